Background: an optimization exercise with open tools, aiming at small area, a short achievable clock period and few clock cycles. Do not read the settings as production practice.
At most, simulation tests tie the RTL to the original design; equivalence was not proved.
The runs stand in the order in which they began. Some may have run side by side, so a run need not build on the results above it, and the first need not be the original design.
The series may have gaps, and a smaller design here may also do less where the tests do not look.
The RTL of runs 2 to 7, 10 to 12, 16, 29 and 30 was laid out without a check of its function.

--- flow/run.sh ---
#!/bin/bash
# synth_recipe.tcl (not shown) runs the flow's synth.tcl, then flattens the netlist and writes it again
# the make line also repeats each setting of config.mk as NAME=value (left out here)
make -C /OpenROAD-flow-scripts/flow DESIGN_CONFIG=/design/flow/config.mk WORK_HOME=/design/flow/orfs CLKGATE_MAP_FILE= SYNTH_SCRIPT=/design/flow/synth_recipe.tcl finish
--- flow/config.mk ---
export PLATFORM = sky130hd
export DESIGN_NAME = agu_tile_stream
export DESIGN_NICKNAME = agu_tile_stream
export VERILOG_FILES = /design/flow/design.v
export SDC_FILE = /design/flow/constraint.sdc
export NUM_CORES = 4
export LEC_CHECK = 0
export CAP_MARGIN = 20
export CORE_MARGIN = 2
export CORE_UTILIZATION = 40
export PLACE_DENSITY = 0.6
export SLEW_MARGIN = 20
--- flow/constraint.sdc ---
create_clock -name core_clock -period 13.5 [get_ports {clk}]
set_input_delay 2.7000 -clock core_clock [delete_from_list [all_inputs] [get_ports {clk}]]
set_output_delay 2.7000 -clock core_clock [all_outputs]
set_load 0.01 [all_outputs]
--- flow/design.v ---
module agu_tile_lane #(
  parameter int              AW        = 32,
  parameter int              IW        = 16,
  parameter int              LANE      = 0,
  parameter logic [AW-1:0]   NULL_ADDR = '1
) (
  input  logic [AW-1:0] base_i,
  input  logic [AW-1:0] idx0_i,
  input  logic [1:0]    shift_i,
  input  logic [IW-1:0] col_i,
  input  logic [IW-1:0] ecols_i,
  output logic [AW-1:0] addr_o,
  output logic          null_o
);
  logic [AW-1:0] idx;
  assign null_o = ({1'b0, col_i} + (IW+1)'(LANE)) >= {1'b0, ecols_i};
  assign idx    = idx0_i + AW'(LANE);
  assign addr_o = null_o ? NULL_ADDR : base_i + (idx << shift_i);
endmodule
module agu_tile_stream #(
  parameter int                    ADDR_WIDTH = 32,
  parameter int                    IDX_WIDTH  = 16,
  parameter int                    LANES      = 4,
  parameter int                    FIFO_DEPTH = 4,
  parameter logic [ADDR_WIDTH-1:0] NULL_ADDR  = '1
) (
  input  logic                  clk,
  input  logic                  rst,
  input  logic                  cfg_valid_i,
  output logic                  cfg_ready_o,
  input  logic [IDX_WIDTH-1:0]  mat_m_i, mat_k_i, mat_n_i,
  input  logic [IDX_WIDTH-1:0]  tm_i, tn_i, tk_i,
  input  logic [ADDR_WIDTH-1:0] base_a_i, base_b_i, base_c_i,
  input  logic [1:0]            elem_shift_i,
  input  logic                  tile_req_i,
  output logic                  tile_done_o,
  output logic                  all_tiles_done_o,
  output logic                  busy_o,
  output logic                  out_valid,
  input  logic                  out_ready,
  output logic [LANES*ADDR_WIDTH-1:0] out_addr,
  output logic [LANES-1:0]      out_null,
  output logic [1:0]            out_id,
  output logic                  out_last
);
  localparam int AW = ADDR_WIDTH;
  localparam int IW = IDX_WIDTH;
  localparam int PW = (FIFO_DEPTH > 1) ? $clog2(FIFO_DEPTH) : 1;
  localparam int CW = $clog2(FIFO_DEPTH + 1);
  typedef enum logic [2:0] {S_IDLE, S_WAIT, S_GEN_A, S_GEN_B, S_GEN_C, S_TEND, S_DONE} state_e;
  typedef struct packed {
    logic [LANES-1:0][AW-1:0] addr;
    logic [LANES-1:0]         nul;
    logic [1:0]               id;
    logic                     last;
  } beat_t;
  state_e state_q, state_d;
  logic [IW-1:0] m_q, k_q, n_q, tm_q, tn_q, tk_q;
  logic [AW-1:0] ba_q, bb_q, bc_q;
  logic [1:0]    sh_q;
  logic [IW-1:0] mo_q, no_q, ko_q, r_q, c_q;
  logic          cfg_acc, zero_cfg, gen, push, pop, last_pop;
  logic          col_end, row_end, seg_end, last_k, last_n, last_m, beat_last;
  logic [IW-1:0] rem_m, rem_n, rem_k, etm, etn, etk;
  logic [IW-1:0] rows, ecols, row_base, col_base, stride;
  logic [AW-1:0] base, idx0;
  logic [1:0]    id;
  logic [LANES-1:0][AW-1:0] lane_addr;
  logic [LANES-1:0]         lane_null;
  assign cfg_acc  = cfg_valid_i & cfg_ready_o;
  assign zero_cfg = (mat_m_i == '0) | (mat_k_i == '0) | (mat_n_i == '0) |
                    (tm_i == '0) | (tn_i == '0) | (tk_i == '0);
  assign rem_m  = m_q - mo_q;
  assign rem_n  = n_q - no_q;
  assign rem_k  = k_q - ko_q;
  assign etm    = (rem_m < tm_q) ? rem_m : tm_q;
  assign etn    = (rem_n < tn_q) ? rem_n : tn_q;
  assign etk    = (rem_k < tk_q) ? rem_k : tk_q;
  assign last_m = rem_m <= tm_q;
  assign last_n = rem_n <= tn_q;
  assign last_k = rem_k <= tk_q;
  always_comb begin
    rows = etm; ecols = etk; row_base = mo_q; col_base = ko_q; stride = k_q; base = ba_q; id = 2'b00;
    unique case (state_q)
      S_GEN_B: begin rows = etk; ecols = etn; row_base = ko_q; col_base = no_q;
                     stride = n_q; base = bb_q; id = 2'b01; end
      S_GEN_C: begin rows = etm; ecols = etn; row_base = mo_q; col_base = no_q;
                     stride = n_q; base = bc_q; id = 2'b10; end
      default: ;
    endcase
  end
  assign idx0 = (AW'(row_base) + AW'(r_q)) * AW'(stride) + AW'(col_base) + AW'(c_q);
  for (genvar l = 0; l < LANES; l++) begin : g_lane
    agu_tile_lane #(.AW(AW), .IW(IW), .LANE(l), .NULL_ADDR(NULL_ADDR)) u_lane (
      .base_i(base), .idx0_i(idx0), .shift_i(sh_q), .col_i(c_q), .ecols_i(ecols),
      .addr_o(lane_addr[l]), .null_o(lane_null[l]));
  end
  localparam int BW = LANES*AW + LANES + 3;
  logic [BW-1:0] fifo_q [FIFO_DEPTH];
  beat_t         head, beat_in;
  logic [PW-1:0] wp_q, rp_q;
  logic [CW-1:0] cnt_q;
  assign gen       = (state_q == S_GEN_A) | (state_q == S_GEN_B) | (state_q == S_GEN_C);
  assign push      = gen & (cnt_q < CW'(FIFO_DEPTH));
  assign col_end   = ({1'b0, c_q} + (IW+1)'(LANES)) >= {1'b0, ecols};
  assign row_end   = r_q == (rows - IW'(1));
  assign seg_end   = col_end & row_end;
  assign beat_last = seg_end & (((state_q == S_GEN_B) & ~last_k) | (state_q == S_GEN_C));
  assign beat_in   = {lane_addr, lane_null, id, beat_last};
  assign out_valid = (cnt_q != '0);
  assign head      = out_valid ? fifo_q[rp_q] : '0;
  assign out_addr  = head.addr;
  assign out_null  = head.nul;
  assign out_id    = head.id;
  assign out_last  = head.last;
  assign pop       = out_valid & out_ready;
  assign last_pop         = pop & head.last;
  always_ff @(posedge clk) if (push) fifo_q[wp_q] <= beat_in;
  always_ff @(posedge clk or posedge rst) begin
    if (rst) begin
      wp_q <= '0; rp_q <= '0; cnt_q <= '0;
    end else begin
      if (push) wp_q <= (wp_q == PW'(FIFO_DEPTH-1)) ? '0 : wp_q + PW'(1);
      if (pop)  rp_q <= (rp_q == PW'(FIFO_DEPTH-1)) ? '0 : rp_q + PW'(1);
      cnt_q <= cnt_q + CW'(push) - CW'(pop);
    end
  end
  always_ff @(posedge clk or posedge rst) begin
    if (rst) state_q <= S_IDLE;
    else     state_q <= state_d;
  end
  always_comb begin
    state_d = state_q;
    unique case (state_q)
      S_IDLE, S_DONE: if (cfg_acc) state_d = zero_cfg ? S_DONE : S_WAIT;
      S_WAIT:  if (tile_req_i)      state_d = S_GEN_A;
      S_GEN_A: if (push & seg_end)  state_d = S_GEN_B;
      S_GEN_B: if (push & seg_end)  state_d = last_k ? S_GEN_C : S_TEND;
      S_GEN_C: if (push & seg_end)  state_d = S_TEND;
      S_TEND:  if (last_pop)        state_d = (last_m & last_n & last_k) ? S_DONE : S_WAIT;
      default: state_d = S_IDLE;
    endcase
  end
  always_comb begin
    cfg_ready_o = 1'b0; busy_o = 1'b0; all_tiles_done_o = 1'b0; tile_done_o = 1'b0;
    unique case (state_q)
      S_IDLE:  cfg_ready_o = 1'b1;
      S_DONE:  begin cfg_ready_o = 1'b1; all_tiles_done_o = 1'b1; end
      S_TEND:  begin busy_o = 1'b1; tile_done_o = last_pop; end
      default: busy_o = 1'b1;
    endcase
  end
  always_ff @(posedge clk or posedge rst) begin
    if (rst) begin
      m_q <= '0; k_q <= '0; n_q <= '0; tm_q <= '0; tn_q <= '0; tk_q <= '0;
      ba_q <= '0; bb_q <= '0; bc_q <= '0; sh_q <= '0;
      mo_q <= '0; no_q <= '0; ko_q <= '0; r_q <= '0; c_q <= '0;
    end else begin
      if (cfg_acc) begin
        m_q <= mat_m_i; k_q <= mat_k_i; n_q <= mat_n_i;
        tm_q <= tm_i; tn_q <= tn_i; tk_q <= tk_i;
        ba_q <= base_a_i; bb_q <= base_b_i; bc_q <= base_c_i; sh_q <= elem_shift_i;
        mo_q <= '0; no_q <= '0; ko_q <= '0; r_q <= '0; c_q <= '0;
      end
      if (push) begin
        if (col_end) begin
          c_q <= '0;
          r_q <= row_end ? '0 : r_q + IW'(1);
        end else begin
          c_q <= c_q + IW'(LANES);
        end
      end
      if ((state_q == S_TEND) && last_pop) begin
        if (!last_k) ko_q <= ko_q + tk_q;
        else begin
          ko_q <= '0;
          if (!last_n) no_q <= no_q + tn_q;
          else begin
            no_q <= '0;
            if (!last_m) mo_q <= mo_q + tm_q;
          end
        end
      end
    end
  end
endmodule
==> flow_metrics.py, run 1 <==
metrics = {
    "detailed_routing": {
        "dr.pass1.iters": 6,
        "via_per_inst": 5.53,
        "drt-wirelength-per-cell_um": 22.2,
        "routed-via-count": 47997,
        "wl_mm": 192,
        "drc": 0,
        "antenna_left": 0,
        "drt_iter0_drc": 3393,
    },
    "critical_path": {
        "cp.arrival_ns": 13.10,
        "cp_slowest_cell": "xor2_1",
        "endpoint_kind": "flop",
        "cp.required_ns": 13.95,
        "worst-path-max-fanout": 16,
        "crit_buf_inv": 6,
        "setup.worst_path.class": "reg2reg",
        "worst_setup_path_start_kind": "flop",
        "crit_family": "compound AO/OA/AOI/OAI gates",
        "cpMostUsedCell": "fa_1",
        "max_stage_delay_ns": 0.61,
    },
    "grt": {
        "grt_pass1_wl_mm": 293,
        "grt_pass1_vias": 48042,
        "antenna_found_initial": 3,
        "grt_usage_pct": 24.1,
        "overflow": 0,
        "grt_max_degree": 108,
    },
    "finish": {
        "final_cells": 8672,
        "antenna_cells": 0,
        "multi_input_area_um2": 36300,
        "seq_area_um2": 23300,
        "layout-drive-gt1-share_pct": 8.00,
        "fillers": 14503,
        "nets": 7447,
        "area_growth_pct": 14.8,
    },
    "synthesis": {
        "synthDistinctLibCells": 112,
        "synth_nets": 7172,
        "netlist_area_um2": 62400,
        "yosysMostFrequentCell": "nand2_1",
        "ys.flop_type": "edfxtp_1",
        "synthArstFlopShare_pct": 34.3,
        "ys_ff_latch": 822,
        "yosys-top-cells-count": "1041 x nand2_1, 540 x edfxtp_1, 523 x inv_1",
        "synth_area_leaders": "edfxtp_1 26%, dfrtp_1 11%, ha_1 9.0%",
        "synth_warnings": 1,
        "yosys.area.top_type": "edfxtp_1",
        "synth_edf_count": 540,
        "ys_seq_area_share_pct": 37.3,
        "syn_avg_cell_area_um2": 9.95,
        "netlist_instances": 6273,
        "synth_top_area_share_pct": 26.0,
    },
    "placement": {
        "place_congestion": 0.957,
        "place_inst": 8490,
        "place.detailed.hpwl_mm": 147,
        "io_buffers": 338,
    },
    "die": {
        "num_io_pins": 339,
        "dieArea_um2": 159000,
        "core_area_um2": 155000,
        "num_rows": 144,
        "die_width_um": 399,
        "die_y_um": 399,
        "start_util_pct": 40.4,
    },
    "cts": {
        "htreeDepth": 3,
        "clk_pin_slew_ns": 0.06,
        "tritoncts": "done",
        "worst_skew_pair.late_latency_ns": 0.75,
        "cts_hold_buf": 0,
        "cts_sinks": 822,
        "clock_path_buffers": 3,
        "cts_buffers": 93,
        "cts-root-buf": "clkbuf_16",
    },
    "sta": {
        "drv_slew": 0,
        "finalSetupViolCount": 0,
        "worst_pin_slew_ns": 1.14,
        "hold_viol": 0,
        "finClkSkew_ns": 0.0598,
        "fin_crit_sh_pct": 93.7,
        "fmax_ghz": 0.0791,
        "min_period_ns": 12.65,
        "maxSlewHeadroom_pct": 23.8,
        "whs_ns": 0.473,
        "tns_ns": 0,
    },
    "min_path": {
        "min_path_type": "reg2reg",
    },
    "flow_run": {
        "maxCapViolations": 0,
    },
    "run_status": {
        "status": "finished clean",
    },
}
[state kept, by name (all words and copies together), names as in the netlist, 32 cells and up]
signal  flops
bc_q       32
ba_q       32
bb_q       32
fifo_q    540
[placed cells by master (no fill, tap or decap), types with 21 or more instances in the layout]
| cell type | count |
|---|---|
| xnor2_1 | 201 |
| edfxtp_1 | 540 |
| o21ai_0 | 272 |
| nand3_1 | 110 |
| ha_1 | 451 |
| and2_1 | 179 |
| nor2b_1 | 52 |
| o211ai_1 | 23 |
| a211oi_1 | 35 |
| fa_1 | 249 |
| buf_4 | 121 |
| nand2_1 | 1039 |
| clkbuf_16 | 94 |
| dfrtp_1 | 278 |
| o21a_1 | 42 |
| inv_1 | 519 |
| a21oi_1 | 250 |
| nand4_1 | 50 |
| nand2b_1 | 76 |
| o21bai_1 | 40 |
| nor2_1 | 345 |
| a31oi_1 | 54 |
| nor4_1 | 36 |
| mux2i_1 | 219 |
| a21o_1 | 100 |
| nor3_1 | 82 |
| and3_1 | 51 |
| o21ai_1 | 28 |
| or3_1 | 36 |
| mux4_2 | 137 |
| clkdlybuf4s50_1 | 338 |
| o31ai_1 | 21 |
| xor2_1 | 129 |
[final cells by class]
class / count / area share [%]
repair buffers: 461 / 6.05
clock buffers: 118 / 3.49
clock inverters: 57 / 0.950
multi-input cells: 4647 / 50.7
inverters: 523 / 2.75
well taps: 2044 / 3.57
flip-flops and latches: 822 / 32.5
[worst register-to-register path, delay by kind of cell (launching register included)]
| family | cells | cell delay (ns) |
|---|---|---|
| AO/OA/AOI/OAI | 20 | 3.96 |
| buffers and inverters | 6 | 0.47 |
| AND/OR/NAND/NOR | 10 | 2.10 |
| XOR/XNOR | 4 | 1.11 |
| adder cells (fa/ha/maj) | 9 | 3.96 |
| multiplexers | 2 | 0.36 |
| flip-flops | 1 | 0.39 |
[what timing repair did]
action                     CTS  global route
gates cloned                 0             0
pin swaps                    0             4
gates resized for setup      1            13
setup buffers                0             7
setup endpoints to repair    4           144
[cells by family (layout without fill, tap and decap cells)]
logic type / Yosys count / count (layout) / synth area share (%)
and+or+nand+nor: 2148 / 2148 / 15.8
DFF: 822 / 822 / 37.3
buffers and inverters: 804 / 1159 / 4.89
adders and majority gates: 700 / 700 / 17.0
muxes: 369 / 369 / 8.69
xor gates and xnor gates: 337 / 337 / 4.83
AOI/OAI and AO/OA: 1093 / 1093 / 11.5
[path summary, 6_finish.rpt]
check,start,to,slack (ns),cells past startpoint
max in group asynchronous,rst,sh_q[1],8.75,4
min in group asynchronous,rst,n_q[8],2.49,2
max reg2reg,state_q[2],fifo_q[3][134],0.85,51
min reg2reg,bc_q[19],bc_q[19],0.47,2
max,state_q[2],fifo_q[3][134],0.85,51
min,bc_q[19],bc_q[19],0.47,2
[metrics by stage]
stage,utilization [%],cell area (um^2),worst slack [ns]
2_1_floorplan,-,62400,0.394
3_3_place_gp,44.2,68300,0.195
3_5_place_dp,44.2,68300,-0.148
4_1_cts,46.3,71500,0.0498
5_1_grt,46.3,71600,-0.0141
6_report,46.3,71600,0.854
[metal layers]
layer | vias up | part of all wire, % | global-route usage [%]
li1 | 22555 | - | -
met1 | 23731 | 44 | 32.0
met2 | 1385 | 48 | 40.3
met3 | 322 | 5.0 | 2.96
met4 | 4 | 3.9 | 8.84
met5 | - | 0.012 | 0
Testbench counts, summed over its fixed seeds: cycles 114,598.
Power of run 1 is left out: the tool's default activity adds up to more than one toggle a clock period on the data nets, which glitch-free logic cannot reach.
==> run 2, diff against run 1 <==
==> flow/design.v (replaced) <==
module agu_tile_stream #(
  parameter int                    ADDR_WIDTH = 32,
  parameter int                    IDX_WIDTH  = 16,
  parameter int                    LANES      = 4,
  parameter int                    FIFO_DEPTH = 4,
  parameter logic [ADDR_WIDTH-1:0] NULL_ADDR  = '1
) (
  input  logic                  clk,
  input  logic                  rst,
  input  logic                  cfg_valid_i,
  output logic                  cfg_ready_o,
  input  logic [IDX_WIDTH-1:0]  mat_m_i, mat_k_i, mat_n_i,
  input  logic [IDX_WIDTH-1:0]  tm_i, tn_i, tk_i,
  input  logic [ADDR_WIDTH-1:0] base_a_i, base_b_i, base_c_i,
  input  logic [1:0]            elem_shift_i,
  input  logic                  tile_req_i,
  output logic                  tile_done_o,
  output logic                  all_tiles_done_o,
  output logic                  busy_o,
  output logic                  out_valid,
  input  logic                  out_ready,
  output logic [LANES*ADDR_WIDTH-1:0] out_addr,
  output logic [LANES-1:0]      out_null,
  output logic [1:0]            out_id,
  output logic                  out_last
);
  localparam int AW = ADDR_WIDTH;
  localparam int IW = IDX_WIDTH;
  localparam int SW = IW + 3;               
  localparam int LB = $clog2(LANES) + 3;    
  localparam logic [1:0] SEG_A = 2'd0, SEG_B = 2'd1, SEG_C = 2'd2;
  logic busy_q, init_q, run_q, done_q;
  logic [1:0]    seg_q, sh_q;
  logic          lk_q, lm_q;                
  logic [IW-1:0] k_q, n_q, tm_q, tn_q, tk_q;
  logic [IW-1:0] rm_q, rn_q, rk_q;
  logic [IW-1:0] rr_q, rc_q;                
  logic [AW-1:0] p_q, r_q, am_q, bk_q, bb_q, cm_q;
  logic cfg_acc, zero_cfg, valid, pop;
  logic last_m, last_n, last_k, col_end, row_end, seg_end, beat_last, walk_end;
  logic [IW-1:0] em, en, ek;
  logic [IW:0]   dm, dn, dk;
  assign cfg_acc  = cfg_valid_i & ~busy_q;
  assign zero_cfg = (mat_m_i == '0) | (mat_k_i == '0) | (mat_n_i == '0) |
                    (tm_i == '0) | (tn_i == '0) | (tk_i == '0);
  assign dm     = {1'b0, rm_q} - {1'b0, tm_q};
  assign dn     = {1'b0, rn_q} - {1'b0, tn_q};
  assign dk     = {1'b0, rk_q} - {1'b0, tk_q};
  assign last_m = dm[IW] | (dm[IW-1:0] == '0);
  assign last_n = dn[IW] | (dn[IW-1:0] == '0);
  assign last_k = dk[IW] | (dk[IW-1:0] == '0);
  assign em     = last_m ? rm_q : tm_q;
  assign en     = last_n ? rn_q : tn_q;
  assign ek     = last_k ? rk_q : tk_q;
  assign col_end   = (rc_q[IW-1:2] == '0) | (rc_q == IW'(LANES));
  assign row_end   = rr_q == IW'(1);
  assign seg_end   = col_end & row_end;
  assign beat_last = seg_end & (((seg_q == SEG_B) & ~lk_q) | (seg_q == SEG_C));
  assign walk_end  = (seg_q == SEG_C) & lm_q & last_n;
  assign valid       = busy_q & ~init_q & (run_q | tile_req_i);
  assign pop         = valid & out_ready;
  assign out_valid        = valid;
  assign tile_done_o      = out_ready & run_q & beat_last;
  assign cfg_ready_o      = ~busy_q;
  assign busy_o           = busy_q;
  assign all_tiles_done_o = done_q;
  assign out_id           = seg_q;
  assign out_last         = beat_last;
  logic [AW-LB-1:0] hi, hi1;
  logic [LANES:0][AW-1:0] lane;             
  assign hi  = p_q[AW-1:LB];
  assign hi1 = hi + 1'b1;
  for (genvar l = 1; l <= LANES; l++) begin : g_lane
    logic [LB:0] lo;
    assign lo      = {1'b0, p_q[LB-1:0]} + ((LB+1)'(l) << sh_q);
    assign lane[l] = {lo[LB] ? hi1 : hi, lo[LB-1:0]};
  end
  assign lane[0] = p_q;
  assign out_null[0]  = 1'b0;
  assign out_addr[AW-1:0] = lane[0];
  for (genvar l = 1; l < LANES; l++) begin : g_out
    assign out_null[l]          = (rc_q[IW-1:2] == '0) & (rc_q[1:0] <= 2'(l));
    assign out_addr[l*AW +: AW] = out_null[l] ? NULL_ADDR : lane[l];
  end
  logic          start, rowadv, to_b, to_c;
  logic [IW-1:0] ytop, ysub;
  logic [SW-1:0] y_s, z_s;
  logic [AW-1:0] x, madd, uadd;
  assign start  = init_q | (pop & beat_last);
  assign rowadv = col_end & ~row_end;
  assign to_b   = seg_end & (seg_q == SEG_A);
  assign to_c   = seg_end & (seg_q == SEG_B) & lk_q;
  always_comb begin
    x = r_q; ytop = n_q; ysub = rn_q;
    if (start)       begin x = am_q; ytop = k_q; ysub = rk_q; end
    else if (rowadv) begin ysub = '0; if (seg_q == SEG_A) ytop = k_q; end
    else if (to_b)   x = bk_q;
    else             x = cm_q;
  end
  assign y_s  = SW'(ytop - ysub) << sh_q;
  assign madd = x + AW'(y_s);
  assign z_s  = SW'((seg_q == SEG_A) ? rk_q : rn_q) << sh_q;
  assign uadd = r_q + AW'(z_s);
  always_ff @(posedge clk or posedge rst) begin
    if (rst) begin
      busy_q <= 1'b0; init_q <= 1'b0; run_q <= 1'b0; done_q <= 1'b0;
    end else if (cfg_acc) begin
      busy_q <= ~zero_cfg; init_q <= ~zero_cfg; run_q <= 1'b0; done_q <= zero_cfg;
    end else if (busy_q) begin
      init_q <= 1'b0;
      if (tile_req_i) run_q <= 1'b1;
      if (pop & beat_last) begin
        run_q <= 1'b0;
        if (walk_end) begin busy_q <= 1'b0; done_q <= 1'b1; end
      end
    end
  end
  always_ff @(posedge clk) begin
    if (cfg_acc) begin
      k_q <= mat_k_i; n_q <= mat_n_i; tm_q <= tm_i; tn_q <= tn_i; tk_q <= tk_i;
      sh_q <= elem_shift_i;
      rm_q <= mat_m_i; rn_q <= mat_n_i; rk_q <= mat_k_i;
      am_q <= base_a_i; bk_q <= base_b_i; bb_q <= base_b_i; cm_q <= base_c_i;
    end else if (start) begin
      seg_q <= SEG_A;
      p_q <= madd; r_q <= madd;
      rr_q <= em; rc_q <= ek;
      if (~init_q & lk_q) rn_q <= last_n ? n_q : dn[IW-1:0];
      if (~init_q & lk_q & last_n) cm_q <= uadd;
      if (~init_q & ~lk_q) bk_q <= uadd;
    end else if (pop) begin
      if (!col_end) begin
        p_q  <= lane[LANES];
        rc_q <= rc_q - IW'(LANES);
      end else begin
        p_q  <= madd; r_q <= madd;
        rc_q <= ((seg_q == SEG_A) & ~to_b) ? ek : en;
        if (rowadv) rr_q <= rr_q - IW'(1);
        if (to_b) begin
          seg_q <= SEG_B; rr_q <= ek;
          lk_q  <= last_k;
          rk_q  <= last_k ? k_q : dk[IW-1:0];
          if (last_n & last_k) am_q <= uadd;
        end
        if (to_c) begin
          seg_q <= SEG_C; rr_q <= em;
          lm_q  <= last_m;
          bk_q  <= bb_q;
          if (last_n) rm_q <= dm[IW-1:0];
        end
      end
    end
  end
endmodule
--- a/flow/config.mk
+++ b/flow/config.mk
@@ -11,2 +11,3 @@
 export PLACE_DENSITY = 0.6
+export SETUP_SLACK_MARGIN = 5
 export SLEW_MARGIN = 20
==> run 2 against run 1 <==
  * Setup slack improved by 4.4 ns
  * Sequential share of layout area rose by 1.3 points
  * Worst hold slack improved by 0.077 ns
  * Largest cell class unchanged
==> flow_metrics.py, run 2 <==
metrics = {
    "synthesis": {
        "synth_warnings": 1,
        "synth_comb_area_leader": "simple AND/OR/NAND/NOR gates",
        "yosys-top-cells-count": "415 x nand2_1, 358 x edfxtp_1, 235 x o21ai_0",
        "synthAdderAreaFrac_pct": 6.76,
        "yosysMostFrequentCell": "nand2_1",
        "ys_ff_latch": 362,
        "synth_area_leaders": "edfxtp_1 41%, nand2_1 6.0%, ha_1 6.0%",
        "synthXorXnorAreaFrac_pct": 5.61,
        "yosys.area.top_type": "edfxtp_1",
        "netlist_instances": 2814,
        "synthDistinctLibCells": 92,
        "netlist_area_um2": 25900,
        "synth_nets": 3147,
        "synth_mux_area_share_pct": 5.26,
        "synth_edf_count": 358,
        "synthArstFlopShare_pct": 1.10,
        "ys_seq_area_share_pct": 41.9,
        "synthSimpleGateAreaFrac_pct": 18.6,
        "syn_avg_cell_area_um2": 9.21,
        "synth_top_area_share_pct": 41.5,
        "synth_compound_area_share_pct": 17.9,
        "ys.flop_type": "edfxtp_1",
    },
    "placement": {
        "post-place-ws_ns": 3.45,
        "io_buffers": 337,
        "place_congestion": 0.977,
        "place.detailed.hpwl_mm": 73.6,
    },
    "sta": {
        "tns_ns": 0,
        "rsz0062_at_grt": "no",
        "hold_viol": 0,
        "drv_slew": 0,
        "fmax_ghz": 0.121,
        "maxSlewHeadroom_pct": 25.5,
        "finClkSkew_ns": 0.0257,
        "min_period_ns": 8.27,
        "timing.final.ws_setup_ns": 5.23,
        "worst_pin_slew_ns": 1.11,
        "finalSetupViolCount": 0,
        "fin_crit_sh_pct": 61.3,
    },
    "run_status": {
        "status": "finished clean",
    },
    "cts": {
        "clk_pin_slew_ns": 0.06,
        "cts_sinks": 362,
        "cts-root-buf": "clkbuf_16",
        "tritoncts": "done",
        "clock_path_buffers": 3,
        "cts_hold_buf": 0,
        "cts_buffers": 43,
        "worst_skew_pair.late_latency_ns": 0.58,
        "htreeDepth": 2,
    },
    "finish": {
        "nets": 3441,
        "area_growth_pct": 23.8,
        "layout_common_cells": "414 x nand2_1, 358 x edfxtp_1, 335 x clkdlybuf4s50_1, 226 x o21ai_0, 174 x nor2_1",
        "postLayoutCoreUtil_pct": 49.9,
        "layout-drive-gt1-share_pct": 7.16,
        "final_common_cell": "nand2_1",
    },
    "die": {
        "start_util_pct": 40.3,
        "num_rows": 93,
        "die_width_um": 258,
        "die_y_um": 258,
        "num_io_pins": 339,
        "dieArea_um2": 66800,
        "core_area_um2": 64200,
    },
    "flow_run": {
        "maxCapViolations": 0,
    },
    "grt": {
        "grt_pass1_wl_mm": 140,
        "overflow": 0,
        "grt_usage_pct": 27.7,
        "grt_pass1_vias": 22196,
        "antenna_found_initial": 4,
        "grt_max_degree": 197,
    },
    "critical_path": {
        "endpoint_kind": "flop",
        "worst_setup_path_start_kind": "input port",
        "setup.worst_path.class": "in2reg",
        "max_stage_delay_ns": 0.42,
        "worst-path-max-fanout": 10,
        "cp.required_ns": 13.83,
        "cp.arrival_ns": 8.60,
        "cp_slowest_cell": "a2111o_1",
    },
    "min_path": {
        "min_path_type": "reg2reg",
    },
    "detailed_routing": {
        "via_per_inst": 5.80,
        "drc": 0,
        "routed-via-count": 23214,
        "drt-wirelength-per-cell_um": 23.9,
        "dr.pass1.iters": 6,
        "antenna_left": 0,
        "wl_mm": 95.5,
        "drt_iter0_drc": 2073,
    },
}
## run 2: cell types whose count changed after synthesis, sizes merged, moves of 169 or more
cell / before / now
dfrtp: 282 / 4
edfxtp: 540 / 358
fa: 249 / 10
ha: 451 / 124
inv: 523 / 119
nand2: 1041 / 415
nor2: 350 / 181
## run 2: worst paths after layout
| check | slack (ns) | depth (start not counted) | from | to |
|---|---|---|---|---|
| max | 5.23 | 29 | out_ready | p_q[31] |
| min | 0.55 | 2 | bb_q[5] | bk_q[5] |
| max reg2reg | 5.59 | 29 | rr_q[3] | p_q[31] |
| min reg2reg | 0.55 | 2 | bb_q[5] | bk_q[5] |
| max in group asynchronous | 11.04 | 2 | rst | run_q |
| min in group asynchronous | 2.31 | 2 | rst | init_q |
## run 2: timing repair
| item | 4_1_cts | 5_1_grt |
|---|---|---|
| endpoints found under the setup margin | 35 | 25 |
| pin swaps | 22 | 23 |
| cloned | 3 | 0 |
| setup buffers | 23 | 7 |
| endpoints found under the hold margin | 0 | 0 |
| gates resized for setup | 20 | 18 |
## run 2: cell type report
| cell class | count | area, um^2 |
|---|---|---|
| Inverter | 120 | 458 |
| Tap cell | 855 | 1070 |
| Sequential cell | 362 | 10900 |
| Antenna cell | 2 | 5.00 |
| Fill cell | 5998 | 32200 |
| Multi-Input combinational cell | 2185 | 14300 |
| Clock inverter | 24 | 338 |
| Timing Repair Buffer | 396 | 3870 |
| Clock buffer | 55 | 1180 |
## run 2: cells by family (layout without fill, tap and decap cells)
logic type      Yosys count  after routing
fa+ha+maj               134            134
xor+xnor                166            166
compound gates          726            728
buf+inv                 269            595
flops                   362            362
simple gates           1022           1022
other cells               1              3
mux                     134            134
## run 2: routing by layer
| layer | global-route usage (%) | routed length [um] | vias up |
|---|---|---|---|
| met1 | 38.6 | 43000 | 11264 |
| met4 | 7.87 | 2690 | 6 |
| met2 | 43.9 | 42400 | 883 |
| met3 | 5.09 | 7390 | 116 |
| met5 | 0 | 38 | - |
| li1 | - | - | 10945 |
## run 2: critical path: cells and delay by family
family                     cells  cell delay [ns]
AOI/OAI and AO/OA             14             3.19
adders and majority gates      3             0.89
buffers and inverters          5             0.67
muxes                          2             0.45
and+or+nand+nor                3             0.43
xor gates and xnor gates       2             0.26
## run 2: per-stage QoR
step	hold slack, ns	cells	cell area (um^2)
2_1_floorplan	0.497	2814	26000
3_3_place_gp	0.530	3884	30100
3_5_place_dp	0.536	3884	30100
4_1_cts	0.555	3989	31900
5_1_grt	0.571	3997	32100
6_report	0.550	3999	32100
Power of run 2 is not shown: the default activity estimate is doubtful for this run.
==> run 3, diff against run 2 <==
--- a/flow/config.mk
+++ b/flow/config.mk
@@ -11,3 +11,2 @@
 export PLACE_DENSITY = 0.6
-export SETUP_SLACK_MARGIN = 5
 export SLEW_MARGIN = 20
==> run 3 against run 2 <==
  * Design area is 2.3% lower
  * Sequential share of layout area is 0.79 points higher
  * Clock skew is 0.0020 ns higher
  * Largest cell class unchanged
  * Critical path type unchanged
  * Highest routed layer unchanged
  * Global-route usage is 0.83 points lower
  * Register-to-register slack worse by 0.67 ns
  * Via count is 1.1% lower
  * Critical endpoint is now p_q[24]
  * Critical path depth is 2 higher
==> flow_metrics.py, run 3 <==
metrics = {
    "run_status": {
        "status": "finished clean",
    },
    "detailed_routing": {
        "routed-via-count": 22948,
        "antenna_left": 0,
        "drc": 0,
        "dr.pass1.iters": 6,
        "drt-wirelength-per-cell_um": 23.3,
        "wl_mm": 92.1,
        "drt_iter0_drc": 2132,
        "via_per_inst": 5.79,
    },
    "critical_path": {
        "max_stage_delay_ns": 0.63,
        "setup.worst_path.class": "in2reg",
        "cpMostUsedCell": "a21oi_1",
        "cp.arrival_ns": 10.23,
        "cp.required_ns": 13.83,
        "endpoint_kind": "flop",
        "cp_slowest_cell": "a31oi_4",
        "worst-path-max-fanout": 25,
        "worst_setup_path_start_kind": "input port",
    },
    "grt": {
        "grt_pass1_wl_mm": 136,
        "antenna_found_initial": 6,
        "grt_pass1_vias": 21575,
        "grt_usage_pct": 26.8,
        "overflow": 0,
        "grt_max_degree": 101,
    },
    "synthesis": {
        "synthAdderAreaFrac_pct": 6.76,
        "syn_avg_cell_area_um2": 9.21,
        "synth_compound_area_share_pct": 17.9,
        "ys_seq_area_share_pct": 41.9,
        "ys_ff_latch": 362,
        "ys.flop_type": "edfxtp_1",
        "synthSimpleGateAreaFrac_pct": 18.6,
        "synth_comb_area_leader": "simple AND/OR/NAND/NOR gates",
        "synth_area_leaders": "edfxtp_1 41%, nand2_1 6.0%, ha_1 6.0%",
        "synth_mux_area_share_pct": 5.26,
        "synthXorXnorAreaFrac_pct": 5.61,
        "synthDistinctLibCells": 92,
        "yosysMostFrequentCell": "nand2_1",
        "synthArstFlopShare_pct": 1.10,
        "yosys-top-cells-count": "415 x nand2_1, 358 x edfxtp_1, 235 x o21ai_0",
        "synth_nets": 3147,
        "synth_warnings": 1,
        "synth_edf_count": 358,
        "netlist_area_um2": 25900,
        "synth_top_area_share_pct": 41.5,
        "netlist_instances": 2814,
        "yosys.area.top_type": "edfxtp_1",
    },
    "finish": {
        "fillers": 6019,
        "multi_input_area_um2": 14100,
        "final_common_cell": "nand2_1",
        "seq_area_um2": 10900,
        "layout_common_cells": "414 x nand2_1, 358 x edfxtp_1, 337 x clkdlybuf4s50_1, 232 x o21ai_0, 177 x nor2_1",
        "layout-drive-gt1-share_pct": 4.80,
        "nets": 3411,
        "area_growth_pct": 21.0,
    },
    "die": {
        "dieArea_um2": 66800,
        "die_width_um": 258,
        "core_area_um2": 64200,
        "num_rows": 93,
        "start_util_pct": 40.3,
        "num_io_pins": 339,
        "die_y_um": 258,
    },
    "sta": {
        "finClkSkew_ns": 0.0277,
        "fin_crit_sh_pct": 73.3,
        "rsz0062_at_grt": "no",
        "hold_viol": 0,
        "tns_ns": 0,
        "min_period_ns": 9.90,
        "drv_slew": 0,
        "fmax_ghz": 0.101,
        "maxSlewHeadroom_pct": 18.1,
        "finalSetupViolCount": 0,
        "worst_pin_slew_ns": 1.19,
    },
    "cts": {
        "clock_path_buffers": 3,
        "cts_hold_buf": 0,
        "cts_resized": 0,
        "tritoncts": "done",
        "cts-root-buf": "clkbuf_16",
        "cts_buffers": 40,
        "cts_sinks": 362,
        "htreeDepth": 2,
        "worst_skew_pair.late_latency_ns": 0.58,
        "cts_setup_buffers": 0,
        "clk_pin_slew_ns": 0.06,
    },
    "placement": {
        "io_buffers": 337,
        "place_congestion": 0.971,
        "place.detailed.hpwl_mm": 71.4,
    },
    "min_path": {
        "min_path_type": "reg2reg",
    },
    "flow_run": {
        "maxCapViolations": 0,
    },
}
-- run 3: cell counts after synthesis --
No cell type changed its count.
-- run 3: area by class of cell --
class	instances	share of cell area [%]
Tap cell	855	3.41
Clock buffer	55	3.54
Multi-Input combinational cell	2183	45.0
Sequential cell	362	34.6
Inverter	120	1.46
Clock inverter	12	0.399
Timing Repair Buffer	371	11.6
Antenna cell	2	0.0160
-- run 3: critical path: cells and delay by family --
kind            cells  cell delay (ns)
mux                 3             0.77
compound gates     14             3.41
fa+ha+maj           3             0.97
simple gates        5             1.32
buf+inv             4             0.79
xor+xnor            2             0.27
-- run 3: final timing paths --
check,startpoint,to,slack [ns],cells past startpoint
setup / recovery,tile_req_i,p_q[24],3.60,31
hold / removal,bb_q[5],bk_q[5],0.55,2
setup reg to reg,rr_q[2],p_q[24],4.92,31
hold reg to reg,bb_q[5],bk_q[5],0.55,2
max in group asynchronous,rst,busy_q,11.04,2
min in group asynchronous,rst,done_q,2.30,2
-- run 3: metal layers --
metal | routed length (um) | vias up | track usage, %
met5 | 46 | - | 0
met4 | 2590 | 8 | 7.84
met3 | 7590 | 130 | 5.44
met2 | 40300 | 940 | 41.2
met1 | 41500 | 11020 | 38.2
li1 | - | 10850 | -
-- run 3: cells by family after synthesis --
group | Yosys count
flops | 362
mux | 134
fa+ha+maj | 134
buf+inv | 269
compound gates | 726
xor+xnor | 166
simple gates | 1022
other cells | 1
-- run 3: stage by stage --
stage | hold slack, ns | instance area, um^2 | util, % | worst slack, ns | cells
global placement | 0.535 | 30100 | 46.8 | 2.90 | 3890
CTS | 0.552 | 31300 | 48.8 | 3.39 | 3957
finish | 0.551 | 31300 | 48.8 | 3.60 | 3960
detailed placement | 0.539 | 30100 | 46.8 | 2.78 | 3890
global route | 0.576 | 31300 | 48.8 | 3.14 | 3958
floorplan | 0.497 | 25900 | - | 4.36 | 2814
Power of run 3 is not shown: the default activity estimate is doubtful for this run.
==> run 4, diff against run 3 <==
==> flow/design.v (replaced) <==
module agu_tile_stream #(
  parameter int                    ADDR_WIDTH = 32,
  parameter int                    IDX_WIDTH  = 16,
  parameter int                    LANES      = 4,
  parameter int                    FIFO_DEPTH = 4,
  parameter logic [ADDR_WIDTH-1:0] NULL_ADDR  = '1
) (
  input  logic                  clk,
  input  logic                  rst,
  input  logic                  cfg_valid_i,
  output logic                  cfg_ready_o,
  input  logic [IDX_WIDTH-1:0]  mat_m_i, mat_k_i, mat_n_i,
  input  logic [IDX_WIDTH-1:0]  tm_i, tn_i, tk_i,
  input  logic [ADDR_WIDTH-1:0] base_a_i, base_b_i, base_c_i,
  input  logic [1:0]            elem_shift_i,
  input  logic                  tile_req_i,
  output logic                  tile_done_o,
  output logic                  all_tiles_done_o,
  output logic                  busy_o,
  output logic                  out_valid,
  input  logic                  out_ready,
  output logic [LANES*ADDR_WIDTH-1:0] out_addr,
  output logic [LANES-1:0]      out_null,
  output logic [1:0]            out_id,
  output logic                  out_last
);
  localparam int AW = ADDR_WIDTH;
  localparam int IW = IDX_WIDTH;
  localparam int SW = IW + 3;               
  localparam int LB = $clog2(LANES) + 3;    
  localparam logic [1:0] SEG_A = 2'd0, SEG_B = 2'd1, SEG_C = 2'd2;
  logic busy_q, init_q, armed_q, run_q, done_q, last_q;
  logic [1:0]    seg_q, sh_q;
  logic          lk_q, lm_q;                
  logic          ce_q, re_q;                
  logic [IW-1:0] k_q, n_q, tm_q, tn_q, tk_q;
  logic [IW-1:0] rm_q, rn_q, rk_q;
  logic [IW-1:0] rr_q, rc_q;                
  logic [AW-1:0] p_q, r_q, am_q, bk_q, bb_q, cm_q;
  logic cfg_acc, zero_cfg, valid, pop, adv;
  logic last_m, last_n, last_k, walk_end;
  logic [IW-1:0] em, en, ek;
  logic [IW:0]   dm, dn, dk;
  assign cfg_acc  = cfg_valid_i & ~busy_q;
  assign zero_cfg = (mat_m_i == '0) | (mat_k_i == '0) | (mat_n_i == '0) |
                    (tm_i == '0) | (tn_i == '0) | (tk_i == '0);
  assign dm     = {1'b0, rm_q} - {1'b0, tm_q};
  assign dn     = {1'b0, rn_q} - {1'b0, tn_q};
  assign dk     = {1'b0, rk_q} - {1'b0, tk_q};
  assign last_m = dm[IW] | (dm[IW-1:0] == '0);
  assign last_n = dn[IW] | (dn[IW-1:0] == '0);
  assign last_k = dk[IW] | (dk[IW-1:0] == '0);
  assign em     = last_m ? rm_q : tm_q;
  assign en     = last_n ? rn_q : tn_q;
  assign ek     = last_k ? rk_q : tk_q;
  assign walk_end = (seg_q == SEG_C) & lm_q & last_n;
  assign valid = run_q | (armed_q & tile_req_i);
  assign pop   = valid & out_ready;
  assign adv   = pop | init_q;
  assign out_valid        = valid;
  assign tile_done_o      = out_ready & last_q;
  assign cfg_ready_o      = ~busy_q;
  assign busy_o           = busy_q;
  assign all_tiles_done_o = done_q;
  assign out_id           = seg_q;
  assign out_last         = last_q;
  logic [AW-LB-1:0] hi, hi1;
  assign hi  = p_q[AW-1:LB];
  assign hi1 = hi + 1'b1;
  assign out_null[0]      = 1'b0;
  assign out_addr[AW-1:0] = p_q;
  for (genvar l = 1; l < LANES; l++) begin : g_lane
    logic [LB:0] lo;
    assign lo                   = {1'b0, p_q[LB-1:0]} + ((LB+1)'(l) << sh_q);
    assign out_null[l]          = (rc_q[IW-1:2] == '0) & (rc_q[1:0] <= 2'(l));
    assign out_addr[l*AW +: AW] = out_null[l] ? NULL_ADDR : {lo[LB] ? hi1 : hi, lo[LB-1:0]};
  end
  logic          start, inrow, rowadv, to_b, to_c, ce_n, re_n, lk_n;
  logic [1:0]    seg_n;
  logic [IW-1:0] ytop, ysub, w_n, h_n;
  logic [SW-1:0] y_s, z_s;
  logic [AW-1:0] x, madd, uadd;
  assign start  = init_q | last_q;
  assign inrow  = ~start & ~ce_q;
  assign rowadv = ~start & ce_q & ~re_q;
  assign to_b   = ~start & ce_q & re_q & (seg_q == SEG_A);
  assign to_c   = ~start & ce_q & re_q & (seg_q == SEG_B);
  always_comb begin
    x = r_q; ytop = n_q; ysub = '0;
    if (start)       begin x = am_q; ytop = k_q; ysub = rk_q; end
    else if (inrow)  begin x = p_q; ytop = IW'(LANES); end
    else if (rowadv) begin if (seg_q == SEG_A) ytop = k_q; end
    else if (to_b)   begin x = bk_q; ysub = rn_q; end
    else             begin x = cm_q; ysub = rn_q; end
  end
  assign y_s  = SW'(ytop - ysub) << sh_q;
  assign madd = x + AW'(y_s);
  assign z_s  = SW'((seg_q == SEG_A) ? rk_q : rn_q) << sh_q;
  assign uadd = r_q + AW'(z_s);
  always_comb begin
    seg_n = seg_q; lk_n = lk_q;
    w_n = (seg_q == SEG_A) ? ek : en;
    h_n = rr_q - IW'(1);
    if (start)     begin seg_n = SEG_A; w_n = ek; h_n = em; end
    else if (to_b) begin seg_n = SEG_B; w_n = en; h_n = ek; lk_n = last_k; end
    else if (to_c) begin seg_n = SEG_C; w_n = en; h_n = em; end
  end
  assign ce_n = inrow ? (rc_q <= IW'(2*LANES)) : (w_n <= IW'(LANES));
  assign re_n = inrow ? re_q : (h_n == IW'(1));
  always_ff @(posedge clk or posedge rst) begin
    if (rst) begin
      busy_q <= 1'b0; init_q <= 1'b0; armed_q <= 1'b0; run_q <= 1'b0;
      done_q <= 1'b0; last_q <= 1'b0;
    end else if (cfg_acc) begin
      busy_q <= ~zero_cfg; init_q <= ~zero_cfg; armed_q <= 1'b0; run_q <= 1'b0;
      done_q <= zero_cfg; last_q <= 1'b0;
    end else begin
      init_q <= 1'b0;
      if (init_q) armed_q <= 1'b1;
      if (busy_q & tile_req_i) run_q <= 1'b1;
      if (adv) last_q <= ce_n & re_n & ((seg_n == SEG_C) | ((seg_n == SEG_B) & ~lk_n));
      if (pop & last_q) begin
        run_q <= 1'b0;
        if (walk_end) begin busy_q <= 1'b0; armed_q <= 1'b0; done_q <= 1'b1; end
      end
    end
  end
  always_ff @(posedge clk) begin
    if (cfg_acc) begin
      k_q <= mat_k_i; n_q <= mat_n_i; tm_q <= tm_i; tn_q <= tn_i; tk_q <= tk_i;
      sh_q <= elem_shift_i;
      rm_q <= mat_m_i; rn_q <= mat_n_i; rk_q <= mat_k_i;
      am_q <= base_a_i; bk_q <= base_b_i; bb_q <= base_b_i; cm_q <= base_c_i;
    end else if (adv) begin
      p_q <= madd;
      if (!inrow) begin r_q <= madd; rc_q <= w_n; rr_q <= h_n; end
      else rc_q <= rc_q - IW'(LANES);
      seg_q <= seg_n; lk_q <= lk_n; ce_q <= ce_n; re_q <= re_n;
      if (last_q) begin
        if (lk_q) rn_q <= last_n ? n_q : dn[IW-1:0];
        if (lk_q & last_n) cm_q <= uadd;
        if (~lk_q) bk_q <= uadd;
      end
      if (to_b) begin
        rk_q <= last_k ? k_q : dk[IW-1:0];
        if (last_n & last_k) am_q <= uadd;
      end
      if (to_c) begin
        lm_q <= last_m;
        bk_q <= bb_q;
        if (last_n) rm_q <= dm[IW-1:0];
      end
    end
  end
endmodule
--- a/flow/config.mk
+++ b/flow/config.mk
@@ -11,2 +11,3 @@
 export PLACE_DENSITY = 0.6
+export SETUP_SLACK_MARGIN = 5
 export SLEW_MARGIN = 20
==> run 4 against run 3 <==
  * First-iteration DRC count is 8.9% higher
  * Still clean on timing, DRC and antenna
  * Setup slack improved by 1.9 ns
  * Highest routed layer is now met4
  * Largest cell class unchanged
  * Synthesized cell count is 2.8% higher
  * Cell count is 2.1% higher
  * Clock skew decreased by 0.0025 ns
  * Die area increased by 1.2%
  * Core utilization rose by 0.51 points
  * Flip-flop and latch count grew 4
  * Register-to-register slack gained 1.1 ns
==> flow_metrics.py, run 4 <==
metrics = {
    "critical_path": {
        "r2r_start": "last_q",
        "setup.worst_path.class": "reg2out",
        "cp_slowest_cell": "clkdlybuf4s50_1",
        "crit_start": "p_q[5]",
        "crit_buf_inv": 2,
        "cpMostUsedCell": "nand3_1",
        "cp.required_ns": 10.80,
        "crit_path_cell_trace": "ha_1, nand3_1, nor2_1, and3_1, and3_1, nand3_1, nor2_1, and3_1, and3_1, nand3_1, inv_1, nand3_1, or3_1, nand3_1, clkdlybuf4s50_1",
        "max_stage_delay_ns": 0.58,
        "worst-path-max-fanout": 9,
        "crit_family": "simple AND/OR/NAND/NOR gates",
        "worst_setup_path_start_kind": "flop",
        "endpoint_kind": "primary output",
        "cp.arrival_ns": 5.29,
    },
    "sta": {
        "fin_crit_sh_pct": 59.2,
        "drv_slew": 0,
        "hold_viol": 0,
        "min_period_ns": 7.99,
        "worst_pin_slew_ns": 1.13,
        "tns_ns": 0,
        "maxSlewHeadroom_pct": 24.4,
        "rsz0062_at_grt": "no",
        "fmax_ghz": 0.125,
        "whs_ns": 0.532,
        "finClkSkew_ns": 0.0251,
        "finalSetupViolCount": 0,
    },
    "cts": {
        "cts_setup_buffers": 0,
        "cts_resized": 0,
        "cts_buffers": 44,
        "htreeDepth": 2,
        "worst_skew_pair.late_latency_ns": 0.58,
        "clk_pin_slew_ns": 0.06,
        "tritoncts": "done",
        "cts_sinks": 366,
        "cts-root-buf": "clkbuf_16",
        "clock_path_buffers": 3,
        "cts_hold_buf": 0,
    },
    "synthesis": {
        "synth_warnings": 1,
        "syn_avg_cell_area_um2": 9.06,
        "synth_top_area_share_pct": 41.2,
        "synth_area_leaders": "edfxtp_1 41%, nand2_1 6.1%, ha_1 5.8%",
        "ys_seq_area_share_pct": 41.8,
        "ys.flop_type": "edfxtp_1",
        "yosys-top-cells-count": "427 x nand2_1, 360 x edfxtp_1, 240 x nor2_1",
        "yosys.area.top_type": "edfxtp_1",
        "synthDistinctLibCells": 113,
        "netlist_instances": 2894,
        "synthArstFlopShare_pct": 1.64,
        "ys_ff_latch": 366,
        "netlist_area_um2": 26200,
        "synth_edf_count": 360,
        "yosysMostFrequentCell": "nand2_1",
        "synth_nets": 3223,
    },
    "finish": {
        "area_growth_pct": 21.4,
        "antenna_cells": 0,
        "postLayoutCoreUtil_pct": 49.3,
        "layout-drive-gt1-share_pct": 5.49,
        "final_common_cell": "nand2_1",
        "fillers": 6045,
        "layout_common_cells": "425 x nand2_1, 360 x edfxtp_1, 337 x clkdlybuf4s50_1, 238 x nor2_1, 234 x a21oi_1",
        "nets": 3481,
        "multi_input_area_um2": 14200,
        "final_cells": 4043,
        "seq_area_um2": 11000,
    },
    "grt": {
        "grt_pass1_vias": 23201,
        "grt_max_degree": 98,
        "grt_usage_pct": 28.0,
        "grt_pass1_wl_mm": 144,
        "overflow": 0,
        "antenna_found_initial": 0,
    },
    "min_path": {
        "hold_path.startpoint": "done_q",
        "min_path_type": "reg2reg",
    },
    "detailed_routing": {
        "drt_iter0_drc": 2321,
        "drc": 0,
        "routed-via-count": 24080,
        "antenna_left": 0,
        "wl_mm": 96.7,
        "dr.pass1.iters": 6,
        "drt-wirelength-per-cell_um": 23.9,
        "via_per_inst": 5.96,
    },
    "die": {
        "num_rows": 93,
        "dieArea_um2": 67600,
        "start_util_pct": 40.6,
        "die_y_um": 260,
        "die_width_um": 260,
        "num_io_pins": 339,
        "core_area_um2": 64600,
    },
    "run_status": {
        "status": "finished clean",
    },
    "flow_run": {
        "maxCapViolations": 0,
    },
    "placement": {
        "place.detailed.hpwl_mm": 73.4,
        "place_congestion": 0.987,
        "io_buffers": 337,
        "place_inst": 3961,
    },
}
run 4: cell count changes in the layout (fill, tap and decap cells not counted), moves of 15 or more:
| cell | delta |
|---|---|
| nor3_1 | +17 |
| nand3_1 | -29 |
| and3_1 | +16 |
| a21oi_1 | +82 |
| nor2_1 | +61 |
| a311oi_1 | +34 |
| mux2i_1 | -49 |
| xor2_1 | -15 |
| or3_1 | -29 |
| o21ai_0 | -33 |
run 4: tightest hold or removal path, stage by stage, from the launching register on:
cell and delay [ns]:
dfrtp_1 0.38, inv_1 0.06, a21oi_1 0.05
run 4: layout make-up:
class	count	area share, %
clock buffers	57	3.81
clock inverters	25	0.841
inverters	123	1.48
multi-input cells	2242	44.6
flip-flops and latches	366	34.4
well taps	855	3.36
repair buffers	375	11.5
run 4: kinds of logic (layout without fill, tap and decap cells):
family	count (synthesis)	after routing	synth area share, %
fa+ha+maj	130	130	6.46
other cells	1	1	0.0143
compound gates	812	812	20.0
buf+inv	286	580	4.41
xor+xnor	144	144	4.84
flops	366	366	41.8
mux	78	78	3.17
simple gates	1077	1077	19.3
run 4: path summary, 6_finish.rpt:
check | slack [ns] | end | depth (start not counted)
max | 5.51 | out_addr[91] | 15
min | 0.53 | done_q | 2
max reg2reg | 6.04 | r_q[29] | 29
min reg2reg | 0.53 | done_q | 2
max in group asynchronous | 10.89 | last_q | 2
min in group asynchronous | 2.37 | done_q | 2
run 4: routing by layer:
layer | vias up | share of wire [%] | global-route usage (%)
met4 | 0 | 4.1 | 11.2
li1 | 11165 | - | -
met2 | 1142 | 45 | 44.2
met5 | - | 0 | 0
met1 | 11590 | 43 | 38.1
met3 | 183 | 8.0 | 4.68
run 4: metrics by stage:
step | instance area (um^2) | setup WS [ns]
floorplan | 26200 | 6.23
finish | 31800 | 5.51
global route | 31800 | 5.01
detailed placement | 30400 | 6.18
global placement | 30400 | 6.36
CTS | 31800 | 5.56
Power of run 4 is not shown: the default activity estimate is doubtful for this run.
==> run 5, diff against run 4 <==
--- a/flow/config.mk
+++ b/flow/config.mk
@@ -7,2 +7,3 @@
 export LEC_CHECK = 0
+export ABC_AREA = 1
 export CAP_MARGIN = 20
==> run 5 against run 4 <==
  * Via count rose by 3.0%
  * Largest cell class unchanged
  * Critical path depth up 25
  * Synthesized cell count grew 18%
  * Setup slack better by 0.29 ns
  * Fmax increased by 3.8%
  * Core utilization decreased by 0.55 points
  * Non-clock buffer count down 8
==> flow_metrics.py, run 5 <==
metrics = {
    "detailed_routing": {
        "wl_mm": 95.6,
        "antenna_left": 0,
        "drt_iter0_drc": 2684,
        "drt-wirelength-per-cell_um": 20.8,
        "drc": 0,
        "routed-via-count": 24814,
        "dr.pass1.iters": 7,
        "via_per_inst": 5.40,
    },
    "synthesis": {
        "netlist_area_um2": 26400,
        "syn_avg_cell_area_um2": 7.71,
        "ys_seq_area_share_pct": 41.5,
        "synthDistinctLibCells": 61,
        "synth_nets": 3756,
        "yosysMostFrequentCell": "nand2_1",
        "ys.flop_type": "edfxtp_1",
        "synth_top_area_share_pct": 40.9,
        "synthArstFlopShare_pct": 1.64,
        "synth_warnings": 1,
        "netlist_instances": 3427,
        "synth_area_leaders": "edfxtp_1 41%, nand2_1 15%, ha_1 5.7%",
        "ys_ff_latch": 366,
        "synth_edf_count": 360,
        "yosys.area.top_type": "edfxtp_1",
        "yosys-top-cells-count": "1030 x nand2_1, 387 x inv_1, 360 x edfxtp_1",
    },
    "grt": {
        "antenna_found_initial": 3,
        "grt_max_degree": 95,
        "overflow": 0,
        "grt_pass1_wl_mm": 142,
        "grt_usage_pct": 27.6,
        "grt_pass1_vias": 23020,
    },
    "die": {
        "dieArea_um2": 68100,
        "die_y_um": 261,
        "num_io_pins": 339,
        "core_area_um2": 65500,
        "start_util_pct": 40.3,
        "die_width_um": 261,
        "num_rows": 94,
    },
    "sta": {
        "fin_crit_sh_pct": 57.0,
        "drv_slew": 0,
        "worst_pin_slew_ns": 1.05,
        "whs_ns": 0.511,
        "rsz0062_at_grt": "no",
        "hold_viol": 0,
        "timing.final.ws_setup_ns": 5.81,
        "finalSetupViolCount": 0,
        "min_period_ns": 7.69,
        "fmax_ghz": 0.130,
        "finClkSkew_ns": 0.0399,
        "tns_ns": 0,
        "maxSlewHeadroom_pct": 29.8,
    },
    "finish": {
        "nets": 4030,
        "area_growth_pct": 20.9,
        "postLayoutCoreUtil_pct": 48.8,
        "fillers": 6455,
        "layout_common_cells": "1029 x nand2_1, 386 x inv_1, 360 x edfxtp_1, 337 x clkdlybuf4s50_1, 279 x o21ai_0",
        "final_common_cell": "nand2_1",
        "layout-drive-gt1-share_pct": 4.77,
    },
    "placement": {
        "post-place-ws_ns": 5.51,
        "io_buffers": 337,
        "place.detailed.hpwl_mm": 74.4,
        "place_congestion": 0.966,
    },
    "critical_path": {
        "worst-path-max-fanout": 55,
        "cp_slowest_cell": "o221ai_1",
        "reg2reg_slack_ns": 5.81,
        "endpoint_kind": "flop",
        "setup.worst_path.class": "reg2reg",
        "cp.arrival_ns": 8.02,
        "max_stage_delay_ns": 0.48,
        "cp.required_ns": 13.82,
        "cpMostUsedCell": "nand2_1",
        "worst_setup_path_start_kind": "flop",
    },
    "cts": {
        "cts_buffers": 44,
        "worst_skew_pair.late_latency_ns": 0.60,
        "cts-root-buf": "clkbuf_16",
        "tritoncts": "done",
        "cts_setup_buffers": 0,
        "clock_path_buffers": 3,
        "cts_sinks": 366,
        "htreeDepth": 2,
        "clk_pin_slew_ns": 0.06,
    },
    "min_path": {
        "min_path_type": "reg2reg",
    },
    "run_status": {
        "status": "finished clean",
    },
    "flow_run": {
        "maxCapViolations": 0,
    },
}
-- run 5: changes by cell type after synthesis, moves of 32 or more --
cell      previous run  this run
o211ai_1            16        56
a21o_1              53         5
nor3_1              58        20
a21oi_1            235       163
xnor2_1             78        46
inv_1              120       387
and3_1              67         1
o21ai_0            202       281
nand2_1            427      1030
a311oi_1            35         0
mux2i_1             68        16
nand3_1             74       202
-- run 5: worst max-delay path: cells and delay by family, from the launching register on --
kind,cells,cell delay (ns)
xor+xnor,1,0.13
simple gates,17,2.50
buf+inv,9,1.49
fa+ha+maj,2,0.84
flops,1,0.45
compound gates,11,1.90
-- run 5: metal layers --
layer | GRT usage (%) | wire length [um] | vias up
li1 | - | - | 12075
met1 | 40.9 | 43900 | 11602
met2 | 42.1 | 41000 | 993
met3 | 4.51 | 8120 | 144
met4 | 6.62 | 2570 | 0
met5 | 0 | 0 | -
-- run 5: final timing paths --
check,start,end,cells past startpoint
worst min-delay path,armed_q,armed_q,2
worst min register to register,armed_q,armed_q,2
worst max register to register,last_q,r_q[31],40
worst max-delay path,last_q,r_q[31],40
max in group asynchronous,rst,done_q,2
min in group asynchronous,rst,last_q,2
-- run 5: logic make-up (layout without fill, tap and decap cells) --
family,Yosys count,after routing,synth area share [%]
other cells,1,2,0.0142
mux,16,16,0.606
simple gates,1611,1611,25.7
fa+ha+maj,130,130,6.41
flops,366,366,41.5
compound gates,631,631,13.5
xor+xnor,123,123,4.08
buf+inv,549,856,8.17
-- run 5: final cells by class --
| class | count | area [um^2] | share of cell area (%) |
|---|---|---|---|
| timing repair buffer | 367 | 3600 | 11.3 |
| tap | 864 | 1080 | 3.38 |
| inverter | 410 | 1560 | 4.89 |
| sequential | 366 | 11000 | 34.3 |
| antenna | 1 | 2.50 | 0.00783 |
| clock buffer | 54 | 1140 | 3.56 |
| clock inverter | 25 | 233 | 0.729 |
| multi-input combinational | 2512 | 13400 | 41.8 |
-- run 5: timing repair --
action                                  CTS  global route
hold buffers                              0             0
endpoints found under the setup margin    0            26
gates resized for setup                   0             3
-- run 5: stage by stage --
| stage | std cells | instance area, um^2 |
|---|---|---|
| 3_5_place_dp | 4519 | 30600 |
| 5_1_grt | 4598 | 31900 |
| 6_report | 4599 | 31900 |
| 4_1_cts | 4598 | 31900 |
| 2_1_floorplan | 3427 | 26400 |
| 3_3_place_gp | 4519 | 30600 |
Power of run 5 is not shown: the default activity estimate is doubtful for this run.
==> run 6, diff against run 5 <==
--- a/flow/design.v
+++ b/flow/design.v
@@ -30,2 +30,3 @@
   localparam int LB = $clog2(LANES) + 3;    
+  localparam int HW = AW - LB;
   localparam logic [1:0] SEG_A = 2'd0, SEG_B = 2'd1, SEG_C = 2'd2;
@@ -36,3 +37,3 @@
   logic [IW-1:0] k_q, n_q, tm_q, tn_q, tk_q;
-  logic [IW-1:0] rm_q, rn_q, rk_q;
+  logic [IW-1:0] rm_q, rn_q, rk_q, ko_q, no_q;
   logic [IW-1:0] rr_q, rc_q;                
@@ -66,5 +67,12 @@
   assign out_last         = last_q;
-  logic [AW-LB-1:0] hi, hi1;
-  assign hi  = p_q[AW-1:LB];
-  assign hi1 = hi + 1'b1;
+  logic [HW-1:0] hi, t;
+  assign hi = p_q[AW-1:LB];
+  always_comb begin
+    logic [HW-1:0] g;
+    g = hi;
+    for (int s = 1; s < HW; s = s * 2)
+      for (int i = HW - 1; i >= 0; i--)
+        if ((i / s) % 2 == 1) g[i] = g[i] & g[(i / s) * s - 1];
+    t = {g[HW-2:0], 1'b1};                
+  end
   assign out_null[0]      = 1'b0;
@@ -75,3 +83,4 @@
     assign out_null[l]          = (rc_q[IW-1:2] == '0) & (rc_q[1:0] <= 2'(l));
-    assign out_addr[l*AW +: AW] = out_null[l] ? NULL_ADDR : {lo[LB] ? hi1 : hi, lo[LB-1:0]};
+    assign out_addr[l*AW +: AW] = out_null[l] ? NULL_ADDR
+                                              : {hi ^ (t & {HW{lo[LB]}}), lo[LB-1:0]};
   end
@@ -79,3 +88,3 @@
   logic [1:0]    seg_n;
-  logic [IW-1:0] ytop, ysub, w_n, h_n;
+  logic [IW-1:0] y, w_n, h_n;
   logic [SW-1:0] y_s, z_s;
@@ -88,10 +97,10 @@
   always_comb begin
-    x = r_q; ytop = n_q; ysub = '0;
-    if (start)       begin x = am_q; ytop = k_q; ysub = rk_q; end
-    else if (inrow)  begin x = p_q; ytop = IW'(LANES); end
-    else if (rowadv) begin if (seg_q == SEG_A) ytop = k_q; end
-    else if (to_b)   begin x = bk_q; ysub = rn_q; end
-    else             begin x = cm_q; ysub = rn_q; end
+    x = r_q; y = n_q;
+    if (start)       begin x = am_q; y = ko_q; end
+    else if (inrow)  begin x = p_q;  y = IW'(LANES); end
+    else if (rowadv) begin if (seg_q == SEG_A) y = k_q; end
+    else if (to_b)   begin x = bk_q; y = no_q; end
+    else             begin x = cm_q; y = no_q; end
   end
-  assign y_s  = SW'(ytop - ysub) << sh_q;
+  assign y_s  = SW'(y) << sh_q;
   assign madd = x + AW'(y_s);
@@ -128,6 +137,6 @@
   always_ff @(posedge clk) begin
-    if (cfg_acc) begin
+    if (!busy_q) begin
       k_q <= mat_k_i; n_q <= mat_n_i; tm_q <= tm_i; tn_q <= tn_i; tk_q <= tk_i;
       sh_q <= elem_shift_i;
-      rm_q <= mat_m_i; rn_q <= mat_n_i; rk_q <= mat_k_i;
+      rm_q <= mat_m_i; rn_q <= mat_n_i; rk_q <= mat_k_i; ko_q <= '0; no_q <= '0;
       am_q <= base_a_i; bk_q <= base_b_i; bb_q <= base_b_i; cm_q <= base_c_i;
@@ -139,3 +148,6 @@
       if (last_q) begin
-        if (lk_q) rn_q <= last_n ? n_q : dn[IW-1:0];
+        if (lk_q) begin
+          rn_q <= last_n ? n_q : dn[IW-1:0];
+          no_q <= last_n ? '0 : no_q + tn_q;
+        end
         if (lk_q & last_n) cm_q <= uadd;
@@ -145,2 +157,3 @@
         rk_q <= last_k ? k_q : dk[IW-1:0];
+        ko_q <= last_k ? '0 : ko_q + tk_q;
         if (last_n & last_k) am_q <= uadd;
==> run 6 against run 5 <==
  * Critical path type is now reg2out
  * Critical path depth decreased by 17
  * Core utilization down 0.095 points
  * Fmax down 2.7%
  * Die area grew 6.6%
  * Design area increased by 6.5%
==> flow_metrics.py, run 6 <==
metrics = {
    "critical_path": {
        "max_stage_delay_ns": 0.58,
        "worst_setup_path_start_kind": "flop",
        "setup.worst_path.class": "reg2out",
        "cpMostUsedCell": "nand2_2",
        "cp.required_ns": 10.80,
        "cp.arrival_ns": 5.21,
        "worst-path-max-fanout": 35,
        "endpoint_kind": "primary output",
        "crit_path_cell_trace": "buf_4, inv_2, ha_1, ha_1, nand3_1, nand2_1, a21oi_1, o21ai_2, nand2_4, nor3_4, nand2_2, nor2_4, inv_2, nor3_4, nand3_2, nor2_2, nand2_2, nor2_4, nand2_2, nand2_1, inv_1, o21ai_1, clkdlybuf4s50_1",
        "cp_slowest_cell": "clkdlybuf4s50_1",
    },
    "placement": {
        "place_congestion": 0.959,
        "io_buffers": 337,
        "place_inst": 4852,
        "place.detailed.hpwl_mm": 80.3,
    },
    "finish": {
        "fillers": 6981,
        "seq_area_um2": 11600,
        "multi_input_area_um2": 14300,
        "postLayoutCoreUtil_pct": 48.7,
        "final_common_cell": "nand2_1",
        "nets": 4306,
        "layout-drive-gt1-share_pct": 4.60,
        "final_cells": 4938,
        "area_growth_pct": 20.7,
        "antenna_cells": 0,
        "layout_common_cells": "988 x nand2_1, 456 x inv_1, 360 x edfxtp_1, 337 x clkdlybuf4s50_1, 333 x o21ai_0",
    },
    "cts": {
        "cts_hold_buf": 0,
        "cts_sinks": 398,
        "worst_skew_pair.late_latency_ns": 0.62,
        "cts_resized": 0,
        "htreeDepth": 2,
        "clk_pin_slew_ns": 0.06,
        "cts_setup_buffers": 0,
        "clock_path_buffers": 3,
        "cts_buffers": 46,
        "cts-root-buf": "clkbuf_16",
        "tritoncts": "done",
    },
    "synthesis": {
        "synthArstFlopShare_pct": 1.51,
        "netlist_area_um2": 28200,
        "netlist_instances": 3682,
        "synth_edf_count": 360,
        "yosys-top-cells-count": "988 x nand2_1, 456 x inv_1, 360 x edfxtp_1",
        "synth_warnings": 1,
        "ys_seq_area_share_pct": 41.2,
        "synthDistinctLibCells": 68,
        "yosysMostFrequentCell": "nand2_1",
        "ys.flop_type": "edfxtp_1",
        "yosys.area.top_type": "edfxtp_1",
        "synth_nets": 4028,
        "synth_area_leaders": "edfxtp_1 38%, nand2_1 13%, ha_1 6.1%",
        "ys_ff_latch": 398,
        "synth_top_area_share_pct": 38.4,
        "syn_avg_cell_area_um2": 7.65,
    },
    "min_path": {
        "min_path_type": "reg2reg",
    },
    "die": {
        "num_rows": 97,
        "core_area_um2": 69900,
        "dieArea_um2": 72600,
        "num_io_pins": 339,
        "start_util_pct": 40.3,
        "die_y_um": 269,
        "die_width_um": 269,
    },
    "detailed_routing": {
        "routed-via-count": 26473,
        "via_per_inst": 5.36,
        "drt-wirelength-per-cell_um": 20.8,
        "antenna_left": 0,
        "drc": 0,
        "wl_mm": 103,
        "dr.pass1.iters": 9,
        "drt_iter0_drc": 2867,
    },
    "run_status": {
        "status": "finished clean",
    },
    "grt": {
        "grt_pass1_vias": 24673,
        "grt_usage_pct": 27.5,
        "overflow": 0,
        "antenna_found_initial": 1,
        "grt_pass1_wl_mm": 153,
        "grt_max_degree": 96,
    },
    "sta": {
        "drv_slew": 0,
        "maxSlewHeadroom_pct": 26.0,
        "fin_crit_sh_pct": 58.6,
        "fmax_ghz": 0.126,
        "finalSetupViolCount": 0,
        "worst_pin_slew_ns": 1.11,
        "rsz0062_at_grt": "no",
        "tns_ns": 0,
        "min_period_ns": 7.91,
        "hold_viol": 0,
        "finClkSkew_ns": 0.0291,
    },
    "flow_run": {
        "maxCapViolations": 0,
    },
}
[run 6: path summary, 6_finish.rpt]
check / startpoint / endpoint / slack [ns] / cells past startpoint
min: done_q / done_q / 0.51 / 2
max reg2reg: last_q / r_q[30] / 6.22 / 29
max: sh_q[1] / out_addr[124] / 5.59 / 23
min reg2reg: done_q / done_q / 0.51 / 2
min in group asynchronous: rst / init_q / 2.31 / 2
max in group asynchronous: rst / busy_q / 10.97 / 2
[run 6: per-stage QoR]
step	worst slack [ns]	hold WS, ns	cell area, um^2
floorplan	5.15	0.449	28200
detailed placement	6.24	0.492	32400
CTS	5.58	0.508	34000
finish	5.59	0.510	34000
global placement	6.32	0.486	32400
global route	5.13	0.535	34000
[run 6: cells by family after synthesis]
logic type	after synthesis	synth area share, %
multiplexers	34	1.23
buffers and inverters	601	8.17
AND/OR/NAND/NOR	1723	25.9
other	1	0.0133
adder cells (fa/ha/maj)	147	6.79
XOR/XNOR	110	3.42
flip-flops	398	41.2
AO/OA/AOI/OAI	668	13.3
[run 6: per-layer routing]
| layer | up-vias | GRT usage [%] | share of wire [%] | wire, um |
|---|---|---|---|---|
| met3 | 136 | 4.90 | 8.5 | 8730 |
| met2 | 1101 | 41.7 | 43 | 44100 |
| met4 | 0 | 7.19 | 2.6 | 2650 |
| met1 | 12292 | 40.3 | 46 | 47300 |
| met5 | - | 0 | 0 | 0 |
| li1 | 12944 | - | - | - |
[run 6: final cells by class]
cell class / instances / area share, %
tap: 940 / 3.46
clock buffer: 51 / 3.44
clock inverter: 35 / 1.17
inverter: 469 / 5.20
timing repair buffer: 362 / 10.5
multi-input combinational: 2683 / 42.2
sequential: 398 / 34.1
[run 6: critical path: cells and delay by family (launching register included)]
kind | cells | cell delay (ns)
adders and majority gates | 2 | 0.71
and+or+nand+nor | 13 | 1.54
buffers and inverters | 5 | 1.40
AOI/OAI and AO/OA | 3 | 0.59
DFF | 1 | 0.35
Power of run 6 is not shown: the default activity estimate is doubtful for this run.
==> run 7, diff against run 6 <==
==> flow/flow/run.sh (new file) <==
#!/bin/bash
# The standard layout (standard.sh: its synthesis, floorplan, power grid,
# placement, CTS and routing unchanged), with one difference: the buffers that
# placement puts on every input and output port are sky130_fd_sc_hd__buf_2
# cells instead of the default delay-cell buffers.
set -euo pipefail
export BUFFER_PORTS_ARGS="-buffer_cell sky130_fd_sc_hd__buf_2"
bash standard.sh finish > flow_make.log 2>&1
==> flow/standard.sh (new file) <==
#!/bin/bash
# synth_recipe.tcl (not shown) runs the flow's synth.tcl, then flattens the netlist and writes it again
# the make line also repeats each setting of config.mk as NAME=value (left out here)
make -C /OpenROAD-flow-scripts/flow DESIGN_CONFIG=/design/flow/config.mk WORK_HOME=/design/flow/orfs CLKGATE_MAP_FILE= SYNTH_SCRIPT=/design/flow/synth_recipe.tcl "${@:-finish}"
removed: flow/run.sh
==> run 7 against run 6 <==
  * Still clean
  * Global-route usage about the same
  * Core utilization decreased by 2.4 points
  * Highest routed layer unchanged
  * Routed wire length fell by 0.26%
==> flow_metrics.py, run 7 <==
metrics = {
    "detailed_routing": {
        "wl_mm": 103,
        "drt_iter0_drc": 2697,
        "drt-wirelength-per-cell_um": 20.8,
        "drc": 0,
        "via_per_inst": 5.35,
        "antenna_left": 0,
        "routed-via-count": 26425,
        "dr.pass1.iters": 7,
    },
    "critical_path": {
        "cp.arrival_ns": 4.69,
        "cp_slowest_cell": "inv_2",
        "reg2reg_to": "p_q[31]",
        "worst_setup_path_start_kind": "flop",
        "cp.required_ns": 10.80,
        "worst-path-max-fanout": 35,
        "reg2reg_slack_ns": 6.67,
        "cpMostUsedCell": "inv_1",
        "max_stage_delay_ns": 0.48,
        "r2r_start": "last_q",
        "crit_path_cell_trace": "buf_4, inv_2, ha_1, ha_1, inv_1, fa_1, inv_1, a31oi_1, inv_1, nand2_1, nor2_1, inv_1, nor2_1, inv_1, nor2_1, nand2_1, nor2_1, inv_1, nor2_1, a21oi_1, o21ai_0, buf_2",
        "r2r_cells": 26,
        "endpoint_kind": "primary output",
        "setup.worst_path.class": "reg2out",
    },
    "die": {
        "dieArea_um2": 72600,
        "die_y_um": 269,
        "core_area_um2": 69900,
        "start_util_pct": 40.3,
        "num_io_pins": 339,
        "die_width_um": 269,
        "num_rows": 97,
    },
    "sta": {
        "fin_crit_sh_pct": 54.8,
        "maxSlewHeadroom_pct": 30.4,
        "worst_pin_slew_ns": 1.04,
        "finalSetupViolCount": 0,
        "fmax_ghz": 0.135,
        "drv_slew": 0,
        "hold_viol": 0,
        "tns_ns": 0,
        "finClkSkew_ns": 0.0222,
        "min_period_ns": 7.39,
        "rsz0062_at_grt": "no",
    },
    "min_path": {
        "hold_depth": 2,
        "min_to": "ko_q[14]",
        "min_path_type": "reg2reg",
        "hold_path.startpoint": "ko_q[14]",
    },
    "cts": {
        "cts-root-buf": "clkbuf_16",
        "tritoncts": "done",
        "cts_setup_buffers": 0,
        "htreeDepth": 2,
        "clk_pin_slew_ns": 0.06,
        "cts_hold_buf": 0,
        "cts_resized": 0,
        "cts_buffers": 47,
        "clock_path_buffers": 3,
        "cts_sinks": 398,
        "worst_skew_pair.late_latency_ns": 0.61,
    },
    "finish": {
        "layout_common_cells": "988 x nand2_1, 456 x inv_1, 360 x edfxtp_1, 337 x buf_2, 333 x o21ai_0",
        "nets": 4308,
        "layout-drive-gt1-share_pct": 13.1,
        "area_growth_pct": 14.8,
        "final_common_cell": "nand2_1",
    },
    "synthesis": {
        "synth_area_leaders": "edfxtp_1 38%, nand2_1 13%, ha_1 6.1%",
        "synthDistinctLibCells": 68,
        "synth_warnings": 1,
        "yosys-top-cells-count": "988 x nand2_1, 456 x inv_1, 360 x edfxtp_1",
        "synth_top_area_share_pct": 38.4,
        "synth_nets": 4028,
        "ys_ff_latch": 398,
        "ys_seq_area_share_pct": 41.2,
        "netlist_area_um2": 28200,
        "synthArstFlopShare_pct": 1.51,
        "netlist_instances": 3682,
        "synth_edf_count": 360,
        "yosysMostFrequentCell": "nand2_1",
        "syn_avg_cell_area_um2": 7.65,
        "yosys.area.top_type": "edfxtp_1",
        "ys.flop_type": "edfxtp_1",
    },
    "grt": {
        "grt_max_degree": 101,
        "grt_pass1_wl_mm": 152,
        "grt_pass1_vias": 24603,
        "overflow": 0,
        "grt_usage_pct": 27.5,
        "antenna_found_initial": 2,
    },
    "placement": {
        "place.detailed.hpwl_mm": 80.1,
        "place_congestion": 0.970,
        "io_buffers": 337,
    },
    "run_status": {
        "status": "finished clean",
    },
    "flow_run": {
        "maxCapViolations": 0,
    },
}
==> run 7: cells by family after synthesis <==
| kind of cell | synth area share (%) |
|---|---|
| mux | 1.23 |
| other cells | 0.0133 |
| buf+inv | 8.17 |
| xor+xnor | 3.42 |
| simple gates | 25.9 |
| flops | 41.2 |
| fa+ha+maj | 6.79 |
| compound gates | 13.3 |
==> run 7: final cells by class <==
class / count / area, um^2
fill: 7129 / 37600
multi-input combinational: 2683 / 14300
sequential: 398 / 11600
timing repair buffer: 363 / 1890
inverter: 469 / 1770
clock buffer: 54 / 1230
tap: 940 / 1180
clock inverter: 34 / 327
antenna: 1 / 2.50
==> run 7: worst max path at each step <==
stage	startpoint	to	cells after the start
2_1_floorplan	tile_req_i	r_q[0]	7
3_3_place_gp	sh_q[1]	out_addr[124]	23
3_5_place_dp	sh_q[1]	out_addr[122]	19
4_1_cts	sh_q[1]	out_addr[122]	19
5_1_grt	sh_q[1]	out_addr[92]	22
6_report	sh_q[1]	out_addr[94]	22
==> run 7: critical path, delay by kind of cell, from the launching register on <==
kind | cells | cell delay, ns
adder cells (fa/ha/maj) | 3 | 0.88
buffers and inverters | 9 | 1.54
AND/OR/NAND/NOR | 7 | 0.88
flip-flops | 1 | 0.35
AO/OA/AOI/OAI | 3 | 0.43
==> run 7: stage by stage <==
step                      cell area (um^2)  utilization, %  worst slack (ns)  instances  hold slack, ns
after floorplan                      28200               -              5.15       3682           0.449
after global placement               30800            44.0              6.75       4852           0.487
after detailed placement             30800            44.0              6.70       4853           0.486
after CTS                            32300            46.3              6.06       4941           0.510
after global routing                 32400            46.3              5.50       4942           0.527
final                                32400            46.3              6.11       4942           0.508
==> run 7: per-layer routing <==
layer	GRT usage [%]	vias up	part of all wire, %
met3	5.70	137	8.7
met4	7.78	0	2.8
met5	0	-	0
met2	40.7	1059	42
met1	40.4	12284	46
li1	-	12945	-
Power of run 7 is not shown: the default activity estimate is doubtful for this run.
==> run 8, diff against run 7 <==
--- a/flow/design.v
+++ b/flow/design.v
@@ -67,12 +67,5 @@
   assign out_last         = last_q;
-  logic [HW-1:0] hi, t;
+  logic [HW-1:0]    hi, t_q;
+  logic [LANES-1:1] c_q;
   assign hi = p_q[AW-1:LB];
-  always_comb begin
-    logic [HW-1:0] g;
-    g = hi;
-    for (int s = 1; s < HW; s = s * 2)
-      for (int i = HW - 1; i >= 0; i--)
-        if ((i / s) % 2 == 1) g[i] = g[i] & g[(i / s) * s - 1];
-    t = {g[HW-2:0], 1'b1};                
-  end
   assign out_null[0]      = 1'b0;
@@ -80,9 +73,10 @@
   for (genvar l = 1; l < LANES; l++) begin : g_lane
-    logic [LB:0] lo;
-    assign lo                   = {1'b0, p_q[LB-1:0]} + ((LB+1)'(l) << sh_q);
+    logic [LB-1:0] lo;
+    assign lo                   = p_q[LB-1:0] + (LB'(l) << sh_q);
     assign out_null[l]          = (rc_q[IW-1:2] == '0) & (rc_q[1:0] <= 2'(l));
-    assign out_addr[l*AW +: AW] = out_null[l] ? NULL_ADDR
-                                              : {hi ^ (t & {HW{lo[LB]}}), lo[LB-1:0]};
+    assign out_addr[l*AW +: AW] = out_null[l] ? NULL_ADDR : {hi ^ (t_q & {HW{c_q[l]}}), lo};
   end
-  logic          start, inrow, rowadv, to_b, to_c, ce_n, re_n, lk_n;
+  localparam int EV_START = 0, EV_INROW = 1, EV_ROW = 2, EV_TOB = 3, EV_TOC = 4;
+  logic [4:0]    ev_q, ev_n;
+  logic          start, inrow, rowadv, to_b, to_c, ce_n, re_n, lk_n, last_n_beat;
   logic [1:0]    seg_n;
@@ -91,14 +85,15 @@
   logic [AW-1:0] x, madd, uadd;
-  assign start  = init_q | last_q;
-  assign inrow  = ~start & ~ce_q;
-  assign rowadv = ~start & ce_q & ~re_q;
-  assign to_b   = ~start & ce_q & re_q & (seg_q == SEG_A);
-  assign to_c   = ~start & ce_q & re_q & (seg_q == SEG_B);
+  logic [HW-1:0] t_n;
+  logic [LANES-1:1] c_n;
+  assign start  = ev_q[EV_START];
+  assign inrow  = ev_q[EV_INROW];
+  assign rowadv = ev_q[EV_ROW];
+  assign to_b   = ev_q[EV_TOB];
+  assign to_c   = ev_q[EV_TOC];
   always_comb begin
-    x = r_q; y = n_q;
-    if (start)       begin x = am_q; y = ko_q; end
-    else if (inrow)  begin x = p_q;  y = IW'(LANES); end
-    else if (rowadv) begin if (seg_q == SEG_A) y = k_q; end
-    else if (to_b)   begin x = bk_q; y = no_q; end
-    else             begin x = cm_q; y = no_q; end
+    x = ({AW{start}} & am_q) | ({AW{inrow}} & p_q) | ({AW{rowadv}} & r_q) |
+        ({AW{to_b}} & bk_q) | ({AW{to_c}} & cm_q);
+    y = ({IW{start}} & ko_q) | ({IW{inrow}} & IW'(LANES)) |
+        ({IW{rowadv & (seg_q == SEG_A)}} & k_q) | ({IW{rowadv & (seg_q != SEG_A)}} & n_q) |
+        ({IW{to_b | to_c}} & no_q);
   end
@@ -106,2 +101,15 @@
   assign madd = x + AW'(y_s);
+  always_comb begin
+    logic [HW-1:0] g;
+    g = madd[AW-1:LB];
+    for (int s = 1; s < HW; s = s * 2)
+      for (int i = HW - 1; i >= 0; i--)
+        if ((i / s) % 2 == 1) g[i] = g[i] & g[(i / s) * s - 1];
+    t_n = {g[HW-2:0], 1'b1};              
+  end
+  for (genvar l = 1; l < LANES; l++) begin : g_carry
+    logic [LB:0] lo;
+    assign lo     = {1'b0, madd[LB-1:0]} + ((LB+1)'(l) << sh_q);
+    assign c_n[l] = lo[LB];
+  end
   assign z_s  = SW'((seg_q == SEG_A) ? rk_q : rn_q) << sh_q;
@@ -118,2 +126,11 @@
   assign re_n = inrow ? re_q : (h_n == IW'(1));
+  assign last_n_beat = ce_n & re_n & ((seg_n == SEG_C) | ((seg_n == SEG_B) & ~lk_n));
+  always_comb begin
+    ev_n = '0;
+    if (last_n_beat)           ev_n[EV_START] = 1'b1;
+    else if (!ce_n)            ev_n[EV_INROW] = 1'b1;
+    else if (!re_n)            ev_n[EV_ROW]   = 1'b1;
+    else if (seg_n == SEG_A)   ev_n[EV_TOB]   = 1'b1;
+    else                       ev_n[EV_TOC]   = 1'b1;
+  end
   always_ff @(posedge clk or posedge rst) begin
@@ -129,3 +146,3 @@
       if (busy_q & tile_req_i) run_q <= 1'b1;
-      if (adv) last_q <= ce_n & re_n & ((seg_n == SEG_C) | ((seg_n == SEG_B) & ~lk_n));
+      if (adv) last_q <= last_n_beat;
       if (pop & last_q) begin
@@ -142,4 +159,5 @@
       am_q <= base_a_i; bk_q <= base_b_i; bb_q <= base_b_i; cm_q <= base_c_i;
+      ev_q <= 5'(1 << EV_START);
     end else if (adv) begin
-      p_q <= madd;
+      p_q <= madd; t_q <= t_n; c_q <= c_n; ev_q <= ev_n;
       if (!inrow) begin r_q <= madd; rc_q <= w_n; rr_q <= h_n; end
--- a/flow/config.mk
+++ b/flow/config.mk
@@ -7,3 +7,2 @@
 export LEC_CHECK = 0
-export ABC_AREA = 1
 export CAP_MARGIN = 20
==> run 8 against run 7 <==
  * Still clean
  * Clock skew increased by 0.0056 ns
  * Critical path depth fell by 13
  * First-iteration DRC count fell by 14%
  * Synthesized cell count is 20% lower
  * Critical path type unchanged
  * Critical endpoint is now out_addr[100]
  * Largest cell class unchanged
  * Highest routed layer is now met5
==> flow_metrics.py, run 8 <==
metrics = {
    "run_status": {
        "status": "finished clean",
    },
    "sta": {
        "finalSetupViolCount": 0,
        "whs_ns": 0.489,
        "min_period_ns": 6.84,
        "fmax_ghz": 0.146,
        "finClkSkew_ns": 0.0278,
        "tns_ns": 0,
        "drv_slew": 0,
        "maxSlewHeadroom_pct": 29.1,
        "hold_viol": 0,
        "fin_crit_sh_pct": 50.7,
        "worst_pin_slew_ns": 1.06,
        "rsz0062_at_grt": "no",
    },
    "synthesis": {
        "yosysMostFrequentCell": "nand2_1",
        "synth_mux_area_share_pct": 5.50,
        "synth_compound_area_share_pct": 16.9,
        "netlist_area_um2": 28400,
        "netlist_instances": 2955,
        "ys.flop_type": "edfxtp_1",
        "ys_ff_latch": 430,
        "synth_top_area_share_pct": 40.9,
        "synthArstFlopShare_pct": 1.40,
        "syn_avg_cell_area_um2": 9.61,
        "synth_nets": 3309,
        "yosys.area.top_type": "edfxtp_1",
        "synth_edf_count": 387,
        "synth_warnings": 1,
        "yosys-top-cells-count": "478 x nand2_1, 387 x edfxtp_1, 209 x nor2_1",
        "synthDistinctLibCells": 88,
        "ys_seq_area_share_pct": 44.1,
        "synthSimpleGateAreaFrac_pct": 15.6,
        "synth_area_leaders": "edfxtp_1 41%, ha_1 6.4%, nand2_1 6.3%",
        "synthXorXnorAreaFrac_pct": 6.45,
        "synth_comb_area_leader": "compound AO/OA/AOI/OAI gates",
        "synthAdderAreaFrac_pct": 7.09,
    },
    "detailed_routing": {
        "wl_mm": 93.1,
        "drt-wirelength-per-cell_um": 22.1,
        "top_layer": "met5",
        "drt_iter0_drc": 2314,
        "routed-via-count": 23780,
        "routed-wl-met3_mm": 8.07,
        "via_per_inst": 5.64,
        "dr.pass1.iters": 6,
        "antenna_left": 0,
        "drc": 0,
        "wl_met1_mm": 39.7,
        "wl_met2_mm": 42.2,
    },
    "critical_path": {
        "reg2reg_to": "t_q[26]",
        "crit_buf_inv": 2,
        "endpoint_kind": "primary output",
        "r2r_start": "seg_q[1]",
        "cp_slowest_cell": "edfxtp_1",
        "crit_path_cell_trace": "inv_1, ha_1, ha_1, fa_1, a21o_1, a21oi_1, xnor2_1, nand2_1, buf_2",
        "r2r_cells": 22,
        "worst_setup_path_start_kind": "flop",
        "max_stage_delay_ns": 0.92,
        "reg2reg_slack_ns": 6.99,
        "cp.required_ns": 10.80,
        "cp-endpoint": "out_addr[100]",
        "crit_family": "adder cells",
        "cpMostUsedCell": "ha_1",
        "cp.arrival_ns": 4.14,
        "critical_path_depth": 9,
        "setup.worst_path.class": "reg2out",
        "crit_start": "sh_q[0]",
        "worst-path-max-fanout": 21,
    },
    "placement": {
        "place_congestion": 0.947,
        "place.detailed.hpwl_mm": 70.9,
        "io_buffers": 337,
    },
    "finish": {
        "layout-drive-gt1-share_pct": 17.0,
        "final_common_cell": "nand2_1",
        "nets": 3585,
        "layout_common_cells": "478 x nand2_1, 387 x edfxtp_1, 337 x buf_2, 207 x nor2_1, 169 x inv_1",
        "area_growth_pct": 15.4,
    },
    "cts": {
        "tritoncts": "done",
        "worst_skew_pair.late_latency_ns": 0.63,
        "cts_buffers": 49,
        "cts_resized": 0,
        "clk_pin_slew_ns": 0.06,
        "cts_hold_buf": 0,
        "cts_sinks": 430,
        "cts_setup_buffers": 0,
        "htreeDepth": 2,
        "clock_path_buffers": 3,
        "cts-root-buf": "clkbuf_16",
    },
    "grt": {
        "overflow": 0,
        "grt_max_degree": 89,
        "antenna_found_initial": 2,
        "grt_pass1_vias": 22402,
        "grt_pass1_wl_mm": 139,
        "grt_usage_pct": 24.7,
    },
    "die": {
        "dieArea_um2": 73100,
        "num_rows": 97,
        "core_area_um2": 70100,
        "num_io_pins": 339,
        "die_width_um": 270,
        "start_util_pct": 40.5,
        "die_y_um": 270,
    },
    "min_path": {
        "min_path_type": "reg2reg",
    },
    "flow_run": {
        "maxCapViolations": 0,
    },
}
run 8: cell types whose count changed in the layout (fill, tap and decap cells not counted), sizes merged, moves of 44 or more:
| cell | change |
|---|---|
| o21ai | -213 |
| inv | -302 |
| nand3 | -212 |
| mux2i | +63 |
| mux2 | +52 |
| nand2 | -519 |
| nor2 | -112 |
| o21a | +44 |
| xor2 | +58 |
| a222oi | +46 |
run 8: layout make-up:
| cell class | count | area, um^2 |
|---|---|---|
| Inverter | 172 | 652 |
| Tap cell | 940 | 1180 |
| Clock buffer | 58 | 1300 |
| Multi-Input combinational cell | 2208 | 14700 |
| Clock inverter | 34 | 429 |
| Fill cell | 6757 | 37400 |
| Sequential cell | 430 | 12500 |
| Timing Repair Buffer | 370 | 1970 |
| Antenna cell | 1 | 2.50 |
run 8: stage by stage:
stage | worst slack [ns] | util, % | instances | cell area [um^2]
2_1_floorplan | 6.52 | - | 2955 | 28400
3_3_place_gp | 6.91 | 44.2 | 4117 | 31000
3_5_place_dp | 6.85 | 44.2 | 4117 | 31000
4_1_cts | 6.61 | 46.6 | 4209 | 32700
5_1_grt | 6.11 | 46.7 | 4212 | 32800
6_report | 6.66 | 46.7 | 4213 | 32800
run 8: cells by family (layout without fill, tap and decap cells):
group | count (synthesis) | count (layout)
and+or+nand+nor | 983 | 983
buffers and inverters | 317 | 634
other | 1 | 2
xor gates and xnor gates | 209 | 209
AOI/OAI and AO/OA | 711 | 711
DFF | 430 | 430
adders and majority gates | 155 | 155
muxes | 149 | 149
run 8: routing by layer:
metal | vias up | GRT usage, %
met5 | - | 0
met4 | 2 | 7.92
met3 | 157 | 4.50
met2 | 1007 | 39.3
met1 | 11255 | 34.1
li1 | 11359 | -
run 8: worst min-delay path by stage:
stage,to,start,slack [ns],cells after the start
6_report,ko_q[15],ko_q[15],0.49,1
5_1_grt,ko_q[15],ko_q[15],0.53,1
4_1_cts,ko_q[15],ko_q[15],0.49,1
3_5_place_dp,ko_q[15],ko_q[15],0.47,1
3_3_place_gp,ko_q[15],ko_q[15],0.47,1
2_1_floorplan,no_q[15],no_q[15],0.44,1
Testbench counts for the RTL of run 8, summed over its fixed seeds: cycles 105,238.
Power of run 8 is not shown: the default activity estimate is doubtful for this run.
==> run 9, diff against run 8 <==
--- a/flow/config.mk
+++ b/flow/config.mk
@@ -7,2 +7,3 @@
 export LEC_CHECK = 0
+export ABC_AREA = 1
 export CAP_MARGIN = 20
==> run 9 against run 8 <==
  * Flip-flop and latch count is the same
  * Sequential share of layout area shrank 1.4 points
  * Synthesized cell count grew 25%
  * Die area grew 3.9%
  * Global-route usage grew 1.8 points
  * Clock-buffer cell count grew 6
  * Largest cell class unchanged
==> flow_metrics.py, run 9 <==
metrics = {
    "run_status": {
        "status": "finished clean",
    },
    "cts": {
        "cts-root-buf": "clkbuf_16",
        "cts_resized": 0,
        "cts_setup_buffers": 0,
        "cts_hold_buf": 0,
        "clock_path_buffers": 3,
        "htreeDepth": 2,
        "cts_sinks": 430,
        "clk_pin_slew_ns": 0.06,
        "cts_buffers": 52,
        "worst_skew_pair.late_latency_ns": 0.62,
        "tritoncts": "done",
    },
    "synthesis": {
        "ys_seq_area_share_pct": 42.4,
        "netlist_area_um2": 29500,
        "syn_avg_cell_area_um2": 8.00,
        "yosys.area.top_type": "edfxtp_1",
        "synth_top_area_share_pct": 39.4,
        "synthDistinctLibCells": 72,
        "synth_nets": 4043,
        "ys.flop_type": "edfxtp_1",
        "yosys-top-cells-count": "1162 x nand2_1, 458 x inv_1, 387 x edfxtp_1",
        "synth_edf_count": 387,
        "ys_ff_latch": 430,
        "yosysMostFrequentCell": "nand2_1",
        "synth_area_leaders": "edfxtp_1 39%, nand2_1 15%, ha_1 6.1%",
        "synthArstFlopShare_pct": 1.40,
        "synth_warnings": 1,
        "netlist_instances": 3689,
    },
    "sta": {
        "fin_crit_sh_pct": 48.8,
        "finalSetupViolCount": 0,
        "fmax_ghz": 0.152,
        "timing.final.ws_setup_ns": 6.91,
        "worst_pin_slew_ns": 1.26,
        "tns_ns": 0,
        "min_period_ns": 6.59,
        "maxSlewHeadroom_pct": 15.1,
        "finClkSkew_ns": 0.0194,
        "hold_viol": 0,
        "drv_slew": 0,
        "rsz0062_at_grt": "no",
    },
    "grt": {
        "grt_usage_pct": 26.5,
        "grt_pass1_vias": 24633,
        "grt_max_degree": 86,
        "grt_pass1_wl_mm": 152,
        "overflow": 0,
        "antenna_found_initial": 2,
    },
    "detailed_routing": {
        "drt-wirelength-per-cell_um": 20.6,
        "drt_iter0_drc": 2412,
        "wl_met2_mm": 45.8,
        "routed-via-count": 26415,
        "drc": 0,
        "routed-wl-met3_mm": 8.09,
        "top_layer": "met4",
        "dr.pass1.iters": 6,
        "via_per_inst": 5.29,
        "wl_met1_mm": 45.9,
        "antenna_left": 0,
        "wl_mm": 103,
    },
    "critical_path": {
        "crit_family": "buffers and inverters",
        "r2r_cells": 29,
        "setup.worst_path.class": "reg2out",
        "reg2reg_slack_ns": 7.76,
        "cp.required_ns": 10.80,
        "max_stage_delay_ns": 0.73,
        "cp_slowest_cell": "clkinv_1",
        "endpoint_kind": "primary output",
        "cp.arrival_ns": 3.89,
        "reg2reg_to": "t_q[26]",
        "cpMostUsedCell": "ha_1",
        "crit_buf_inv": 4,
        "crit_path_cell_trace": "buf_4, clkinv_1, ha_1, ha_1, inv_1, fa_1, o21ai_0, xor2_1, or2_2, buf_2",
        "worst_setup_path_start_kind": "flop",
        "worst-path-max-fanout": 36,
        "r2r_start": "ev_q[2]",
    },
    "finish": {
        "nets": 4346,
        "layout-drive-gt1-share_pct": 14.8,
        "stdcell_area_um2": 34000,
        "layout_common_cells": "1162 x nand2_1, 456 x inv_1, 387 x edfxtp_1, 337 x buf_2, 208 x nand3_1",
        "area_growth_pct": 15.1,
        "final_cells": 4995,
        "final_common_cell": "nand2_1",
    },
    "placement": {
        "placed_area_um2": 32100,
        "io_buffers": 337,
        "place_inst": 4892,
        "post-place-ws_ns": 7.35,
        "place.detailed.hpwl_mm": 79.4,
        "place_congestion": 0.990,
    },
    "min_path": {
        "min_path_type": "reg2reg",
        "hold_path.startpoint": "done_q",
        "min_to": "done_q",
        "hold_depth": 2,
    },
    "die": {
        "die_y_um": 276,
        "die_width_um": 276,
        "num_io_pins": 339,
        "dieArea_um2": 76000,
        "num_rows": 99,
        "core_area_um2": 73000,
        "start_util_pct": 40.5,
    },
    "flow_run": {
        "maxCapViolations": 0,
    },
}
==> run 9: cell count changes after synthesis, moves of 46 or more <==
cell      delta
nand3_1    +176
inv_1      +287
mux2i_1     -79
o21a_1      -47
xnor2_1     -51
mux2_2      -56
nand2_1    +684
o21ai_0     +59
a222oi_1    -46
==> run 9: how the worst max path moves through the flow <==
stage | from | end | slack [ns] | cells past startpoint
floorplan | tile_req_i | r_q[0] | 5.29 | 7
global placement | sh_q[1] | out_addr[36] | 7.45 | 10
detailed placement | sh_q[1] | out_addr[36] | 7.35 | 10
CTS | sh_q[1] | out_addr[36] | 6.69 | 10
global route | sh_q[0] | out_addr[36] | 6.67 | 10
finish | sh_q[0] | out_addr[36] | 6.91 | 10
==> run 9: layout make-up <==
cell class / count / area (um^2)
antenna: 1 / 2.50
clock buffer: 64 / 1370
clock inverter: 33 / 390
fill: 7288 / 39000
inverter: 475 / 1790
multi-input combinational: 2661 / 14700
sequential: 430 / 12500
tap: 959 / 1200
timing repair buffer: 372 / 2000
==> run 9: kinds of logic after synthesis <==
logic type	after synthesis	share of synthesized area [%]
and+or+nand+nor	1804	26.5
buffers and inverters	598	7.91
AOI/OAI and AO/OA	511	10.5
DFF	430	42.4
xor gates and xnor gates	176	5.30
adders and majority gates	155	6.83
muxes	14	0.475
other	1	0.0127
==> run 9: metal layers <==
metal,vias up,global-route usage (%)
met5,-,0
met4,0,7.74
li1,12886,-
met3,145,4.80
met2,991,41.9
met1,12393,37.1
==> run 9: worst register-to-register path, delay by kind of cell, from the launching register on <==
kind / cells / cell delay (ns)
AOI/OAI and AO/OA: 4 / 0.91
DFF: 1 / 0.30
buffers and inverters: 6 / 1.10
xor gates and xnor gates: 1 / 0.21
adders and majority gates: 1 / 0.43
and+or+nand+nor: 17 / 2.70
==> run 9: per-stage QoR <==
step                      utilization [%]  hold slack (ns)
after global routing                 46.6            0.541
after detailed placement             44.0            0.502
after floorplan                         -            0.449
after CTS                            46.5            0.516
after global placement               44.0            0.494
final                                46.6            0.525
Power of run 9 is not shown: the default activity estimate is doubtful for this run.
==> run 10, diff against run 9 <==
--- a/flow/design.v
+++ b/flow/design.v
@@ -67,4 +67,5 @@
   assign out_last         = last_q;
-  logic [HW-1:0]    hi, t_q;
-  logic [LANES-1:1] c_q;
+  logic [HW-1:0]               hi, t_q;
+  logic [LANES-1:1]            c_q, nul_q;
+  logic [LANES-1:1][LB-1:0]    lo_q;
   assign hi = p_q[AW-1:LB];
@@ -73,6 +74,4 @@
   for (genvar l = 1; l < LANES; l++) begin : g_lane
-    logic [LB-1:0] lo;
-    assign lo                   = p_q[LB-1:0] + (LB'(l) << sh_q);
-    assign out_null[l]          = (rc_q[IW-1:2] == '0) & (rc_q[1:0] <= 2'(l));
-    assign out_addr[l*AW +: AW] = out_null[l] ? NULL_ADDR : {hi ^ (t_q & {HW{c_q[l]}}), lo};
+    assign out_null[l]          = nul_q[l];
+    assign out_addr[l*AW +: AW] = nul_q[l] ? NULL_ADDR : {hi ^ (t_q & {HW{c_q[l]}}), lo_q[l]};
   end
@@ -86,3 +85,5 @@
   logic [HW-1:0] t_n;
-  logic [LANES-1:1] c_n;
+  logic [LANES-1:1] c_n, nul_n;
+  logic [LANES-1:1][LB-1:0] lo_n;
+  logic [IW-1:0] rc_n;
   assign start  = ev_q[EV_START];
@@ -112,3 +113,5 @@
     assign lo     = {1'b0, madd[LB-1:0]} + ((LB+1)'(l) << sh_q);
-    assign c_n[l] = lo[LB];
+    assign c_n[l]  = lo[LB];
+    assign lo_n[l] = lo[LB-1:0];
+    assign nul_n[l] = (rc_n[IW-1:2] == '0) & (rc_n[1:0] <= 2'(l));
   end
@@ -124,2 +127,3 @@
   end
+  assign rc_n = inrow ? rc_q - IW'(LANES) : w_n;
   assign ce_n = inrow ? (rc_q <= IW'(2*LANES)) : (w_n <= IW'(LANES));
@@ -161,5 +165,5 @@
     end else if (adv) begin
-      p_q <= madd; t_q <= t_n; c_q <= c_n; ev_q <= ev_n;
-      if (!inrow) begin r_q <= madd; rc_q <= w_n; rr_q <= h_n; end
-      else rc_q <= rc_q - IW'(LANES);
+      p_q <= madd; t_q <= t_n; c_q <= c_n; lo_q <= lo_n; nul_q <= nul_n; ev_q <= ev_n;
+      rc_q <= rc_n;
+      if (!inrow) begin r_q <= madd; rr_q <= h_n; end
       seg_q <= seg_n; lk_q <= lk_n; ce_q <= ce_n; re_q <= re_n;
==> run 10 against run 9 <==
  * Still clean on timing, DRC and antenna
  * Fmax increased by 13%
  * Cell count about the same
  * Sequential share of layout area increased by 1.5 points
  * Clock skew grew 0.0025 ns
  * Register-to-register slack better by 0.09 ns
  * First-iteration DRC count grew 19%
  * Core utilization shrank 0.16 points
  * Critical endpoint is now no_q[3]
==> flow_metrics.py, run 10 <==
metrics = {
    "detailed_routing": {
        "routed-via-count": 27214,
        "wl_mm": 106,
        "drc": 0,
        "antenna_left": 0,
        "dr.pass1.iters": 23,
        "drt_iter0_drc": 2877,
        "drt-wirelength-per-cell_um": 21.2,
        "via_per_inst": 5.45,
    },
    "synthesis": {
        "synth_top_area_share_pct": 40.9,
        "ys_seq_area_share_pct": 43.9,
        "synth_warnings": 1,
        "syn_avg_cell_area_um2": 8.00,
        "synth_edf_count": 403,
        "synthArstFlopShare_pct": 1.35,
        "yosys-top-cells-count": "994 x nand2_1, 484 x inv_1, 403 x edfxtp_1",
        "ys_ff_latch": 446,
        "netlist_instances": 3701,
        "yosysMostFrequentCell": "nand2_1",
        "synth_area_leaders": "edfxtp_1 41%, nand2_1 13%, inv_1 6.1%",
        "ys.flop_type": "edfxtp_1",
        "synth_nets": 4047,
        "yosys.area.top_type": "edfxtp_1",
        "netlist_area_um2": 29600,
        "synthDistinctLibCells": 70,
    },
    "grt": {
        "grt_pass1_vias": 25625,
        "overflow": 0,
        "antenna_found_initial": 4,
        "grt_usage_pct": 27.1,
        "grt_pass1_wl_mm": 157,
        "grt_max_degree": 159,
    },
    "run_status": {
        "status": "finished clean",
    },
    "cts": {
        "worst_skew_pair.late_latency_ns": 0.60,
        "cts_sinks": 446,
        "tritoncts": "done",
        "cts_hold_buf": 0,
        "clk_pin_slew_ns": 0.06,
        "cts_setup_buffers": 0,
        "clock_path_buffers": 3,
        "cts-root-buf": "clkbuf_16",
        "cts_resized": 0,
        "cts_buffers": 51,
        "htreeDepth": 2,
    },
    "sta": {
        "worst_pin_slew_ns": 1.11,
        "min_period_ns": 5.84,
        "fmax_ghz": 0.171,
        "whs_ns": 0.501,
        "maxSlewHeadroom_pct": 25.1,
        "rsz0062_at_grt": "no",
        "finalSetupViolCount": 0,
        "hold_viol": 0,
        "drv_slew": 0,
        "tns_ns": 0,
        "fin_crit_sh_pct": 43.2,
        "finClkSkew_ns": 0.0219,
    },
    "critical_path": {
        "worst_setup_path_start_kind": "input port",
        "cp.required_ns": 13.99,
        "endpoint_kind": "flop",
        "worst-path-max-fanout": 62,
        "cp.arrival_ns": 6.33,
        "setup.worst_path.class": "in2reg",
    },
    "die": {
        "start_util_pct": 40.5,
        "core_area_um2": 73100,
        "num_rows": 99,
        "num_io_pins": 339,
        "die_width_um": 276,
        "dieArea_um2": 76200,
        "die_y_um": 276,
    },
    "finish": {
        "nets": 4335,
        "area_growth_pct": 14.6,
        "final_common_cell": "nand2_1",
        "layout-drive-gt1-share_pct": 13.8,
        "fillers": 7319,
        "layout_common_cells": "993 x nand2_1, 483 x inv_1, 403 x edfxtp_1, 352 x nand3_1, 337 x buf_2",
        "postLayoutCoreUtil_pct": 46.4,
    },
    "placement": {
        "io_buffers": 337,
        "place.detailed.hpwl_mm": 81.2,
        "place_congestion": 0.976,
    },
    "min_path": {
        "min_path_type": "reg2reg",
    },
    "flow_run": {
        "maxCapViolations": 0,
    },
}
-- run 10: cell count changes after synthesis, moves of 15 or more --
cell and change:
nand2_1 -168, nand3_1 +143, o21ai_0 +95, xor2_1 -80
inv_1 +26, edfxtp_1 +16, a22o_1 -15
-- run 10: worst paths after layout --
check	start	to	slack (ns)	cells past startpoint
worst max-delay path	tile_req_i	no_q[3]	7.66	10
min in group asynchronous	rst	done_q	2.00	2
worst max register to register	seg_q[0]	p_q[30]	7.85	26
max in group asynchronous	rst	busy_q	11.28	2
worst min register to register	init_q	armed_q	0.50	2
worst min-delay path	init_q	armed_q	0.50	2
-- run 10: cells by family (layout without fill, tap and decap cells) --
group | count (synthesis) | count (layout) | share of synthesized area (%)
other | 1 | 3 | 0.0127
DFF | 446 | 446 | 43.9
and+or+nand+nor | 1747 | 1747 | 25.8
AOI/OAI and AO/OA | 606 | 606 | 11.9
muxes | 14 | 14 | 0.473
buffers and inverters | 634 | 963 | 8.25
xor gates and xnor gates | 106 | 106 | 3.21
adders and majority gates | 147 | 147 | 6.47
-- run 10: critical path, cell delays in order --
cell,delay (ns)
buf_2,0.09
a21o_1,0.11
nand2_1,0.09
nand2_1,0.24
inv_1,0.20
nor2_4,0.10
buf_4,0.44
buf_4,0.79
nand4_1,0.95
o32ai_1,0.54
-- run 10: through the flow --
step                      setup slack (ns)  cell area [um^2]  std cells
after floorplan                       6.00             29600       3701
after global placement                7.22             32200       4895
after detailed placement              7.19             32200       4895
after CTS                             7.69             33900       4989
after global routing                  7.37             33900       4991
final                                 7.66             33900       4991
-- run 10: layout make-up --
| cell class | instances | area (um^2) | area share (%) |
|---|---|---|---|
| well taps | 959 | 1200 | 3.54 |
| clock buffers | 61 | 1360 | 4.00 |
| flip-flops and latches | 446 | 13000 | 38.3 |
| clock inverters | 33 | 369 | 1.09 |
| inverters | 506 | 1910 | 5.62 |
| diodes | 2 | 5.00 | 0.0148 |
| multi-input cells | 2621 | 14200 | 41.8 |
| repair buffers | 363 | 1890 | 5.59 |
-- run 10: metal layers --
metal	vias up	global-route usage, %	share of wire (%)
met3	203	5.44	8.8
met1	12786	37.5	44
met2	1143	42.2	44
met4	2	9.15	3.5
met5	-	0	0.011
li1	13080	-	-
Power of run 10 is not shown: the default activity estimate is doubtful for this run.
==> run 11, diff against run 10 <==
--- a/flow/config.mk
+++ b/flow/config.mk
@@ -7,3 +7,2 @@
 export LEC_CHECK = 0
-export ABC_AREA = 1
 export CAP_MARGIN = 20
==> run 11 against run 10 <==
  * Still clean on timing, DRC and antenna
  * Synthesized cell count down 18%
  * Area after synthesis decreased by 1.3%
  * Highest routed layer is now met4
  * Critical path type is now reg2reg
  * Fmax shrank 13%
  * Clock skew is 0.0073 ns higher
  * Non-clock buffer count is 14 higher
  * Sequential share of layout area is 0.28 points higher
==> flow_metrics.py, run 11 <==
metrics = {
    "placement": {
        "place.detailed.hpwl_mm": 78.3,
        "place_congestion": 0.979,
        "io_buffers": 337,
    },
    "sta": {
        "drv_slew": 0,
        "fin_crit_sh_pct": 49.6,
        "rsz0062_at_grt": "no",
        "finalSetupViolCount": 0,
        "finClkSkew_ns": 0.0292,
        "worst_pin_slew_ns": 0.988,
        "fmax_ghz": 0.149,
        "maxSlewHeadroom_pct": 34.2,
        "min_period_ns": 6.70,
        "hold_viol": 0,
        "tns_ns": 0,
        "whs_ns": 0.483,
    },
    "synthesis": {
        "yosys.area.top_type": "edfxtp_1",
        "ys_ff_latch": 446,
        "yosysMostFrequentCell": "edfxtp_1",
        "netlist_area_um2": 29200,
        "syn_avg_cell_area_um2": 9.68,
        "synth_area_leaders": "edfxtp_1 41%, ha_1 5.9%, nand2_1 4.5%",
        "synth_nets": 3366,
        "yosys-top-cells-count": "403 x edfxtp_1, 348 x nand2_1, 247 x a21oi_1",
        "netlist_instances": 3020,
        "synth_top_area_share_pct": 41.4,
        "synth_warnings": 1,
        "synth_edf_count": 403,
        "ys.flop_type": "edfxtp_1",
        "ys_seq_area_share_pct": 44.4,
        "synthArstFlopShare_pct": 1.35,
        "synthDistinctLibCells": 108,
    },
    "cts": {
        "cts_setup_buffers": 0,
        "clk_pin_slew_ns": 0.06,
        "cts_hold_buf": 0,
        "worst_skew_pair.late_latency_ns": 0.62,
        "clock_path_buffers": 3,
        "cts_resized": 0,
        "tritoncts": "done",
        "cts-root-buf": "clkbuf_16",
        "cts_buffers": 52,
        "cts_sinks": 446,
        "htreeDepth": 2,
    },
    "grt": {
        "grt_max_degree": 72,
        "grt_pass1_wl_mm": 150,
        "antenna_found_initial": 3,
        "grt_usage_pct": 26.4,
        "overflow": 0,
        "grt_pass1_vias": 23400,
    },
    "min_path": {
        "min_path_type": "reg2reg",
        "hold_depth": 1,
        "hold_path.startpoint": "no_q[15]",
        "min_to": "no_q[15]",
    },
    "critical_path": {
        "cp.required_ns": 13.94,
        "r2r_cells": 22,
        "max_stage_delay_ns": 0.50,
        "r2r_start": "seg_q[0]",
        "setup.worst_path.class": "reg2reg",
        "crit_start": "seg_q[0]",
        "endpoint_kind": "flop",
        "reg2reg_slack_ns": 6.80,
        "reg2reg_to": "t_q[24]",
        "cpMostUsedCell": "o21ai_0",
        "cp_slowest_cell": "nor4b_1",
        "worst_setup_path_start_kind": "flop",
        "cp.arrival_ns": 7.14,
        "worst-path-max-fanout": 34,
        "crit_path_cell_trace": "nor2_4, buf_4, mux2_2, a222oi_1, mux2i_1, nand2_1, o21ai_0, ha_1, nor2b_1, o21ai_0, a21boi_0, o21ai_0, a21oi_1, o21ai_0, a21boi_0, nor4b_1, nand4_1, nor4_2, nand4_1, nor4b_2, nand4_1, nor4_1",
    },
    "die": {
        "die_width_um": 274,
        "num_rows": 99,
        "start_util_pct": 40.2,
        "die_y_um": 274,
        "dieArea_um2": 75300,
        "num_io_pins": 339,
        "core_area_um2": 72700,
    },
    "detailed_routing": {
        "dr.pass1.iters": 8,
        "routed-via-count": 25243,
        "drt_iter0_drc": 2567,
        "drt-wirelength-per-cell_um": 23.9,
        "wl_mm": 103,
        "drc": 0,
        "via_per_inst": 5.86,
        "antenna_left": 0,
    },
    "finish": {
        "seq_area_um2": 13000,
        "fillers": 6937,
        "multi_input_area_um2": 14900,
        "layout-drive-gt1-share_pct": 17.6,
        "final_common_cell": "edfxtp_1",
        "nets": 3651,
        "area_growth_pct": 15.2,
        "layout_common_cells": "403 x edfxtp_1, 348 x nand2_1, 337 x buf_2, 246 x a21oi_1, 201 x nor2_1",
    },
    "run_status": {
        "status": "finished clean",
    },
    "flow_run": {
        "maxCapViolations": 0,
    },
}
run 11: cell count changes in the layout (fill, tap and decap cells not counted), moves of 36 or more:
cell	delta
mux2i_1	+66
nand3_1	-302
inv_1	-305
xnor2_1	+41
nand2_1	-645
a22oi_1	+36
o21ai_0	-138
a21o_1	+43
a21oi_1	+119
o21bai_1	+89
and3_1	+92
a222oi_1	+46
a31oi_1	+38
run 11: worst max path at each step:
stage / to / cells past startpoint
4_1_cts: t_q[24] / 22
3_3_place_gp: t_q[24] / 22
3_5_place_dp: t_q[24] / 22
6_report: t_q[24] / 22
5_1_grt: t_q[23] / 22
2_1_floorplan: cfg_ready_o / 3
run 11: cell type report:
type	count	area share (%)
Antenna cell	2	0.0149
Clock buffer	57	3.95
Clock inverter	40	1.47
Inverter	183	2.10
Multi-Input combinational cell	2245	44.4
Sequential cell	446	38.6
Tap cell	959	3.56
Timing Repair Buffer	377	5.92
run 11: kinds of logic (layout without fill, tap and decap cells):
logic type,count (synthesis),after routing,share of synthesized area (%)
XOR/XNOR,135,135,4.04
flip-flops,446,446,44.4
adder cells (fa/ha/maj),147,147,6.55
buffers and inverters,329,657,4.61
AO/OA/AOI/OAI,897,897,20.7
other,1,3,0.0128
AND/OR/NAND/NOR,954,954,15.7
multiplexers,111,111,3.93
run 11: worst max-delay path, delay by kind of cell (launching register included):
kind,cells,cell delay [ns]
AO/OA/AOI/OAI,8,1.90
AND/OR/NAND/NOR,10,2.78
buffers and inverters,1,0.44
flip-flops,1,0.46
multiplexers,2,0.56
adder cells (fa/ha/maj),1,0.34
run 11: layer usage:
layer	GRT usage [%]	wire (um)	vias up
met5	0	0	-
met4	8.84	3610	0
met3	3.74	7000	166
met2	42.5	46700	1039
met1	36.6	45600	12176
li1	-	-	11862
run 11: metrics by stage:
| stage | worst slack (ns) | util (%) | instances | instance area [um^2] |
|---|---|---|---|---|
| floorplan | 6.56 | - | 3020 | 29200 |
| global placement | 7.09 | 43.8 | 4209 | 31800 |
| detailed placement | 6.89 | 43.8 | 4210 | 31900 |
| CTS | 6.85 | 46.3 | 4307 | 33700 |
| global route | 6.14 | 46.3 | 4307 | 33700 |
| finish | 6.80 | 46.3 | 4309 | 33700 |
Power of run 11 is not shown: the default activity estimate is doubtful for this run.
==> run 12, diff against run 11 <==
--- a/flow/config.mk
+++ b/flow/config.mk
@@ -7,6 +7,7 @@
 export LEC_CHECK = 0
+export ABC_AREA = 1
 export CAP_MARGIN = 20
 export CORE_MARGIN = 2
-export CORE_UTILIZATION = 40
-export PLACE_DENSITY = 0.6
+export CORE_UTILIZATION = 55
+export PLACE_DENSITY = 0.7
 export SETUP_SLACK_MARGIN = 5
==> run 12 against run 11 <==
  * Die area is 26% lower
  * First-iteration DRC count is 24% higher
  * Non-clock buffer count fell by 17
  * Clock-buffer cell count grew 1
  * Fmax up 14%
  * Register-to-register slack improved by 1.0 ns
  * Area after synthesis increased by 1.3%
  * Clock skew grew 0.0072 ns
  * Routed wire length shrank 3.6%
  * Still clean on timing, DRC and antenna
==> flow_metrics.py, run 12 <==
metrics = {
    "finish": {
        "layout-drive-gt1-share_pct": 13.8,
        "final_common_cell": "nand2_1",
        "stdcell_area_um2": 33400,
        "nets": 4330,
        "antenna_cells": 0,
        "area_growth_pct": 12.9,
        "layout_common_cells": "993 x nand2_1, 483 x inv_1, 403 x edfxtp_1, 352 x nand3_1, 337 x buf_2",
        "fillers": 4857,
    },
    "sta": {
        "fmax_ghz": 0.171,
        "timing.final.ws_setup_ns": 7.65,
        "drv_slew": 0,
        "hold_viol": 0,
        "rsz0062_at_grt": "no",
        "fin_crit_sh_pct": 43.4,
        "worst_pin_slew_ns": 1.15,
        "maxSlewHeadroom_pct": 23.6,
        "tns_ns": 0,
        "min_period_ns": 5.85,
        "finClkSkew_ns": 0.0364,
        "finalSetupViolCount": 0,
    },
    "detailed_routing": {
        "drt_iter0_drc": 3187,
        "routed-via-count": 27409,
        "dr.pass1.iters": 6,
        "via_per_inst": 5.81,
        "drc": 0,
        "drt-wirelength-per-cell_um": 21.0,
        "antenna_left": 0,
        "wl_mm": 99.3,
    },
    "cts": {
        "worst_skew_pair.late_latency_ns": 0.62,
        "cts_hold_buf": 0,
        "cts_buffers": 49,
        "cts-root-buf": "clkbuf_16",
        "htreeDepth": 2,
        "cts_resized": 0,
        "clk_pin_slew_ns": 0.06,
        "tritoncts": "done",
        "cts_sinks": 446,
        "clock_path_buffers": 3,
        "cts_setup_buffers": 0,
    },
    "critical_path": {
        "worst_setup_path_start_kind": "flop",
        "worst-path-max-fanout": 27,
        "endpoint_kind": "primary output",
        "cp.required_ns": 10.80,
        "setup.worst_path.class": "reg2out",
        "cp.arrival_ns": 3.15,
    },
    "placement": {
        "post-place-ws_ns": 7.68,
        "io_buffers": 337,
        "place.detailed.hpwl_mm": 75.7,
        "placed_area_um2": 31800,
        "place_congestion": 1.01,
    },
    "die": {
        "start_util_pct": 55.3,
        "num_io_pins": 339,
        "num_rows": 85,
        "die_y_um": 236,
        "die_width_um": 236,
        "dieArea_um2": 55700,
        "core_area_um2": 53500,
    },
    "synthesis": {
        "netlist_instances": 3701,
        "yosys.area.top_type": "edfxtp_1",
        "ys_ff_latch": 446,
        "synthDistinctLibCells": 70,
        "syn_avg_cell_area_um2": 8.00,
        "synth_top_area_share_pct": 40.9,
        "ys_seq_area_share_pct": 43.9,
        "ys.flop_type": "edfxtp_1",
        "synth_nets": 4047,
        "yosysMostFrequentCell": "nand2_1",
        "yosys-top-cells-count": "994 x nand2_1, 484 x inv_1, 403 x edfxtp_1",
        "synth_edf_count": 403,
        "synth_area_leaders": "edfxtp_1 41%, nand2_1 13%, inv_1 6.1%",
        "synth_warnings": 1,
        "synthArstFlopShare_pct": 1.35,
        "netlist_area_um2": 29600,
    },
    "grt": {
        "grt_pass1_wl_mm": 149,
        "overflow": 0,
        "antenna_found_initial": 0,
        "grt_max_degree": 106,
        "grt_usage_pct": 35.0,
        "grt_pass1_vias": 25628,
    },
    "run_status": {
        "status": "finished clean",
    },
    "flow_run": {
        "maxCapViolations": 0,
    },
    "min_path": {
        "min_path_type": "reg2reg",
    },
}
-- run 12: critical path, cell delays in order, from the launching register on --
cell and delay (ns):
edfxtp_1 1.10, inv_1 0.72, o21ai_0 0.34, nand3_1 0.17, buf_2 0.20
-- run 12: path summary, 6_finish.rpt --
path                            startpoint  depth (start not counted)  slack, ns           end
worst max-delay path                c_q[1]                          4       7.65  out_addr[59]
worst min-delay path                init_q                          2       0.51       armed_q
worst max register to register     ev_q[2]                         25       7.83       p_q[30]
worst min register to register      init_q                          2       0.51       armed_q
max in group asynchronous              rst                          2      11.27        busy_q
min in group asynchronous              rst                          2       2.01         run_q
-- run 12: final cells by class --
type	count	area (um^2)	area share, %
well taps	696	871	2.60
flip-flops and latches	446	13000	38.9
clock inverters	31	328	0.980
repair buffers	360	1860	5.56
inverters	506	1910	5.70
clock buffers	58	1280	3.83
multi-input cells	2621	14200	42.4
-- run 12: per-stage QoR --
stage,util [%],hold WS [ns],instances
final,62.5,0.509,4718
after global routing,62.5,0.531,4718
after CTS,62.5,0.509,4718
after detailed placement,59.5,0.498,4629
after global placement,59.5,0.489,4629
after floorplan,-,0.454,3701
-- run 12: logic make-up after synthesis --
group / Yosys count / synth area share (%)
and+or+nand+nor: 1747 / 25.8
buffers and inverters: 634 / 8.25
AOI/OAI and AO/OA: 606 / 11.9
DFF: 446 / 43.9
adders and majority gates: 147 / 6.47
xor gates and xnor gates: 106 / 3.21
muxes: 14 / 0.473
other: 1 / 0.0127
-- run 12: metal layers --
metal / GRT usage [%] / vias to the layer above / wire (um)
met1: 48.6 / 12807 / 41700
li1: - / 13067 / -
met4: 13.3 / 0 / 3950
met3: 5.78 / 230 / 9260
met2: 55.2 / 1305 / 44300
met5: 0 / - / 0
Power of run 12 is not shown: the default activity estimate is doubtful for this run.
==> run 13, diff against run 12 <==
--- a/flow/design.v
+++ b/flow/design.v
@@ -67,3 +67,5 @@
   assign out_last         = last_q;
-  logic [HW-1:0]               hi, t_q;
+  localparam int GN = (HW + 3) / 4;
+  logic [HW-1:0]               hi, t;
+  logic [GN-1:0]               gf_q;
   logic [LANES-1:1]            c_q, nul_q;
@@ -71,2 +73,9 @@
   assign hi = p_q[AW-1:LB];
+  always_comb begin
+    for (int i = 0; i < HW; i++) begin
+      t[i] = 1'b1;
+      for (int j = 0; j < i / 4; j++) t[i] = t[i] & gf_q[j];
+      for (int b = (i / 4) * 4; b < i; b++) t[i] = t[i] & hi[b];
+    end
+  end
   assign out_null[0]      = 1'b0;
@@ -75,3 +84,3 @@
     assign out_null[l]          = nul_q[l];
-    assign out_addr[l*AW +: AW] = nul_q[l] ? NULL_ADDR : {hi ^ (t_q & {HW{c_q[l]}}), lo_q[l]};
+    assign out_addr[l*AW +: AW] = nul_q[l] ? NULL_ADDR : {hi ^ (t & {HW{c_q[l]}}), lo_q[l]};
   end
@@ -84,3 +93,3 @@
   logic [AW-1:0] x, madd, uadd;
-  logic [HW-1:0] t_n;
+  logic [GN-1:0] gf_n;
   logic [LANES-1:1] c_n, nul_n;
@@ -103,8 +112,5 @@
   always_comb begin
-    logic [HW-1:0] g;
-    g = madd[AW-1:LB];
-    for (int s = 1; s < HW; s = s * 2)
-      for (int i = HW - 1; i >= 0; i--)
-        if ((i / s) % 2 == 1) g[i] = g[i] & g[(i / s) * s - 1];
-    t_n = {g[HW-2:0], 1'b1};              
+    logic [4*GN-1:0] h;
+    h = {{(4*GN-HW){1'b1}}, madd[AW-1:LB]};
+    for (int j = 0; j < GN; j++) gf_n[j] = &h[4*j +: 4];
   end
@@ -165,3 +171,3 @@
     end else if (adv) begin
-      p_q <= madd; t_q <= t_n; c_q <= c_n; lo_q <= lo_n; nul_q <= nul_n; ev_q <= ev_n;
+      p_q <= madd; gf_q <= gf_n; c_q <= c_n; lo_q <= lo_n; nul_q <= nul_n; ev_q <= ev_n;
       rc_q <= rc_n;
==> run 13 against run 12 <==
  * Routed wire length fell by 3.0%
  * Non-clock buffer count up 2
  * Flip-flop and latch count fell by 19
  * Die area decreased by 3.2%
  * Critical endpoint is now am_q[28]
==> flow_metrics.py, run 13 <==
metrics = {
    "critical_path": {
        "cp.arrival_ns": 6.23,
        "cp.required_ns": 13.74,
        "endpoint_kind": "flop",
        "setup.worst_path.class": "reg2reg",
        "worst-path-max-fanout": 30,
        "worst_setup_path_start_kind": "flop",
    },
    "synthesis": {
        "synth_nets": 3997,
        "synth_top_area_share_pct": 40.3,
        "yosys-top-cells-count": "1068 x nand2_1, 481 x inv_1, 384 x edfxtp_1",
        "yosysMostFrequentCell": "nand2_1",
        "synthDistinctLibCells": 62,
        "synthArstFlopShare_pct": 1.41,
        "ys_ff_latch": 427,
        "syn_avg_cell_area_um2": 7.84,
        "synth_warnings": 1,
        "ys.flop_type": "edfxtp_1",
        "netlist_instances": 3651,
        "synth_area_leaders": "edfxtp_1 40%, nand2_1 14%, inv_1 6.3%",
        "yosys.area.top_type": "edfxtp_1",
        "netlist_area_um2": 28600,
        "synth_edf_count": 384,
        "ys_seq_area_share_pct": 43.4,
    },
    "grt": {
        "grt_pass1_wl_mm": 143,
        "grt_pass1_vias": 24407,
        "grt_max_degree": 136,
        "overflow": 0,
        "antenna_found_initial": 2,
        "grt_usage_pct": 35.0,
    },
    "cts": {
        "cts_hold_buf": 0,
        "tritoncts": "done",
        "cts_buffers": 47,
        "htreeDepth": 2,
        "clk_pin_slew_ns": 0.06,
        "cts_resized": 0,
        "worst_skew_pair.late_latency_ns": 0.60,
        "cts_sinks": 427,
        "cts-root-buf": "clkbuf_16",
        "cts_setup_buffers": 0,
        "clock_path_buffers": 3,
    },
    "detailed_routing": {
        "antenna_left": 0,
        "routed-via-count": 26789,
        "via_per_inst": 5.74,
        "drt_iter0_drc": 2906,
        "wl_mm": 96.2,
        "drc": 0,
        "drt-wirelength-per-cell_um": 20.6,
        "dr.pass1.iters": 7,
    },
    "placement": {
        "place_congestion": 0.999,
        "place.detailed.hpwl_mm": 73.6,
        "post-place-ws_ns": 7.34,
        "io_buffers": 337,
        "place_inst": 4577,
    },
    "finish": {
        "layout_common_cells": "1068 x nand2_1, 480 x inv_1, 384 x edfxtp_1, 337 x buf_2, 286 x nor2_1",
        "final_common_cell": "nand2_1",
        "final_cells": 4666,
        "area_growth_pct": 13.5,
        "fillers": 4580,
        "layout-drive-gt1-share_pct": 12.9,
        "nets": 4292,
    },
    "sta": {
        "maxSlewHeadroom_pct": 26.1,
        "drv_slew": 0,
        "min_period_ns": 5.99,
        "worst_pin_slew_ns": 1.10,
        "fin_crit_sh_pct": 44.3,
        "timing.final.ws_setup_ns": 7.51,
        "rsz0062_at_grt": "no",
        "tns_ns": 0,
        "whs_ns": 0.498,
        "hold_viol": 0,
        "fmax_ghz": 0.167,
        "finClkSkew_ns": 0.0271,
        "finalSetupViolCount": 0,
    },
    "die": {
        "start_util_pct": 55.7,
        "num_io_pins": 339,
        "die_y_um": 232,
        "num_rows": 83,
        "core_area_um2": 51400,
        "die_width_um": 232,
        "dieArea_um2": 53900,
    },
    "min_path": {
        "min_path_type": "reg2reg",
    },
    "run_status": {
        "status": "finished clean",
    },
    "flow_run": {
        "maxCapViolations": 0,
    },
}
run 13: cell types whose count changed after synthesis, moves of 11 or more:
cell | previous run | this run
a21oi_1 | 127 | 147
edfxtp_1 | 403 | 384
inv_2 | 15 | 1
nand2_1 | 994 | 1068
nand3_1 | 352 | 220
nor2_1 | 202 | 288
o21ai_0 | 285 | 257
xor2_1 | 56 | 67
run 13: path summary, 6_finish.rpt:
path / slack, ns / cells after the start / from / to
worst max-delay path: 7.51 / 15 / tn_q[0] / am_q[28]
worst min-delay path: 0.50 / 2 / ko_q[0] / ko_q[0]
worst max register to register: 7.51 / 15 / tn_q[0] / am_q[28]
worst min register to register: 0.50 / 2 / ko_q[0] / ko_q[0]
max in group asynchronous: 11.24 / 2 / rst / busy_q
min in group asynchronous: 2.03 / 2 / rst / run_q
run 13: stage by stage:
step	area (um^2)	utilization (%)
after detailed placement	30900	60.1
final	32500	63.2
after global routing	32500	63.2
after CTS	32500	63.2
after floorplan	28600	-
after global placement	30900	60.1
run 13: critical path: stages (launching register included):
cell	delay (ns)
edfxtp_1	0.45
ha_1	0.27
fa_1	0.42
inv_1	0.11
nand3_1	0.07
nand2_1	0.16
nand2_1	0.07
nand2_1	0.08
xor2_1	0.21
nand3_1	0.12
nor2_1	0.13
nand3_1	0.49
nand2_2	0.71
clkinv_1	0.90
o31ai_4	0.93
buf_4	0.48
run 13: cells by family after synthesis:
logic type      count (synthesis)  share of synthesized area, %
compound gates                596                          12.1
xor+xnor                      111                          3.39
fa+ha+maj                     147                          6.68
buf+inv                       601                          8.11
flops                         427                          43.4
mux                            17                         0.594
other cells                     1                        0.0131
simple gates                 1751                          25.7
run 13: layout make-up:
cell class	instances	area, um^2	area share [%]
antenna	2	5.00	0.0154
tap	680	851	2.62
timing repair buffer	362	1870	5.77
clock buffer	61	1260	3.88
sequential	427	12400	38.2
multi-input combinational	2623	13900	42.9
inverter	485	1830	5.62
clock inverter	26	320	0.985
run 13: routing by layer:
metal | up-vias | routed length, um | global-route usage (%) | part of all wire (%)
li1 | 12823 | - | - | -
met1 | 12389 | 40500 | 49.9 | 42
met2 | 1386 | 42800 | 54.0 | 44
met3 | 191 | 9630 | 5.64 | 10
met4 | 0 | 3370 | 12.6 | 3.5
met5 | - | 0 | 0 | 0
Testbench counts for the RTL of run 13, summed over its fixed seeds: cycles 105,238.
Power of run 13 is not shown: the default activity estimate is doubtful for this run.
==> run 14, diff against run 13 <==
==> flow/flow/run.sh (replaced) <==
#!/bin/bash
# The standard layout (standard.sh: its synthesis, floorplan, power grid,
# placement, CTS and routing unchanged), with one difference: the buffers that
# placement puts on every input and output port are sky130_fd_sc_hd__buf_1
# cells instead of the default delay-cell buffers.
set -euo pipefail
export BUFFER_PORTS_ARGS="-buffer_cell sky130_fd_sc_hd__buf_1"
bash standard.sh finish > flow_make.log 2>&1
==> run 14 against run 13 <==
  * Still clean on timing, DRC and antenna
  * Clock skew shrank 0.0014 ns
  * Cell count is the same
  * Non-clock buffer count is the same
  * Routed wire length shrank 2.3%
  * Flip-flop and latch count is the same
  * Clock-buffer cell count shrank 9
  * Register-to-register slack gained 0.41 ns
  * Sequential share of layout area grew 0.51 points
  * Setup slack gained 0.080 ns
  * Synthesized cell count is the same
  * Design area shrank 1.3%
  * Fmax grew 1.4%
  * Critical path type is now reg2out
==> flow_metrics.py, run 14 <==
metrics = {
    "detailed_routing": {
        "antenna_left": 0,
        "drc": 0,
        "routed-via-count": 26650,
        "top_layer": "met5",
        "dr.pass1.iters": 10,
        "drt-wirelength-per-cell_um": 20.2,
        "routed-wl-met3_mm": 8.77,
        "wl_met2_mm": 41.8,
        "wl_met1_mm": 40.1,
        "drt_iter0_drc": 2766,
        "wl_mm": 94.0,
        "via_per_inst": 5.71,
    },
    "die": {
        "dieArea_um2": 53900,
        "core_area_um2": 51400,
        "num_io_pins": 339,
        "die_y_um": 232,
        "start_util_pct": 55.7,
        "die_width_um": 232,
        "num_rows": 83,
    },
    "placement": {
        "place_congestion": 1.01,
        "place_inst": 4577,
        "place.detailed.hpwl_mm": 71.8,
        "io_buffers": 337,
    },
    "synthesis": {
        "ys.flop_type": "edfxtp_1",
        "synthArstFlopShare_pct": 1.41,
        "ys_seq_area_share_pct": 43.4,
        "yosysMostFrequentCell": "nand2_1",
        "netlist_instances": 3651,
        "synth_top_area_share_pct": 40.3,
        "yosys.area.top_type": "edfxtp_1",
        "synth_nets": 3997,
        "netlist_area_um2": 28600,
        "synth_edf_count": 384,
        "syn_avg_cell_area_um2": 7.84,
        "synthDistinctLibCells": 62,
        "ys_ff_latch": 427,
        "synth_warnings": 1,
        "yosys-top-cells-count": "1068 x nand2_1, 481 x inv_1, 384 x edfxtp_1",
        "synth_area_leaders": "edfxtp_1 40%, nand2_1 14%, inv_1 6.3%",
    },
    "grt": {
        "overflow": 0,
        "grt_pass1_wl_mm": 140,
        "grt_max_degree": 202,
        "grt_pass1_vias": 24309,
        "grt_usage_pct": 34.2,
        "antenna_found_initial": 1,
    },
    "sta": {
        "rsz0062_at_grt": "no",
        "fmax_ghz": 0.169,
        "worst_pin_slew_ns": 1.09,
        "finalSetupViolCount": 0,
        "min_period_ns": 5.91,
        "whs_ns": 0.507,
        "finClkSkew_ns": 0.0258,
        "drv_slew": 0,
        "tns_ns": 0,
        "fin_crit_sh_pct": 43.8,
        "hold_viol": 0,
        "maxSlewHeadroom_pct": 27.5,
    },
    "critical_path": {
        "cp.arrival_ns": 3.21,
        "cp.required_ns": 10.80,
        "reg2reg_to": "gf_q[5]",
        "endpoint_kind": "primary output",
        "setup.worst_path.class": "reg2out",
        "worst-path-max-fanout": 6,
        "crit_buf_inv": 6,
        "cp_slowest_cell": "edfxtp_1",
        "cpMostUsedCell": "nor2_1",
        "r2r_cells": 25,
        "reg2reg_slack_ns": 7.92,
        "crit_path_cell_trace": "nand2_1, nor2_1, inv_1, nor2_1, inv_1, nor2_1, inv_1, nor2_1, inv_1, nor2_1, inv_1, nor2_1, nand2_1, a21oi_1, o21ai_0, buf_1",
        "worst_setup_path_start_kind": "flop",
        "r2r_start": "seg_q[1]",
        "crit_family": "simple AND/OR/NAND/NOR gates",
        "max_stage_delay_ns": 0.43,
    },
    "finish": {
        "antenna_cells": 0,
        "layout_common_cells": "1068 x nand2_1, 480 x inv_1, 384 x edfxtp_1, 337 x buf_1, 285 x nor2_1",
        "multi_input_area_um2": 13900,
        "final_common_cell": "nand2_1",
        "final_cells": 4666,
        "fillers": 4656,
        "seq_area_um2": 12400,
        "layout-drive-gt1-share_pct": 4.64,
        "nets": 4293,
        "area_growth_pct": 12.0,
    },
    "cts": {
        "cts-root-buf": "clkbuf_16",
        "cts_resized": 0,
        "htreeDepth": 2,
        "clk_pin_slew_ns": 0.06,
        "cts_setup_buffers": 0,
        "tritoncts": "done",
        "cts_sinks": 427,
        "cts_buffers": 48,
        "worst_skew_pair.late_latency_ns": 0.61,
        "cts_hold_buf": 0,
        "clock_path_buffers": 3,
    },
    "flow_run": {
        "maxCapViolations": 0,
    },
    "min_path": {
        "min_to": "ko_q[5]",
        "hold_depth": 2,
        "hold_path.startpoint": "ko_q[5]",
        "min_path_type": "reg2reg",
    },
    "run_status": {
        "status": "finished clean",
    },
}
run 14: layer usage:
| layer | vias to the layer above | GRT usage (%) |
|---|---|---|
| met5 | - | 0 |
| met4 | 2 | 12.2 |
| met3 | 180 | 5.98 |
| met2 | 1258 | 53.4 |
| met1 | 12409 | 47.9 |
| li1 | 12801 | - |
run 14: final cells by class:
type	instances	area share [%]
flip-flops and latches	427	38.7
clock buffers	52	3.89
inverters	485	5.70
multi-input cells	2623	43.4
repair buffers	362	4.57
well taps	680	2.65
clock inverters	37	1.02
run 14: worst max path at each step:
stage | startpoint | endpoint | cells after the start
floorplan | tile_req_i | r_q[0] | 7
global placement | tile_req_i | no_q[11] | 9
detailed placement | tile_req_i | no_q[11] | 9
CTS | gf_q[0] | out_addr[124] | 16
global route | gf_q[0] | out_addr[60] | 16
finish | gf_q[0] | out_addr[124] | 16
run 14: kinds of logic (layout without fill, tap and decap cells):
| kind of cell | count (synthesis) | in the layout | share of synthesized area [%] |
|---|---|---|---|
| AO/OA/AOI/OAI | 596 | 596 | 12.1 |
| XOR/XNOR | 111 | 111 | 3.39 |
| adder cells (fa/ha/maj) | 147 | 147 | 6.68 |
| buffers and inverters | 601 | 936 | 8.11 |
| flip-flops | 427 | 427 | 43.4 |
| multiplexers | 17 | 17 | 0.594 |
| other | 1 | 1 | 0.0131 |
| AND/OR/NAND/NOR | 1751 | 1751 | 25.7 |
run 14: worst min-delay path: stages (launching register included):
cell and delay, ns:
dfxtp_1 0.33, nand2_1 0.07, a21oi_1 0.06
run 14: per-stage QoR:
stage / instance area [um^2] / setup WS [ns] / util [%]
after floorplan: 28600 / 5.43 / -
after global placement: 30500 / 7.42 / 59.3
after detailed placement: 30500 / 7.33 / 59.3
final: 32100 / 7.59 / 62.4
after global routing: 32100 / 7.39 / 62.4
after CTS: 32100 / 7.72 / 62.4
Power of run 14 is not shown: the default activity estimate is doubtful for this run.
==> run 15, diff against run 14 <==
--- a/flow/config.mk
+++ b/flow/config.mk
@@ -11,2 +11,3 @@
 export CORE_UTILIZATION = 55
+export CTS_BUF_LIST = sky130_fd_sc_hd__clkbuf_4 sky130_fd_sc_hd__clkbuf_8
 export PLACE_DENSITY = 0.7
==> run 15 against run 14 <==
  * Still clean
  * Fmax decreased by 0.75%
  * Flip-flop and latch count did not move
  * First-iteration DRC count is 1.5% lower
  * Design area is essentially flat
  * Area after synthesis stayed put
  * Sequential share of layout area is essentially flat
  * Routed wire length grew 0.10%
  * Core utilization about the same
  * Register-to-register slack lost 0.08 ns
  * Critical endpoint unchanged
==> flow_metrics.py, run 15 <==
metrics = {
    "grt": {
        "antenna_found_initial": 2,
        "overflow": 0,
        "grt_max_degree": 202,
        "grt_pass1_vias": 24379,
        "grt_pass1_wl_mm": 141,
        "grt_usage_pct": 34.4,
    },
    "cts": {
        "cts_sinks": 427,
        "cts_resized": 0,
        "clock_path_buffers": 3,
        "tritoncts": "done",
        "cts_hold_buf": 0,
        "cts_setup_buffers": 0,
        "worst_skew_pair.late_latency_ns": 0.70,
        "cts_buffers": 77,
        "cts-root-buf": "clkbuf_8",
        "clk_pin_slew_ns": 0.06,
        "htreeDepth": 3,
    },
    "die": {
        "num_io_pins": 339,
        "start_util_pct": 55.7,
        "core_area_um2": 51400,
        "num_rows": 83,
        "die_y_um": 232,
        "dieArea_um2": 53900,
        "die_width_um": 232,
    },
    "sta": {
        "tns_ns": 0,
        "finClkSkew_ns": 0.0546,
        "finalSetupViolCount": 0,
        "min_period_ns": 5.95,
        "rsz0062_at_grt": "no",
        "hold_viol": 0,
        "fmax_ghz": 0.168,
        "drv_slew": 0,
        "fin_crit_sh_pct": 44.1,
        "worst_pin_slew_ns": 1.11,
        "maxSlewHeadroom_pct": 25.8,
    },
    "placement": {
        "place.detailed.hpwl_mm": 71.8,
        "place_congestion": 1.01,
        "io_buffers": 337,
    },
    "synthesis": {
        "ys.flop_type": "edfxtp_1",
        "synth_area_leaders": "edfxtp_1 40%, nand2_1 14%, inv_1 6.3%",
        "netlist_instances": 3651,
        "yosysMostFrequentCell": "nand2_1",
        "synthDistinctLibCells": 62,
        "synth_top_area_share_pct": 40.3,
        "yosys.area.top_type": "edfxtp_1",
        "syn_avg_cell_area_um2": 7.84,
        "ys_ff_latch": 427,
        "synth_nets": 3997,
        "netlist_area_um2": 28600,
        "synth_warnings": 1,
        "ys_seq_area_share_pct": 43.4,
        "synthArstFlopShare_pct": 1.41,
        "synth_edf_count": 384,
        "yosys-top-cells-count": "1068 x nand2_1, 481 x inv_1, 384 x edfxtp_1",
    },
    "finish": {
        "final_common_cell": "nand2_1",
        "nets": 4322,
        "layout_common_cells": "1068 x nand2_1, 480 x inv_1, 384 x edfxtp_1, 337 x buf_1, 285 x nor2_1",
        "layout-drive-gt1-share_pct": 5.85,
        "fillers": 4682,
        "area_growth_pct": 12.0,
    },
    "critical_path": {
        "worst_setup_path_start_kind": "flop",
        "setup.worst_path.class": "reg2out",
        "crit_path_cell_trace": "nand2_1, nor2_1, inv_1, nor2_1, inv_1, nor2_1, inv_1, nor2_1, inv_1, nor2_1, inv_1, nor2_1, nand2_1, a21oi_1, o21ai_0, buf_1",
        "cp.arrival_ns": 3.25,
        "max_stage_delay_ns": 0.43,
        "endpoint_kind": "primary output",
        "r2r_cells": 25,
        "crit_start": "gf_q[0]",
        "cpMostUsedCell": "nor2_1",
        "r2r_start": "seg_q[0]",
        "cp.required_ns": 10.80,
        "cp_slowest_cell": "edfxtp_1",
        "worst-path-max-fanout": 6,
    },
    "detailed_routing": {
        "antenna_left": 0,
        "top_layer": "met5",
        "dr.pass1.iters": 8,
        "drt-wirelength-per-cell_um": 20.0,
        "wl_met2_mm": 41.7,
        "routed-wl-met3_mm": 8.80,
        "wl_mm": 94.1,
        "drt_iter0_drc": 2725,
        "drc": 0,
        "wl_met1_mm": 40.2,
        "routed-via-count": 26671,
        "via_per_inst": 5.65,
    },
    "flow_run": {
        "maxCapViolations": 0,
    },
    "run_status": {
        "status": "finished clean",
    },
    "min_path": {
        "min_path_type": "reg2reg",
        "hold_path.startpoint": "ko_q[13]",
        "hold_depth": 2,
    },
}
==> run 15: metal layers <==
| metal | global-route usage, % | vias up |
|---|---|---|
| met5 | 0 | - |
| met4 | 11.9 | 2 |
| met3 | 6.61 | 192 |
| met2 | 53.4 | 1220 |
| met1 | 48.2 | 12368 |
| li1 | - | 12889 |
==> run 15: area by class of cell <==
type	count	area [um^2]	area share [%]
multi-input combinational	2623	13900	43.4
sequential	427	12400	38.8
inverter	485	1830	5.70
timing repair buffer	362	1470	4.57
clock buffer	106	1320	4.12
tap	680	851	2.65
clock inverter	33	243	0.757
antenna	1	2.50	0.00780
==> run 15: worst paths after layout <==
check,slack [ns],to
min,0.50,ko_q[13]
min reg2reg,0.50,ko_q[13]
max reg2reg,7.84,gf_q[5]
min in group asynchronous,1.92,done_q
max in group asynchronous,11.37,busy_q
max,7.55,out_addr[124]
==> run 15: logic make-up (layout without fill, tap and decap cells) <==
logic type               count (synthesis)  count (layout)  share of synthesized area [%]
multiplexers                            17              17                          0.594
XOR/XNOR                               111             111                           3.39
other                                    1               2                         0.0131
AND/OR/NAND/NOR                       1751            1751                           25.7
adder cells (fa/ha/maj)                147             147                           6.68
flip-flops                             427             427                           43.4
AO/OA/AOI/OAI                          596             596                           12.1
buffers and inverters                  601             986                           8.11
==> run 15: stage by stage <==
step	area, um^2	hold WS [ns]	instances	utilization, %	worst slack, ns
3_3_place_gp	30500	0.480	4577	59.3	7.42
4_1_cts	32100	0.500	4716	62.4	7.66
2_1_floorplan	28600	0.449	3651	-	5.43
3_5_place_dp	30500	0.491	4577	59.3	7.33
5_1_grt	32100	0.531	4717	62.4	7.32
6_report	32100	0.503	4717	62.4	7.55
==> run 15: critical path: cells and delay by family, from the launching register on <==
family | cells | cell delay (ns)
AND/OR/NAND/NOR | 8 | 1.30
AO/OA/AOI/OAI | 2 | 0.23
buffers and inverters | 6 | 0.65
flip-flops | 1 | 0.43
Power of run 15 is not shown: the default activity estimate is doubtful for this run.
==> run 16, diff against run 15 <==
--- a/flow/design.v
+++ b/flow/design.v
@@ -70,5 +70,16 @@
   logic [GN-1:0]               gf_q;
-  logic [LANES-1:1]            c_q, nul_q;
-  logic [LANES-1:1][LB-1:0]    lo_q;
+  logic [3:0]                  sho_q;
+  logic [LANES-1:1]            c, nul_q;
+  logic [LANES-1:1][LB-1:0]    lo;
   assign hi = p_q[AW-1:LB];
+  for (genvar l = 1; l < LANES; l++) begin : g_lo
+    logic [LB:0] off, s;
+    always_comb begin
+      off = '0;
+      for (int k = 0; k < 4; k++) if (sho_q[k]) off = off | ((LB+1)'(l) << k);
+    end
+    assign s     = {1'b0, p_q[LB-1:0]} + off;
+    assign c[l]  = s[LB];
+    assign lo[l] = s[LB-1:0];
+  end
   always_comb begin
@@ -84,3 +95,3 @@
     assign out_null[l]          = nul_q[l];
-    assign out_addr[l*AW +: AW] = nul_q[l] ? NULL_ADDR : {hi ^ (t & {HW{c_q[l]}}), lo_q[l]};
+    assign out_addr[l*AW +: AW] = nul_q[l] ? NULL_ADDR : {hi ^ (t & {HW{c[l]}}), lo[l]};
   end
@@ -94,4 +105,3 @@
   logic [GN-1:0] gf_n;
-  logic [LANES-1:1] c_n, nul_n;
-  logic [LANES-1:1][LB-1:0] lo_n;
+  logic [LANES-1:1] nul_n;
   logic [IW-1:0] rc_n;
@@ -116,7 +126,3 @@
   end
-  for (genvar l = 1; l < LANES; l++) begin : g_carry
-    logic [LB:0] lo;
-    assign lo     = {1'b0, madd[LB-1:0]} + ((LB+1)'(l) << sh_q);
-    assign c_n[l]  = lo[LB];
-    assign lo_n[l] = lo[LB-1:0];
+  for (genvar l = 1; l < LANES; l++) begin : g_null
     assign nul_n[l] = (rc_n[IW-1:2] == '0) & (rc_n[1:0] <= 2'(l));
@@ -166,3 +172,3 @@
       k_q <= mat_k_i; n_q <= mat_n_i; tm_q <= tm_i; tn_q <= tn_i; tk_q <= tk_i;
-      sh_q <= elem_shift_i;
+      sh_q <= elem_shift_i; sho_q <= 4'(1) << elem_shift_i;
       rm_q <= mat_m_i; rn_q <= mat_n_i; rk_q <= mat_k_i; ko_q <= '0; no_q <= '0;
@@ -171,3 +177,3 @@
     end else if (adv) begin
-      p_q <= madd; gf_q <= gf_n; c_q <= c_n; lo_q <= lo_n; nul_q <= nul_n; ev_q <= ev_n;
+      p_q <= madd; gf_q <= gf_n; nul_q <= nul_n; ev_q <= ev_n;
       rc_q <= rc_n;
--- a/flow/config.mk
+++ b/flow/config.mk
@@ -11,3 +11,2 @@
 export CORE_UTILIZATION = 55
-export CTS_BUF_LIST = sky130_fd_sc_hd__clkbuf_4 sky130_fd_sc_hd__clkbuf_8
 export PLACE_DENSITY = 0.7
==> run 16 against run 15 <==
  * Still clean on timing, DRC and antenna
  * Cell count is 2.6% lower
  * Clock-buffer cell count down 39
  * Via count shrank 1.5%
  * Routed wire length shrank 2.8%
  * Setup slack lost 0.36 ns
  * Sequential share of layout area is 0.19 points lower
  * Design area down 2.4%
  * Core utilization decreased by 0.15 points
  * Critical endpoint is now out_addr[69]
==> flow_metrics.py, run 16 <==
metrics = {
    "cts": {
        "cts_sinks": 415,
        "cts_buffers": 45,
        "clock_path_buffers": 3,
        "cts_setup_buffers": 0,
        "clk_pin_slew_ns": 0.06,
        "worst_skew_pair.late_latency_ns": 0.59,
        "cts_hold_buf": 0,
        "cts_resized": 0,
        "htreeDepth": 2,
        "cts-root-buf": "clkbuf_16",
        "tritoncts": "done",
    },
    "sta": {
        "fin_crit_sh_pct": 46.8,
        "min_period_ns": 6.32,
        "maxSlewHeadroom_pct": 26.5,
        "drv_slew": 0,
        "fmax_ghz": 0.158,
        "hold_viol": 0,
        "rsz0062_at_grt": "no",
        "finClkSkew_ns": 0.0219,
        "worst_pin_slew_ns": 1.09,
        "finalSetupViolCount": 0,
        "tns_ns": 0,
    },
    "detailed_routing": {
        "via_per_inst": 5.71,
        "routed-via-count": 26261,
        "dr.pass1.iters": 6,
        "antenna_left": 0,
        "drc": 0,
        "drt-wirelength-per-cell_um": 19.9,
        "wl_mm": 91.5,
        "drt_iter0_drc": 2609,
    },
    "grt": {
        "grt_max_degree": 91,
        "grt_pass1_wl_mm": 137,
        "grt_usage_pct": 33.9,
        "grt_pass1_vias": 23884,
        "antenna_found_initial": 0,
        "overflow": 0,
    },
    "critical_path": {
        "cp.required_ns": 10.80,
        "r2r_start": "seg_q[0]",
        "reg2reg_slack_ns": 8.01,
        "cp_slowest_cell": "a31oi_1",
        "max_stage_delay_ns": 0.58,
        "crit_buf_inv": 4,
        "cp.arrival_ns": 3.62,
        "reg2reg_to": "p_q[31]",
        "r2r_cells": 23,
        "worst-path-max-fanout": 9,
        "setup.worst_path.class": "reg2out",
        "crit_family": "adder cells",
        "worst_setup_path_start_kind": "flop",
        "endpoint_kind": "primary output",
        "crit_path_cell_trace": "ha_1, inv_1, fa_1, inv_1, a31oi_1, clkinv_1, ha_1, or2_2, buf_1",
    },
    "finish": {
        "antenna_cells": 0,
        "nets": 4232,
        "seq_area_um2": 12100,
        "layout-drive-gt1-share_pct": 4.59,
        "layout_common_cells": "1051 x nand2_1, 457 x inv_1, 372 x edfxtp_1, 337 x buf_1, 282 x nor2_1",
        "postLayoutCoreUtil_pct": 62.2,
        "final_common_cell": "nand2_1",
        "area_growth_pct": 11.5,
        "multi_input_area_um2": 13800,
        "fillers": 4608,
    },
    "flow_run": {
        "maxCapViolations": 0,
    },
    "min_path": {
        "hold_depth": 2,
        "min_path_type": "reg2reg",
        "hold_path.startpoint": "done_q",
        "min_to": "done_q",
    },
    "die": {
        "dieArea_um2": 52900,
        "die_width_um": 230,
        "num_io_pins": 339,
        "num_rows": 82,
        "core_area_um2": 50300,
        "start_util_pct": 55.8,
        "die_y_um": 230,
    },
    "synthesis": {
        "ys.flop_type": "edfxtp_1",
        "ys_seq_area_share_pct": 43.0,
        "yosys.area.top_type": "edfxtp_1",
        "synth_edf_count": 372,
        "synth_nets": 3937,
        "synthDistinctLibCells": 67,
        "netlist_instances": 3595,
        "yosys-top-cells-count": "1051 x nand2_1, 459 x inv_1, 372 x edfxtp_1",
        "synthArstFlopShare_pct": 1.45,
        "syn_avg_cell_area_um2": 7.81,
        "synth_warnings": 1,
        "synth_area_leaders": "edfxtp_1 40%, nand2_1 14%, inv_1 6.1%",
        "synth_top_area_share_pct": 39.8,
        "ys_ff_latch": 415,
        "yosysMostFrequentCell": "nand2_1",
        "netlist_area_um2": 28100,
    },
    "placement": {
        "place.detailed.hpwl_mm": 70.0,
        "io_buffers": 337,
        "place_congestion": 1.02,
    },
    "run_status": {
        "status": "finished clean",
    },
}
-- run 16: kinds of logic (layout without fill, tap and decap cells) --
logic type | count (synthesis) | in the layout | synth area share [%]
adder cells (fa/ha/maj) | 143 | 143 | 6.64
other | 1 | 1 | 0.0134
XOR/XNOR | 99 | 99 | 3.12
flip-flops | 415 | 415 | 43.0
multiplexers | 13 | 13 | 0.464
buffers and inverters | 580 | 909 | 7.99
AND/OR/NAND/NOR | 1727 | 1727 | 25.9
AO/OA/AOI/OAI | 617 | 617 | 12.9
-- run 16: routing by layer --
| layer | GRT usage [%] | vias up | part of all wire [%] |
|---|---|---|---|
| met3 | 7.22 | 191 | 11 |
| met1 | 47.2 | 12043 | 42 |
| met2 | 51.6 | 1363 | 43 |
| li1 | - | 12664 | - |
| met5 | 0 | - | 0 |
| met4 | 13.6 | 0 | 4.2 |
-- run 16: worst register-to-register path, cell delays in order, from the launching register on --
cell and delay, ns:
edfxtp_1 0.43, nor2_1 0.14, buf_4 0.29, nor2_1 0.07, buf_4 0.20, a221oi_1 0.93
nand2_1 0.15, nand3_1 0.13, o21ai_0 0.10, ha_1 0.40, nand2_1 0.07, inv_1 0.06
a21boi_1 0.08, o21ai_0 0.29, a21boi_1 0.14, o21ai_0 0.29, a21boi_0 0.23, o21ai_2 0.21
a21boi_2 0.10, o21ai_2 0.29, nand2_1 0.14, nor2_1 0.20, nand3_1 0.11, xor2_1 0.16
-- run 16: layout make-up --
cell class              instances  area share, %
multi-input cells            2600           44.1
flip-flops and latches        415           38.6
inverters                     468           5.64
repair buffers                360           4.59
clock buffers                  67           4.19
well taps                     672           2.69
clock inverters                14          0.248
-- run 16: how the worst max path moves through the flow --
| stage | startpoint | end | slack [ns] | cells past startpoint |
|---|---|---|---|---|
| 5_1_grt | p_q[1] | out_addr[69] | 6.99 | 9 |
| 3_3_place_gp | tile_req_i | out_valid | 7.74 | 3 |
| 6_report | p_q[1] | out_addr[69] | 7.18 | 9 |
| 3_5_place_dp | tile_req_i | out_valid | 7.71 | 3 |
| 4_1_cts | p_q[1] | out_addr[69] | 7.12 | 9 |
| 2_1_floorplan | tile_req_i | r_q[0] | 5.82 | 7 |
-- run 16: metrics by stage --
stage / instance area [um^2] / hold slack [ns] / setup slack (ns) / std cells
after floorplan: 28100 / 0.466 / 5.82 / 3595
after global placement: 29900 / 0.486 / 7.74 / 4514
after detailed placement: 29900 / 0.494 / 7.71 / 4514
after CTS: 31300 / 0.506 / 7.12 / 4595
after global routing: 31300 / 0.523 / 6.99 / 4596
final: 31300 / 0.502 / 7.18 / 4596
Power of run 16 is not shown: the default activity estimate is doubtful for this run.
==> run 17, diff against run 16 <==
--- a/flow/design.v
+++ b/flow/design.v
@@ -70,16 +70,5 @@
   logic [GN-1:0]               gf_q;
-  logic [3:0]                  sho_q;
-  logic [LANES-1:1]            c, nul_q;
-  logic [LANES-1:1][LB-1:0]    lo;
+  logic [LANES-1:1]            c_q, nul_q;
+  logic [LANES-1:1][LB-1:0]    lo_q;
   assign hi = p_q[AW-1:LB];
-  for (genvar l = 1; l < LANES; l++) begin : g_lo
-    logic [LB:0] off, s;
-    always_comb begin
-      off = '0;
-      for (int k = 0; k < 4; k++) if (sho_q[k]) off = off | ((LB+1)'(l) << k);
-    end
-    assign s     = {1'b0, p_q[LB-1:0]} + off;
-    assign c[l]  = s[LB];
-    assign lo[l] = s[LB-1:0];
-  end
   always_comb begin
@@ -95,3 +84,3 @@
     assign out_null[l]          = nul_q[l];
-    assign out_addr[l*AW +: AW] = nul_q[l] ? NULL_ADDR : {hi ^ (t & {HW{c[l]}}), lo[l]};
+    assign out_addr[l*AW +: AW] = nul_q[l] ? NULL_ADDR : {hi ^ (t & {HW{c_q[l]}}), lo_q[l]};
   end
@@ -105,3 +94,4 @@
   logic [GN-1:0] gf_n;
-  logic [LANES-1:1] nul_n;
+  logic [LANES-1:1] c_n, nul_n;
+  logic [LANES-1:1][LB-1:0] lo_n;
   logic [IW-1:0] rc_n;
@@ -126,3 +116,7 @@
   end
-  for (genvar l = 1; l < LANES; l++) begin : g_null
+  for (genvar l = 1; l < LANES; l++) begin : g_carry
+    logic [LB:0] lo;
+    assign lo     = {1'b0, madd[LB-1:0]} + ((LB+1)'(l) << sh_q);
+    assign c_n[l]  = lo[LB];
+    assign lo_n[l] = lo[LB-1:0];
     assign nul_n[l] = (rc_n[IW-1:2] == '0) & (rc_n[1:0] <= 2'(l));
@@ -172,3 +166,3 @@
       k_q <= mat_k_i; n_q <= mat_n_i; tm_q <= tm_i; tn_q <= tn_i; tk_q <= tk_i;
-      sh_q <= elem_shift_i; sho_q <= 4'(1) << elem_shift_i;
+      sh_q <= elem_shift_i;
       rm_q <= mat_m_i; rn_q <= mat_n_i; rk_q <= mat_k_i; ko_q <= '0; no_q <= '0;
@@ -177,3 +171,3 @@
     end else if (adv) begin
-      p_q <= madd; gf_q <= gf_n; nul_q <= nul_n; ev_q <= ev_n;
+      p_q <= madd; gf_q <= gf_n; c_q <= c_n; lo_q <= lo_n; nul_q <= nul_n; ev_q <= ev_n;
       rc_q <= rc_n;
--- a/flow/config.mk
+++ b/flow/config.mk
@@ -11,2 +11,4 @@
 export CORE_UTILIZATION = 55
+export CTS_CLUSTER_DIAMETER = 80
+export CTS_CLUSTER_SIZE = 30
 export PLACE_DENSITY = 0.7
==> run 17 against run 16 <==
  * Clock-buffer cell count is 39 lower
  * Die area is 2.0% higher
  * Highest routed layer is now met5
  * Synthesized cell count is 1.6% higher
  * Setup slack better by 0.40 ns
  * Design area is 0.86% higher
==> flow_metrics.py, run 17 <==
metrics = {
    "cts": {
        "worst_skew_pair.late_latency_ns": 0.64,
        "cts_buffers": 27,
        "cts_sinks": 427,
        "clk_pin_slew_ns": 0.11,
        "cts-root-buf": "clkbuf_16",
        "htreeDepth": 1,
        "cts_resized": 0,
        "clock_path_buffers": 3,
        "cts_setup_buffers": 0,
        "tritoncts": "done",
        "cts_hold_buf": 0,
    },
    "grt": {
        "antenna_found_initial": 1,
        "grt_max_degree": 202,
        "grt_pass1_wl_mm": 139,
        "grt_usage_pct": 33.8,
        "grt_pass1_vias": 24032,
        "busiest_layer": "met2",
        "met1_usage_pct": 48.0,
        "met3_usage_pct": 5.43,
        "overflow": 0,
        "met2_usage_pct": 53.2,
    },
    "die": {
        "die_y_um": 232,
        "core_area_um2": 51400,
        "num_rows": 83,
        "dieArea_um2": 53900,
        "die_width_um": 232,
        "start_util_pct": 55.7,
        "num_io_pins": 339,
    },
    "synthesis": {
        "synth_area_leaders": "edfxtp_1 40%, nand2_1 14%, inv_1 6.3%",
        "syn_avg_cell_area_um2": 7.84,
        "synth_edf_count": 384,
        "synth_nets": 3997,
        "synthArstFlopShare_pct": 1.41,
        "netlist_instances": 3651,
        "ys.flop_type": "edfxtp_1",
        "synth_top_area_share_pct": 40.3,
        "ys_ff_latch": 427,
        "yosys-top-cells-count": "1068 x nand2_1, 481 x inv_1, 384 x edfxtp_1",
        "netlist_area_um2": 28600,
        "yosys.area.top_type": "edfxtp_1",
        "synthDistinctLibCells": 62,
        "yosysMostFrequentCell": "nand2_1",
        "synth_warnings": 1,
        "ys_seq_area_share_pct": 43.4,
    },
    "critical_path": {
        "r2r_cells": 25,
        "r2r_start": "seg_q[1]",
        "setup.worst_path.class": "reg2out",
        "crit_start": "gf_q[0]",
        "cp.required_ns": 10.80,
        "crit_buf_inv": 6,
        "crit_family": "simple AND/OR/NAND/NOR gates",
        "cp.arrival_ns": 3.22,
        "critical_path_depth": 16,
        "worst-path-max-fanout": 6,
        "endpoint_kind": "primary output",
        "max_stage_delay_ns": 0.45,
        "cpMostUsedCell": "nor2_1",
        "crit_path_cell_trace": "nand2_1, nor2_1, inv_1, nor2_1, inv_1, nor2_1, inv_1, nor2_1, inv_1, nor2_1, inv_1, nor2_1, nand2_1, a21oi_1, o21ai_0, buf_1",
        "cp_slowest_cell": "edfxtp_1",
        "worst_setup_path_start_kind": "flop",
    },
    "sta": {
        "whs_ns": 0.505,
        "hold_viol": 0,
        "fin_crit_sh_pct": 43.8,
        "rsz0062_at_grt": "no",
        "maxSlewHeadroom_pct": 26.3,
        "drv_slew": 0,
        "finalSetupViolCount": 0,
        "min_period_ns": 5.92,
        "tns_ns": 0,
        "timing.final.ws_setup_ns": 7.58,
        "worst_pin_slew_ns": 1.11,
        "fmax_ghz": 0.169,
        "finClkSkew_ns": 0.0465,
    },
    "detailed_routing": {
        "drt_iter0_drc": 2872,
        "drt-wirelength-per-cell_um": 20.1,
        "routed-via-count": 26355,
        "drc": 0,
        "via_per_inst": 5.70,
        "antenna_left": 0,
        "dr.pass1.iters": 6,
        "wl_mm": 93.1,
    },
    "finish": {
        "nets": 4272,
        "final_common_cell": "nand2_1",
        "layout_common_cells": "1068 x nand2_1, 480 x inv_1, 384 x edfxtp_1, 337 x buf_1, 285 x nor2_1",
        "multi_input_area_um2": 13900,
        "seq_area_um2": 12400,
        "antenna_cells": 0,
        "fillers": 4714,
        "area_growth_pct": 10.2,
        "layout-drive-gt1-share_pct": 3.95,
        "postLayoutCoreUtil_pct": 61.4,
    },
    "min_path": {
        "hold_path.startpoint": "ko_q[13]",
        "hold_depth": 2,
        "min_path_type": "reg2reg",
    },
    "flow_run": {
        "maxCapViolations": 0,
    },
    "placement": {
        "io_buffers": 337,
        "place_congestion": 1.01,
        "post-place-ws_ns": 7.33,
        "place.detailed.hpwl_mm": 71.8,
    },
    "run_status": {
        "status": "finished clean",
    },
}
run 17: worst paths after layout:
| kind | slack, ns | endpoint |
|---|---|---|
| worst max register to register | 7.88 | gf_q[5] |
| max in group asynchronous | 11.34 | busy_q |
| min in group asynchronous | 1.94 | init_q |
| worst min-delay path | 0.51 | ko_q[13] |
| worst min register to register | 0.51 | ko_q[13] |
| worst max-delay path | 7.58 | out_addr[124] |
run 17: through the flow:
stage	area, um^2	std cells
after floorplan	28600	3651
final	31600	4627
after global routing	31600	4627
after detailed placement	30500	4577
after global placement	30500	4577
after CTS	31600	4627
run 17: logic make-up (layout without fill, tap and decap cells):
group,count (synthesis),after routing,synth area share [%]
mux,17,17,0.594
fa+ha+maj,147,147,6.68
flops,427,427,43.4
buf+inv,601,897,8.11
simple gates,1751,1751,25.7
xor+xnor,111,111,3.39
compound gates,596,596,12.1
other cells,1,1,0.0131
run 17: per-layer routing:
metal | vias up | wire [um]
met2 | 1185 | 41800
met3 | 143 | 8550
li1 | 12749 | -
met1 | 12276 | 39800
met5 | - | 10
met4 | 2 | 2890
run 17: area by class of cell:
| type | instances | area share [%] |
|---|---|---|
| inverters | 485 | 5.79 |
| well taps | 680 | 2.70 |
| repair buffers | 362 | 4.64 |
| multi-input cells | 2623 | 44.1 |
| flip-flops and latches | 427 | 39.4 |
| clock inverters | 22 | 1.20 |
| clock buffers | 28 | 2.15 |
run 17: worst min-delay path, cell delays in order, from the launching register on:
cell and delay (ns):
dfxtp_1 0.34, nand2_1 0.07, o41ai_1 0.06
Testbench counts for the RTL of run 17, summed over its fixed seeds: cycles 105,238.
Power of run 17 is not shown: the default activity estimate is doubtful for this run.
==> run 18, diff against run 17 <==
--- a/flow/config.mk
+++ b/flow/config.mk
@@ -11,4 +11,4 @@
 export CORE_UTILIZATION = 55
-export CTS_CLUSTER_DIAMETER = 80
-export CTS_CLUSTER_SIZE = 30
+export CTS_CLUSTER_DIAMETER = 100
+export CTS_CLUSTER_SIZE = 20
 export PLACE_DENSITY = 0.7
==> run 18 against run 17 <==
  * Still clean on timing, DRC and antenna
  * Critical path depth is the same
  * Non-clock buffer count is the same
  * Routed wire length shrank 0.10%
  * Flip-flop and latch count is the same
  * Area after synthesis is the same
  * Critical endpoint unchanged
  * Largest cell class unchanged
==> flow_metrics.py, run 18 <==
metrics = {
    "run_status": {
        "status": "finished clean",
    },
    "grt": {
        "grt_max_degree": 202,
        "antenna_found_initial": 1,
        "grt_usage_pct": 33.8,
        "grt_pass1_wl_mm": 139,
        "grt_pass1_vias": 23961,
        "overflow": 0,
    },
    "finish": {
        "layout_common_cells": "1068 x nand2_1, 480 x inv_1, 384 x edfxtp_1, 337 x buf_1, 285 x nor2_1",
        "nets": 4271,
        "final_common_cell": "nand2_1",
        "area_growth_pct": 9.20,
        "layout-drive-gt1-share_pct": 3.52,
        "multi_input_area_um2": 13900,
        "seq_area_um2": 12400,
        "fillers": 4737,
        "antenna_cells": 0,
    },
    "synthesis": {
        "ys_seq_area_share_pct": 43.4,
        "syn_avg_cell_area_um2": 7.84,
        "synth_warnings": 1,
        "synth_nets": 3997,
        "netlist_instances": 3651,
        "synthArstFlopShare_pct": 1.41,
        "synth_top_area_share_pct": 40.3,
        "netlist_area_um2": 28600,
        "yosys-top-cells-count": "1068 x nand2_1, 481 x inv_1, 384 x edfxtp_1",
        "synth_area_leaders": "edfxtp_1 40%, nand2_1 14%, inv_1 6.3%",
        "synth_edf_count": 384,
        "ys.flop_type": "edfxtp_1",
        "yosysMostFrequentCell": "nand2_1",
        "ys_ff_latch": 427,
        "yosys.area.top_type": "edfxtp_1",
        "synthDistinctLibCells": 62,
    },
    "critical_path": {
        "cp.required_ns": 10.80,
        "worst_setup_path_start_kind": "flop",
        "endpoint_kind": "primary output",
        "cp.arrival_ns": 3.21,
        "setup.worst_path.class": "reg2out",
        "r2r_cells": 25,
        "worst-path-max-fanout": 6,
    },
    "detailed_routing": {
        "routed-via-count": 26428,
        "drt-wirelength-per-cell_um": 20.1,
        "drc": 0,
        "via_per_inst": 5.71,
        "antenna_left": 0,
        "wl_mm": 93.0,
        "drt_iter0_drc": 2626,
        "dr.pass1.iters": 7,
    },
    "min_path": {
        "hold_depth": 2,
        "min_path_type": "reg2reg",
    },
    "sta": {
        "maxSlewHeadroom_pct": 27.5,
        "tns_ns": 0,
        "hold_viol": 0,
        "fin_crit_sh_pct": 43.8,
        "finalSetupViolCount": 0,
        "worst_pin_slew_ns": 1.09,
        "fmax_ghz": 0.169,
        "finClkSkew_ns": 0.0404,
        "rsz0062_at_grt": "no",
        "drv_slew": 0,
        "min_period_ns": 5.91,
    },
    "die": {
        "die_width_um": 232,
        "num_io_pins": 339,
        "dieArea_um2": 53900,
        "start_util_pct": 55.7,
        "die_y_um": 232,
        "core_area_um2": 51400,
        "num_rows": 83,
    },
    "cts": {
        "cts_setup_buffers": 0,
        "worst_skew_pair.late_latency_ns": 0.61,
        "cts_sinks": 427,
        "clk_pin_slew_ns": 0.09,
        "htreeDepth": 1,
        "clock_path_buffers": 3,
        "cts-root-buf": "clkbuf_16",
        "tritoncts": "done",
        "cts_resized": 0,
        "cts_buffers": 26,
        "cts_hold_buf": 0,
    },
    "placement": {
        "place.detailed.hpwl_mm": 71.8,
        "place_congestion": 1.01,
        "io_buffers": 337,
    },
    "flow_run": {
        "maxCapViolations": 0,
    },
}
## run 18: cell count changes in the layout (fill, tap and decap cells not counted), moves of 3 or more
cell	change
clkinv_8	-3
inv_16	-3
clkbuf_1	+16
clkinv_16	-5
inv_8	-4
## run 18: critical path: stages (launching register included)
cell	delay (ns)
edfxtp_1	0.44
nand2_1	0.09
nor2_1	0.31
inv_1	0.16
nor2_1	0.18
inv_1	0.08
nor2_1	0.14
inv_1	0.08
nor2_1	0.19
inv_1	0.10
nor2_1	0.13
inv_1	0.08
nor2_1	0.14
nand2_1	0.11
a21oi_1	0.14
o21ai_0	0.09
buf_1	0.15
## run 18: metal layers
layer,track usage [%],wire length (um),part of all wire [%]
met2,53.1,41500,45
met3,4.87,8940,9.6
met1,48.5,39500,43
met5,0,10,0.011
met4,9.86,2970,3.2
## run 18: layout make-up
cell class / count / share of cell area, %
tap: 680 / 2.72
inverter: 485 / 5.84
sequential: 427 / 39.7
timing repair buffer: 362 / 4.68
multi-input combinational: 2623 / 44.6
clock inverter: 5 / 0.176
clock buffer: 43 / 2.28
## run 18: through the flow
stage | area (um^2) | util, % | hold slack, ns | cells | setup WS (ns)
after floorplan | 28600 | - | 0.449 | 3651 | 5.43
after global placement | 30500 | 59.3 | 0.480 | 4577 | 7.42
after detailed placement | 30500 | 59.3 | 0.491 | 4577 | 7.33
after CTS | 31300 | 60.8 | 0.504 | 4625 | 7.72
after global routing | 31300 | 60.8 | 0.539 | 4625 | 7.36
final | 31300 | 60.8 | 0.512 | 4625 | 7.59
## run 18: worst paths after layout
check	from	end	slack (ns)
setup / recovery	gf_q[0]	out_addr[124]	7.59
hold / removal	ko_q[13]	ko_q[13]	0.51
setup reg to reg	seg_q[1]	gf_q[5]	7.86
hold reg to reg	ko_q[13]	ko_q[13]	0.51
max in group asynchronous	rst	busy_q	11.31
min in group asynchronous	rst	init_q	1.97
## run 18: cell families (layout without fill, tap and decap cells)
group / Yosys count / count (layout) / share of synthesized area, %
compound gates: 596 / 596 / 12.1
xor+xnor: 111 / 111 / 3.39
fa+ha+maj: 147 / 147 / 6.68
buf+inv: 601 / 895 / 8.11
flops: 427 / 427 / 43.4
mux: 17 / 17 / 0.594
other cells: 1 / 1 / 0.0131
simple gates: 1751 / 1751 / 25.7
Power of run 18 is not shown: the default activity estimate is doubtful for this run.
==> run 19, diff against run 18 <==
--- a/flow/design.v
+++ b/flow/design.v
@@ -43,3 +43,3 @@
   logic [IW-1:0] em, en, ek;
-  logic [IW:0]   dm, dn, dk;
+  logic [IW-1:0] dm, dn, dk;
   assign cfg_acc  = cfg_valid_i & ~busy_q;
@@ -47,8 +47,8 @@
                     (tm_i == '0) | (tn_i == '0) | (tk_i == '0);
-  assign dm     = {1'b0, rm_q} - {1'b0, tm_q};
-  assign dn     = {1'b0, rn_q} - {1'b0, tn_q};
-  assign dk     = {1'b0, rk_q} - {1'b0, tk_q};
-  assign last_m = dm[IW] | (dm[IW-1:0] == '0);
-  assign last_n = dn[IW] | (dn[IW-1:0] == '0);
-  assign last_k = dk[IW] | (dk[IW-1:0] == '0);
+  assign dm     = rm_q - tm_q;
+  assign dn     = rn_q - tn_q;
+  assign dk     = rk_q - tk_q;
+  assign last_m = rm_q <= tm_q;
+  assign last_n = rn_q <= tn_q;
+  assign last_k = rk_q <= tk_q;
   assign em     = last_m ? rm_q : tm_q;
@@ -177,3 +177,3 @@
         if (lk_q) begin
-          rn_q <= last_n ? n_q : dn[IW-1:0];
+          rn_q <= last_n ? n_q : dn;
           no_q <= last_n ? '0 : no_q + tn_q;
@@ -184,3 +184,3 @@
       if (to_b) begin
-        rk_q <= last_k ? k_q : dk[IW-1:0];
+        rk_q <= last_k ? k_q : dk;
         ko_q <= last_k ? '0 : ko_q + tk_q;
@@ -191,3 +191,3 @@
         bk_q <= bb_q;
-        if (last_n) rm_q <= dm[IW-1:0];
+        if (last_n) rm_q <= dm;
       end
--- a/flow/config.mk
+++ b/flow/config.mk
@@ -11,4 +11,2 @@
 export CORE_UTILIZATION = 55
-export CTS_CLUSTER_DIAMETER = 100
-export CTS_CLUSTER_SIZE = 20
 export PLACE_DENSITY = 0.7
==> run 19 against run 18 <==
  * Largest cell class unchanged
  * Critical path depth fell by 13
  * Still clean
  * Non-clock buffer count is 3 higher
  * Core utilization rose by 1.4 points
  * Worst hold slack better by 0.015 ns
  * Global-route usage up 2.8 points
  * Clock skew fell by 0.028 ns
  * Via count decreased by 0.63%
  * First-iteration DRC count up 12%
  * Flip-flop and latch count stayed put
  * Area after synthesis decreased by 2.8%
  * Design area shrank 0.32%
==> flow_metrics.py, run 19 <==
metrics = {
    "run_status": {
        "status": "finished clean",
    },
    "critical_path": {
        "cp.required_ns": 10.80,
        "worst-path-max-fanout": 2,
        "setup.worst_path.class": "in2out",
        "worst_setup_path_start_kind": "input port",
        "cp.arrival_ns": 3.08,
        "endpoint_kind": "primary output",
    },
    "die": {
        "die_width_um": 229,
        "core_area_um2": 50100,
        "num_rows": 82,
        "dieArea_um2": 52400,
        "start_util_pct": 55.6,
        "num_io_pins": 339,
        "die_y_um": 229,
    },
    "finish": {
        "nets": 4040,
        "final_common_cell": "nand2_1",
        "layout-drive-gt1-share_pct": 5.25,
        "layout_common_cells": "873 x nand2_1, 386 x inv_1, 384 x edfxtp_1, 337 x buf_1, 290 x o21ai_0",
        "final_cells": 4403,
        "area_growth_pct": 11.9,
        "fillers": 4456,
        "postLayoutCoreUtil_pct": 62.3,
    },
    "synthesis": {
        "synth_area_leaders": "edfxtp_1 41%, nand2_1 12%, ha_1 6.2%",
        "synth_edf_count": 384,
        "synth_top_area_share_pct": 41.4,
        "ys_seq_area_share_pct": 44.6,
        "yosys.area.top_type": "edfxtp_1",
        "synth_warnings": 1,
        "synthArstFlopShare_pct": 1.41,
        "netlist_area_um2": 27800,
        "yosysMostFrequentCell": "nand2_1",
        "yosys-top-cells-count": "873 x nand2_1, 387 x inv_1, 384 x edfxtp_1",
        "netlist_instances": 3397,
        "ys_ff_latch": 427,
        "synthDistinctLibCells": 63,
        "ys.flop_type": "edfxtp_1",
        "syn_avg_cell_area_um2": 8.20,
        "synth_nets": 3743,
    },
    "sta": {
        "drv_slew": 0,
        "maxSlewHeadroom_pct": 32.5,
        "fin_crit_sh_pct": 42.8,
        "worst_pin_slew_ns": 1.01,
        "tns_ns": 0,
        "finalSetupViolCount": 0,
        "min_period_ns": 5.78,
        "rsz0062_at_grt": "no",
        "fmax_ghz": 0.173,
        "finClkSkew_ns": 0.0123,
        "hold_viol": 0,
    },
    "placement": {
        "place_congestion": 1.04,
        "place.detailed.hpwl_mm": 75.0,
        "io_buffers": 337,
        "place_inst": 4316,
    },
    "min_path": {
        "min_path_type": "reg2reg",
    },
    "detailed_routing": {
        "via_per_inst": 5.96,
        "drt_iter0_drc": 2950,
        "routed-via-count": 26262,
        "dr.pass1.iters": 6,
        "wl_mm": 97.6,
        "antenna_left": 0,
        "drt-wirelength-per-cell_um": 22.2,
        "drc": 0,
    },
    "cts": {
        "htreeDepth": 2,
        "clock_path_buffers": 3,
        "cts_buffers": 47,
        "clk_pin_slew_ns": 0.06,
        "cts_sinks": 427,
        "cts-root-buf": "clkbuf_16",
        "cts_setup_buffers": 0,
        "tritoncts": "done",
        "worst_skew_pair.late_latency_ns": 0.60,
        "cts_hold_buf": 0,
        "cts_resized": 0,
    },
    "grt": {
        "antenna_found_initial": 6,
        "grt_max_degree": 99,
        "overflow": 0,
        "grt_usage_pct": 36.6,
        "grt_pass1_vias": 24700,
        "grt_pass1_wl_mm": 146,
    },
    "flow_run": {
        "maxCapViolations": 0,
    },
}
==> run 19: cell types whose count changed in the layout (fill, tap and decap cells not counted), sizes merged, moves of 20 or more <==
cell	before	now
clkbuf	43	63
nand2	1078	890
o21ai	271	319
nand3	233	202
a21oi	147	174
inv	486	393
==> run 19: routing by layer <==
| layer | routed length [um] | up-vias | GRT usage, % |
|---|---|---|---|
| met2 | 41500 | 1460 | 54.8 |
| li1 | - | 12167 | - |
| met5 | 69 | - | 0 |
| met3 | 11800 | 215 | 8.79 |
| met4 | 3610 | 10 | 13.1 |
| met1 | 40600 | 12410 | 51.8 |
==> run 19: final cells by class <==
class	instances	area (um^2)	share of cell area (%)
Clock inverter	23	231	0.742
Timing Repair Buffer	365	1480	4.73
Inverter	396	1500	4.81
Multi-Input combinational cell	2457	13400	43.0
Tap cell	672	841	2.70
Sequential cell	427	12400	39.9
Clock buffer	62	1300	4.18
Antenna cell	1	2.50	0.00803
==> run 19: critical path, stage by stage <==
cell	delay, ns
buf_1	0.10
a21o_1	0.13
buf_1	0.15
==> run 19: worst paths after layout <==
path                                 start   endpoint  slack, ns  cells past startpoint
worst max-delay path            tile_req_i  out_valid       7.72                      3
worst min-delay path                init_q    armed_q       0.53                      2
worst max register to register     sh_q[0]    p_q[30]       7.98                     15
worst min register to register      init_q    armed_q       0.53                      2
max in group asynchronous              rst     busy_q      11.27                      2
min in group asynchronous              rst      run_q       2.02                      2
==> run 19: through the flow <==
| stage | area [um^2] | hold slack (ns) | worst slack [ns] |
|---|---|---|---|
| after floorplan | 27900 | 0.459 | 5.34 |
| after global placement | 29600 | 0.493 | 7.72 |
| after detailed placement | 29600 | 0.515 | 7.74 |
| after CTS | 31200 | 0.529 | 7.72 |
| after global routing | 31200 | 0.551 | 7.49 |
| final | 31200 | 0.528 | 7.72 |
==> run 19: kinds of logic (layout without fill, tap and decap cells) <==
group / count (synthesis) / count (layout) / synth area share (%)
multiplexers: 14 / 14 / 0.503
XOR/XNOR: 123 / 123 / 3.87
AND/OR/NAND/NOR: 1502 / 1502 / 23.0
adder cells (fa/ha/maj): 147 / 147 / 6.87
other: 1 / 2 / 0.0135
buffers and inverters: 513 / 846 / 7.40
AO/OA/AOI/OAI: 670 / 670 / 13.8
flip-flops: 427 / 427 / 44.6
Testbench counts for the RTL of run 19, summed over its fixed seeds: cycles 105,238.
Power of run 19 is not shown: the default activity estimate is doubtful for this run.
==> run 20, diff against run 19 <==
--- a/flow/config.mk
+++ b/flow/config.mk
@@ -11,2 +11,4 @@
 export CORE_UTILIZATION = 55
+export CTS_CLUSTER_DIAMETER = 150
+export CTS_CLUSTER_SIZE = 25
 export PLACE_DENSITY = 0.7
==> run 20 against run 19 <==
  * Fmax rose by 0.18%
  * Via count decreased by 1.3%
  * Die area unchanged
  * Worst hold slack better by 0.0067 ns
  * Still clean
  * Register-to-register slack better by 0.04 ns
  * Global-route usage is 0.54 points lower
  * First-iteration DRC count is 0.92% higher
==> flow_metrics.py, run 20 <==
metrics = {
    "run_status": {
        "status": "finished clean",
    },
    "cts": {
        "cts_setup_buffers": 0,
        "cts_buffers": 21,
        "cts_resized": 0,
        "clock_path_buffers": 3,
        "tritoncts": "done",
        "cts_hold_buf": 0,
        "cts-root-buf": "clkbuf_16",
        "htreeDepth": 1,
        "worst_skew_pair.late_latency_ns": 0.59,
        "cts_sinks": 427,
        "clk_pin_slew_ns": 0.10,
    },
    "die": {
        "start_util_pct": 55.6,
        "die_y_um": 229,
        "dieArea_um2": 52400,
        "num_io_pins": 339,
        "die_width_um": 229,
        "num_rows": 82,
        "core_area_um2": 50100,
    },
    "finish": {
        "nets": 4014,
        "postLayoutCoreUtil_pct": 60.4,
        "fillers": 4541,
        "area_growth_pct": 8.67,
        "layout_common_cells": "873 x nand2_1, 386 x inv_1, 384 x edfxtp_1, 337 x buf_1, 290 x o21ai_0",
        "final_common_cell": "nand2_1",
        "layout-drive-gt1-share_pct": 4.10,
    },
    "min_path": {
        "min_path_type": "reg2reg",
    },
    "synthesis": {
        "synthAdderAreaFrac_pct": 6.87,
        "netlist_area_um2": 27800,
        "synth_compound_area_share_pct": 13.8,
        "synthSimpleGateAreaFrac_pct": 23.0,
        "ys_seq_area_share_pct": 44.6,
        "yosys.area.top_type": "edfxtp_1",
        "synth_edf_count": 384,
        "synth_comb_area_leader": "simple AND/OR/NAND/NOR gates",
        "ys.flop_type": "edfxtp_1",
        "synth_nets": 3743,
        "synth_mux_area_share_pct": 0.503,
        "ys_ff_latch": 427,
        "yosysMostFrequentCell": "nand2_1",
        "netlist_instances": 3397,
        "syn_avg_cell_area_um2": 8.20,
        "synth_top_area_share_pct": 41.4,
        "synthXorXnorAreaFrac_pct": 3.87,
        "synth_area_leaders": "edfxtp_1 41%, nand2_1 12%, ha_1 6.2%",
        "yosys-top-cells-count": "873 x nand2_1, 387 x inv_1, 384 x edfxtp_1",
        "synthDistinctLibCells": 63,
        "synth_warnings": 1,
        "synthArstFlopShare_pct": 1.41,
    },
    "grt": {
        "met1_usage_pct": 51.6,
        "grt_usage_pct": 36.0,
        "grt_pass1_vias": 24277,
        "grt_pass1_wl_mm": 144,
        "met2_usage_pct": 54.6,
        "antenna_found_initial": 6,
        "grt_max_degree": 99,
        "overflow": 0,
        "busiest_layer": "met2",
        "met3_usage_pct": 8.13,
    },
    "critical_path": {
        "cp.required_ns": 10.80,
        "endpoint_kind": "primary output",
        "worst-path-max-fanout": 2,
        "reg2reg_slack_ns": 8.02,
        "cp.arrival_ns": 3.07,
        "worst_setup_path_start_kind": "input port",
        "setup.worst_path.class": "in2out",
    },
    "placement": {
        "place_congestion": 1.04,
        "place.detailed.hpwl_mm": 75.0,
        "io_buffers": 337,
        "post-place-ws_ns": 7.74,
    },
    "detailed_routing": {
        "wl_mm": 96.9,
        "via_per_inst": 5.95,
        "drt-wirelength-per-cell_um": 22.2,
        "drc": 0,
        "antenna_left": 0,
        "routed-via-count": 25928,
        "drt_iter0_drc": 2977,
        "dr.pass1.iters": 6,
    },
    "flow_run": {
        "maxCapViolations": 0,
    },
    "sta": {
        "hold_viol": 0,
        "finalSetupViolCount": 0,
        "maxSlewHeadroom_pct": 33.9,
        "fmax_ghz": 0.173,
        "rsz0062_at_grt": "no",
        "timing.final.ws_setup_ns": 7.73,
        "drv_slew": 0,
        "fin_crit_sh_pct": 42.7,
        "worst_pin_slew_ns": 0.986,
        "tns_ns": 0,
        "finClkSkew_ns": 0.0354,
        "min_period_ns": 5.77,
    },
}
run 20: cell types whose count changed in the layout (fill, tap and decap cells not counted), sizes merged:
cell,change
clkbuf,-26
clkinv,-14
bufinv,-4
clkinvlp,-3
diode,+1
run 20: stage by stage:
stage          instance area, um^2  instances  hold slack, ns
5_1_grt                      30300       4356           0.565
6_report                     30300       4357           0.534
2_1_floorplan                27900       3397           0.459
3_3_place_gp                 29600       4316           0.493
3_5_place_dp                 29600       4316           0.515
4_1_cts                      30300       4354           0.539
run 20: layer usage:
layer / routed length (um) / up-vias
met5: 57 / -
met3: 11500 / 199
li1: - / 12081
met2: 41300 / 1371
met1: 40600 / 12269
met4: 3420 / 8
run 20: cell type report:
| class | instances | area, um^2 | share of cell area [%] |
|---|---|---|---|
| Multi-Input combinational cell | 2457 | 13400 | 44.3 |
| Sequential cell | 427 | 12400 | 41.1 |
| Inverter | 396 | 1500 | 4.95 |
| Timing Repair Buffer | 365 | 1480 | 4.87 |
| Tap cell | 672 | 841 | 2.78 |
| Clock buffer | 36 | 582 | 1.92 |
| Clock inverter | 2 | 38.8 | 0.128 |
| Antenna cell | 2 | 5.00 | 0.0165 |
run 20: final timing paths:
path,startpoint,endpoint,depth (start not counted)
max,tile_req_i,out_valid,3
min reg2reg,init_q,armed_q,2
min in group asynchronous,rst,run_q,2
max reg2reg,sh_q[0],p_q[30],15
max in group asynchronous,rst,busy_q,2
min,init_q,armed_q,2
run 20: cell families (layout without fill, tap and decap cells):
logic type | Yosys count | after routing
and+or+nand+nor | 1502 | 1502
adders and majority gates | 147 | 147
DFF | 427 | 427
muxes | 14 | 14
buffers and inverters | 513 | 799
other | 1 | 3
AOI/OAI and AO/OA | 670 | 670
xor gates and xnor gates | 123 | 123
run 20: worst max-delay path, cell delays in order:
cell    delay [ns]
buf_1         0.09
a21o_1        0.13
buf_1         0.15
Power of run 20 is not shown: the default activity estimate is doubtful for this run.
==> run 21, diff against run 20 <==
--- a/flow/config.mk
+++ b/flow/config.mk
@@ -11,4 +11,4 @@
 export CORE_UTILIZATION = 55
-export CTS_CLUSTER_DIAMETER = 150
-export CTS_CLUSTER_SIZE = 25
+export CTS_CLUSTER_DIAMETER = 100
+export CTS_CLUSTER_SIZE = 20
 export PLACE_DENSITY = 0.7
==> run 21 against run 20 <==
  * Flip-flop and latch count stayed put
  * Area after synthesis stayed put
  * First-iteration DRC count grew 3.3%
  * Still clean on timing, DRC and antenna
  * Core utilization is 0.35 points higher
  * Register-to-register slack lost 0.05 ns
  * Clock-buffer cell count increased by 8
  * Sequential share of layout area decreased by 0.24 points
  * Synthesized cell count unchanged
  * Largest cell class unchanged
  * Setup slack better by 0.0020 ns
  * Design area rose by 0.58%
  * Worst hold slack gained 0.0020 ns
  * Clock skew increased by 0.0053 ns
==> flow_metrics.py, run 21 <==
metrics = {
    "grt": {
        "grt_usage_pct": 36.1,
        "antenna_found_initial": 6,
        "grt_pass1_wl_mm": 145,
        "overflow": 0,
        "grt_max_degree": 99,
        "grt_pass1_vias": 24329,
    },
    "die": {
        "die_y_um": 229,
        "core_area_um2": 50100,
        "dieArea_um2": 52400,
        "die_width_um": 229,
        "num_rows": 82,
        "start_util_pct": 55.6,
        "num_io_pins": 339,
    },
    "sta": {
        "rsz0062_at_grt": "no",
        "min_period_ns": 5.76,
        "whs_ns": 0.536,
        "drv_slew": 0,
        "fin_crit_sh_pct": 42.7,
        "finClkSkew_ns": 0.0407,
        "hold_viol": 0,
        "maxSlewHeadroom_pct": 31.8,
        "tns_ns": 0,
        "worst_pin_slew_ns": 1.02,
        "fmax_ghz": 0.173,
        "finalSetupViolCount": 0,
    },
    "synthesis": {
        "synthArstFlopShare_pct": 1.41,
        "yosys.area.top_type": "edfxtp_1",
        "yosys-top-cells-count": "873 x nand2_1, 387 x inv_1, 384 x edfxtp_1",
        "netlist_instances": 3397,
        "synth_top_area_share_pct": 41.4,
        "synth_warnings": 1,
        "synth_area_leaders": "edfxtp_1 41%, nand2_1 12%, ha_1 6.2%",
        "ys_seq_area_share_pct": 44.6,
        "synthDistinctLibCells": 63,
        "synth_edf_count": 384,
        "ys_ff_latch": 427,
        "syn_avg_cell_area_um2": 8.20,
        "netlist_area_um2": 27800,
        "ys.flop_type": "edfxtp_1",
        "yosysMostFrequentCell": "nand2_1",
        "synth_nets": 3743,
    },
    "min_path": {
        "min_path_type": "reg2reg",
    },
    "critical_path": {
        "max_stage_delay_ns": 0.15,
        "endpoint_kind": "primary output",
        "crit_family": "buffers and inverters",
        "cp.arrival_ns": 3.06,
        "cp.required_ns": 10.80,
        "worst-path-max-fanout": 2,
        "setup.worst_path.class": "in2out",
        "crit_path_cell_trace": "buf_1, a21o_1, buf_1",
        "cp_slowest_cell": "buf_1",
        "cpMostUsedCell": "buf_1",
        "crit_buf_inv": 2,
        "worst_setup_path_start_kind": "input port",
    },
    "flow_run": {
        "maxCapViolations": 0,
    },
    "cts": {
        "cts_hold_buf": 0,
        "cts_sinks": 427,
        "cts_setup_buffers": 0,
        "htreeDepth": 1,
        "worst_skew_pair.late_latency_ns": 0.61,
        "cts_buffers": 26,
        "cts_resized": 0,
        "cts-root-buf": "clkbuf_16",
        "clock_path_buffers": 3,
        "tritoncts": "done",
        "clk_pin_slew_ns": 0.09,
    },
    "finish": {
        "final_cells": 4365,
        "stdcell_area_um2": 30400,
        "area_growth_pct": 9.30,
        "final_common_cell": "nand2_1",
        "layout-drive-gt1-share_pct": 4.33,
        "layout_common_cells": "873 x nand2_1, 386 x inv_1, 384 x edfxtp_1, 337 x buf_1, 290 x o21ai_0",
        "nets": 4019,
    },
    "placement": {
        "place.detailed.hpwl_mm": 75.0,
        "place_congestion": 1.04,
        "io_buffers": 337,
        "place_inst": 4316,
        "placed_area_um2": 29600,
    },
    "detailed_routing": {
        "antenna_left": 0,
        "wl_met1_mm": 40.5,
        "routed-via-count": 26060,
        "dr.pass1.iters": 9,
        "drc": 0,
        "drt-wirelength-per-cell_um": 22.2,
        "top_layer": "met5",
        "wl_met2_mm": 41.4,
        "via_per_inst": 5.97,
        "drt_iter0_drc": 3075,
        "routed-wl-met3_mm": 11.6,
        "wl_mm": 97.0,
    },
    "run_status": {
        "status": "finished clean",
    },
}
==> run 21: changes by cell type in the layout (fill, tap and decap cells not counted) <==
cell / change
clkbuf_16: +7
clkbuf_8: +1
clkinv_16: -1
diode_2: -1
inv_6: +1
inv_8: +1
==> run 21: final cells by class <==
class | instances | area, um^2
antenna | 1 | 2.50
clock buffer | 44 | 771
clock inverter | 3 | 28.8
fill | 4526 | 19600
inverter | 396 | 1500
multi-input combinational | 2457 | 13400
sequential | 427 | 12400
tap | 672 | 841
timing repair buffer | 365 | 1480
==> run 21: kinds of logic (layout without fill, tap and decap cells) <==
logic type / count (synthesis) / count (layout) / share of synthesized area, %
AND/OR/NAND/NOR: 1502 / 1502 / 23.0
AO/OA/AOI/OAI: 670 / 670 / 13.8
buffers and inverters: 513 / 808 / 7.40
flip-flops: 427 / 427 / 44.6
adder cells (fa/ha/maj): 147 / 147 / 6.87
XOR/XNOR: 123 / 123 / 3.87
multiplexers: 14 / 14 / 0.503
other: 1 / 2 / 0.0135
==> run 21: path summary, 6_finish.rpt <==
check                      slack (ns)       start  depth (start not counted)   endpoint
max in group asynchronous       11.29         rst                          2     busy_q
hold reg to reg                  0.54      init_q                          2    armed_q
setup / recovery                 7.74  tile_req_i                          3  out_valid
setup reg to reg                 7.97     sh_q[0]                         15    r_q[30]
hold / removal                   0.54      init_q                          2    armed_q
min in group asynchronous        2.00         rst                          2      run_q
==> run 21: worst register-to-register path, stage by stage (launching register included) <==
cell,delay [ns]
edfxtp_1,1.00
clkinv_1,1.12
o21ai_0,0.62
mux2i_1,0.17
ha_1,0.39
nand3_1,0.10
nand2_1,0.12
a21oi_1,0.10
o21ai_1,0.31
a21oi_2,0.15
o21ai_2,0.19
a21oi_2,0.10
o21bai_1,0.41
nand2_1,0.15
nor3_1,0.22
xnor2_1,0.12
==> run 21: routing by layer <==
metal	vias up	track usage (%)
met5	-	0
met2	1431	54.6
met3	179	8.24
li1	12097	-
met4	8	10.9
met1	12345	51.8
==> run 21: per-stage QoR <==
step | setup slack [ns] | utilization, %
2_1_floorplan | 5.34 | -
3_3_place_gp | 7.72 | 59.2
3_5_place_dp | 7.74 | 59.2
4_1_cts | 7.74 | 60.8
5_1_grt | 7.51 | 60.8
6_report | 7.74 | 60.8
Power of run 21 is not shown: the default activity estimate is doubtful for this run.
==> run 22, diff against run 21 <==
--- a/flow/config.mk
+++ b/flow/config.mk
@@ -10,6 +10,6 @@
 export CORE_MARGIN = 2
-export CORE_UTILIZATION = 55
+export CORE_UTILIZATION = 65
 export CTS_CLUSTER_DIAMETER = 100
 export CTS_CLUSTER_SIZE = 20
-export PLACE_DENSITY = 0.7
+export PLACE_DENSITY = 0.8
 export SETUP_SLACK_MARGIN = 5
==> run 22 against run 21 <==
  * Still clean on timing, DRC and antenna
  * Clock-buffer cell count is the same
  * Design area shrank 0.92%
  * Setup slack lost 0.0095 ns
  * Clock skew shrank 0.017 ns
  * Routed wire length shrank 5.5%
  * Non-clock buffer count shrank 5
  * Global-route usage grew 4.5 points
  * Flip-flop and latch count is the same
  * Sequential share of layout area grew 0.38 points
  * Cell count shrank 3.1%
  * Largest cell class unchanged
==> flow_metrics.py, run 22 <==
metrics = {
    "synthesis": {
        "ys.flop_type": "edfxtp_1",
        "synth_area_leaders": "edfxtp_1 41%, nand2_1 12%, ha_1 6.2%",
        "yosys-top-cells-count": "873 x nand2_1, 387 x inv_1, 384 x edfxtp_1",
        "synthDistinctLibCells": 63,
        "synth_top_area_share_pct": 41.4,
        "netlist_area_um2": 27800,
        "synth_mux_area_share_pct": 0.503,
        "ys_seq_area_share_pct": 44.6,
        "netlist_instances": 3397,
        "synth_warnings": 1,
        "synthXorXnorAreaFrac_pct": 3.87,
        "synthAdderAreaFrac_pct": 6.87,
        "synth_nets": 3743,
        "yosys.area.top_type": "edfxtp_1",
        "yosysMostFrequentCell": "nand2_1",
        "synthSimpleGateAreaFrac_pct": 23.0,
        "synthArstFlopShare_pct": 1.41,
        "ys_ff_latch": 427,
        "synth_compound_area_share_pct": 13.8,
        "synth_edf_count": 384,
        "syn_avg_cell_area_um2": 8.20,
        "synth_comb_area_leader": "simple AND/OR/NAND/NOR gates",
    },
    "die": {
        "core_area_um2": 42100,
        "num_io_pins": 339,
        "die_width_um": 211,
        "start_util_pct": 66.1,
        "die_y_um": 211,
        "num_rows": 75,
        "dieArea_um2": 44500,
    },
    "cts": {
        "clk_pin_slew_ns": 0.09,
        "tritoncts": "done",
        "cts_setup_buffers": 0,
        "clock_path_buffers": 3,
        "cts_hold_buf": 0,
        "htreeDepth": 1,
        "cts_buffers": 25,
        "cts_resized": 0,
        "cts-root-buf": "clkbuf_16",
        "worst_skew_pair.late_latency_ns": 0.60,
        "cts_sinks": 427,
    },
    "placement": {
        "post-place-ws_ns": 7.73,
        "place_inst": 4178,
        "place_congestion": 1.06,
        "place.detailed.hpwl_mm": 70.4,
        "io_buffers": 337,
    },
    "grt": {
        "overflow": 0,
        "grt_max_degree": 125,
        "antenna_found_initial": 9,
        "grt_usage_pct": 40.6,
        "grt_pass1_vias": 24214,
        "grt_pass1_wl_mm": 138,
    },
    "finish": {
        "layout-drive-gt1-share_pct": 4.04,
        "nets": 4013,
        "postLayoutCoreUtil_pct": 71.6,
        "fillers": 3384,
        "area_growth_pct": 8.29,
        "final_cells": 4228,
        "layout_common_cells": "873 x nand2_1, 386 x inv_1, 384 x edfxtp_1, 337 x buf_1, 290 x o21ai_0",
        "final_common_cell": "nand2_1",
    },
    "detailed_routing": {
        "wl_mm": 91.6,
        "via_per_inst": 6.22,
        "drt_iter0_drc": 3740,
        "dr.pass1.iters": 7,
        "routed-via-count": 26309,
        "drt-wirelength-per-cell_um": 21.7,
        "drc": 0,
        "antenna_left": 0,
    },
    "critical_path": {
        "endpoint_kind": "primary output",
        "worst-path-max-fanout": 2,
        "setup.worst_path.class": "in2out",
        "cp.required_ns": 10.80,
        "reg2reg_to": "am_q[25]",
        "r2r_cells": 16,
        "worst_setup_path_start_kind": "input port",
        "r2r_start": "sh_q[0]",
        "reg2reg_slack_ns": 8.00,
        "cp.arrival_ns": 3.07,
    },
    "flow_run": {
        "maxCapViolations": 0,
    },
    "sta": {
        "timing.final.ws_setup_ns": 7.73,
        "hold_viol": 0,
        "finClkSkew_ns": 0.0238,
        "min_period_ns": 5.77,
        "worst_pin_slew_ns": 1.19,
        "tns_ns": 0,
        "fmax_ghz": 0.173,
        "finalSetupViolCount": 0,
        "rsz0062_at_grt": "no",
        "maxSlewHeadroom_pct": 20.8,
        "fin_crit_sh_pct": 42.8,
        "drv_slew": 0,
    },
    "min_path": {
        "min_to": "no_q[11]",
        "hold_depth": 2,
        "min_path_type": "reg2reg",
        "hold_path.startpoint": "no_q[11]",
    },
    "run_status": {
        "status": "finished clean",
    },
}
==> run 22: cell counts after synthesis <==
No cell type changed its count.
==> run 22: cell families after synthesis <==
kind of cell,count (synthesis)
flip-flops,427
other,1
XOR/XNOR,123
buffers and inverters,513
adder cells (fa/ha/maj),147
AO/OA/AOI/OAI,670
multiplexers,14
AND/OR/NAND/NOR,1502
==> run 22: how the worst max path moves through the flow <==
stage / from / end / cells past startpoint
5_1_grt: gf_q[0] / out_addr[124] / 16
6_report: tile_req_i / out_valid / 3
3_3_place_gp: out_ready / tile_done_o / 4
4_1_cts: tile_req_i / out_valid / 3
3_5_place_dp: tile_req_i / out_valid / 3
2_1_floorplan: tile_req_i / r_q[0] / 7
==> run 22: final cells by class <==
type	instances	area, um^2	area share, %
multi-input combinational	2457	13400	44.4
tap	539	674	2.24
antenna	3	7.51	0.0249
clock buffer	44	697	2.31
sequential	427	12400	41.2
clock inverter	2	25.0	0.0830
inverter	396	1500	4.97
timing repair buffer	360	1440	4.76
==> run 22: critical path: stages <==
cell and delay (ns):
buf_1 0.09, a21o_1 0.13, buf_1 0.15
==> run 22: metal layers <==
metal	vias up	share of wire [%]	GRT usage (%)	wire, um
met1	12165	39	57.5	35500
met2	1810	42	59.6	38600
met3	240	15	12.9	14100
met5	-	0.093	0	85
li1	12082	-	-	-
met4	12	3.6	13.1	3300
==> run 22: per-stage QoR <==
step | instance area [um^2] | hold WS, ns
floorplan | 27900 | 0.459
global placement | 29400 | 0.486
detailed placement | 29400 | 0.499
CTS | 30100 | 0.515
global route | 30200 | 0.551
finish | 30200 | 0.517
Power of run 22 is not shown: the default activity estimate is doubtful for this run.
==> run 23, diff against run 22 <==
--- a/flow/config.mk
+++ b/flow/config.mk
@@ -7,9 +7,8 @@
 export LEC_CHECK = 0
-export ABC_AREA = 1
 export CAP_MARGIN = 20
 export CORE_MARGIN = 2
-export CORE_UTILIZATION = 65
+export CORE_UTILIZATION = 55
 export CTS_CLUSTER_DIAMETER = 100
 export CTS_CLUSTER_SIZE = 20
-export PLACE_DENSITY = 0.8
+export PLACE_DENSITY = 0.7
 export SETUP_SLACK_MARGIN = 5
==> run 23 against run 22 <==
  * Via count down 11%
  * Still clean
  * Core utilization down 11 points
  * Non-clock buffer count up 4
  * Largest cell class unchanged
  * Critical path depth up 14
  * Clock skew up 0.017 ns
  * Global-route usage down 7.1 points
  * Highest routed layer is now met4
  * First-iteration DRC count down 18%
  * Sequential share of layout area down 0.092 points
  * Die area up 17%
  * Area after synthesis down 0.89%
==> flow_metrics.py, run 23 <==
metrics = {
    "synthesis": {
        "synthDistinctLibCells": 85,
        "synth_area_leaders": "edfxtp_1 42%, ha_1 6.2%, nand2_1 4.1%",
        "synth_edf_count": 384,
        "syn_avg_cell_area_um2": 9.98,
        "synthArstFlopShare_pct": 1.41,
        "netlist_area_um2": 27600,
        "ys_ff_latch": 427,
        "yosysMostFrequentCell": "edfxtp_1",
        "yosys.area.top_type": "edfxtp_1",
        "yosys-top-cells-count": "384 x edfxtp_1, 304 x nand2_1, 201 x a21oi_1",
        "synth_nets": 3112,
        "netlist_instances": 2766,
        "ys_seq_area_share_pct": 45.0,
        "synth_top_area_share_pct": 41.8,
        "ys.flop_type": "edfxtp_1",
        "synth_warnings": 1,
    },
    "grt": {
        "grt_max_degree": 90,
        "grt_usage_pct": 33.6,
        "antenna_found_initial": 2,
        "grt_pass1_wl_mm": 135,
        "overflow": 0,
        "grt_pass1_vias": 22199,
    },
    "detailed_routing": {
        "dr.pass1.iters": 8,
        "drt_iter0_drc": 3051,
        "antenna_left": 0,
        "routed-via-count": 23516,
        "drt-wirelength-per-cell_um": 24.1,
        "wl_mm": 89.6,
        "via_per_inst": 6.32,
        "drc": 0,
    },
    "critical_path": {
        "max_stage_delay_ns": 0.74,
        "critical_path_depth": 17,
        "endpoint_kind": "flop",
        "setup.worst_path.class": "reg2reg",
        "r2r_cells": 17,
        "cp.arrival_ns": 6.25,
        "cp_slowest_cell": "a222oi_1",
        "crit_family": "compound AO/OA/AOI/OAI gates",
        "crit_buf_inv": 2,
        "crit_path_cell_trace": "inv_2, nand2_1, a222oi_1, mux2i_1, nand2_1, inv_1, ha_1, a21o_1, a21oi_1, o21bai_1, a2111oi_0, o41ai_1, a21o_1, a41o_1, nor2b_1, nand4_1, xnor2_1",
        "cp.required_ns": 13.84,
        "worst_setup_path_start_kind": "flop",
        "worst-path-max-fanout": 23,
    },
    "sta": {
        "drv_slew": 0,
        "hold_viol": 0,
        "finClkSkew_ns": 0.0413,
        "rsz0062_at_grt": "no",
        "min_period_ns": 5.91,
        "finalSetupViolCount": 0,
        "fmax_ghz": 0.169,
        "worst_pin_slew_ns": 1.11,
        "whs_ns": 0.529,
        "maxSlewHeadroom_pct": 26.2,
        "fin_crit_sh_pct": 43.8,
        "tns_ns": 0,
    },
    "cts": {
        "cts_sinks": 427,
        "clk_pin_slew_ns": 0.09,
        "cts_resized": 0,
        "cts_setup_buffers": 0,
        "tritoncts": "done",
        "cts_buffers": 25,
        "cts_hold_buf": 0,
        "htreeDepth": 1,
        "clock_path_buffers": 3,
        "worst_skew_pair.late_latency_ns": 0.61,
        "cts-root-buf": "clkbuf_16",
    },
    "finish": {
        "multi_input_area_um2": 14200,
        "layout-drive-gt1-share_pct": 6.08,
        "final_common_cell": "edfxtp_1",
        "postLayoutCoreUtil_pct": 60.6,
        "layout_common_cells": "384 x edfxtp_1, 337 x buf_1, 304 x nand2_1, 198 x a21oi_1, 191 x nor2_1",
        "area_growth_pct": 9.53,
        "seq_area_um2": 12400,
        "nets": 3370,
        "fillers": 4356,
        "stdcell_area_um2": 30200,
    },
    "die": {
        "die_y_um": 228,
        "num_io_pins": 339,
        "start_util_pct": 55.4,
        "num_rows": 82,
        "die_width_um": 228,
        "core_area_um2": 49900,
        "dieArea_um2": 52000,
    },
    "placement": {
        "placed_area_um2": 29400,
        "place.detailed.hpwl_mm": 67.4,
        "io_buffers": 337,
        "place_congestion": 1.04,
    },
    "flow_run": {
        "maxCapViolations": 0,
    },
    "min_path": {
        "hold_depth": 1,
        "min_path_type": "reg2reg",
    },
    "run_status": {
        "status": "finished clean",
    },
}
## run 23: routing by layer
layer	global-route usage, %	vias up	wire length (um)
met4	13.6	0	3960
li1	-	10821	-
met5	0	-	0
met2	52.8	1261	40200
met1	47.4	11246	37600
met3	4.24	188	7790
## run 23: cells by family (layout without fill, tap and decap cells)
logic type	count (synthesis)	count (layout)	synth area share (%)
fa+ha+maj	147	147	6.94
compound gates	717	717	17.8
mux	132	132	5.08
buf+inv	273	550	3.84
flops	427	427	45.0
other cells	1	4	0.0136
simple gates	884	884	15.4
xor+xnor	185	185	5.87
## run 23: stage by stage
step                setup slack [ns]  instances
global placement                7.66       3667
finish                          7.59       3718
CTS                             7.62       3713
detailed placement              7.62       3667
global route                    7.39       3717
floorplan                       6.54       2766
## run 23: worst paths after layout
kind	start	end	slack, ns
worst max-delay path	ev_q[4]	p_q[31]	7.59
worst min-delay path	init_q	armed_q	0.53
worst max register to register	ev_q[4]	p_q[31]	7.59
worst min register to register	init_q	armed_q	0.53
max in group asynchronous	rst	busy_q	11.31
min in group asynchronous	rst	last_q	1.95
## run 23: layout make-up
class	instances	share of cell area, %
clock inverter	2	0.0579
multi-input combinational	2066	46.9
timing repair buffer	364	4.95
antenna	3	0.0248
sequential	427	41.1
clock buffer	44	2.41
inverter	140	1.75
tap	672	2.78
## run 23: worst register-to-register path: stages (launching register included)
cell	delay, ns
dfxtp_2	0.50
inv_2	0.47
nand2_1	0.49
a222oi_1	0.75
mux2i_1	0.23
nand2_1	0.16
inv_1	0.06
ha_1	0.27
a21o_1	0.11
a21oi_1	0.10
o21bai_1	0.21
a2111oi_0	0.16
o41ai_1	0.74
a21o_1	0.21
a41o_1	0.28
nor2b_1	0.52
nand4_1	0.22
xnor2_1	0.19
Power of run 23 is not shown: the default activity estimate is doubtful for this run.
==> run 24, diff against run 23 <==
--- a/flow/config.mk
+++ b/flow/config.mk
@@ -7,2 +7,3 @@
 export LEC_CHECK = 0
+export ABC_AREA = 1
 export CAP_MARGIN = 20
@@ -12,2 +13,3 @@
 export CTS_CLUSTER_SIZE = 20
+export GPL_TIMING_DRIVEN = 0
 export PLACE_DENSITY = 0.7
==> run 24 against run 23 <==
  * Still clean on timing, DRC and antenna
  * Flip-flop and latch count stayed put
  * Area after synthesis up 0.90%
  * Fmax down 11%
  * Critical path depth is 4 higher
  * Sequential share of layout area is 1.0 points lower
  * Cell count up 20%
==> flow_metrics.py, run 24 <==
metrics = {
    "placement": {
        "place.detailed.hpwl_mm": 79.3,
        "io_buffers": 337,
        "post-place-ws_ns": 7.22,
        "place_congestion": 1.02,
    },
    "grt": {
        "grt_pass1_wl_mm": 143,
        "overflow": 0,
        "grt_pass1_vias": 23460,
        "grt_max_degree": 53,
        "antenna_found_initial": 6,
        "grt_usage_pct": 36.4,
    },
    "critical_path": {
        "r2r_cells": 21,
        "reg2reg_to": "p_q[31]",
        "r2r_start": "ev_q[2]",
        "setup.worst_path.class": "reg2reg",
        "crit_path_cell_trace": "clkbuf_1, inv_1, nor2_1, inv_1, o22ai_1, nor3_1, nand2_1, o21ai_0, o21ai_0, ha_1, nand2_1, nor2_1, nand2_1, inv_1, nand3_1, o221ai_1, nand2_1, inv_1, nand4_1, nor4_1, xnor2_1",
        "endpoint_kind": "flop",
        "crit_family": "simple AND/OR/NAND/NOR gates",
        "cp.arrival_ns": 6.93,
        "crit_buf_inv": 5,
        "cp_slowest_cell": "o22ai_1",
        "worst-path-max-fanout": 10,
        "cp.required_ns": 13.77,
        "worst_setup_path_start_kind": "flop",
        "reg2reg_slack_ns": 6.84,
        "max_stage_delay_ns": 0.65,
    },
    "cts": {
        "clock_path_buffers": 3,
        "htreeDepth": 1,
        "cts_sinks": 427,
        "tritoncts": "done",
        "cts_resized": 0,
        "clk_pin_slew_ns": 0.10,
        "cts_buffers": 25,
        "worst_skew_pair.late_latency_ns": 0.61,
        "cts_setup_buffers": 0,
        "cts-root-buf": "clkbuf_16",
        "cts_hold_buf": 0,
    },
    "sta": {
        "worst_pin_slew_ns": 1.08,
        "hold_viol": 0,
        "tns_ns": 0,
        "fin_crit_sh_pct": 49.3,
        "fmax_ghz": 0.150,
        "maxSlewHeadroom_pct": 28.0,
        "min_period_ns": 6.66,
        "finalSetupViolCount": 0,
        "timing.final.ws_setup_ns": 6.84,
        "finClkSkew_ns": 0.0282,
        "rsz0062_at_grt": "no",
        "drv_slew": 0,
    },
    "finish": {
        "layout_common_cells": "873 x nand2_1, 385 x inv_1, 384 x edfxtp_1, 350 x buf_1, 290 x o21ai_0",
        "area_growth_pct": 11.2,
        "layout-drive-gt1-share_pct": 4.48,
        "final_common_cell": "nand2_1",
        "nets": 4119,
    },
    "synthesis": {
        "synth_nets": 3743,
        "yosys-top-cells-count": "873 x nand2_1, 387 x inv_1, 384 x edfxtp_1",
        "synth_top_area_share_pct": 41.4,
        "ys.flop_type": "edfxtp_1",
        "yosys.area.top_type": "edfxtp_1",
        "synth_area_leaders": "edfxtp_1 41%, nand2_1 12%, ha_1 6.2%",
        "netlist_instances": 3397,
        "synth_warnings": 1,
        "ys_ff_latch": 427,
        "yosysMostFrequentCell": "nand2_1",
        "syn_avg_cell_area_um2": 8.20,
        "netlist_area_um2": 27800,
        "ys_seq_area_share_pct": 44.6,
        "synthArstFlopShare_pct": 1.41,
        "synth_edf_count": 384,
        "synthDistinctLibCells": 63,
    },
    "flow_run": {
        "maxCapViolations": 0,
    },
    "die": {
        "die_width_um": 229,
        "die_y_um": 229,
        "core_area_um2": 50100,
        "num_rows": 82,
        "dieArea_um2": 52400,
        "num_io_pins": 339,
        "start_util_pct": 55.6,
    },
    "min_path": {
        "min_path_type": "reg2reg",
        "min_to": "ko_q[7]",
        "hold_depth": 2,
        "hold_path.startpoint": "ko_q[7]",
    },
    "detailed_routing": {
        "drc": 0,
        "routed-via-count": 26113,
        "drt_iter0_drc": 3130,
        "dr.pass1.iters": 6,
        "antenna_left": 0,
        "wl_mm": 97.7,
        "drt-wirelength-per-cell_um": 21.9,
        "via_per_inst": 5.84,
    },
    "run_status": {
        "status": "finished clean",
    },
}
## run 24: final cells by class
cell class / instances / area (um^2)
Antenna cell: 4 / 10.0
Clock buffer: 43 / 693
Sequential cell: 427 / 12400
Fill cell: 4636 / 19100
Clock inverter: 3 / 26.3
Timing Repair Buffer: 349 / 1520
Inverter: 396 / 1490
Buffer: 117 / 577
Tap cell: 672 / 841
Multi-Input combinational cell: 2457 / 13400
## run 24: per-stage QoR
step | hold WS (ns) | instance area [um^2] | instances | utilization (%)
finish | 0.505 | 31000 | 4468 | 61.9
global route | 0.546 | 31000 | 4465 | 61.9
CTS | 0.508 | 31000 | 4464 | 61.9
detailed placement | 0.493 | 30300 | 4418 | 60.4
global placement | 0.484 | 30000 | 4406 | 59.8
floorplan | 0.459 | 27900 | 3397 | -
## run 24: cell families (layout without fill, tap and decap cells)
logic type      count (synthesis)  count (layout)  synth area share (%)
xor+xnor                      123             123                  3.87
compound gates                670             670                  13.8
other cells                     1               5                0.0135
buf+inv                       513             908                  7.40
fa+ha+maj                     147             147                  6.87
mux                            14              14                 0.503
flops                         427             427                  44.6
simple gates                 1502            1502                  23.0
## run 24: worst max path at each step
stage	startpoint	to	slack [ns]	cells past startpoint
after CTS	busy_q	cfg_ready_o	7.14	6
after global routing	ev_q[2]	p_q[31]	6.72	21
final	ev_q[2]	p_q[31]	6.84	21
after detailed placement	ev_q[2]	p_q[31]	7.22	21
after global placement	tile_req_i	r_q[31]	2.33	8
after floorplan	tile_req_i	r_q[0]	5.34	7
## run 24: metal layers
| metal | wire length, um | GRT usage, % | vias to the layer above |
|---|---|---|---|
| met4 | 3280 | 11.0 | 2 |
| met3 | 11300 | 7.00 | 147 |
| li1 | - | - | 12316 |
| met1 | 41600 | 53.5 | 12215 |
| met2 | 41500 | 54.6 | 1433 |
| met5 | 13 | 0 | - |
## run 24: tightest hold or removal path, stage by stage, from the launching register on
cell and delay, ns:
dfxtp_1 0.32, inv_1 0.06, o21ai_0 0.08
Power of run 24 is not shown: the default activity estimate is doubtful for this run.
==> run 25, diff against run 24 <==
--- a/flow/design.v
+++ b/flow/design.v
@@ -35,3 +35,3 @@
   logic          lk_q, lm_q;                
-  logic          ce_q, re_q;                
+  logic          re_q;                      
   logic [IW-1:0] k_q, n_q, tm_q, tn_q, tk_q;
@@ -134,3 +134,3 @@
   assign rc_n = inrow ? rc_q - IW'(LANES) : w_n;
-  assign ce_n = inrow ? (rc_q <= IW'(2*LANES)) : (w_n <= IW'(LANES));
+  assign ce_n = rc_n <= IW'(LANES);
   assign re_n = inrow ? re_q : (h_n == IW'(1));
@@ -174,3 +174,3 @@
       if (!inrow) begin r_q <= madd; rr_q <= h_n; end
-      seg_q <= seg_n; lk_q <= lk_n; ce_q <= ce_n; re_q <= re_n;
+      seg_q <= seg_n; lk_q <= lk_n; re_q <= re_n;
       if (last_q) begin
--- a/flow/config.mk
+++ b/flow/config.mk
@@ -8,3 +8,3 @@
 export ABC_AREA = 1
-export CAP_MARGIN = 20
+export CAP_MARGIN = 0
 export CORE_MARGIN = 2
@@ -13,5 +13,4 @@
 export CTS_CLUSTER_SIZE = 20
-export GPL_TIMING_DRIVEN = 0
 export PLACE_DENSITY = 0.7
 export SETUP_SLACK_MARGIN = 5
-export SLEW_MARGIN = 20
+export SLEW_MARGIN = 0
==> run 25 against run 24 <==
  * Still clean on timing, DRC and antenna
  * Routed wire length down 5.7%
  * Die area fell by 0.34%
  * Via count fell by 2.2%
  * Area after synthesis shrank 0.35%
  * Global-route usage decreased by 2.0 points
  * Clock-buffer cell count grew 1
  * Clock skew is essentially flat
  * Setup slack improved by 0.89 ns
  * Critical endpoint is now out_valid
==> flow_metrics.py, run 25 <==
metrics = {
    "die": {
        "dieArea_um2": 52300,
        "core_area_um2": 50000,
        "num_io_pins": 339,
        "num_rows": 82,
        "die_width_um": 229,
        "start_util_pct": 55.5,
        "die_y_um": 229,
    },
    "grt": {
        "grt_usage_pct": 34.4,
        "antenna_found_initial": 0,
        "met1_usage_pct": 47.0,
        "met3_usage_pct": 3.63,
        "grt_pass1_vias": 24395,
        "grt_max_degree": 90,
        "busiest_layer": "met2",
        "met2_usage_pct": 56.7,
        "overflow": 0,
        "grt_pass1_wl_mm": 140,
    },
    "finish": {
        "layout-drive-gt1-share_pct": 4.03,
        "area_growth_pct": 9.14,
        "nets": 4025,
        "fillers": 4613,
        "antenna_cells": 0,
        "final_common_cell": "nand2_1",
        "layout_common_cells": "940 x nand2_1, 384 x edfxtp_1, 379 x inv_1, 337 x buf_1, 276 x o21ai_0",
    },
    "cts": {
        "htreeDepth": 1,
        "tritoncts": "done",
        "cts_resized": 0,
        "cts_buffers": 25,
        "cts-root-buf": "clkbuf_16",
        "cts_setup_buffers": 0,
        "cts_sinks": 427,
        "worst_skew_pair.late_latency_ns": 0.59,
        "clock_path_buffers": 3,
        "clk_pin_slew_ns": 0.09,
        "cts_hold_buf": 0,
    },
    "critical_path": {
        "worst_setup_path_start_kind": "input port",
        "endpoint_kind": "primary output",
        "cp.arrival_ns": 3.07,
        "setup.worst_path.class": "in2out",
        "worst-path-max-fanout": 2,
        "cp.required_ns": 10.80,
    },
    "synthesis": {
        "synth_area_leaders": "edfxtp_1 42%, nand2_1 13%, ha_1 6.1%",
        "ys_seq_area_share_pct": 44.8,
        "synthDistinctLibCells": 61,
        "ys_ff_latch": 427,
        "yosys.area.top_type": "edfxtp_1",
        "synthArstFlopShare_pct": 1.41,
        "synth_warnings": 1,
        "yosysMostFrequentCell": "nand2_1",
        "synth_edf_count": 384,
        "netlist_instances": 3407,
        "synth_top_area_share_pct": 41.6,
        "synth_nets": 3752,
        "yosys-top-cells-count": "940 x nand2_1, 384 x edfxtp_1, 380 x inv_1",
        "ys.flop_type": "edfxtp_1",
        "syn_avg_cell_area_um2": 8.15,
        "netlist_area_um2": 27800,
    },
    "sta": {
        "drv_slew": 0,
        "rsz0062_at_grt": "no",
        "finalSetupViolCount": 0,
        "fmax_ghz": 0.173,
        "tns_ns": 0,
        "worst_pin_slew_ns": 1.16,
        "fin_crit_sh_pct": 42.7,
        "maxSlewHeadroom_pct": 22.1,
        "hold_viol": 0,
        "min_period_ns": 5.77,
        "finClkSkew_ns": 0.0284,
    },
    "placement": {
        "place.detailed.hpwl_mm": 70.9,
        "io_buffers": 337,
        "place_congestion": 0.996,
    },
    "run_status": {
        "status": "finished clean",
    },
    "detailed_routing": {
        "drc": 0,
        "via_per_inst": 5.84,
        "drt-wirelength-per-cell_um": 21.1,
        "routed-via-count": 25540,
        "drt_iter0_drc": 2442,
        "wl_mm": 92.1,
        "antenna_left": 0,
        "dr.pass1.iters": 7,
    },
    "flow_run": {
        "maxCapViolations": 0,
    },
    "min_path": {
        "min_path_type": "reg2reg",
    },
}
## run 25: cell families (layout without fill, tap and decap cells)
logic type	Yosys count	count (layout)	share of synthesized area, %
AND/OR/NAND/NOR	1563	1563	24.0
AO/OA/AOI/OAI	631	631	13.0
buffers and inverters	509	800	7.16
flip-flops	427	427	44.8
adder cells (fa/ha/maj)	146	146	6.85
XOR/XNOR	121	121	3.82
multiplexers	9	9	0.325
other	1	1	0.0135
## run 25: per-stage QoR
step                      hold slack, ns  cell area [um^2]  setup WS (ns)  std cells  utilization, %
after floorplan                    0.447             27800           5.22       3407               -
after global placement             0.488             29600           7.72       4325            59.2
after detailed placement           0.488             29600           7.73       4325            59.2
after CTS                          0.504             30300           7.73       4370            60.6
after global routing               0.545             30300           7.66       4370            60.6
final                              0.514             30300           7.73       4370            60.6
## run 25: layer usage
layer / vias up / routed length, um
met5: - / 0
met1: 12042 / 38600
li1: 12097 / -
met4: 0 / 3810
met2: 1221 / 42600
met3: 180 / 7140
## run 25: final timing paths
check	startpoint	end	slack, ns	cells after the start
max	tile_req_i	out_valid	7.73	3
min	ko_q[13]	ko_q[13]	0.51	2
max reg2reg	seg_q[1]	r_q[31]	8.11	18
min in group asynchronous	rst	run_q	2.00	2
max in group asynchronous	rst	busy_q	11.29	2
min reg2reg	ko_q[13]	ko_q[13]	0.51	2
## run 25: cell type report
| class | count | area, um^2 | area share [%] |
|---|---|---|---|
| clock buffer | 44 | 718 | 2.37 |
| inverter | 396 | 1490 | 4.93 |
| tap | 672 | 841 | 2.78 |
| sequential | 427 | 12400 | 41.0 |
| timing repair buffer | 359 | 1430 | 4.72 |
| clock inverter | 1 | 8.76 | 0.0289 |
| multi-input combinational | 2471 | 13400 | 44.1 |
## run 25: critical path, stage by stage
cell and delay [ns]:
buf_1 0.09, a21o_1 0.13, buf_1 0.15
Testbench counts for the RTL of run 25, summed over its fixed seeds: cycles 105,238.
Power of run 25 is not shown: the default activity estimate is doubtful for this run.
==> run 26, diff against run 25 <==
--- a/flow/config.mk
+++ b/flow/config.mk
@@ -8,9 +8,9 @@
 export ABC_AREA = 1
-export CAP_MARGIN = 0
+export CAP_MARGIN = 20
 export CORE_MARGIN = 2
 export CORE_UTILIZATION = 55
-export CTS_CLUSTER_DIAMETER = 100
-export CTS_CLUSTER_SIZE = 20
+export CTS_CLUSTER_DIAMETER = 110
+export CTS_CLUSTER_SIZE = 24
 export PLACE_DENSITY = 0.7
 export SETUP_SLACK_MARGIN = 5
-export SLEW_MARGIN = 0
+export SLEW_MARGIN = 20
==> run 26 against run 25 <==
  * Still clean
  * Setup slack got worse by 0.0011 ns
  * Global-route usage fell by 0.14 points
  * Critical path depth did not move
  * Via count fell by 0.24%
  * Worst hold slack barely moved
  * Register-to-register slack improved by 0.05 ns
  * Design area fell by 0.37%
  * Non-clock buffer count did not move
  * Routed wire length fell by 0.65%
  * Fmax barely moved
  * Synthesized cell count did not move
  * Die area did not move
  * Critical endpoint unchanged
==> flow_metrics.py, run 26 <==
metrics = {
    "die": {
        "dieArea_um2": 52300,
        "core_area_um2": 50000,
        "num_rows": 82,
        "start_util_pct": 55.5,
        "die_y_um": 229,
        "die_width_um": 229,
        "num_io_pins": 339,
    },
    "critical_path": {
        "worst-path-max-fanout": 2,
        "reg2reg_slack_ns": 8.16,
        "cp.required_ns": 10.80,
        "reg2reg_to": "p_q[31]",
        "worst_setup_path_start_kind": "input port",
        "setup.worst_path.class": "in2out",
        "endpoint_kind": "primary output",
        "r2r_cells": 18,
        "cp.arrival_ns": 3.07,
        "r2r_start": "seg_q[1]",
    },
    "flow_run": {
        "maxCapViolations": 0,
    },
    "finish": {
        "layout-drive-gt1-share_pct": 3.93,
        "final_common_cell": "nand2_1",
        "layout_common_cells": "940 x nand2_1, 384 x edfxtp_1, 378 x inv_1, 337 x buf_1, 276 x o21ai_0",
        "area_growth_pct": 8.73,
        "nets": 4021,
        "final_cells": 4362,
        "postLayoutCoreUtil_pct": 60.4,
        "fillers": 4637,
        "antenna_cells": 0,
    },
    "synthesis": {
        "ys.flop_type": "edfxtp_1",
        "ys_seq_area_share_pct": 44.8,
        "synth_edf_count": 384,
        "synthDistinctLibCells": 61,
        "synthArstFlopShare_pct": 1.41,
        "ys_ff_latch": 427,
        "netlist_instances": 3407,
        "netlist_area_um2": 27800,
        "syn_avg_cell_area_um2": 8.15,
        "yosys.area.top_type": "edfxtp_1",
        "synth_area_leaders": "edfxtp_1 42%, nand2_1 13%, ha_1 6.1%",
        "yosys-top-cells-count": "940 x nand2_1, 384 x edfxtp_1, 380 x inv_1",
        "synth_nets": 3752,
        "yosysMostFrequentCell": "nand2_1",
        "synth_top_area_share_pct": 41.6,
        "synth_warnings": 1,
    },
    "placement": {
        "io_buffers": 337,
        "place_congestion": 0.996,
        "place_inst": 4325,
        "place.detailed.hpwl_mm": 70.9,
        "post-place-ws_ns": 7.73,
    },
    "cts": {
        "clock_path_buffers": 3,
        "tritoncts": "done",
        "cts_hold_buf": 0,
        "htreeDepth": 1,
        "cts_setup_buffers": 0,
        "cts_sinks": 427,
        "cts_buffers": 21,
        "cts_resized": 0,
        "clk_pin_slew_ns": 0.10,
        "cts-root-buf": "clkbuf_16",
        "worst_skew_pair.late_latency_ns": 0.58,
    },
    "min_path": {
        "hold_path.startpoint": "ko_q[14]",
        "min_to": "ko_q[14]",
        "hold_depth": 2,
        "min_path_type": "reg2reg",
    },
    "detailed_routing": {
        "drt-wirelength-per-cell_um": 21.0,
        "via_per_inst": 5.84,
        "antenna_left": 0,
        "drc": 0,
        "drt_iter0_drc": 2479,
        "dr.pass1.iters": 8,
        "wl_mm": 91.5,
        "routed-via-count": 25479,
    },
    "sta": {
        "min_period_ns": 5.77,
        "tns_ns": 0,
        "hold_viol": 0,
        "worst_pin_slew_ns": 1.10,
        "finalSetupViolCount": 0,
        "drv_slew": 0,
        "fmax_ghz": 0.173,
        "fin_crit_sh_pct": 42.7,
        "maxSlewHeadroom_pct": 26.7,
        "timing.final.ws_setup_ns": 7.73,
        "finClkSkew_ns": 0.0363,
        "rsz0062_at_grt": "no",
    },
    "run_status": {
        "status": "finished clean",
    },
    "grt": {
        "grt_pass1_wl_mm": 139,
        "grt_max_degree": 90,
        "overflow": 0,
        "antenna_found_initial": 0,
        "grt_usage_pct": 34.3,
        "grt_pass1_vias": 24382,
    },
}
## run 26: cell types whose count changed in the layout (fill, tap and decap cells not counted), sizes merged
cell,change
clkbuf,-8
inv,-2
bufinv,+1
clkinv,+1
## run 26: worst max path at each step
stage               start         to  cells after the start  slack [ns]
2_1_floorplan  tile_req_i     r_q[0]                      7        5.22
6_report       tile_req_i  out_valid                      3        7.73
3_3_place_gp   tile_req_i  out_valid                      3        7.72
5_1_grt        tile_req_i  out_valid                      3        7.66
3_5_place_dp   tile_req_i  out_valid                      3        7.73
4_1_cts        tile_req_i  out_valid                      3        7.73
## run 26: layout make-up
class,instances,area [um^2],share of cell area [%]
Clock inverter,1,30.0,0.0995
Tap cell,672,841,2.79
Multi-Input combinational cell,2471,13400,44.3
Inverter,396,1490,4.95
Clock buffer,36,582,1.93
Sequential cell,427,12400,41.2
Timing Repair Buffer,359,1430,4.74
## run 26: cell families (layout without fill, tap and decap cells)
group                    count (synthesis)  count (layout)  share of synthesized area [%]
buffers and inverters                  509             792                           7.16
multiplexers                             9               9                          0.325
AND/OR/NAND/NOR                       1563            1563                           24.0
other                                    1               1                         0.0135
flip-flops                             427             427                           44.8
XOR/XNOR                               121             121                           3.82
AO/OA/AOI/OAI                          631             631                           13.0
adder cells (fa/ha/maj)                146             146                           6.85
## run 26: critical path: stages
cell	delay, ns
buf_1	0.09
a21o_1	0.13
buf_1	0.15
## run 26: stage by stage
| stage | hold slack (ns) | cell area [um^2] |
|---|---|---|
| global route | 0.547 | 30200 |
| floorplan | 0.447 | 27800 |
| detailed placement | 0.488 | 29600 |
| CTS | 0.505 | 30200 |
| global placement | 0.488 | 29600 |
| finish | 0.514 | 30200 |
## run 26: metal layers
| layer | GRT usage [%] | wire length [um] | up-vias |
|---|---|---|---|
| li1 | - | - | 12084 |
| met1 | 46.8 | 37800 | 12017 |
| met2 | 56.7 | 42700 | 1213 |
| met3 | 3.47 | 7490 | 165 |
| met4 | 13.0 | 3540 | 0 |
| met5 | 0 | 0 | - |
Power of run 26 is not shown: the default activity estimate is doubtful for this run.
==> run 27, diff against run 26 <==
--- a/flow/config.mk
+++ b/flow/config.mk
@@ -11,4 +11,4 @@
 export CORE_UTILIZATION = 55
-export CTS_CLUSTER_DIAMETER = 110
-export CTS_CLUSTER_SIZE = 24
+export CTS_CLUSTER_DIAMETER = 130
+export CTS_CLUSTER_SIZE = 20
 export PLACE_DENSITY = 0.7
==> run 27 against run 26 <==
  * Sequential share of layout area shrank 0.17 points
  * Flip-flop and latch count is the same
  * Setup slack is essentially flat
  * Clock-buffer cell count increased by 8
  * Non-clock buffer count unchanged
  * Synthesized cell count unchanged
  * Design area increased by 0.41%
  * Cell count up 0.23%
  * Fmax about the same
  * Critical path depth is the same
  * Core utilization rose by 0.25 points
  * Routed wire length rose by 0.41%
  * Critical endpoint unchanged
==> flow_metrics.py, run 27 <==
metrics = {
    "critical_path": {
        "reg2reg_slack_ns": 8.15,
        "cpMostUsedCell": "buf_1",
        "crit_buf_inv": 2,
        "setup.worst_path.class": "in2out",
        "max_stage_delay_ns": 0.15,
        "cp.required_ns": 10.80,
        "worst_setup_path_start_kind": "input port",
        "worst-path-max-fanout": 2,
        "reg2reg_to": "p_q[31]",
        "crit_family": "buffers and inverters",
        "r2r_cells": 18,
        "r2r_start": "seg_q[1]",
        "cp_slowest_cell": "buf_1",
        "cp.arrival_ns": 3.07,
        "crit_path_cell_trace": "buf_1, a21o_1, buf_1",
        "endpoint_kind": "primary output",
    },
    "sta": {
        "fmax_ghz": 0.173,
        "drv_slew": 0,
        "rsz0062_at_grt": "no",
        "hold_viol": 0,
        "finalSetupViolCount": 0,
        "worst_pin_slew_ns": 1.05,
        "min_period_ns": 5.77,
        "maxSlewHeadroom_pct": 29.5,
        "whs_ns": 0.514,
        "fin_crit_sh_pct": 42.7,
        "tns_ns": 0,
        "finClkSkew_ns": 0.0383,
    },
    "synthesis": {
        "ys_ff_latch": 427,
        "yosys.area.top_type": "edfxtp_1",
        "synth_edf_count": 384,
        "synthArstFlopShare_pct": 1.41,
        "ys_seq_area_share_pct": 44.8,
        "syn_avg_cell_area_um2": 8.15,
        "yosys-top-cells-count": "940 x nand2_1, 384 x edfxtp_1, 380 x inv_1",
        "yosysMostFrequentCell": "nand2_1",
        "ys.flop_type": "edfxtp_1",
        "netlist_area_um2": 27800,
        "synthDistinctLibCells": 61,
        "synth_warnings": 1,
        "synth_area_leaders": "edfxtp_1 42%, nand2_1 13%, ha_1 6.1%",
        "synth_top_area_share_pct": 41.6,
        "synth_nets": 3752,
        "netlist_instances": 3407,
    },
    "finish": {
        "final_common_cell": "nand2_1",
        "area_growth_pct": 9.18,
        "fillers": 4625,
        "multi_input_area_um2": 13400,
        "stdcell_area_um2": 30300,
        "seq_area_um2": 12400,
        "nets": 4025,
        "layout_common_cells": "940 x nand2_1, 384 x edfxtp_1, 378 x inv_1, 337 x buf_1, 276 x o21ai_0",
        "layout-drive-gt1-share_pct": 4.08,
    },
    "placement": {
        "placed_area_um2": 29600,
        "place.detailed.hpwl_mm": 70.9,
        "place_congestion": 0.996,
        "io_buffers": 337,
    },
    "grt": {
        "grt_pass1_vias": 24431,
        "grt_usage_pct": 34.3,
        "antenna_found_initial": 0,
        "overflow": 0,
        "grt_max_degree": 90,
        "grt_pass1_wl_mm": 139,
    },
    "detailed_routing": {
        "wl_mm": 91.9,
        "drt_iter0_drc": 2474,
        "drc": 0,
        "dr.pass1.iters": 6,
        "drt-wirelength-per-cell_um": 21.0,
        "antenna_left": 0,
        "via_per_inst": 5.86,
        "routed-via-count": 25601,
    },
    "min_path": {
        "min_path_type": "reg2reg",
        "hold_path.startpoint": "ko_q[14]",
        "hold_depth": 2,
        "min_to": "ko_q[14]",
    },
    "die": {
        "die_width_um": 229,
        "die_y_um": 229,
        "dieArea_um2": 52300,
        "start_util_pct": 55.5,
        "num_rows": 82,
        "num_io_pins": 339,
        "core_area_um2": 50000,
    },
    "cts": {
        "cts_hold_buf": 0,
        "worst_skew_pair.late_latency_ns": 0.60,
        "cts_buffers": 25,
        "htreeDepth": 1,
        "tritoncts": "done",
        "clk_pin_slew_ns": 0.09,
        "cts_sinks": 427,
        "clock_path_buffers": 3,
        "cts_setup_buffers": 0,
        "cts-root-buf": "clkbuf_16",
        "cts_resized": 0,
    },
    "run_status": {
        "status": "finished clean",
    },
    "flow_run": {
        "maxCapViolations": 0,
    },
}
## run 27: how the worst max path moves through the flow
stage / start / end / slack, ns / cells past startpoint
4_1_cts: tile_req_i / out_valid / 7.73 / 3
3_3_place_gp: tile_req_i / out_valid / 7.72 / 3
5_1_grt: tile_req_i / out_valid / 7.66 / 3
6_report: tile_req_i / out_valid / 7.73 / 3
2_1_floorplan: tile_req_i / r_q[0] / 5.22 / 7
3_5_place_dp: tile_req_i / out_valid / 7.73 / 3
## run 27: routing by layer
metal  vias to the layer above  wire (um)  global-route usage (%)
met2                      1213      42300                    56.3
met3                       194       7160                    3.46
met4                         0       4020                    14.0
met1                     12098      38400                    46.9
met5                         -          0                       0
li1                      12096          -                       -
## run 27: tightest hold or removal path: stages (launching register included)
cell     delay (ns)
dfxtp_1        0.35
nand2_1        0.08
nand2_1        0.05
## run 27: final cells by class
cell class	count	share of cell area, %
inverters	396	4.93
clock inverters	2	0.0826
flip-flops and latches	427	41.0
repair buffers	359	4.72
clock buffers	44	2.33
well taps	672	2.78
multi-input cells	2471	44.1
diodes	1	0.00826
## run 27: cells by family after synthesis
logic type               share of synthesized area (%)
buffers and inverters                             7.16
AND/OR/NAND/NOR                                   24.0
multiplexers                                     0.325
AO/OA/AOI/OAI                                     13.0
flip-flops                                        44.8
XOR/XNOR                                          3.82
adder cells (fa/ha/maj)                           6.85
other                                           0.0135
## run 27: per-stage QoR
stage               util [%]  std cells  setup slack, ns
finish                  60.6       4372             7.73
global route            60.6       4371             7.66
CTS                     60.6       4371             7.73
detailed placement      59.2       4325             7.73
global placement        59.2       4325             7.72
floorplan                  -       3407             5.22
Power of run 27 is not shown: the default activity estimate is doubtful for this run.
==> run 28, diff against run 27 <==
--- a/flow/config.mk
+++ b/flow/config.mk
@@ -11,3 +11,3 @@
 export CORE_UTILIZATION = 55
-export CTS_CLUSTER_DIAMETER = 130
+export CTS_CLUSTER_DIAMETER = 100
 export CTS_CLUSTER_SIZE = 20
==> run 28 against run 27 <==
  * Clock-buffer cell count unchanged
  * Routed wire length rose by 0.25%
  * Design area is essentially flat
  * Global-route usage rose by 0.097 points
  * Area after synthesis did not move
  * Core utilization barely moved
  * Sequential share of layout area is essentially flat
  * Cell count hardly changed
  * Fmax about the same
  * First-iteration DRC count shrank 1.3%
  * Critical path depth unchanged
==> flow_metrics.py, run 28 <==
metrics = {
    "run_status": {
        "status": "finished clean",
    },
    "synthesis": {
        "yosys.area.top_type": "edfxtp_1",
        "synthArstFlopShare_pct": 1.41,
        "synth_area_leaders": "edfxtp_1 42%, nand2_1 13%, ha_1 6.1%",
        "ys.flop_type": "edfxtp_1",
        "synth_nets": 3752,
        "yosysMostFrequentCell": "nand2_1",
        "netlist_area_um2": 27800,
        "ys_seq_area_share_pct": 44.8,
        "yosys-top-cells-count": "940 x nand2_1, 384 x edfxtp_1, 380 x inv_1",
        "ys_ff_latch": 427,
        "synth_top_area_share_pct": 41.6,
        "syn_avg_cell_area_um2": 8.15,
        "synth_edf_count": 384,
        "synthDistinctLibCells": 61,
        "netlist_instances": 3407,
        "synth_warnings": 1,
    },
    "grt": {
        "grt_usage_pct": 34.4,
        "antenna_found_initial": 0,
        "grt_max_degree": 90,
        "grt_pass1_vias": 24395,
        "overflow": 0,
        "grt_pass1_wl_mm": 140,
    },
    "cts": {
        "cts_hold_buf": 0,
        "worst_skew_pair.late_latency_ns": 0.60,
        "tritoncts": "done",
        "htreeDepth": 1,
        "cts_setup_buffers": 0,
        "cts_resized": 0,
        "cts_buffers": 25,
        "cts-root-buf": "clkbuf_16",
        "clock_path_buffers": 3,
        "cts_sinks": 427,
        "clk_pin_slew_ns": 0.09,
    },
    "critical_path": {
        "cp-endpoint": "out_valid",
        "endpoint_kind": "primary output",
        "reg2reg_to": "gf_q[4]",
        "r2r_cells": 23,
        "worst-path-max-fanout": 2,
        "setup.worst_path.class": "in2out",
        "worst_setup_path_start_kind": "input port",
        "reg2reg_slack_ns": 8.18,
        "cp.arrival_ns": 3.07,
        "cp.required_ns": 10.80,
        "crit_start": "tile_req_i",
        "r2r_start": "seg_q[1]",
    },
    "placement": {
        "place.detailed.hpwl_mm": 70.9,
        "place_inst": 4325,
        "place_congestion": 0.996,
        "io_buffers": 337,
    },
    "finish": {
        "layout_common_cells": "940 x nand2_1, 384 x edfxtp_1, 378 x inv_1, 337 x buf_1, 276 x o21ai_0",
        "layout-drive-gt1-share_pct": 4.06,
        "postLayoutCoreUtil_pct": 60.6,
        "nets": 4025,
        "area_growth_pct": 9.15,
        "final_common_cell": "nand2_1",
        "final_cells": 4370,
        "antenna_cells": 0,
    },
    "detailed_routing": {
        "dr.pass1.iters": 5,
        "routed-via-count": 25607,
        "drc": 0,
        "drt-wirelength-per-cell_um": 21.1,
        "drt_iter0_drc": 2442,
        "antenna_left": 0,
        "wl_mm": 92.1,
        "via_per_inst": 5.86,
    },
    "sta": {
        "tns_ns": 0,
        "maxSlewHeadroom_pct": 27.6,
        "hold_viol": 0,
        "drv_slew": 0,
        "worst_pin_slew_ns": 1.08,
        "finClkSkew_ns": 0.0318,
        "rsz0062_at_grt": "no",
        "finalSetupViolCount": 0,
        "min_period_ns": 5.77,
        "fin_crit_sh_pct": 42.7,
        "fmax_ghz": 0.173,
    },
    "min_path": {
        "min_path_type": "reg2reg",
    },
    "die": {
        "start_util_pct": 55.5,
        "num_io_pins": 339,
        "core_area_um2": 50000,
        "die_width_um": 229,
        "num_rows": 82,
        "dieArea_um2": 52300,
        "die_y_um": 229,
    },
    "flow_run": {
        "maxCapViolations": 0,
    },
}
[run 28: cell counts after synthesis]
No cell type changed its count.
[run 28: kinds of logic after synthesis]
logic type / synth area share [%]
buffers and inverters: 7.16
AOI/OAI and AO/OA: 13.0
xor gates and xnor gates: 3.82
muxes: 0.325
DFF: 44.8
other: 0.0135
and+or+nand+nor: 24.0
adders and majority gates: 6.85
[run 28: worst min path at each step]
stage              from  slack, ns  endpoint  cells after the start
2_1_floorplan  no_q[13]       0.45  no_q[13]                      2
3_3_place_gp     done_q       0.49    done_q                      2
3_5_place_dp   ko_q[14]       0.49  ko_q[14]                      2
4_1_cts        ko_q[14]       0.50  ko_q[14]                      2
5_1_grt        ko_q[15]       0.54  ko_q[15]                      2
6_report       ko_q[13]       0.51  ko_q[13]                      2
[run 28: final cells by class]
cell class                      count  area (um^2)
Fill cell                        4614        19700
Sequential cell                   427        12400
Clock inverter                      1         8.76
Timing Repair Buffer              359         1430
Tap cell                          672          841
Inverter                          396         1490
Clock buffer                       44          718
Multi-Input combinational cell   2471        13400
[run 28: worst max-delay path: stages]
cell and delay (ns):
buf_1 0.09, a21o_1 0.13, buf_1 0.15
[run 28: per-layer routing]
layer / GRT usage, % / share of wire [%]
met1: 47.0 / 42
met2: 56.7 / 46
met3: 3.63 / 8.0
met4: 13.4 / 4.2
met5: 0 / 0
[run 28: per-stage QoR]
step	hold slack (ns)	area, um^2	setup WS (ns)
final	0.513	30300	7.73
after global routing	0.545	30300	7.66
after CTS	0.504	30300	7.73
after detailed placement	0.488	29600	7.73
after global placement	0.488	29600	7.72
after floorplan	0.447	27800	5.22
Power of run 28 is not shown: the default activity estimate is doubtful for this run.
==> run 29, diff against run 28 <==
--- a/flow/design.v
+++ b/flow/design.v
@@ -71,4 +71,13 @@
   logic [LANES-1:1]            c_q, nul_q;
-  logic [LANES-1:1][LB-1:0]    lo_q;
+  logic [LANES-1:1][LB-1:0]    lo;
+  logic [3:0]                  sho_q;         
   assign hi = p_q[AW-1:LB];
+  for (genvar l = 1; l < LANES; l++) begin : g_lo
+    logic [LB-1:0] off;
+    always_comb begin
+      off = '0;
+      for (int k = 0; k < 4; k++) if (sho_q[k]) off = off | (LB'(l) << k);
+    end
+    assign lo[l] = p_q[LB-1:0] + off;
+  end
   always_comb begin
@@ -84,3 +93,3 @@
     assign out_null[l]          = nul_q[l];
-    assign out_addr[l*AW +: AW] = nul_q[l] ? NULL_ADDR : {hi ^ (t & {HW{c_q[l]}}), lo_q[l]};
+    assign out_addr[l*AW +: AW] = nul_q[l] ? NULL_ADDR : {hi ^ (t & {HW{c_q[l]}}), lo[l]};
   end
@@ -95,3 +104,2 @@
   logic [LANES-1:1] c_n, nul_n;
-  logic [LANES-1:1][LB-1:0] lo_n;
   logic [IW-1:0] rc_n;
@@ -120,3 +128,2 @@
     assign c_n[l]  = lo[LB];
-    assign lo_n[l] = lo[LB-1:0];
     assign nul_n[l] = (rc_n[IW-1:2] == '0) & (rc_n[1:0] <= 2'(l));
@@ -166,3 +173,3 @@
       k_q <= mat_k_i; n_q <= mat_n_i; tm_q <= tm_i; tn_q <= tn_i; tk_q <= tk_i;
-      sh_q <= elem_shift_i;
+      sh_q <= elem_shift_i; sho_q <= 4'(1) << elem_shift_i;
       rm_q <= mat_m_i; rn_q <= mat_n_i; rk_q <= mat_k_i; ko_q <= '0; no_q <= '0;
@@ -171,3 +178,3 @@
     end else if (adv) begin
-      p_q <= madd; gf_q <= gf_n; c_q <= c_n; lo_q <= lo_n; nul_q <= nul_n; ev_q <= ev_n;
+      p_q <= madd; gf_q <= gf_n; c_q <= c_n; nul_q <= nul_n; ev_q <= ev_n;
       rc_q <= rc_n;
==> run 29 against run 28 <==
  * Still clean
  * Fmax is 3.5% lower
  * Die area is 0.62% lower
  * Area after synthesis is 0.64% lower
  * First-iteration DRC count is 7.0% higher
  * Critical path type is now reg2reg
==> flow_metrics.py, run 29 <==
metrics = {
    "run_status": {
        "status": "finished clean",
    },
    "sta": {
        "tns_ns": 0,
        "rsz0062_at_grt": "no",
        "fmax_ghz": 0.167,
        "fin_crit_sh_pct": 44.3,
        "worst_pin_slew_ns": 1.17,
        "maxSlewHeadroom_pct": 20.6,
        "hold_viol": 0,
        "finalSetupViolCount": 0,
        "drv_slew": 0,
        "min_period_ns": 5.97,
        "finClkSkew_ns": 0.0250,
    },
    "cts": {
        "cts_setup_buffers": 0,
        "cts-root-buf": "clkbuf_16",
        "worst_skew_pair.late_latency_ns": 0.59,
        "tritoncts": "done",
        "cts_buffers": 24,
        "cts_hold_buf": 0,
        "cts_sinks": 418,
        "htreeDepth": 1,
        "clk_pin_slew_ns": 0.09,
        "clock_path_buffers": 3,
        "cts_resized": 0,
    },
    "finish": {
        "nets": 4035,
        "area_growth_pct": 9.11,
        "layout-drive-gt1-share_pct": 3.35,
        "layout_common_cells": "909 x nand2_1, 395 x inv_1, 375 x edfxtp_1, 337 x buf_1, 285 x o21ai_0",
        "fillers": 4567,
        "final_common_cell": "nand2_1",
    },
    "synthesis": {
        "ys_seq_area_share_pct": 44.1,
        "netlist_area_um2": 27600,
        "synthArstFlopShare_pct": 1.44,
        "synth_top_area_share_pct": 40.8,
        "synth_area_leaders": "edfxtp_1 41%, nand2_1 12%, ha_1 6.5%",
        "netlist_instances": 3411,
        "ys_ff_latch": 418,
        "synth_edf_count": 375,
        "synthDistinctLibCells": 62,
        "yosysMostFrequentCell": "nand2_1",
        "yosys.area.top_type": "edfxtp_1",
        "synth_warnings": 1,
        "ys.flop_type": "edfxtp_1",
        "yosys-top-cells-count": "909 x nand2_1, 398 x inv_1, 375 x edfxtp_1",
        "synth_nets": 3764,
        "syn_avg_cell_area_um2": 8.08,
    },
    "critical_path": {
        "crit_start": "seg_q[1]",
        "crit_path_cell_trace": "nor2_1, inv_1, nor2_1, inv_1, o221ai_1, o21ai_0, o21ai_0, ha_1, nand2_1, o21ai_0, a21o_2, nand3_1, nand2_1, a21boi_0, o21ai_0, nand3_1, nor4_1, xnor2_1",
        "crit_buf_inv": 2,
        "critical_path_depth": 18,
        "reg2reg_slack_ns": 7.53,
        "r2r_cells": 18,
        "endpoint_kind": "flop",
        "crit_family": "simple AND/OR/NAND/NOR gates",
        "cp.required_ns": 13.80,
        "worst_setup_path_start_kind": "flop",
        "setup.worst_path.class": "reg2reg",
        "worst-path-max-fanout": 21,
        "cpMostUsedCell": "o21ai_0",
        "r2r_start": "seg_q[1]",
        "reg2reg_to": "p_q[29]",
        "cp.arrival_ns": 6.28,
        "cp_slowest_cell": "nor2_1",
        "max_stage_delay_ns": 0.73,
        "cp-endpoint": "p_q[29]",
    },
    "detailed_routing": {
        "drc": 0,
        "via_per_inst": 5.85,
        "wl_mm": 92.6,
        "antenna_left": 0,
        "drt_iter0_drc": 2613,
        "routed-via-count": 25577,
        "dr.pass1.iters": 7,
        "drt-wirelength-per-cell_um": 21.2,
    },
    "grt": {
        "grt_pass1_wl_mm": 140,
        "overflow": 0,
        "grt_pass1_vias": 24070,
        "antenna_found_initial": 3,
        "grt_max_degree": 85,
        "grt_usage_pct": 34.7,
    },
    "placement": {
        "io_buffers": 337,
        "place.detailed.hpwl_mm": 71.6,
        "place_congestion": 1.07,
    },
    "die": {
        "dieArea_um2": 51900,
        "num_rows": 82,
        "die_width_um": 228,
        "die_y_um": 228,
        "core_area_um2": 49900,
        "num_io_pins": 339,
        "start_util_pct": 55.3,
    },
    "min_path": {
        "min_path_type": "reg2reg",
        "hold_path.startpoint": "ko_q[14]",
    },
    "flow_run": {
        "maxCapViolations": 0,
    },
}
==> run 29: cell types whose count changed after synthesis, sizes merged, moves of 9 or more <==
cell	previous run	this run
xnor2	55	42
edfxtp	384	375
a21o	5	15
inv	390	403
nor2	233	255
nand2	966	926
nand3	217	234
==> run 29: worst reg2reg max path: stages (launching register included) <==
cell and delay [ns]:
edfxtp_1 0.45, nor2_1 0.63, inv_1 0.49, nor2_1 0.74, inv_1 0.21, o221ai_1 0.29
o21ai_0 0.15, o21ai_0 0.26, ha_1 0.21, nand2_1 0.08, o21ai_0 0.26, a21o_2 0.19
nand3_1 0.09, nand2_1 0.11, a21boi_0 0.17, o21ai_0 0.63, nand3_1 0.24, nor4_1 0.34
xnor2_1 0.15
==> run 29: per-layer routing <==
metal  GRT usage [%]  share of wire [%]  vias to the layer above
met2            54.9                 45                     1249
met5               0              0.029                        -
met3            5.34                8.8                      212
met4            17.3                5.6                        4
li1                -                  -                    12137
met1            46.6                 41                    11975
==> run 29: cell type report <==
| class | instances | area (um^2) | share of cell area [%] |
|---|---|---|---|
| Timing Repair Buffer | 356 | 1410 | 4.68 |
| Inverter | 405 | 1530 | 5.08 |
| Clock buffer | 44 | 707 | 2.35 |
| Multi-Input combinational cell | 2477 | 13400 | 44.7 |
| Tap cell | 672 | 841 | 2.79 |
| Antenna cell | 1 | 2.50 | 0.00832 |
| Sequential cell | 418 | 12200 | 40.4 |
==> run 29: cell families (layout without fill, tap and decap cells) <==
kind of cell	after synthesis	count (layout)	share of synthesized area [%]
AND/OR/NAND/NOR	1545	1545	23.7
XOR/XNOR	116	116	3.68
AO/OA/AOI/OAI	650	650	13.6
buffers and inverters	516	805	7.30
multiplexers	11	11	0.399
other	1	2	0.0136
adder cells (fa/ha/maj)	154	154	7.26
flip-flops	418	418	44.1
==> run 29: per-stage QoR <==
step           std cells  utilization (%)  hold slack, ns  instance area, um^2  worst slack, ns
6_report            4373             60.3           0.518                30100             7.53
5_1_grt             4372             60.3           0.532                30100             7.00
4_1_cts             4372             60.3           0.515                30100             7.72
3_5_place_dp        4328             58.9           0.504                29400             7.72
3_3_place_gp        4328             58.9           0.490                29400             7.72
2_1_floorplan       3411                -           0.448                27600             5.74
==> run 29: worst min path at each step <==
stage	end	slack [ns]	cells past startpoint
4_1_cts	ko_q[14]	0.51	2
5_1_grt	ko_q[14]	0.53	2
3_5_place_dp	ko_q[14]	0.50	2
3_3_place_gp	ko_q[14]	0.49	2
6_report	ko_q[14]	0.52	2
2_1_floorplan	no_q[13]	0.45	2
Power of run 29 is not shown: the default activity estimate is doubtful for this run.
==> run 30, diff against run 29 <==
--- a/flow/design.v
+++ b/flow/design.v
@@ -71,13 +71,4 @@
   logic [LANES-1:1]            c_q, nul_q;
-  logic [LANES-1:1][LB-1:0]    lo;
-  logic [3:0]                  sho_q;         
+  logic [LANES-1:1][LB-1:0]    lo_q;
   assign hi = p_q[AW-1:LB];
-  for (genvar l = 1; l < LANES; l++) begin : g_lo
-    logic [LB-1:0] off;
-    always_comb begin
-      off = '0;
-      for (int k = 0; k < 4; k++) if (sho_q[k]) off = off | (LB'(l) << k);
-    end
-    assign lo[l] = p_q[LB-1:0] + off;
-  end
   always_comb begin
@@ -93,3 +84,3 @@
     assign out_null[l]          = nul_q[l];
-    assign out_addr[l*AW +: AW] = nul_q[l] ? NULL_ADDR : {hi ^ (t & {HW{c_q[l]}}), lo[l]};
+    assign out_addr[l*AW +: AW] = nul_q[l] ? NULL_ADDR : {hi ^ (t & {HW{c_q[l]}}), lo_q[l]};
   end
@@ -104,2 +95,3 @@
   logic [LANES-1:1] c_n, nul_n;
+  logic [LANES-1:1][LB-1:0] lo_n;
   logic [IW-1:0] rc_n;
@@ -128,2 +120,3 @@
     assign c_n[l]  = lo[LB];
+    assign lo_n[l] = lo[LB-1:0];
     assign nul_n[l] = (rc_n[IW-1:2] == '0) & (rc_n[1:0] <= 2'(l));
@@ -142,3 +135,3 @@
   assign ce_n = rc_n <= IW'(LANES);
-  assign re_n = inrow ? re_q : (h_n == IW'(1));
+  assign re_n = inrow ? re_q : rowadv ? (rr_q == IW'(2)) : (h_n == IW'(1));
   assign last_n_beat = ce_n & re_n & ((seg_n == SEG_C) | ((seg_n == SEG_B) & ~lk_n));
@@ -173,3 +166,3 @@
       k_q <= mat_k_i; n_q <= mat_n_i; tm_q <= tm_i; tn_q <= tn_i; tk_q <= tk_i;
-      sh_q <= elem_shift_i; sho_q <= 4'(1) << elem_shift_i;
+      sh_q <= elem_shift_i;
       rm_q <= mat_m_i; rn_q <= mat_n_i; rk_q <= mat_k_i; ko_q <= '0; no_q <= '0;
@@ -178,3 +171,3 @@
     end else if (adv) begin
-      p_q <= madd; gf_q <= gf_n; c_q <= c_n; nul_q <= nul_n; ev_q <= ev_n;
+      p_q <= madd; gf_q <= gf_n; c_q <= c_n; lo_q <= lo_n; nul_q <= nul_n; ev_q <= ev_n;
       rc_q <= rc_n;
==> run 30 against run 29 <==
  * Worst hold slack worse by 0.015 ns
  * Global-route usage is 0.84 points higher
  * Clock skew is 0.0088 ns higher
  * Synthesized cell count is 1.3% lower
  * Fmax is 0.85% lower
  * Flip-flop and latch count is 9 higher
  * First-iteration DRC count is 14% higher
  * Area after synthesis is 0.17% lower
  * Cell count is 1.2% lower
  * Critical path depth is 4 higher
==> flow_metrics.py, run 30 <==
metrics = {
    "synthesis": {
        "synth_area_leaders": "edfxtp_1 42%, nand2_1 12%, ha_1 6.2%",
        "yosysMostFrequentCell": "nand2_1",
        "yosys.area.top_type": "edfxtp_1",
        "yosys-top-cells-count": "901 x nand2_1, 384 x edfxtp_1, 377 x inv_1",
        "netlist_area_um2": 27500,
        "ys.flop_type": "edfxtp_1",
        "synthDistinctLibCells": 61,
        "netlist_instances": 3366,
        "synth_top_area_share_pct": 41.9,
        "synth_nets": 3712,
        "synth_warnings": 1,
        "syn_avg_cell_area_um2": 8.18,
        "synthArstFlopShare_pct": 1.41,
        "ys_ff_latch": 427,
        "synth_edf_count": 384,
        "ys_seq_area_share_pct": 45.1,
    },
    "critical_path": {
        "setup.worst_path.class": "reg2reg",
        "reg2reg_slack_ns": 7.47,
        "worst_setup_path_start_kind": "flop",
        "r2r_cells": 22,
        "cp.required_ns": 13.84,
        "endpoint_kind": "flop",
        "worst-path-max-fanout": 21,
        "crit_start": "seg_q[0]",
        "r2r_start": "seg_q[0]",
        "reg2reg_to": "p_q[18]",
        "cp.arrival_ns": 6.36,
    },
    "flow_run": {
        "maxCapViolations": 0,
    },
    "run_status": {
        "status": "finished clean",
    },
    "cts": {
        "cts_hold_buf": 0,
        "cts-root-buf": "clkbuf_16",
        "tritoncts": "done",
        "clock_path_buffers": 3,
        "htreeDepth": 1,
        "cts_buffers": 26,
        "cts_sinks": 427,
        "clk_pin_slew_ns": 0.09,
        "worst_skew_pair.late_latency_ns": 0.61,
        "cts_resized": 0,
        "cts_setup_buffers": 0,
    },
    "grt": {
        "grt_pass1_wl_mm": 142,
        "grt_pass1_vias": 24522,
        "grt_usage_pct": 35.5,
        "overflow": 0,
        "antenna_found_initial": 3,
        "grt_max_degree": 87,
    },
    "detailed_routing": {
        "antenna_left": 0,
        "dr.pass1.iters": 8,
        "drc": 0,
        "wl_mm": 94.1,
        "wl_met1_mm": 38.9,
        "wl_met2_mm": 42.3,
        "drt_iter0_drc": 2972,
        "drt-wirelength-per-cell_um": 21.8,
        "top_layer": "met4",
        "routed-wl-met3_mm": 8.73,
        "via_per_inst": 5.92,
        "routed-via-count": 25577,
    },
    "die": {
        "num_io_pins": 339,
        "start_util_pct": 56.0,
        "die_y_um": 228,
        "die_width_um": 228,
        "num_rows": 81,
        "core_area_um2": 49200,
        "dieArea_um2": 51900,
    },
    "min_path": {
        "hold_path.startpoint": "ko_q[13]",
        "min_path_type": "reg2reg",
        "hold_depth": 2,
        "min_to": "ko_q[13]",
    },
    "finish": {
        "area_growth_pct": 9.28,
        "seq_area_um2": 12400,
        "layout-drive-gt1-share_pct": 3.75,
        "multi_input_area_um2": 13200,
        "fillers": 4450,
        "layout_common_cells": "901 x nand2_1, 384 x edfxtp_1, 372 x inv_1, 337 x buf_1, 282 x o21ai_0",
        "nets": 3980,
        "final_common_cell": "nand2_1",
    },
    "sta": {
        "hold_viol": 0,
        "worst_pin_slew_ns": 1.11,
        "fmax_ghz": 0.166,
        "min_period_ns": 6.03,
        "finalSetupViolCount": 0,
        "drv_slew": 0,
        "maxSlewHeadroom_pct": 25.8,
        "fin_crit_sh_pct": 44.6,
        "finClkSkew_ns": 0.0337,
        "tns_ns": 0,
        "rsz0062_at_grt": "no",
    },
    "placement": {
        "place_congestion": 1.04,
        "place.detailed.hpwl_mm": 73.9,
        "io_buffers": 337,
    },
}
==> run 30: changes by cell type in the layout (fill, tap and decap cells not counted), sizes merged, moves of 5 or more <==
cell	before	now
a21o	15	6
o22ai	27	22
o21ai	295	301
nor2	255	263
ha	144	137
nand3	234	218
inv	401	383
a21oi	171	177
edfxtp	375	384
nand2	926	920
==> run 30: area by class of cell <==
cell class	count	share of cell area, %
Timing Repair Buffer	355	4.65
Antenna cell	1	0.00832
Multi-Input combinational cell	2441	43.9
Clock buffer	45	2.47
Tap cell	664	2.76
Inverter	383	4.80
Clock inverter	3	0.125
Sequential cell	427	41.3
==> run 30: critical path: stages, from the launching register on <==
cell      delay (ns)
edfxtp_1        0.46
nor2_1          0.66
inv_1           0.47
nor2_1          0.89
inv_1           0.22
o221ai_1        0.32
o21ai_0         0.13
inv_1           0.10
nand2_1         0.05
o21ai_0         0.11
ha_1            0.33
a21oi_1         0.20
nand2_1         0.11
a21oi_1         0.20
o21ai_0         0.14
a21oi_1         0.26
o21ai_0         0.17
a21boi_0        0.31
o21ai_0         0.19
a21oi_1         0.23
inv_1           0.06
nand2_1         0.07
nand2_1         0.07
==> run 30: cells by family (layout without fill, tap and decap cells) <==
| family | Yosys count | in the layout | share of synthesized area [%] |
|---|---|---|---|
| XOR/XNOR | 119 | 119 | 3.79 |
| adder cells (fa/ha/maj) | 147 | 147 | 6.95 |
| flip-flops | 427 | 427 | 45.1 |
| buffers and inverters | 498 | 786 | 7.05 |
| AO/OA/AOI/OAI | 640 | 640 | 13.4 |
| multiplexers | 9 | 9 | 0.327 |
| AND/OR/NAND/NOR | 1525 | 1525 | 23.4 |
| other | 1 | 2 | 0.0136 |
==> run 30: how the worst max path moves through the flow <==
stage / endpoint / slack, ns / depth (start not counted)
floorplan: r_q[0] / 5.34 / 7
global placement: out_valid / 7.73 / 3
detailed placement: gf_q[5] / 7.59 / 23
CTS: gf_q[3] / 7.60 / 22
global route: gf_q[5] / 6.92 / 23
finish: p_q[18] / 7.47 / 22
==> run 30: layer usage <==
layer	vias to the layer above	track usage (%)
met2	1329	56.6
li1	11970	-
met5	-	0
met3	211	5.09
met1	12067	48.8
met4	0	14.8
==> run 30: stage by stage <==
step / cell area (um^2) / cells / utilization [%] / hold slack (ns) / setup WS (ns)
after floorplan: 27500 / 3366 / - / 0.454 / 5.34
after global placement: 29300 / 4270 / 59.6 / 0.475 / 7.73
after detailed placement: 29300 / 4270 / 59.6 / 0.488 / 7.59
after CTS: 30100 / 4318 / 61.2 / 0.505 / 7.60
after global routing: 30100 / 4318 / 61.2 / 0.524 / 6.92
final: 30100 / 4319 / 61.2 / 0.504 / 7.47
Power of run 30 is not shown: the default activity estimate is doubtful for this run.

-- re-timing with driven ports --
No port has a modelled driver above. Below, the same layouts with a new extraction and two added sets of constraints. Step 1 (the two cells are an assumption about what drives the block):
set clk [get_ports {clk}]
set_driving_cell -lib_cell sky130_fd_sc_hd__clkbuf_16 $clk
set_driving_cell -lib_cell sky130_fd_sc_hd__buf_2 [delete_from_list [all_inputs] $clk]
Step 2 times the ports against the registers' clock, not the clock port: input delays grow and output delays shrink by t, the midpoint of the rising clock arrivals with the driver on. Slacks: no drivers / after step 1 / after step 2; pairs: no drivers / after step 1.
run	shift t [ns]	setup slack, ns	hold slack, ns	slew at the worst register clock pin (ns)	worst slew at a driven data input, ns
run 1	0.793	0.854 / 0.854 / 0.854	0.473 / 0.473 / 0.473	0.07 / 0.07	0.10
run 2	0.632	5.226 / 5.262 / 4.630	0.550 / 0.550 / 0.550	0.07 / 0.07	0.10
run 3	0.631	3.600 / 3.639 / 3.008	0.551 / 0.551 / 0.551	0.07 / 0.07	0.09
run 4	0.637	5.512 / 5.446 / 6.043	0.532 / 0.532 / 0.532	0.06 / 0.06	0.08
run 5	0.643	5.805 / 5.805 / 5.805	0.511 / 0.511 / 0.511	0.07 / 0.07	0.08
run 6	0.669	5.591 / 5.527 / 6.196	0.510 / 0.510 / 0.510	0.07 / 0.07	0.08
run 7	0.658	6.107 / 6.044 / 6.675	0.508 / 0.508 / 0.508	0.07 / 0.07	0.09
run 8	0.677	6.656 / 6.591 / 6.995	0.489 / 0.489 / 0.489	0.07 / 0.07	0.09
run 9	0.678	6.913 / 6.847 / 7.525	0.525 / 0.525 / 0.525	0.07 / 0.07	0.14
run 10	0.660	7.665 / 7.669 / 7.051	0.501 / 0.501 / 0.501	0.06 / 0.06	0.11
run 11	0.665	6.800 / 6.800 / 6.800	0.483 / 0.483 / 0.483	0.07 / 0.07	0.11
run 12	0.663	7.647 / 7.581 / 7.659	0.509 / 0.509 / 0.509	0.07 / 0.07	0.08
run 13	0.652	7.513 / 7.513 / 7.297	0.498 / 0.498 / 0.498	0.07 / 0.07	0.08
run 14	0.664	7.593 / 7.530 / 7.313	0.507 / 0.507 / 0.507	0.07 / 0.07	0.11
run 15	0.730	7.548 / 7.487 / 7.357	0.503 / 0.503 / 0.503	0.07 / 0.07	0.10
run 16	0.635	7.184 / 7.127 / 7.677	0.502 / 0.502 / 0.502	0.07 / 0.07	0.09
run 17	0.680	7.584 / 7.518 / 7.357	0.505 / 0.505 / 0.505	0.11 / 0.11	0.10
run 18	0.657	7.591 / 7.527 / 7.360	0.512 / 0.512 / 0.512	0.09 / 0.09	0.10
run 19	0.655	7.723 / 7.691 / 7.691	0.528 / 0.528 / 0.528	0.07 / 0.07	0.08
run 20	0.635	7.734 / 7.708 / 7.708	0.534 / 0.534 / 0.534	0.12 / 0.12	0.08
run 21	0.651	7.736 / 7.709 / 7.709	0.536 / 0.536 / 0.536	0.10 / 0.10	0.09
run 22	0.647	7.726 / 7.694 / 7.694	0.517 / 0.517 / 0.517	0.10 / 0.10	0.12
run 23	0.651	7.588 / 7.588 / 7.588	0.529 / 0.529 / 0.529	0.11 / 0.11	0.08
run 24	0.655	6.839 / 6.839 / 6.839	0.505 / 0.505 / 0.505	0.10 / 0.10	0.10
run 25	0.640	7.732 / 7.701 / 7.701	0.514 / 0.514 / 0.514	0.11 / 0.11	0.06
run 26	0.627	7.730 / 7.700 / 7.700	0.514 / 0.514 / 0.514	0.11 / 0.11	0.07
run 27	0.643	7.731 / 7.700 / 7.700	0.514 / 0.514 / 0.514	0.11 / 0.11	0.06
run 28	0.641	7.732 / 7.701 / 7.701	0.513 / 0.513 / 0.513	0.10 / 0.10	0.07
run 29	0.638	7.525 / 7.525 / 7.525	0.518 / 0.518 / 0.518	0.09 / 0.09	0.06
run 30	0.657	7.474 / 7.474 / 7.474	0.504 / 0.504 / 0.504	0.10 / 0.10	0.09
After both steps every run listed still meets setup and hold. The setup slack of run 10, which loses most, moves by +0.004 ns with the drivers and by -0.614 ns with both steps.
